This design comes from an exercise in tuning for small area, a short achievable clock period and few clock cycles per item on the open sky130 flow, not from production work. The RTL was checked by simulation tests, not by an equivalence proof against the original design. Order is by start time. A run may have started before the one above it ended, and the first run may already hold edits. Not every run is shown, and edits may drop behaviour that the tests do not exercise.

### flow/run.sh
#!/bin/bash
# synth_recipe.tcl (not shown) runs the flow's synth.tcl, then flattens the netlist and writes it again
# the make line also repeats each setting of config.mk as NAME=value (left out here)
make -C /OpenROAD-flow-scripts/flow DESIGN_CONFIG=/design/flow/config.mk WORK_HOME=/design/flow/orfs CLKGATE_MAP_FILE= SYNTH_SCRIPT=/design/flow/synth_recipe.tcl finish
### flow/config.mk
export PLATFORM = sky130hd
export DESIGN_NAME = line_segment_clipper
export DESIGN_NICKNAME = line_segment_clipper
export VERILOG_FILES = /design/flow/design.v
export SDC_FILE = /design/flow/constraint.sdc
export NUM_CORES = 4
export LEC_CHECK = 0
export CAP_MARGIN = 20
export CORE_MARGIN = 2
export CORE_UTILIZATION = 40
export SLEW_MARGIN = 20
### flow/constraint.sdc
create_clock -name core_clock -period 10.0 [get_ports {clk}]
set_input_delay 2.0000 -clock core_clock [delete_from_list [all_inputs] [get_ports {clk}]]
set_output_delay 2.0000 -clock core_clock [all_outputs]
set_load 0.01 [all_outputs]
### flow/design.v
package lsc_pkg;
	localparam int COORD_BITS = 16;
	localparam int DIV_BITS_PER_STAGE = 2;
	localparam int DIV_STAGES = COORD_BITS / DIV_BITS_PER_STAGE;
	localparam int LANES = 4;
	typedef logic signed [COORD_BITS-1:0] coord_t;
	typedef logic signed [COORD_BITS:0] snum_t;
	typedef logic [COORD_BITS-1:0] mag_t;
	typedef logic [2*COORD_BITS-1:0] prod_t;
	typedef logic signed [2*COORD_BITS+1:0] sprod_t;
	typedef logic signed [COORD_BITS+1:0] wide_t;
	typedef logic [1:0] cfg_idx_t;
	localparam cfg_idx_t REG_LEFT = 2'd0;
	localparam cfg_idx_t REG_RIGHT = 2'd1;
	localparam cfg_idx_t REG_BOTTOM = 2'd2;
	localparam cfg_idx_t REG_TOP = 2'd3;
	localparam coord_t WIN_LEFT_RST = -16'sd100;
	localparam coord_t WIN_RIGHT_RST = 16'sd100;
	localparam coord_t WIN_BOTTOM_RST = -16'sd100;
	localparam coord_t WIN_TOP_RST = 16'sd100;
	typedef struct packed {
		prod_t num;
		mag_t den;
		coord_t base;
		logic neg;
	} div_in_t;
	typedef struct packed {
		mag_t quo;
		logic rem_nz;
		coord_t base;
		logic neg;
	} div_out_t;
endpackage
module lsc_divider (
	input logic clk,
	input logic adv,
	input logic [4*lsc_pkg::COORD_BITS:0] din,
	output logic [2*lsc_pkg::COORD_BITS+1:0] dout
);
	localparam int C = lsc_pkg::COORD_BITS;
	localparam int S = lsc_pkg::DIV_STAGES;
	logic [C-1:0] rem_s [S];
	logic [C-1:0] low_s [S];
	logic [C-1:0] quo_s [S];
	logic [C-1:0] den_s [S];
	logic [C-1:0] base_s [S];
	logic neg_s [S];
	for (genvar g = 0; g < S; g++) begin : g_stage
		logic [C-1:0] rem_i, low_i, quo_i, den_i, base_i;
		logic neg_i;
		logic [C-1:0] rem_o, low_o, quo_o;
		if (g == 0) begin : g_first
			assign rem_i = din[4*C:3*C+1];
			assign low_i = din[3*C:2*C+1];
			assign quo_i = '0;
			assign den_i = din[2*C:C+1];
			assign base_i = din[C:1];
			assign neg_i = din[0];
		end else begin : g_rest
			assign rem_i = rem_s[g-1];
			assign low_i = low_s[g-1];
			assign quo_i = quo_s[g-1];
			assign den_i = den_s[g-1];
			assign base_i = base_s[g-1];
			assign neg_i = neg_s[g-1];
		end
		always_comb begin
			logic [C:0] trial;
			logic fits;
			rem_o = rem_i;
			low_o = low_i;
			quo_o = quo_i;
			for (int i = 0; i < lsc_pkg::DIV_BITS_PER_STAGE; i++) begin
				trial = {rem_o, low_o[C-1]};
				fits = trial >= {1'b0, den_i};
				if (fits) begin
					trial = trial - {1'b0, den_i};
				end
				rem_o = trial[C-1:0];
				low_o = {low_o[C-2:0], 1'b0};
				quo_o = {quo_o[C-2:0], fits};
			end
		end
		always_ff @(posedge clk) begin
			if (adv) begin
				rem_s[g] <= rem_o;
				low_s[g] <= low_o;
				quo_s[g] <= quo_o;
				den_s[g] <= den_i;
				base_s[g] <= base_i;
				neg_s[g] <= neg_i;
			end
		end
	end
	assign dout = {quo_s[S-1], |rem_s[S-1], base_s[S-1], neg_s[S-1]};
endmodule
module line_segment_clipper (
	input logic clk,
	input logic arst_n,
	input logic in_valid,
	output logic in_stall,
	input lsc_pkg::coord_t start_x,
	input lsc_pkg::coord_t start_y,
	input lsc_pkg::coord_t end_x,
	input lsc_pkg::coord_t end_y,
	output logic out_valid,
	input logic out_stall,
	output logic visible,
	output lsc_pkg::coord_t clip_start_x,
	output lsc_pkg::coord_t clip_start_y,
	output lsc_pkg::coord_t clip_end_x,
	output lsc_pkg::coord_t clip_end_y,
	input logic cfg_write,
	input lsc_pkg::cfg_idx_t cfg_index,
	input lsc_pkg::coord_t cfg_data
);
	localparam int C = lsc_pkg::COORD_BITS;
	localparam int LAST = lsc_pkg::DIV_STAGES - 1;
	typedef struct packed {
		lsc_pkg::coord_t x0;
		lsc_pkg::coord_t y0;
		logic xneg;
		logic yneg;
		lsc_pkg::mag_t adx;
		lsc_pkg::mag_t ady;
		logic rej;
	} geo_t;
	typedef struct packed {
		lsc_pkg::mag_t den;
		lsc_pkg::mag_t en;
		lsc_pkg::snum_t ex;
	} axis_t;
	function automatic logic signed [C:0] ext(lsc_pkg::coord_t v);
		ext = {v[C-1], v};
	endfunction
	function automatic logic [3*C:0] clamp_axis(lsc_pkg::mag_t d, lsc_pkg::snum_t en,
		lsc_pkg::snum_t ex);
		axis_t a;
		lsc_pkg::snum_t dn;
		dn = $signed({1'b0, d});
		if (d == '0) begin
			a.den = 16'd1;
			a.en = '0;
			a.ex = 17'sd1;
		end else begin
			a.den = d;
			a.en = en[C] ? '0 : en[C-1:0];
			a.ex = (ex > dn) ? dn : ex;
		end
		clamp_axis = a;
	endfunction
	function automatic logic [C-1:0] finish(lsc_pkg::div_out_t d);
		lsc_pkg::wide_t fl;
		lsc_pkg::wide_t sum;
		fl = {2'b00, d.quo};
		if (d.neg) begin
			fl = -fl - {{(C+1){1'b0}}, d.rem_nz};
		end
		sum = {{2{d.base[C-1]}}, d.base} + fl;
		if (d.rem_nz && sum[C+1]) begin
			sum = sum + 18'sd1;
		end
		finish = sum[C-1:0];
	endfunction
	lsc_pkg::coord_t win_left_q, win_right_q, win_bottom_q, win_top_q;
	always_ff @(posedge clk or negedge arst_n) begin
		if (!arst_n) begin
			win_left_q <= lsc_pkg::WIN_LEFT_RST;
			win_right_q <= lsc_pkg::WIN_RIGHT_RST;
			win_bottom_q <= lsc_pkg::WIN_BOTTOM_RST;
			win_top_q <= lsc_pkg::WIN_TOP_RST;
		end else if (cfg_write) begin
			case (cfg_index)
				lsc_pkg::REG_LEFT: win_left_q <= cfg_data;
				lsc_pkg::REG_RIGHT: win_right_q <= cfg_data;
				lsc_pkg::REG_BOTTOM: win_bottom_q <= cfg_data;
				lsc_pkg::REG_TOP: win_top_q <= cfg_data;
				default: ;
			endcase
		end
	end
	logic adv;
	logic out_valid_q;
	assign adv = !out_valid_q || !out_stall;
	assign in_stall = !adv;
	logic vld_s1, vld_s2, vld_s3, vld_s4, vld_s5, vld_s6;
	logic vld_sdiv [lsc_pkg::DIV_STAGES];
	logic ok_sdiv [lsc_pkg::DIV_STAGES];
	lsc_pkg::snum_t dx_c, dy_c, ndx_c, ndy_c, qxl_c, qxr_c, qyb_c, qyt_c;
	geo_t geo_c;
	lsc_pkg::snum_t enx_c, exx_c, eny_c, exy_c;
	always_comb begin
		dx_c = ext(end_x) - ext(start_x);
		dy_c = ext(end_y) - ext(start_y);
		ndx_c = -dx_c;
		ndy_c = -dy_c;
		qxl_c = ext(start_x) - ext(win_left_q);
		qxr_c = ext(win_right_q) - ext(start_x);
		qyb_c = ext(start_y) - ext(win_bottom_q);
		qyt_c = ext(win_top_q) - ext(start_y);
		geo_c.x0 = start_x;
		geo_c.y0 = start_y;
		geo_c.xneg = dx_c[C];
		geo_c.yneg = dy_c[C];
		geo_c.adx = dx_c[C] ? ndx_c[C-1:0] : dx_c[C-1:0];
		geo_c.ady = dy_c[C] ? ndy_c[C-1:0] : dy_c[C-1:0];
		geo_c.rej = (dx_c == '0 && (qxl_c[C] || qxr_c[C]))
			|| (dy_c == '0 && (qyb_c[C] || qyt_c[C]));
		enx_c = dx_c[C] ? -qxr_c : -qxl_c;
		exx_c = dx_c[C] ? qxl_c : qxr_c;
		eny_c = dy_c[C] ? -qyt_c : -qyb_c;
		exy_c = dy_c[C] ? qyb_c : qyt_c;
	end
	geo_t geo_s1, geo_s2, geo_s3, geo_s4, geo_s5;
	lsc_pkg::snum_t enx_s1, exx_s1, eny_s1, exy_s1;
	axis_t ax_s2, ay_s2, ax_s3, ay_s3;
	lsc_pkg::prod_t pe_x_s3, pe_y_s3;
	lsc_pkg::sprod_t px_x_s3, px_y_s3;
	lsc_pkg::mag_t en_num_s4, en_den_s4, ex_den_s4, en_den_s5, ex_den_s5;
	lsc_pkg::snum_t ex_num_s4;
	lsc_pkg::prod_t cmp_a_s5, pen_x_s5, pen_y_s5, pex_x_s5, pex_y_s5;
	lsc_pkg::sprod_t cmp_b_s5;
	logic ok_s6;
	logic [lsc_pkg::LANES-1:0][4*C:0] lane_s6;
	logic [lsc_pkg::LANES-1:0][2*C+1:0] lane_out;
	always_ff @(posedge clk or negedge arst_n) begin
		if (!arst_n) begin
			vld_s1 <= 1'b0;
			vld_s2 <= 1'b0;
			vld_s3 <= 1'b0;
			vld_s4 <= 1'b0;
			vld_s5 <= 1'b0;
			vld_s6 <= 1'b0;
			out_valid_q <= 1'b0;
			for (int i = 0; i < lsc_pkg::DIV_STAGES; i++) begin
				vld_sdiv[i] <= 1'b0;
			end
		end else if (adv) begin
			vld_s1 <= in_valid;
			vld_s2 <= vld_s1;
			vld_s3 <= vld_s2;
			vld_s4 <= vld_s3;
			vld_s5 <= vld_s4;
			vld_s6 <= vld_s5;
			vld_sdiv[0] <= vld_s6;
			for (int i = 1; i < lsc_pkg::DIV_STAGES; i++) begin
				vld_sdiv[i] <= vld_sdiv[i-1];
			end
			out_valid_q <= vld_sdiv[LAST];
		end
	end
	always_ff @(posedge clk) begin
		if (adv) begin
			geo_s1 <= geo_c;
			enx_s1 <= enx_c;
			exx_s1 <= exx_c;
			eny_s1 <= eny_c;
			exy_s1 <= exy_c;
			geo_s2 <= geo_s1;
			ax_s2 <= clamp_axis(geo_s1.adx, enx_s1, exx_s1);
			ay_s2 <= clamp_axis(geo_s1.ady, eny_s1, exy_s1);
			geo_s3 <= geo_s2;
			ax_s3 <= ax_s2;
			ay_s3 <= ay_s2;
			pe_x_s3 <= {16'b0, ax_s2.en} * {16'b0, ay_s2.den};
			pe_y_s3 <= {16'b0, ay_s2.en} * {16'b0, ax_s2.den};
			px_x_s3 <= $signed({{17{ax_s2.ex[C]}}, ax_s2.ex}) * $signed({18'b0, ay_s2.den});
			px_y_s3 <= $signed({{17{ay_s2.ex[C]}}, ay_s2.ex}) * $signed({18'b0, ax_s2.den});
			geo_s4 <= geo_s3;
			if (pe_x_s3 >= pe_y_s3) begin
				en_num_s4 <= ax_s3.en;
				en_den_s4 <= ax_s3.den;
			end else begin
				en_num_s4 <= ay_s3.en;
				en_den_s4 <= ay_s3.den;
			end
			if (px_x_s3 <= px_y_s3) begin
				ex_num_s4 <= ax_s3.ex;
				ex_den_s4 <= ax_s3.den;
			end else begin
				ex_num_s4 <= ay_s3.ex;
				ex_den_s4 <= ay_s3.den;
			end
			geo_s5 <= geo_s4;
			en_den_s5 <= en_den_s4;
			ex_den_s5 <= ex_den_s4;
			cmp_a_s5 <= {16'b0, en_num_s4} * {16'b0, ex_den_s4};
			cmp_b_s5 <= $signed({{17{ex_num_s4[C]}}, ex_num_s4}) * $signed({18'b0, en_den_s4});
			pen_x_s5 <= {16'b0, en_num_s4} * {16'b0, geo_s4.adx};
			pen_y_s5 <= {16'b0, en_num_s4} * {16'b0, geo_s4.ady};
			pex_x_s5 <= {16'b0, ex_num_s4[C-1:0]} * {16'b0, geo_s4.adx};
			pex_y_s5 <= {16'b0, ex_num_s4[C-1:0]} * {16'b0, geo_s4.ady};
			ok_s6 <= !geo_s5.rej && ($signed({2'b00, cmp_a_s5}) <= cmp_b_s5);
			lane_s6[0] <= {pen_x_s5, en_den_s5, geo_s5.x0, geo_s5.xneg};
			lane_s6[1] <= {pen_y_s5, en_den_s5, geo_s5.y0, geo_s5.yneg};
			lane_s6[2] <= {pex_x_s5, ex_den_s5, geo_s5.x0, geo_s5.xneg};
			lane_s6[3] <= {pex_y_s5, ex_den_s5, geo_s5.y0, geo_s5.yneg};
			ok_sdiv[0] <= ok_s6;
			for (int i = 1; i < lsc_pkg::DIV_STAGES; i++) begin
				ok_sdiv[i] <= ok_sdiv[i-1];
			end
		end
	end
	for (genvar l = 0; l < lsc_pkg::LANES; l++) begin : g_lane
		lsc_divider u_div (
			.clk (clk),
			.adv (adv),
			.din (lane_s6[l]),
			.dout(lane_out[l])
		);
	end
	logic visible_q;
	lsc_pkg::coord_t csx_q, csy_q, cex_q, cey_q;
	always_ff @(posedge clk) begin
		if (adv) begin
			visible_q <= ok_sdiv[LAST];
			csx_q <= ok_sdiv[LAST] ? finish(lane_out[0]) : '0;
			csy_q <= ok_sdiv[LAST] ? finish(lane_out[1]) : '0;
			cex_q <= ok_sdiv[LAST] ? finish(lane_out[2]) : '0;
			cey_q <= ok_sdiv[LAST] ? finish(lane_out[3]) : '0;
		end
	end
	assign out_valid = out_valid_q;
	assign visible = visible_q;
	assign clip_start_x = csx_q;
	assign clip_start_y = csy_q;
	assign clip_end_x = cex_q;
	assign clip_end_y = cey_q;
endmodule
==> summary.txt, run 1 <==
Num CTS Buffers = 328
Post-CTS setup buffers = 0
Layout cell share with drive strength beyond 1 = 7.36%
Crit-path slowest cell = or4b_2
Mapped Area = 253000 µm²
Nets = 28800
CP Max Fanout = 41
Worst-Margin Slew = 1180 ps
Non-filler cells, final = 32700
Vias in the first global route = 176000
Slew headroom = 21.1%
Overflow after GRT = 0
Footprint of the multi-input gates = 151000 µm²
Placed cell count = 32100
Initial DRC Count = 12000
Die Width = 800 µm
Asr flop ratio synth = 2.77%
Port Buffer Count = 153
CTS tree = built
Final Hold Viols = 0
Prevailing post-synth register cell = edfxtp_1
Final ANT Viol Nets = 0
IO Pins = 154
Critical path cell sequence = buf_4 -> nand2_1 -> fa_1 -> fa_1 -> fa_1 -> inv_1 -> ha_1 -> fa_1 -> inv_1 -> fa_1 -> inv_1 -> ha_1 -> a2111oi_0 -> o21ai_0 -> nand4_1 -> a31oi_1 -> o31a_1 -> o21ai_0 -> a31oi_1 -> or4b_2 -> nand4b_1
Vias per cell = 5.26
Worst hold path type = reg2reg
Final instance area = 276000 µm²
RSZ-0062 raised after global routing = false
Fillers = 59300
Reg area = 85400 µm²
Required time of the critical path = 10820 ps
CP arrival = 8490 ps
Final setup fails = 0
Cts hold-fix bufs = 0
Total Routing Usage GR = 20.3%
Area of the core = 632000 µm²
Avg WL per Cell = 19.9 µm
Nature of the critical path endpoint = flip-flop
Peak Freq = 130 MHz
Synthesized Nets = 28800
Register area share after synthesis = 33.7%
DIE AREA = 640000 µm²
Cts repair resizes = 0
Family with the most delay on the worst path = adder cells
MaxCap Viol Count = 0
Clock skew = 71.0 ps
Run status = finished clean
First-pass DRT Iterations = 8
Setup CP Type = reg2reg
GPL Wtd Cong = 0.904
Gate count after technology mapping = 24000
Final worst-path cycle share = 76.6%
Max clock buf depth = 4
Clock-pin slew on the worst setup and hold paths = 60 ps
Die Height = 800 µm
Pre-CTS setup slack = 2450 ps
Global-route wire length before repair = 1020 mm
Post-synth EDFFs = 2778
Syn_area_per_cell = 10.5 µm²
Root buf cell = clkbuf_16
Syn. warnings = 10
Htree depth = 5
DP Area = 265000 µm²
Crit path buffers/inverters = 4
Row count = 292
Initial antenna violation count = 52
Top cell by count, worst path = fa_1
Final wirelength = 653 mm
#FFs+latches synth = 2857
Pin count of the biggest net entering global routing = 181
Slowest cell delay on critical path = 650 ps
Post-DP HPWL = 501 mm
Final setup margin = 2340 ps
Final Slew Violations = 0
Starting Density = 40.1%
Clk Latency, worst-skew pair = 990 ps
Sink Count = 2857
Cell variety after synth = 115
# DRC = 0
Final Critical Period = 7660 ps
Area delta synth->final = 8.86%
Crit path launch type = flip-flop
Via Count = 172000
## metal layers
layer	global-route usage [%]	routed length (µm)	vias to the layer above
met5	0	25	-
met1	27.0	283000	85400
met4	8.93	32400	4
met3	2.19	32500	1055
met2	33.7	305000	4256
li1	-	-	81400
## sequential cells by signal, summed over array words and instances, names as in the netlist, 67 cells and up
name	flops
lane_s6	194
geo_s4	67
g_lane.u_div.base_s	256
geo_s1	67
g_lane.u_div.den_s	224
geo_s2	67
geo_s3	67
g_lane.u_div.low_s	224
g_lane.u_div.quo_s	288
g_lane.u_div.rem_s	512
## cell usage after synthesis (65+ instances only)
cell      instances  area share [%]
nor2b_1         226            0.56
or2_2            86            0.21
a31oi_1         115            0.28
o31ai_1          78            0.23
a211oi_1        120            0.36
o211ai_1         65            0.19
edfxtp_1       2778              33
nand2b_1        149            0.37
nor2_1         1042             1.5
o21bai_1        143            0.42
o21ai_0         703             1.4
mux2_2          827             3.7
a21oi_1        1011             2.0
nor3_1          304            0.60
and2_1         1266             3.1
a21o_1          495             1.5
nor4_1          115            0.28
nand2_1        2234             3.3
o21a_1          209            0.62
xnor2_1         930             3.2
mux2i_1         126            0.50
fa_1           2269              18
xor2_1          345             1.2
nand4_1         247            0.61
inv_1          3678             5.5
or3_1            99            0.24
and3_1          130            0.32
clkbuf_1        609            0.90
ha_1           2393              12
nand3_1         268            0.53
## placed cells by master (no fill, tap or decap), types with 304 or more instances in the layout
cell and n:
inv_1 3677, edfxtp_1 2778, ha_1 2393, fa_1 2269
nand2_1 2233, and2_1 1266, nor2_1 1042, a21oi_1 1010
xnor2_1 930, mux2_2 827, o21ai_0 702, a21o_1 495
xor2_1 345, clkbuf_16 331, nor3_1 304
## layout make-up
| type | instances | area share [%] |
|---|---|---|
| antenna | 55 | 0.0499 |
| clock buffer | 380 | 3.07 |
| clock inverter | 212 | 0.882 |
| inverter | 3682 | 5.01 |
| multi-input combinational | 16800 | 54.9 |
| sequential | 2857 | 31.0 |
| tap | 8379 | 3.80 |
| timing repair buffer | 387 | 1.26 |
## metrics by stage
step | hold WS [ps] | setup TNS, ps | utilization [%]
2_1_floorplan | 400 | -1370 | -
3_3_place_gp | 400 | 0 | 41.9
3_5_place_dp | 405 | 0 | 41.9
4_1_cts | 380 | 0 | 43.6
5_1_grt | 378 | 0 | 43.6
6_report | 391 | 0 | 43.6
## worst paths after layout
kind | cells after the start | start | slack (ps) | to
max | 21 | en_num_s4[9] | 2340 | pen_y_s5[28]
min | 0 | pex_x_s5[21] | 390 | lane_s6[184]
max reg2reg | 21 | en_num_s4[9] | 2340 | pen_y_s5[28]
min reg2reg | 0 | pex_x_s5[21] | 390 | lane_s6[184]
max in group asynchronous | 2 | arst_n | 7970 | win_right_q[3]
min in group asynchronous | 1 | arst_n | 890 | out_valid_q
## cells by family (layout without fill, tap and decap cells)
kind of cell / count (synthesis) / in the layout / share of synthesized area, %
mux: 959 / 959 / 4.20
flops: 2857 / 2857 / 33.7
other cells: 0 / 55 / 0
simple gates: 6318 / 6318 / 12.2
compound gates: 3567 / 3567 / 9.17
fa+ha+maj: 4662 / 4662 / 29.8
buf+inv: 4368 / 4661 / 6.51
xor+xnor: 1276 / 1276 / 4.42
Testbench counts, summed over its fixed seeds: cycles 34,752, segments 33,600.
Power of run 1 is not shown: default switching activity piles up to over one toggle a cycle in this logic, so the estimate is an artifact.
==> run 2: changes to the inputs <==
==> flow/design.v (replaced) <==
package lsc_pkg;
	localparam int COORD_BITS = 16;
	typedef logic signed [COORD_BITS-1:0] coord_t;
	typedef logic [1:0] cfg_idx_t;
	localparam cfg_idx_t REG_LEFT = 2'd0;
	localparam cfg_idx_t REG_RIGHT = 2'd1;
	localparam cfg_idx_t REG_BOTTOM = 2'd2;
	localparam cfg_idx_t REG_TOP = 2'd3;
	localparam coord_t WIN_LEFT_RST = -16'sd100;
	localparam coord_t WIN_RIGHT_RST = 16'sd100;
	localparam coord_t WIN_BOTTOM_RST = -16'sd100;
	localparam coord_t WIN_TOP_RST = 16'sd100;
endpackage
module lsc_divider #(
	parameter int PW = 1,
	parameter logic [15:0] CUT = 16'h0000
) (
	input logic clk,
	input logic arst_n,
	input logic adv,
	input logic vin,
	input logic [31:0] na,
	input logic [15:0] da,
	input logic [31:0] nb,
	input logic [15:0] db,
	input logic [PW-1:0] pin,
	output logic vout,
	output logic [15:0] qa,
	output logic rza,
	output logic [15:0] dao,
	output logic [15:0] qb,
	output logic rzb,
	output logic [15:0] dbo,
	output logic [PW-1:0] pout
);
	logic [15:0] ra_i [17];
	logic [15:0] la_i [17];
	logic [15:0] da_i [17];
	logic [15:0] rb_i [17];
	logic [15:0] lb_i [17];
	logic [15:0] db_i [17];
	logic v_i [17];
	logic [PW-1:0] p_i [17];
	assign ra_i[0] = na[31:16];
	assign la_i[0] = na[15:0];
	assign da_i[0] = da;
	assign rb_i[0] = nb[31:16];
	assign lb_i[0] = nb[15:0];
	assign db_i[0] = db;
	assign v_i[0] = vin;
	assign p_i[0] = pin;
	for (genvar k = 0; k < 16; k++) begin : g_step
		logic [15:0] ra_o, la_o, rb_o, lb_o;
		logic [17:0] ta, tb;
		logic fa, fb;
		always_comb begin
			ta = {1'b0, ra_i[k], la_i[k][15]} - {2'b00, da_i[k]};
			fa = !ta[17];
			ra_o = fa ? ta[15:0] : {ra_i[k][14:0], la_i[k][15]};
			la_o = {la_i[k][14:0], fa};
			tb = {1'b0, rb_i[k], lb_i[k][15]} - {2'b00, db_i[k]};
			fb = !tb[17];
			rb_o = fb ? tb[15:0] : {rb_i[k][14:0], lb_i[k][15]};
			lb_o = {lb_i[k][14:0], fb};
		end
		if (CUT[k]) begin : g_reg
			logic v_q;
			logic [15:0] ra_q, la_q, da_q, rb_q, lb_q, db_q;
			logic [PW-1:0] p_q;
			always_ff @(posedge clk or negedge arst_n) begin
				if (!arst_n) begin
					v_q <= 1'b0;
				end else if (adv) begin
					v_q <= v_i[k];
				end
			end
			always_ff @(posedge clk) begin
				if (adv) begin
					ra_q <= ra_o;
					la_q <= la_o;
					da_q <= da_i[k];
					rb_q <= rb_o;
					lb_q <= lb_o;
					db_q <= db_i[k];
					p_q <= p_i[k];
				end
			end
			assign v_i[k+1] = v_q;
			assign ra_i[k+1] = ra_q;
			assign la_i[k+1] = la_q;
			assign da_i[k+1] = da_q;
			assign rb_i[k+1] = rb_q;
			assign lb_i[k+1] = lb_q;
			assign db_i[k+1] = db_q;
			assign p_i[k+1] = p_q;
		end else begin : g_wire
			assign v_i[k+1] = v_i[k];
			assign ra_i[k+1] = ra_o;
			assign la_i[k+1] = la_o;
			assign da_i[k+1] = da_i[k];
			assign rb_i[k+1] = rb_o;
			assign lb_i[k+1] = lb_o;
			assign db_i[k+1] = db_i[k];
			assign p_i[k+1] = p_i[k];
		end
	end
	assign vout = v_i[16];
	assign qa = la_i[16];
	assign rza = |ra_i[16];
	assign dao = da_i[16];
	assign qb = lb_i[16];
	assign rzb = |rb_i[16];
	assign dbo = db_i[16];
	assign pout = p_i[16];
endmodule
module lsc_mul16 (input [15:0] a, input [15:0] b, output [31:0] p);
wire t1 = (a[13] & b[0]) ^ (a[12] & b[1]);
wire t2 = (a[13] & b[0]) & (a[12] & b[1]);
wire t3 = (a[14] & b[0]) ^ (a[13] & b[1]) ^ (a[12] & b[2]);
wire t4 = ((a[14] & b[0]) & (a[13] & b[1])) | ((a[14] & b[0]) & (a[12] & b[2])) | ((a[13] & b[1]) & (a[12] & b[2]));
wire t5 = (a[11] & b[3]) ^ (a[10] & b[4]);
wire t6 = (a[11] & b[3]) & (a[10] & b[4]);
wire t7 = (a[15] & b[0]) ^ (a[14] & b[1]) ^ (a[13] & b[2]);
wire t8 = ((a[15] & b[0]) & (a[14] & b[1])) | ((a[15] & b[0]) & (a[13] & b[2])) | ((a[14] & b[1]) & (a[13] & b[2]));
wire t9 = (a[12] & b[3]) ^ (a[11] & b[4]) ^ (a[10] & b[5]);
wire t10 = ((a[12] & b[3]) & (a[11] & b[4])) | ((a[12] & b[3]) & (a[10] & b[5])) | ((a[11] & b[4]) & (a[10] & b[5]));
wire t11 = (a[9] & b[6]) ^ (a[8] & b[7]);
wire t12 = (a[9] & b[6]) & (a[8] & b[7]);
wire t13 = (a[15] & b[1]) ^ (a[14] & b[2]) ^ (a[13] & b[3]);
wire t14 = ((a[15] & b[1]) & (a[14] & b[2])) | ((a[15] & b[1]) & (a[13] & b[3])) | ((a[14] & b[2]) & (a[13] & b[3]));
wire t15 = (a[12] & b[4]) ^ (a[11] & b[5]) ^ (a[10] & b[6]);
wire t16 = ((a[12] & b[4]) & (a[11] & b[5])) | ((a[12] & b[4]) & (a[10] & b[6])) | ((a[11] & b[5]) & (a[10] & b[6]));
wire t17 = (a[9] & b[7]) ^ (a[8] & b[8]);
wire t18 = (a[9] & b[7]) & (a[8] & b[8]);
wire t19 = (a[15] & b[2]) ^ (a[14] & b[3]) ^ (a[13] & b[4]);
wire t20 = ((a[15] & b[2]) & (a[14] & b[3])) | ((a[15] & b[2]) & (a[13] & b[4])) | ((a[14] & b[3]) & (a[13] & b[4]));
wire t21 = (a[12] & b[5]) ^ (a[11] & b[6]) ^ (a[10] & b[7]);
wire t22 = ((a[12] & b[5]) & (a[11] & b[6])) | ((a[12] & b[5]) & (a[10] & b[7])) | ((a[11] & b[6]) & (a[10] & b[7]));
wire t23 = (a[15] & b[3]) ^ (a[14] & b[4]) ^ (a[13] & b[5]);
wire t24 = ((a[15] & b[3]) & (a[14] & b[4])) | ((a[15] & b[3]) & (a[13] & b[5])) | ((a[14] & b[4]) & (a[13] & b[5]));
wire t25 = (a[9] & b[0]) ^ (a[8] & b[1]);
wire t26 = (a[9] & b[0]) & (a[8] & b[1]);
wire t27 = (a[10] & b[0]) ^ (a[9] & b[1]) ^ (a[8] & b[2]);
wire t28 = ((a[10] & b[0]) & (a[9] & b[1])) | ((a[10] & b[0]) & (a[8] & b[2])) | ((a[9] & b[1]) & (a[8] & b[2]));
wire t29 = (a[7] & b[3]) ^ (a[6] & b[4]);
wire t30 = (a[7] & b[3]) & (a[6] & b[4]);
wire t31 = (a[11] & b[0]) ^ (a[10] & b[1]) ^ (a[9] & b[2]);
wire t32 = ((a[11] & b[0]) & (a[10] & b[1])) | ((a[11] & b[0]) & (a[9] & b[2])) | ((a[10] & b[1]) & (a[9] & b[2]));
wire t33 = (a[8] & b[3]) ^ (a[7] & b[4]) ^ (a[6] & b[5]);
wire t34 = ((a[8] & b[3]) & (a[7] & b[4])) | ((a[8] & b[3]) & (a[6] & b[5])) | ((a[7] & b[4]) & (a[6] & b[5]));
wire t35 = (a[5] & b[6]) ^ (a[4] & b[7]);
wire t36 = (a[5] & b[6]) & (a[4] & b[7]);
wire t37 = (a[12] & b[0]) ^ (a[11] & b[1]) ^ (a[10] & b[2]);
wire t38 = ((a[12] & b[0]) & (a[11] & b[1])) | ((a[12] & b[0]) & (a[10] & b[2])) | ((a[11] & b[1]) & (a[10] & b[2]));
wire t39 = (a[9] & b[3]) ^ (a[8] & b[4]) ^ (a[7] & b[5]);
wire t40 = ((a[9] & b[3]) & (a[8] & b[4])) | ((a[9] & b[3]) & (a[7] & b[5])) | ((a[8] & b[4]) & (a[7] & b[5]));
wire t41 = (a[6] & b[6]) ^ (a[5] & b[7]) ^ (a[4] & b[8]);
wire t42 = ((a[6] & b[6]) & (a[5] & b[7])) | ((a[6] & b[6]) & (a[4] & b[8])) | ((a[5] & b[7]) & (a[4] & b[8]));
wire t43 = (a[3] & b[9]) ^ (a[2] & b[10]);
wire t44 = (a[3] & b[9]) & (a[2] & b[10]);
wire t45 = (a[11] & b[2]) ^ (a[10] & b[3]) ^ (a[9] & b[4]);
wire t46 = ((a[11] & b[2]) & (a[10] & b[3])) | ((a[11] & b[2]) & (a[9] & b[4])) | ((a[10] & b[3]) & (a[9] & b[4]));
wire t47 = (a[8] & b[5]) ^ (a[7] & b[6]) ^ (a[6] & b[7]);
wire t48 = ((a[8] & b[5]) & (a[7] & b[6])) | ((a[8] & b[5]) & (a[6] & b[7])) | ((a[7] & b[6]) & (a[6] & b[7]));
wire t49 = (a[5] & b[8]) ^ (a[4] & b[9]) ^ (a[3] & b[10]);
wire t50 = ((a[5] & b[8]) & (a[4] & b[9])) | ((a[5] & b[8]) & (a[3] & b[10])) | ((a[4] & b[9]) & (a[3] & b[10]));
wire t51 = (a[2] & b[11]) ^ (a[1] & b[12]) ^ (a[0] & b[13]);
wire t52 = ((a[2] & b[11]) & (a[1] & b[12])) | ((a[2] & b[11]) & (a[0] & b[13])) | ((a[1] & b[12]) & (a[0] & b[13]));
wire t53 = (a[9] & b[5]) ^ (a[8] & b[6]) ^ (a[7] & b[7]);
wire t54 = ((a[9] & b[5]) & (a[8] & b[6])) | ((a[9] & b[5]) & (a[7] & b[7])) | ((a[8] & b[6]) & (a[7] & b[7]));
wire t55 = (a[6] & b[8]) ^ (a[5] & b[9]) ^ (a[4] & b[10]);
wire t56 = ((a[6] & b[8]) & (a[5] & b[9])) | ((a[6] & b[8]) & (a[4] & b[10])) | ((a[5] & b[9]) & (a[4] & b[10]));
wire t57 = (a[3] & b[11]) ^ (a[2] & b[12]) ^ (a[1] & b[13]);
wire t58 = ((a[3] & b[11]) & (a[2] & b[12])) | ((a[3] & b[11]) & (a[1] & b[13])) | ((a[2] & b[12]) & (a[1] & b[13]));
wire t59 = (a[0] & b[14]) ^ t3 ^ t5;
wire t60 = ((a[0] & b[14]) & t3) | ((a[0] & b[14]) & t5) | (t3 & t5);
wire t61 = (a[7] & b[8]) ^ (a[6] & b[9]) ^ (a[5] & b[10]);
wire t62 = ((a[7] & b[8]) & (a[6] & b[9])) | ((a[7] & b[8]) & (a[5] & b[10])) | ((a[6] & b[9]) & (a[5] & b[10]));
wire t63 = (a[4] & b[11]) ^ (a[3] & b[12]) ^ (a[2] & b[13]);
wire t64 = ((a[4] & b[11]) & (a[3] & b[12])) | ((a[4] & b[11]) & (a[2] & b[13])) | ((a[3] & b[12]) & (a[2] & b[13]));
wire t65 = (a[1] & b[14]) ^ (a[0] & b[15]) ^ t7;
wire t66 = ((a[1] & b[14]) & (a[0] & b[15])) | ((a[1] & b[14]) & t7) | ((a[0] & b[15]) & t7);
wire t67 = t9 ^ t11 ^ t4;
wire t68 = (t9 & t11) | (t9 & t4) | (t11 & t4);
wire t69 = (a[7] & b[9]) ^ (a[6] & b[10]) ^ (a[5] & b[11]);
wire t70 = ((a[7] & b[9]) & (a[6] & b[10])) | ((a[7] & b[9]) & (a[5] & b[11])) | ((a[6] & b[10]) & (a[5] & b[11]));
wire t71 = (a[4] & b[12]) ^ (a[3] & b[13]) ^ (a[2] & b[14]);
wire t72 = ((a[4] & b[12]) & (a[3] & b[13])) | ((a[4] & b[12]) & (a[2] & b[14])) | ((a[3] & b[13]) & (a[2] & b[14]));
wire t73 = (a[1] & b[15]) ^ t13 ^ t15;
wire t74 = ((a[1] & b[15]) & t13) | ((a[1] & b[15]) & t15) | (t13 & t15);
wire t75 = t17 ^ t8 ^ t10;
wire t76 = (t17 & t8) | (t17 & t10) | (t8 & t10);
wire t77 = (a[9] & b[8]) ^ (a[8] & b[9]) ^ (a[7] & b[10]);
wire t78 = ((a[9] & b[8]) & (a[8] & b[9])) | ((a[9] & b[8]) & (a[7] & b[10])) | ((a[8] & b[9]) & (a[7] & b[10]));
wire t79 = (a[6] & b[11]) ^ (a[5] & b[12]) ^ (a[4] & b[13]);
wire t80 = ((a[6] & b[11]) & (a[5] & b[12])) | ((a[6] & b[11]) & (a[4] & b[13])) | ((a[5] & b[12]) & (a[4] & b[13]));
wire t81 = (a[3] & b[14]) ^ (a[2] & b[15]) ^ t19;
wire t82 = ((a[3] & b[14]) & (a[2] & b[15])) | ((a[3] & b[14]) & t19) | ((a[2] & b[15]) & t19);
wire t83 = t21 ^ t14 ^ t16;
wire t84 = (t21 & t14) | (t21 & t16) | (t14 & t16);
wire t85 = (a[12] & b[6]) ^ (a[11] & b[7]) ^ (a[10] & b[8]);
wire t86 = ((a[12] & b[6]) & (a[11] & b[7])) | ((a[12] & b[6]) & (a[10] & b[8])) | ((a[11] & b[7]) & (a[10] & b[8]));
wire t87 = (a[9] & b[9]) ^ (a[8] & b[10]) ^ (a[7] & b[11]);
wire t88 = ((a[9] & b[9]) & (a[8] & b[10])) | ((a[9] & b[9]) & (a[7] & b[11])) | ((a[8] & b[10]) & (a[7] & b[11]));
wire t89 = (a[6] & b[12]) ^ (a[5] & b[13]) ^ (a[4] & b[14]);
wire t90 = ((a[6] & b[12]) & (a[5] & b[13])) | ((a[6] & b[12]) & (a[4] & b[14])) | ((a[5] & b[13]) & (a[4] & b[14]));
wire t91 = (a[3] & b[15]) ^ t23 ^ t20;
wire t92 = ((a[3] & b[15]) & t23) | ((a[3] & b[15]) & t20) | (t23 & t20);
wire t93 = (a[15] & b[4]) ^ (a[14] & b[5]) ^ (a[13] & b[6]);
wire t94 = ((a[15] & b[4]) & (a[14] & b[5])) | ((a[15] & b[4]) & (a[13] & b[6])) | ((a[14] & b[5]) & (a[13] & b[6]));
wire t95 = (a[12] & b[7]) ^ (a[11] & b[8]) ^ (a[10] & b[9]);
wire t96 = ((a[12] & b[7]) & (a[11] & b[8])) | ((a[12] & b[7]) & (a[10] & b[9])) | ((a[11] & b[8]) & (a[10] & b[9]));
wire t97 = (a[9] & b[10]) ^ (a[8] & b[11]) ^ (a[7] & b[12]);
wire t98 = ((a[9] & b[10]) & (a[8] & b[11])) | ((a[9] & b[10]) & (a[7] & b[12])) | ((a[8] & b[11]) & (a[7] & b[12]));
wire t99 = (a[6] & b[13]) ^ (a[5] & b[14]) ^ (a[4] & b[15]);
wire t100 = ((a[6] & b[13]) & (a[5] & b[14])) | ((a[6] & b[13]) & (a[4] & b[15])) | ((a[5] & b[14]) & (a[4] & b[15]));
wire t101 = (a[15] & b[5]) ^ (a[14] & b[6]) ^ (a[13] & b[7]);
wire t102 = ((a[15] & b[5]) & (a[14] & b[6])) | ((a[15] & b[5]) & (a[13] & b[7])) | ((a[14] & b[6]) & (a[13] & b[7]));
wire t103 = (a[12] & b[8]) ^ (a[11] & b[9]) ^ (a[10] & b[10]);
wire t104 = ((a[12] & b[8]) & (a[11] & b[9])) | ((a[12] & b[8]) & (a[10] & b[10])) | ((a[11] & b[9]) & (a[10] & b[10]));
wire t105 = (a[9] & b[11]) ^ (a[8] & b[12]) ^ (a[7] & b[13]);
wire t106 = ((a[9] & b[11]) & (a[8] & b[12])) | ((a[9] & b[11]) & (a[7] & b[13])) | ((a[8] & b[12]) & (a[7] & b[13]));
wire t107 = (a[15] & b[6]) ^ (a[14] & b[7]) ^ (a[13] & b[8]);
wire t108 = ((a[15] & b[6]) & (a[14] & b[7])) | ((a[15] & b[6]) & (a[13] & b[8])) | ((a[14] & b[7]) & (a[13] & b[8]));
wire t109 = (a[12] & b[9]) ^ (a[11] & b[10]) ^ (a[10] & b[11]);
wire t110 = ((a[12] & b[9]) & (a[11] & b[10])) | ((a[12] & b[9]) & (a[10] & b[11])) | ((a[11] & b[10]) & (a[10] & b[11]));
wire t111 = (a[15] & b[7]) ^ (a[14] & b[8]) ^ (a[13] & b[9]);
wire t112 = ((a[15] & b[7]) & (a[14] & b[8])) | ((a[15] & b[7]) & (a[13] & b[9])) | ((a[14] & b[8]) & (a[13] & b[9]));
wire t113 = (a[6] & b[0]) ^ (a[5] & b[1]);
wire t114 = (a[6] & b[0]) & (a[5] & b[1]);
wire t115 = (a[7] & b[0]) ^ (a[6] & b[1]) ^ (a[5] & b[2]);
wire t116 = ((a[7] & b[0]) & (a[6] & b[1])) | ((a[7] & b[0]) & (a[5] & b[2])) | ((a[6] & b[1]) & (a[5] & b[2]));
wire t117 = (a[4] & b[3]) ^ (a[3] & b[4]);
wire t118 = (a[4] & b[3]) & (a[3] & b[4]);
wire t119 = (a[8] & b[0]) ^ (a[7] & b[1]) ^ (a[6] & b[2]);
wire t120 = ((a[8] & b[0]) & (a[7] & b[1])) | ((a[8] & b[0]) & (a[6] & b[2])) | ((a[7] & b[1]) & (a[6] & b[2]));
wire t121 = (a[5] & b[3]) ^ (a[4] & b[4]) ^ (a[3] & b[5]);
wire t122 = ((a[5] & b[3]) & (a[4] & b[4])) | ((a[5] & b[3]) & (a[3] & b[5])) | ((a[4] & b[4]) & (a[3] & b[5]));
wire t123 = (a[2] & b[6]) ^ (a[1] & b[7]);
wire t124 = (a[2] & b[6]) & (a[1] & b[7]);
wire t125 = (a[7] & b[2]) ^ (a[6] & b[3]) ^ (a[5] & b[4]);
wire t126 = ((a[7] & b[2]) & (a[6] & b[3])) | ((a[7] & b[2]) & (a[5] & b[4])) | ((a[6] & b[3]) & (a[5] & b[4]));
wire t127 = (a[4] & b[5]) ^ (a[3] & b[6]) ^ (a[2] & b[7]);
wire t128 = ((a[4] & b[5]) & (a[3] & b[6])) | ((a[4] & b[5]) & (a[2] & b[7])) | ((a[3] & b[6]) & (a[2] & b[7]));
wire t129 = (a[1] & b[8]) ^ (a[0] & b[9]) ^ t25;
wire t130 = ((a[1] & b[8]) & (a[0] & b[9])) | ((a[1] & b[8]) & t25) | ((a[0] & b[9]) & t25);
wire t131 = (a[5] & b[5]) ^ (a[4] & b[6]) ^ (a[3] & b[7]);
wire t132 = ((a[5] & b[5]) & (a[4] & b[6])) | ((a[5] & b[5]) & (a[3] & b[7])) | ((a[4] & b[6]) & (a[3] & b[7]));
wire t133 = (a[2] & b[8]) ^ (a[1] & b[9]) ^ (a[0] & b[10]);
wire t134 = ((a[2] & b[8]) & (a[1] & b[9])) | ((a[2] & b[8]) & (a[0] & b[10])) | ((a[1] & b[9]) & (a[0] & b[10]));
wire t135 = t27 ^ t29 ^ t26;
wire t136 = (t27 & t29) | (t27 & t26) | (t29 & t26);
wire t137 = (a[3] & b[8]) ^ (a[2] & b[9]) ^ (a[1] & b[10]);
wire t138 = ((a[3] & b[8]) & (a[2] & b[9])) | ((a[3] & b[8]) & (a[1] & b[10])) | ((a[2] & b[9]) & (a[1] & b[10]));
wire t139 = (a[0] & b[11]) ^ t31 ^ t33;
wire t140 = ((a[0] & b[11]) & t31) | ((a[0] & b[11]) & t33) | (t31 & t33);
wire t141 = t35 ^ t28 ^ t30;
wire t142 = (t35 & t28) | (t35 & t30) | (t28 & t30);
wire t143 = (a[1] & b[11]) ^ (a[0] & b[12]) ^ t37;
wire t144 = ((a[1] & b[11]) & (a[0] & b[12])) | ((a[1] & b[11]) & t37) | ((a[0] & b[12]) & t37);
wire t145 = t39 ^ t41 ^ t43;
wire t146 = (t39 & t41) | (t39 & t43) | (t41 & t43);
wire t147 = t32 ^ t34 ^ t36;
wire t148 = (t32 & t34) | (t32 & t36) | (t34 & t36);
wire t149 = t1 ^ t45 ^ t47;
wire t150 = (t1 & t45) | (t1 & t47) | (t45 & t47);
wire t151 = t49 ^ t51 ^ t38;
wire t152 = (t49 & t51) | (t49 & t38) | (t51 & t38);
wire t153 = t40 ^ t42 ^ t44;
wire t154 = (t40 & t42) | (t40 & t44) | (t42 & t44);
wire t155 = t2 ^ t53 ^ t55;
wire t156 = (t2 & t53) | (t2 & t55) | (t53 & t55);
wire t157 = t57 ^ t59 ^ t46;
wire t158 = (t57 & t59) | (t57 & t46) | (t59 & t46);
wire t159 = t48 ^ t50 ^ t52;
wire t160 = (t48 & t50) | (t48 & t52) | (t50 & t52);
wire t161 = t6 ^ t61 ^ t63;
wire t162 = (t6 & t61) | (t6 & t63) | (t61 & t63);
wire t163 = t65 ^ t67 ^ t54;
wire t164 = (t65 & t67) | (t65 & t54) | (t67 & t54);
wire t165 = t56 ^ t58 ^ t60;
wire t166 = (t56 & t58) | (t56 & t60) | (t58 & t60);
wire t167 = t12 ^ t69 ^ t71;
wire t168 = (t12 & t69) | (t12 & t71) | (t69 & t71);
wire t169 = t73 ^ t75 ^ t62;
wire t170 = (t73 & t75) | (t73 & t62) | (t75 & t62);
wire t171 = t64 ^ t66 ^ t68;
wire t172 = (t64 & t66) | (t64 & t68) | (t66 & t68);
wire t173 = t18 ^ t77 ^ t79;
wire t174 = (t18 & t77) | (t18 & t79) | (t77 & t79);
wire t175 = t81 ^ t83 ^ t70;
wire t176 = (t81 & t83) | (t81 & t70) | (t83 & t70);
wire t177 = t72 ^ t74 ^ t76;
wire t178 = (t72 & t74) | (t72 & t76) | (t74 & t76);
wire t179 = t22 ^ t85 ^ t87;
wire t180 = (t22 & t85) | (t22 & t87) | (t85 & t87);
wire t181 = t89 ^ t91 ^ t78;
wire t182 = (t89 & t91) | (t89 & t78) | (t91 & t78);
wire t183 = t80 ^ t82 ^ t84;
wire t184 = (t80 & t82) | (t80 & t84) | (t82 & t84);
wire t185 = t24 ^ t93 ^ t95;
wire t186 = (t24 & t93) | (t24 & t95) | (t93 & t95);
wire t187 = t97 ^ t99 ^ t86;
wire t188 = (t97 & t99) | (t97 & t86) | (t99 & t86);
wire t189 = t88 ^ t90 ^ t92;
wire t190 = (t88 & t90) | (t88 & t92) | (t90 & t92);
wire t191 = (a[6] & b[14]) ^ (a[5] & b[15]) ^ t101;
wire t192 = ((a[6] & b[14]) & (a[5] & b[15])) | ((a[6] & b[14]) & t101) | ((a[5] & b[15]) & t101);
wire t193 = t103 ^ t105 ^ t94;
wire t194 = (t103 & t105) | (t103 & t94) | (t105 & t94);
wire t195 = t96 ^ t98 ^ t100;
wire t196 = (t96 & t98) | (t96 & t100) | (t98 & t100);
wire t197 = (a[9] & b[12]) ^ (a[8] & b[13]) ^ (a[7] & b[14]);
wire t198 = ((a[9] & b[12]) & (a[8] & b[13])) | ((a[9] & b[12]) & (a[7] & b[14])) | ((a[8] & b[13]) & (a[7] & b[14]));
wire t199 = (a[6] & b[15]) ^ t107 ^ t109;
wire t200 = ((a[6] & b[15]) & t107) | ((a[6] & b[15]) & t109) | (t107 & t109);
wire t201 = t102 ^ t104 ^ t106;
wire t202 = (t102 & t104) | (t102 & t106) | (t104 & t106);
wire t203 = (a[12] & b[10]) ^ (a[11] & b[11]) ^ (a[10] & b[12]);
wire t204 = ((a[12] & b[10]) & (a[11] & b[11])) | ((a[12] & b[10]) & (a[10] & b[12])) | ((a[11] & b[11]) & (a[10] & b[12]));
wire t205 = (a[9] & b[13]) ^ (a[8] & b[14]) ^ (a[7] & b[15]);
wire t206 = ((a[9] & b[13]) & (a[8] & b[14])) | ((a[9] & b[13]) & (a[7] & b[15])) | ((a[8] & b[14]) & (a[7] & b[15]));
wire t207 = t111 ^ t108 ^ t110;
wire t208 = (t111 & t108) | (t111 & t110) | (t108 & t110);
wire t209 = (a[15] & b[8]) ^ (a[14] & b[9]) ^ (a[13] & b[10]);
wire t210 = ((a[15] & b[8]) & (a[14] & b[9])) | ((a[15] & b[8]) & (a[13] & b[10])) | ((a[14] & b[9]) & (a[13] & b[10]));
wire t211 = (a[12] & b[11]) ^ (a[11] & b[12]) ^ (a[10] & b[13]);
wire t212 = ((a[12] & b[11]) & (a[11] & b[12])) | ((a[12] & b[11]) & (a[10] & b[13])) | ((a[11] & b[12]) & (a[10] & b[13]));
wire t213 = (a[9] & b[14]) ^ (a[8] & b[15]) ^ t112;
wire t214 = ((a[9] & b[14]) & (a[8] & b[15])) | ((a[9] & b[14]) & t112) | ((a[8] & b[15]) & t112);
wire t215 = (a[15] & b[9]) ^ (a[14] & b[10]) ^ (a[13] & b[11]);
wire t216 = ((a[15] & b[9]) & (a[14] & b[10])) | ((a[15] & b[9]) & (a[13] & b[11])) | ((a[14] & b[10]) & (a[13] & b[11]));
wire t217 = (a[12] & b[12]) ^ (a[11] & b[13]) ^ (a[10] & b[14]);
wire t218 = ((a[12] & b[12]) & (a[11] & b[13])) | ((a[12] & b[12]) & (a[10] & b[14])) | ((a[11] & b[13]) & (a[10] & b[14]));
wire t219 = (a[15] & b[10]) ^ (a[14] & b[11]) ^ (a[13] & b[12]);
wire t220 = ((a[15] & b[10]) & (a[14] & b[11])) | ((a[15] & b[10]) & (a[13] & b[12])) | ((a[14] & b[11]) & (a[13] & b[12]));
wire t221 = (a[4] & b[0]) ^ (a[3] & b[1]);
wire t222 = (a[4] & b[0]) & (a[3] & b[1]);
wire t223 = (a[5] & b[0]) ^ (a[4] & b[1]) ^ (a[3] & b[2]);
wire t224 = ((a[5] & b[0]) & (a[4] & b[1])) | ((a[5] & b[0]) & (a[3] & b[2])) | ((a[4] & b[1]) & (a[3] & b[2]));
wire t225 = (a[2] & b[3]) ^ (a[1] & b[4]);
wire t226 = (a[2] & b[3]) & (a[1] & b[4]);
wire t227 = (a[4] & b[2]) ^ (a[3] & b[3]) ^ (a[2] & b[4]);
wire t228 = ((a[4] & b[2]) & (a[3] & b[3])) | ((a[4] & b[2]) & (a[2] & b[4])) | ((a[3] & b[3]) & (a[2] & b[4]));
wire t229 = (a[1] & b[5]) ^ (a[0] & b[6]) ^ t113;
wire t230 = ((a[1] & b[5]) & (a[0] & b[6])) | ((a[1] & b[5]) & t113) | ((a[0] & b[6]) & t113);
wire t231 = (a[2] & b[5]) ^ (a[1] & b[6]) ^ (a[0] & b[7]);
wire t232 = ((a[2] & b[5]) & (a[1] & b[6])) | ((a[2] & b[5]) & (a[0] & b[7])) | ((a[1] & b[6]) & (a[0] & b[7]));
wire t233 = t115 ^ t117 ^ t114;
wire t234 = (t115 & t117) | (t115 & t114) | (t117 & t114);
wire t235 = (a[0] & b[8]) ^ t119 ^ t121;
wire t236 = ((a[0] & b[8]) & t119) | ((a[0] & b[8]) & t121) | (t119 & t121);
wire t237 = t123 ^ t116 ^ t118;
wire t238 = (t123 & t116) | (t123 & t118) | (t116 & t118);
wire t239 = t125 ^ t127 ^ t129;
wire t240 = (t125 & t127) | (t125 & t129) | (t127 & t129);
wire t241 = t120 ^ t122 ^ t124;
wire t242 = (t120 & t122) | (t120 & t124) | (t122 & t124);
wire t243 = t131 ^ t133 ^ t135;
wire t244 = (t131 & t133) | (t131 & t135) | (t133 & t135);
wire t245 = t126 ^ t128 ^ t130;
wire t246 = (t126 & t128) | (t126 & t130) | (t128 & t130);
wire t247 = t137 ^ t139 ^ t141;
wire t248 = (t137 & t139) | (t137 & t141) | (t139 & t141);
wire t249 = t132 ^ t134 ^ t136;
wire t250 = (t132 & t134) | (t132 & t136) | (t134 & t136);
wire t251 = t143 ^ t145 ^ t147;
wire t252 = (t143 & t145) | (t143 & t147) | (t145 & t147);
wire t253 = t138 ^ t140 ^ t142;
wire t254 = (t138 & t140) | (t138 & t142) | (t140 & t142);
wire t255 = t149 ^ t151 ^ t153;
wire t256 = (t149 & t151) | (t149 & t153) | (t151 & t153);
wire t257 = t144 ^ t146 ^ t148;
wire t258 = (t144 & t146) | (t144 & t148) | (t146 & t148);
wire t259 = t155 ^ t157 ^ t159;
wire t260 = (t155 & t157) | (t155 & t159) | (t157 & t159);
wire t261 = t150 ^ t152 ^ t154;
wire t262 = (t150 & t152) | (t150 & t154) | (t152 & t154);
wire t263 = t161 ^ t163 ^ t165;
wire t264 = (t161 & t163) | (t161 & t165) | (t163 & t165);
wire t265 = t156 ^ t158 ^ t160;
wire t266 = (t156 & t158) | (t156 & t160) | (t158 & t160);
wire t267 = t167 ^ t169 ^ t171;
wire t268 = (t167 & t169) | (t167 & t171) | (t169 & t171);
wire t269 = t162 ^ t164 ^ t166;
wire t270 = (t162 & t164) | (t162 & t166) | (t164 & t166);
wire t271 = t173 ^ t175 ^ t177;
wire t272 = (t173 & t175) | (t173 & t177) | (t175 & t177);
wire t273 = t168 ^ t170 ^ t172;
wire t274 = (t168 & t170) | (t168 & t172) | (t170 & t172);
wire t275 = t179 ^ t181 ^ t183;
wire t276 = (t179 & t181) | (t179 & t183) | (t181 & t183);
wire t277 = t174 ^ t176 ^ t178;
wire t278 = (t174 & t176) | (t174 & t178) | (t176 & t178);
wire t279 = t185 ^ t187 ^ t189;
wire t280 = (t185 & t187) | (t185 & t189) | (t187 & t189);
wire t281 = t180 ^ t182 ^ t184;
wire t282 = (t180 & t182) | (t180 & t184) | (t182 & t184);
wire t283 = t191 ^ t193 ^ t195;
wire t284 = (t191 & t193) | (t191 & t195) | (t193 & t195);
wire t285 = t186 ^ t188 ^ t190;
wire t286 = (t186 & t188) | (t186 & t190) | (t188 & t190);
wire t287 = t197 ^ t199 ^ t201;
wire t288 = (t197 & t199) | (t197 & t201) | (t199 & t201);
wire t289 = t192 ^ t194 ^ t196;
wire t290 = (t192 & t194) | (t192 & t196) | (t194 & t196);
wire t291 = t203 ^ t205 ^ t207;
wire t292 = (t203 & t205) | (t203 & t207) | (t205 & t207);
wire t293 = t198 ^ t200 ^ t202;
wire t294 = (t198 & t200) | (t198 & t202) | (t200 & t202);
wire t295 = t209 ^ t211 ^ t213;
wire t296 = (t209 & t211) | (t209 & t213) | (t211 & t213);
wire t297 = t204 ^ t206 ^ t208;
wire t298 = (t204 & t206) | (t204 & t208) | (t206 & t208);
wire t299 = (a[9] & b[15]) ^ t215 ^ t217;
wire t300 = ((a[9] & b[15]) & t215) | ((a[9] & b[15]) & t217) | (t215 & t217);
wire t301 = t210 ^ t212 ^ t214;
wire t302 = (t210 & t212) | (t210 & t214) | (t212 & t214);
wire t303 = (a[12] & b[13]) ^ (a[11] & b[14]) ^ (a[10] & b[15]);
wire t304 = ((a[12] & b[13]) & (a[11] & b[14])) | ((a[12] & b[13]) & (a[10] & b[15])) | ((a[11] & b[14]) & (a[10] & b[15]));
wire t305 = t219 ^ t216 ^ t218;
wire t306 = (t219 & t216) | (t219 & t218) | (t216 & t218);
wire t307 = (a[15] & b[11]) ^ (a[14] & b[12]) ^ (a[13] & b[13]);
wire t308 = ((a[15] & b[11]) & (a[14] & b[12])) | ((a[15] & b[11]) & (a[13] & b[13])) | ((a[14] & b[12]) & (a[13] & b[13]));
wire t309 = (a[12] & b[14]) ^ (a[11] & b[15]) ^ t220;
wire t310 = ((a[12] & b[14]) & (a[11] & b[15])) | ((a[12] & b[14]) & t220) | ((a[11] & b[15]) & t220);
wire t311 = (a[15] & b[12]) ^ (a[14] & b[13]) ^ (a[13] & b[14]);
wire t312 = ((a[15] & b[12]) & (a[14] & b[13])) | ((a[15] & b[12]) & (a[13] & b[14])) | ((a[14] & b[13]) & (a[13] & b[14]));
wire t313 = (a[3] & b[0]) ^ (a[2] & b[1]);
wire t314 = (a[3] & b[0]) & (a[2] & b[1]);
wire t315 = (a[2] & b[2]) ^ (a[1] & b[3]) ^ (a[0] & b[4]);
wire t316 = ((a[2] & b[2]) & (a[1] & b[3])) | ((a[2] & b[2]) & (a[0] & b[4])) | ((a[1] & b[3]) & (a[0] & b[4]));
wire t317 = (a[0] & b[5]) ^ t223 ^ t225;
wire t318 = ((a[0] & b[5]) & t223) | ((a[0] & b[5]) & t225) | (t223 & t225);
wire t319 = t227 ^ t229 ^ t224;
wire t320 = (t227 & t229) | (t227 & t224) | (t229 & t224);
wire t321 = t231 ^ t233 ^ t228;
wire t322 = (t231 & t233) | (t231 & t228) | (t233 & t228);
wire t323 = t235 ^ t237 ^ t232;
wire t324 = (t235 & t237) | (t235 & t232) | (t237 & t232);
wire t325 = t239 ^ t241 ^ t236;
wire t326 = (t239 & t241) | (t239 & t236) | (t241 & t236);
wire t327 = t243 ^ t245 ^ t240;
wire t328 = (t243 & t245) | (t243 & t240) | (t245 & t240);
wire t329 = t247 ^ t249 ^ t244;
wire t330 = (t247 & t249) | (t247 & t244) | (t249 & t244);
wire t331 = t251 ^ t253 ^ t248;
wire t332 = (t251 & t253) | (t251 & t248) | (t253 & t248);
wire t333 = t255 ^ t257 ^ t252;
wire t334 = (t255 & t257) | (t255 & t252) | (t257 & t252);
wire t335 = t259 ^ t261 ^ t256;
wire t336 = (t259 & t261) | (t259 & t256) | (t261 & t256);
wire t337 = t263 ^ t265 ^ t260;
wire t338 = (t263 & t265) | (t263 & t260) | (t265 & t260);
wire t339 = t267 ^ t269 ^ t264;
wire t340 = (t267 & t269) | (t267 & t264) | (t269 & t264);
wire t341 = t271 ^ t273 ^ t268;
wire t342 = (t271 & t273) | (t271 & t268) | (t273 & t268);
wire t343 = t275 ^ t277 ^ t272;
wire t344 = (t275 & t277) | (t275 & t272) | (t277 & t272);
wire t345 = t279 ^ t281 ^ t276;
wire t346 = (t279 & t281) | (t279 & t276) | (t281 & t276);
wire t347 = t283 ^ t285 ^ t280;
wire t348 = (t283 & t285) | (t283 & t280) | (t285 & t280);
wire t349 = t287 ^ t289 ^ t284;
wire t350 = (t287 & t289) | (t287 & t284) | (t289 & t284);
wire t351 = t291 ^ t293 ^ t288;
wire t352 = (t291 & t293) | (t291 & t288) | (t293 & t288);
wire t353 = t295 ^ t297 ^ t292;
wire t354 = (t295 & t297) | (t295 & t292) | (t297 & t292);
wire t355 = t299 ^ t301 ^ t296;
wire t356 = (t299 & t301) | (t299 & t296) | (t301 & t296);
wire t357 = t303 ^ t305 ^ t300;
wire t358 = (t303 & t305) | (t303 & t300) | (t305 & t300);
wire t359 = t307 ^ t309 ^ t304;
wire t360 = (t307 & t309) | (t307 & t304) | (t309 & t304);
wire t361 = (a[12] & b[15]) ^ t311 ^ t308;
wire t362 = ((a[12] & b[15]) & t311) | ((a[12] & b[15]) & t308) | (t311 & t308);
wire t363 = (a[15] & b[13]) ^ (a[14] & b[14]) ^ (a[13] & b[15]);
wire t364 = ((a[15] & b[13]) & (a[14] & b[14])) | ((a[15] & b[13]) & (a[13] & b[15])) | ((a[14] & b[14]) & (a[13] & b[15]));
wire t365 = (a[2] & b[0]) ^ (a[1] & b[1]);
wire t366 = (a[2] & b[0]) & (a[1] & b[1]);
wire t367 = (a[1] & b[2]) ^ (a[0] & b[3]) ^ t313;
wire t368 = ((a[1] & b[2]) & (a[0] & b[3])) | ((a[1] & b[2]) & t313) | ((a[0] & b[3]) & t313);
wire t369 = t221 ^ t315 ^ t314;
wire t370 = (t221 & t315) | (t221 & t314) | (t315 & t314);
wire t371 = t222 ^ t317 ^ t316;
wire t372 = (t222 & t317) | (t222 & t316) | (t317 & t316);
wire t373 = t226 ^ t319 ^ t318;
wire t374 = (t226 & t319) | (t226 & t318) | (t319 & t318);
wire t375 = t230 ^ t321 ^ t320;
wire t376 = (t230 & t321) | (t230 & t320) | (t321 & t320);
wire t377 = t234 ^ t323 ^ t322;
wire t378 = (t234 & t323) | (t234 & t322) | (t323 & t322);
wire t379 = t238 ^ t325 ^ t324;
wire t380 = (t238 & t325) | (t238 & t324) | (t325 & t324);
wire t381 = t242 ^ t327 ^ t326;
wire t382 = (t242 & t327) | (t242 & t326) | (t327 & t326);
wire t383 = t246 ^ t329 ^ t328;
wire t384 = (t246 & t329) | (t246 & t328) | (t329 & t328);
wire t385 = t250 ^ t331 ^ t330;
wire t386 = (t250 & t331) | (t250 & t330) | (t331 & t330);
wire t387 = t254 ^ t333 ^ t332;
wire t388 = (t254 & t333) | (t254 & t332) | (t333 & t332);
wire t389 = t258 ^ t335 ^ t334;
wire t390 = (t258 & t335) | (t258 & t334) | (t335 & t334);
wire t391 = t262 ^ t337 ^ t336;
wire t392 = (t262 & t337) | (t262 & t336) | (t337 & t336);
wire t393 = t266 ^ t339 ^ t338;
wire t394 = (t266 & t339) | (t266 & t338) | (t339 & t338);
wire t395 = t270 ^ t341 ^ t340;
wire t396 = (t270 & t341) | (t270 & t340) | (t341 & t340);
wire t397 = t274 ^ t343 ^ t342;
wire t398 = (t274 & t343) | (t274 & t342) | (t343 & t342);
wire t399 = t278 ^ t345 ^ t344;
wire t400 = (t278 & t345) | (t278 & t344) | (t345 & t344);
wire t401 = t282 ^ t347 ^ t346;
wire t402 = (t282 & t347) | (t282 & t346) | (t347 & t346);
wire t403 = t286 ^ t349 ^ t348;
wire t404 = (t286 & t349) | (t286 & t348) | (t349 & t348);
wire t405 = t290 ^ t351 ^ t350;
wire t406 = (t290 & t351) | (t290 & t350) | (t351 & t350);
wire t407 = t294 ^ t353 ^ t352;
wire t408 = (t294 & t353) | (t294 & t352) | (t353 & t352);
wire t409 = t298 ^ t355 ^ t354;
wire t410 = (t298 & t355) | (t298 & t354) | (t355 & t354);
wire t411 = t302 ^ t357 ^ t356;
wire t412 = (t302 & t357) | (t302 & t356) | (t357 & t356);
wire t413 = t306 ^ t359 ^ t358;
wire t414 = (t306 & t359) | (t306 & t358) | (t359 & t358);
wire t415 = t310 ^ t361 ^ t360;
wire t416 = (t310 & t361) | (t310 & t360) | (t361 & t360);
wire t417 = t312 ^ t363 ^ t362;
wire t418 = (t312 & t363) | (t312 & t362) | (t363 & t362);
wire t419 = (a[15] & b[14]) ^ (a[14] & b[15]) ^ t364;
wire t420 = ((a[15] & b[14]) & (a[14] & b[15])) | ((a[15] & b[14]) & t364) | ((a[14] & b[15]) & t364);
wire [31:0] r0 = {1'b0, (a[15] & b[15]), t419, t417, t415, t413, t411, t409, t407, t405, t403, t401, t399, t397, t395, t393, t391, t389, t387, t385, t383, t381, t379, t377, t375, t373, t371, t369, t367, (a[0] & b[2]), (a[1] & b[0]), (a[0] & b[0])};
wire [31:0] r1 = {1'b0, t420, t418, t416, t414, t412, t410, t408, t406, t404, t402, t400, t398, t396, t394, t392, t390, t388, t386, t384, t382, t380, t378, t376, t374, t372, t370, t368, t366, t365, (a[0] & b[1]), 1'b0};
assign p = r0 + r1;
endmodule
module line_segment_clipper (
	input logic clk,
	input logic arst_n,
	input logic in_valid,
	output logic in_stall,
	input lsc_pkg::coord_t start_x,
	input lsc_pkg::coord_t start_y,
	input lsc_pkg::coord_t end_x,
	input lsc_pkg::coord_t end_y,
	output logic out_valid,
	input logic out_stall,
	output logic visible,
	output lsc_pkg::coord_t clip_start_x,
	output lsc_pkg::coord_t clip_start_y,
	output lsc_pkg::coord_t clip_end_x,
	output lsc_pkg::coord_t clip_end_y,
	input logic cfg_write,
	input lsc_pkg::cfg_idx_t cfg_index,
	input lsc_pkg::coord_t cfg_data
);
	localparam logic [15:0] DIV_CUT = 16'b0101_0101_0101_0101;
	localparam int PW = 32 + 11;
	logic [15:0] win_l, win_r, win_b, win_t;
	always_ff @(posedge clk or negedge arst_n) begin
		if (!arst_n) begin
			win_l <= lsc_pkg::WIN_LEFT_RST;
			win_r <= lsc_pkg::WIN_RIGHT_RST;
			win_b <= lsc_pkg::WIN_BOTTOM_RST;
			win_t <= lsc_pkg::WIN_TOP_RST;
		end else if (cfg_write) begin
			case (cfg_index)
				lsc_pkg::REG_LEFT: win_l <= cfg_data;
				lsc_pkg::REG_RIGHT: win_r <= cfg_data;
				lsc_pkg::REG_BOTTOM: win_b <= cfg_data;
				lsc_pkg::REG_TOP: win_t <= cfg_data;
				default: ;
			endcase
		end
	end
	logic stall_q;
	logic adv;
	assign adv = !stall_q;
	assign in_stall = stall_q;
	function automatic logic [15+16+16+5:0] axis_prep(logic [15:0] c0, logic [15:0] c1,
		logic [15:0] lo, logic [15:0] hi);
		logic signed [16:0] d, nd, e_lo, e_hi, x_hi, x_lo, en, ex;
		logic neg, zero, enpos, clamp, rej;
		logic [15:0] ad, den, en_c, ex_c;
		d = $signed({c1[15], c1}) - $signed({c0[15], c0});
		nd = $signed({c0[15], c0}) - $signed({c1[15], c1});
		e_lo = $signed({lo[15], lo}) - $signed({c0[15], c0});
		e_hi = $signed({c0[15], c0}) - $signed({hi[15], hi});
		x_hi = $signed({hi[15], hi}) - $signed({c0[15], c0});
		x_lo = $signed({c0[15], c0}) - $signed({lo[15], lo});
		neg = d[16];
		zero = (c0 == c1);
		ad = neg ? nd[15:0] : d[15:0];
		en = neg ? e_hi : e_lo;
		ex = neg ? x_lo : x_hi;
		clamp = neg ? ($signed(c1) >= $signed(lo)) : ($signed(hi) >= $signed(c1));
		if (zero) begin
			den = 16'd1;
			en_c = 16'd0;
			ex_c = 16'd1;
			enpos = 1'b0;
			clamp = 1'b1;
			rej = (!e_lo[16] && e_lo != 17'd0) || x_hi[16];
		end else begin
			den = ad;
			en_c = en[16] ? 16'd0 : en[15:0];
			ex_c = clamp ? ad : ex[15:0];
			enpos = !en[16] && en != 17'd0;
			rej = ex[16];
		end
		axis_prep = {den, en_c, ex_c, neg, zero, enpos, clamp, rej};
	endfunction
	logic v1;
	logic [15:0] x0_1, y0_1;
	logic [15:0] denx_1, enx_1, exx_1, deny_1, eny_1, exy_1;
	logic negx_1, zerox_1, enposx_1, clampx_1, negy_1, zeroy_1, enposy_1, clampy_1, rej_1;
	always_ff @(posedge clk or negedge arst_n) begin
		if (!arst_n) v1 <= 1'b0;
		else if (adv) v1 <= in_valid;
	end
	logic [52:0] prepx, prepy;
	assign prepx = axis_prep(start_x, end_x, win_l, win_r);
	assign prepy = axis_prep(start_y, end_y, win_b, win_t);
	always_ff @(posedge clk) begin
		if (adv) begin
			x0_1 <= start_x;
			y0_1 <= start_y;
			{denx_1, enx_1, exx_1, negx_1, zerox_1, enposx_1, clampx_1} <= prepx[52:1];
			{deny_1, eny_1, exy_1, negy_1, zeroy_1, enposy_1, clampy_1} <= prepy[52:1];
			rej_1 <= prepx[0] | prepy[0];
		end
	end
	logic v2;
	logic [15:0] x0_2, y0_2, denx_2, deny_2;
	logic negx_2, zerox_2, enposx_2, clampx_2, negy_2, zeroy_2, enposy_2, clampy_2, rej_2;
	logic [31:0] pa_2, pb_2, pc_2, pd_2;
	always_ff @(posedge clk or negedge arst_n) begin
		if (!arst_n) v2 <= 1'b0;
		else if (adv) v2 <= v1;
	end
	logic [31:0] ma, mb, mc, md;
	lsc_mul16 u_ma (.a(enx_1), .b(deny_1), .p(ma));
	lsc_mul16 u_mb (.a(eny_1), .b(denx_1), .p(mb));
	lsc_mul16 u_mc (.a(exx_1), .b(deny_1), .p(mc));
	lsc_mul16 u_md (.a(exy_1), .b(denx_1), .p(md));
	always_ff @(posedge clk) begin
		if (adv) begin
			x0_2 <= x0_1;
			y0_2 <= y0_1;
			denx_2 <= denx_1;
			deny_2 <= deny_1;
			{negx_2, zerox_2, enposx_2, clampx_2} <= {negx_1, zerox_1, enposx_1, clampx_1};
			{negy_2, zeroy_2, enposy_2, clampy_2} <= {negy_1, zeroy_1, enposy_1, clampy_1};
			rej_2 <= rej_1 || (enx_1 > exx_1) || (eny_1 > exy_1);
			pa_2 <= ma;
			pb_2 <= mb;
			pc_2 <= mc;
			pd_2 <= md;
		end
	end
	logic sel_e, sel_x, vis_2;
	logic [31:0] ne, nx;
	logic [15:0] de, dx;
	always_comb begin
		sel_e = pa_2 >= pb_2;
		sel_x = pc_2 <= pd_2;
		vis_2 = !rej_2 && (pa_2 <= pd_2) && (pb_2 <= pc_2);
		ne = sel_e ? pa_2 : pb_2;
		de = sel_e ? denx_2 : deny_2;
		nx = sel_x ? pc_2 : pd_2;
		dx = sel_x ? denx_2 : deny_2;
	end
	logic vd;
	logic [15:0] qe, qx, de_d, dx_d;
	logic rze, rzx;
	logic [PW-1:0] pay;
	lsc_divider #(.PW(PW), .CUT(DIV_CUT)) u_div (
		.clk(clk), .arst_n(arst_n), .adv(adv),
		.vin(v2), .na(ne), .da(de), .nb(nx), .db(dx),
		.pin({x0_2, y0_2, sel_e, sel_x, negx_2, negy_2, zerox_2, zeroy_2,
			enposx_2, enposy_2, clampx_2, clampy_2, vis_2}),
		.vout(vd), .qa(qe), .rza(rze), .dao(de_d), .qb(qx), .rzb(rzx), .dbo(dx_d),
		.pout(pay)
	);
	function automatic logic [15:0] round_pt(logic [15:0] base, logic [15:0] q, logic rnz,
		logic neg, logic zero);
		logic [16:0] qq, s0, s1;
		logic inc;
		qq = neg ? {1'b1, ~q} : {1'b0, q};
		s0 = {base[15], base} + qq;
		s1 = {base[15], base} + qq + 17'd1;
		inc = (neg && !rnz) || (rnz && s0[16]);
		round_pt = zero ? base : (inc ? s1[15:0] : s0[15:0]);
	endfunction
	logic [15:0] px0, py0;
	logic psel_e, psel_x, pnegx, pnegy, pzerox, pzeroy, penposx, penposy, pclampx, pclampy, pvis;
	logic [64:0] res;
	always_comb begin
		logic [15:0] oe, ox, ee, ex, sx, sy, ex_, ey_, dd, ob_e, ob_x, sb_x;
		logic on_e, oz_e, on_x, oz_x, sn_x, sz_x, sc_x, sn_e, sp_e;
		{px0, py0, psel_e, psel_x, pnegx, pnegy, pzerox, pzeroy,
			penposx, penposy, pclampx, pclampy, pvis} = pay;
		ob_e = psel_e ? py0 : px0;
		on_e = psel_e ? pnegy : pnegx;
		oz_e = psel_e ? pzeroy : pzerox;
		oe = round_pt(ob_e, qe, rze, on_e, oz_e);
		sp_e = psel_e ? penposx : penposy;
		sn_e = psel_e ? pnegx : pnegy;
		ee = !sp_e ? (psel_e ? px0 : py0)
			: psel_e ? (sn_e ? win_r : win_l) : (sn_e ? win_t : win_b);
		sx = psel_e ? ee : oe;
		sy = psel_e ? oe : ee;
		ob_x = psel_x ? py0 : px0;
		on_x = psel_x ? pnegy : pnegx;
		oz_x = psel_x ? pzeroy : pzerox;
		ox = round_pt(ob_x, qx, rzx, on_x, oz_x);
		sb_x = psel_x ? px0 : py0;
		sn_x = psel_x ? pnegx : pnegy;
		sz_x = psel_x ? pzerox : pzeroy;
		sc_x = psel_x ? pclampx : pclampy;
		dd = sz_x ? 16'd0 : dx_d;
		ex = sc_x ? (sn_x ? sb_x - dd : sb_x + dd)
			: psel_x ? (sn_x ? win_l : win_r) : (sn_x ? win_b : win_t);
		ex_ = psel_x ? ex : ox;
		ey_ = psel_x ? ox : ex;
		res = pvis ? {1'b1, sx, sy, ex_, ey_} : 65'd0;
	end
	logic ov_q, sk_v;
	logic [64:0] or_q, sk_q;
	logic push, pop, head_free, ov_n, sk_n;
	always_comb begin
		push = adv && vd;
		pop = ov_q && !out_stall;
		head_free = pop || !ov_q;
		if (head_free) begin
			ov_n = sk_v || push;
			sk_n = sk_v && push;
		end else begin
			ov_n = 1'b1;
			sk_n = sk_v || push;
		end
	end
	always_ff @(posedge clk or negedge arst_n) begin
		if (!arst_n) begin
			ov_q <= 1'b0;
			sk_v <= 1'b0;
			stall_q <= 1'b0;
		end else begin
			ov_q <= ov_n;
			sk_v <= sk_n;
			stall_q <= ov_n && sk_n;
		end
	end
	always_ff @(posedge clk) begin
		if (head_free) begin
			or_q <= sk_v ? sk_q : res;
		end
		if (push && (sk_v || !head_free)) begin
			sk_q <= res;
		end
	end
	assign out_valid = ov_q;
	assign {visible, clip_start_x, clip_start_y, clip_end_x, clip_end_y} = or_q;
endmodule
--- a/flow/config.mk
+++ b/flow/config.mk
@@ -8,4 +8,5 @@
 export CAP_MARGIN = 20
 export CORE_MARGIN = 2
 export CORE_UTILIZATION = 40
+export SETUP_SLACK_MARGIN = 4
 export SLEW_MARGIN = 20
==> run 2 against run 1 <==
Compared with the run above:
- non-clock buffer count is 452 higher
- setup slack better by 1300 ps
- sequential share of layout area is 0.99 points higher
- critical path type unchanged
==> summary.txt, run 2 <==
Run status = finished clean (unchanged)
IO Pins = 154 (unchanged)
Peak Freq = 158 MHz (was 130 MHz)
Non-filler cells, final = 17800 (was 32700)
Clock-pin slew on the worst setup and hold paths = 70 ps (was 60 ps)
Initial DRC Count = 7961 (was 12000)
Crit-path slowest cell = fa_2 (was or4b_2)
Prevailing post-synth register cell = edfxtp_1 (unchanged)
MaxCap Viol Count = 0 (unchanged)
Setup CP Type = reg2reg (unchanged)
CP Max Fanout = 6 (was 41)
Final setup fails = 0 (unchanged)
Port Buffer Count = 153 (unchanged)
Asr flop ratio synth = 4.65% (was 2.77%)
Worst hold path type = reg2reg (unchanged)
Clock skew = 109 ps (was 71.0 ps)
Top cell type by total area after synthesis = edfxtp_1 (unchanged)
Placed cell count = 16900 (was 32100)
Clk Latency, worst-skew pair = 950 ps (was 990 ps)
Sink Count = 1657 (was 2857)
Initial antenna violation count = 34 (was 52)
GPL Wtd Cong = 0.959 (was 0.904)
Max clock buf depth = 4 (unchanged)
Layout cell share with drive strength beyond 1 = 15.7% (was 7.36%)
Final ANT Viol Nets = 0 (unchanged)
Post-synth EDFFs = 1580 (was 2778)
Largest register by flop count = u_div.g_step.g_reg.p_q (was g_lane.u_div.rem_s)
Most frequent cells in the layout = edfxtp_1 (1580), inv_1 (1573), ha_1 (1107) (was inv_1 (3677), edfxtp_1 (2778), ha_1 (2393))
Pin count of the biggest net entering global routing = 180 (was 181)
Flop2flop setup slack = 3670 ps (was 2340 ps)
Syn_area_per_cell = 10.4 µm² (was 10.5 µm²)
Total Routing Usage GR = 23.6% (was 20.3%)
Overflow after GRT = 0 (unchanged)
Critical path cell sequence = buf_12 -> buf_12 -> buf_6 -> nand2_2 -> fa_1 -> inv_1 -> fa_1 -> inv_2 -> fa_2 -> inv_2 -> fa_2 -> fa_1 -> fa_2 -> ha_4 -> a21oi_4 -> nor3b_4 -> nand3_4 -> a311o_1 -> a211oi_2 -> o21bai_1 -> a21oi_2 -> o21bai_1 -> a21oi_1 -> xnor2_1 (was buf_4 -> nand2_1 -> fa_1 -> fa_1 -> fa_1 -> inv_1 -> ha_1 -> fa_1 -> inv_1 -> fa_1 -> inv_1 -> ha_1 -> a2111oi_0 -> o21ai_0 -> nand4_1 -> a31oi_1 -> o31a_1 -> o21ai_0 -> a31oi_1 -> or4b_2 -> nand4b_1)
Syn. warnings = 10 (unchanged)
Final wirelength = 400 mm (was 653 mm)
DIE AREA = 335000 µm² (was 640000 µm²)
RSZ-0062 raised after global routing = true (was false)
Family with the most delay on the worst path = adder cells (unchanged)
Avg WL per Cell = 22.4 µm (was 19.9 µm)
Nets = 15400 (was 28800)
Area share of the largest cell type after synthesis = 35.9% (was 32.9%)
Crit path buffers/inverters = 6 (was 4)
Nature of the critical path endpoint = flip-flop (unchanged)
Num CTS Buffers = 192 (was 328)
Final Slew Violations = 0 (unchanged)
Max reg flops = 344 (was 512)
Most common cell after layout, fill and taps aside = edfxtp_1 (was inv_1)
Die Width = 579 µm (was 800 µm)
Cell variety after synth = 86 (was 115)
CP arrival = 6950 ps (was 8490 ps)
Global-route wire length before repair = 600 mm (was 1020 mm)
Area contributors post-synth = edfxtp_1 (36%), fa_1 (13%), ha_1 (11%) (was edfxtp_1 (33%), fa_1 (18%), ha_1 (12%))
Vias per cell = 5.47 (was 5.26)
Post-DP HPWL = 292 mm (was 501 mm)
Final Critical Period = 6330 ps (was 7660 ps)
TNS Setup = 0 ps (unchanged)
Slew headroom = 22.2% (was 21.1%)
Hold WS = 323 ps (was 391 ps)
Cell with the most instances after synthesis = inv_1 (unchanged)
Final worst-path cycle share = 63.3% (was 76.6%)
Register area share after synthesis = 37.4% (was 33.7%)
Mapped Area = 132000 µm² (was 253000 µm²)
Area delta synth->final = 16.8% (was 8.86%)
Starting Density = 40.1% (about the same)
Vias in the first global route = 95900 (was 176000)
Via Count = 97500 (was 172000)
Row count = 211 (was 292)
Synthesized Nets = 14700 (was 28800)
Area of the core = 330000 µm² (was 632000 µm²)
Slowest cell delay on critical path = 560 ps (was 650 ps)
Final Hold Viols = 0 (unchanged)
Root buf cell = clkbuf_16 (unchanged)
#FFs+latches synth = 1657 (was 2857)
First-pass DRT Iterations = 6 (was 8)
Worst-Margin Slew = 1130 ps (was 1180 ps)
Crit path launch type = flip-flop (unchanged)
Synth cell count leaders = inv_1 (1611), edfxtp_1 (1580), ha_1 (1156), nand2_1 (1098), fa_1 (831) (was inv_1 (3678), edfxtp_1 (2778), ha_1 (2393), fa_1 (2269), nand2_1 (2234))
CTS tree = built (unchanged)
Htree depth = 4 (was 5)
Die Height = 579 µm (was 800 µm)
# DRC = 0 (unchanged)
Gate count after technology mapping = 12700 (was 24000)
Required time of the critical path = 10620 ps (was 10820 ps)
==> run 2: cell count changes in the layout (fill, tap and decap cells not counted), moves of 323 or more <==
cell / delta
a21oi_1: -464
and2_1: -624
buf_4: +323
edfxtp_1: -1198
fa_1: -1477
ha_1: -1286
inv_1: -2104
mux2_2: -381
nand2_1: -1160
nor2_1: -449
xnor2_1: -490
==> run 2: cell type report <==
class	instances	area, µm²
antenna	6	15.0
clock buffer	230	5030
clock inverter	123	1410
fill	30300	175000
inverter	1616	6100
multi-input combinational	9007	79100
sequential	1657	49400
tap	4366	5460
timing repair buffer	839	8020
==> run 2: cells by family after synthesis <==
family	count (synthesis)	share of synthesized area, %
flip-flops	1657	37.4
adder cells (fa/ha/maj)	1987	23.5
buffers and inverters	2012	5.73
XOR/XNOR	608	4.03
multiplexers	577	4.81
AO/OA/AOI/OAI	2462	12.1
AND/OR/NAND/NOR	3363	12.4
==> run 2: layer usage <==
| layer | part of all wire (%) | wire length, µm | track usage (%) |
|---|---|---|---|
| met5 | 0.026 | 105 | 0 |
| met4 | 4.0 | 16200 | 8.54 |
| met3 | 7.7 | 31000 | 4.48 |
| met2 | 45 | 179000 | 37.1 |
| met1 | 43 | 174000 | 32.4 |
==> run 2: path summary, 6_finish.rpt <==
| check | startpoint | end | cells past startpoint |
|---|---|---|---|
| min reg2reg | x0_2[13] | u_div.g_step[0].g_reg.p_q[40] | 0 |
| max reg2reg | denx_1[3] | pb_2[29] | 24 |
| max in group asynchronous | arst_n | win_b[11] | 2 |
| min in group asynchronous | arst_n | win_r[15] | 1 |
| min | x0_2[13] | u_div.g_step[0].g_reg.p_q[40] | 0 |
| max | denx_1[3] | pb_2[29] | 24 |
==> run 2: what timing repair did <==
action	CTS	global route
gates cloned	30	6
setup endpoints to repair	485	481
resized for setup	569	496
setup buffers	359	176
hold endpoints to repair	0	0
pin swaps	245	304
hold buffers	0	0
==> run 2: worst reg2reg max path: cells and delay by family (launching register included) <==
family | cells | cell delay, ps
flip-flops | 1 | 440
adder cells (fa/ha/maj) | 7 | 3260
XOR/XNOR | 1 | 110
buffers and inverters | 6 | 630
AND/OR/NAND/NOR | 3 | 420
AO/OA/AOI/OAI | 7 | 1230
==> run 2: metrics by stage <==
| step | setup slack [ps] | utilization (%) | instance area [µm²] |
|---|---|---|---|
| after detailed placement | 2260 | 42.1 | 139000 |
| after floorplan | -12710 | - | 132000 |
| after global routing | 3470 | 46.9 | 154000 |
| final | 3670 | 46.9 | 155000 |
| after CTS | 3750 | 45.8 | 151000 |
| after global placement | 2330 | 42.1 | 139000 |
Testbench counts for the RTL of run 2, summed over its fixed seeds: cycles 34,464, segments 33,600.
Power of run 2 is left out for the same reason.
==> run 3: changes to the inputs <==
--- a/flow/config.mk
+++ b/flow/config.mk
@@ -5,6 +5,7 @@
 export SDC_FILE = /design/flow/constraint.sdc
 export NUM_CORES = 4
 export LEC_CHECK = 0
+export ABC_AREA = 1
 export CAP_MARGIN = 20
 export CORE_MARGIN = 2
 export CORE_UTILIZATION = 40
==> run 3 against run 2 <==
Compared with the run above:
- clock-buffer cell count decreased by 8
- register-to-register slack better by 420 ps
- synthesized cell count increased by 24%
- hold slack better by 41 ps
- flip-flop and latch count is the same
- sequential share of layout area up 0.80 points
- via count is 7.7% higher
- non-clock buffer count is 405 lower
- wire length rose by 4.1%
==> summary.txt, run 3 <==
Run status = finished clean (unchanged)
Setup CP Type = reg2reg (unchanged)
Max reg flops = 344 (unchanged)
Most common cell after layout, fill and taps aside = nand2_1 (was edfxtp_1)
Final wirelength = 417 mm (was 400 mm)
Largest register by flop count = u_div.g_step.g_reg.p_q (unchanged)
Starting Density = 40.1% (about the same)
Final Slew Violations = 0 (unchanged)
Crit path launch type = flip-flop (unchanged)
Post-synth EDFFs = 1580 (unchanged)
Final worst-path cycle share = 59.2% (was 63.3%)
Area of the core = 339000 µm² (was 330000 µm²)
First-pass DRT Iterations = 7 (was 6)
Global-route wire length before repair = 628 mm (was 600 mm)
Clock skew = 91.0 ps (was 109 ps)
Peak Freq = 169 MHz (was 158 MHz)
Synth cell count leaders = nand2_1 (3851), inv_1 (2879), edfxtp_1 (1580), ha_1 (1156), a21oi_1 (1097) (was inv_1 (1611), edfxtp_1 (1580), ha_1 (1156), nand2_1 (1098), fa_1 (831))
Avg WL per Cell = 20.3 µm (was 22.4 µm)
#FFs+latches synth = 1657 (unchanged)
Area contributors post-synth = edfxtp_1 (35%), fa_1 (12%), ha_1 (11%) (was edfxtp_1 (36%), fa_1 (13%), ha_1 (11%))
# DRC = 0 (unchanged)
Syn_area_per_cell = 8.67 µm² (was 10.4 µm²)
Non-filler cells, final = 20500 (was 17800)
RSZ-0062 raised after global routing = false (was true)
Slew headroom = 29.2% (was 22.2%)
Prevailing post-synth register cell = edfxtp_1 (unchanged)
Nets = 17900 (was 15400)
Final setup fails = 0 (unchanged)
Vias per cell = 5.12 (was 5.47)
Placed cell count = 20000 (was 16900)
Area delta synth->final = 10.8% (was 16.8%)
Top cell type by total area after synthesis = edfxtp_1 (unchanged)
Worst hold path type = reg2reg (unchanged)
Register-to-Register Path Depth = 19 (was 24)
MaxCap Viol Count = 0 (unchanged)
Via Count = 105000 (was 97500)
Initial antenna violation count = 33 (was 34)
TNS Setup = 0 ps (unchanged)
Die Width = 587 µm (was 579 µm)
Initial DRC Count = 9471 (was 7961)
Syn. warnings = 10 (unchanged)
Final Hold Viols = 0 (unchanged)
DIE AREA = 345000 µm² (was 335000 µm²)
Layout cell share with drive strength beyond 1 = 5.86% (was 15.7%)
CP Max Fanout = 33 (was 6)
Final ANT Viol Nets = 0 (unchanged)
Most frequent cells in the layout = nand2_1 (3840), inv_1 (2874), edfxtp_1 (1580) (was edfxtp_1 (1580), inv_1 (1573), ha_1 (1107))
Nature of the critical path endpoint = flip-flop (unchanged)
Synthesized Nets = 17800 (was 14700)
Asr flop ratio synth = 4.65% (unchanged)
Critical R2R Launch = denx_1[6] (was denx_1[3])
Final Critical Period = 5920 ps (was 6330 ps)
Mapped Area = 136000 µm² (was 132000 µm²)
Cell variety after synth = 83 (was 86)
CP arrival = 6480 ps (was 6950 ps)
Pin count of the biggest net entering global routing = 171 (was 180)
Port Buffer Count = 153 (unchanged)
Critical path destination = pb_2[30] (was pb_2[29])
Htree depth = 4 (unchanged)
Worst flop-to-flop path endpoint = pb_2[30] (was pb_2[29])
Total Routing Usage GR = 23.7% (was 23.6%)
Area share of the largest cell type after synthesis = 34.9% (was 35.9%)
Root buf cell = clkbuf_16 (unchanged)
Flop2flop setup slack = 4080 ps (was 3670 ps)
Post-DP HPWL = 319 mm (was 292 mm)
Vias in the first global route = 102000 (was 95900)
CTS tree = built (unchanged)
Gate count after technology mapping = 15700 (was 12700)
Overflow after GRT = 0 (unchanged)
Cell with the most instances after synthesis = nand2_1 (was inv_1)
Required time of the critical path = 10560 ps (was 10620 ps)
Worst-Margin Slew = 1060 ps (was 1130 ps)
Num CTS Buffers = 188 (was 192)
CP startpoint = denx_1[6] (was denx_1[3])
Clock-pin slew on the worst setup and hold paths = 60 ps (was 70 ps)
IO Pins = 154 (unchanged)
Fin util = 44.5% (was 46.9%)
Sink Count = 1657 (unchanged)
Clk Latency, worst-skew pair = 910 ps (was 950 ps)
Register area share after synthesis = 36.3% (was 37.4%)
Row count = 214 (was 211)
GPL Wtd Cong = 1.02 (was 0.959)
Cts hold-fix bufs = 0 (unchanged)
Fillers = 33100 (was 30300)
Die Height = 587 µm (was 579 µm)
Max clock buf depth = 4 (unchanged)
## run 3: logic make-up after synthesis
group | synth area share (%)
flops | 36.3
simple gates | 16.4
buf+inv | 9.71
fa+ha+maj | 22.9
xor+xnor | 4.55
mux | 0.118
compound gates | 10.0
## run 3: layout make-up
cell class | count | area [µm²] | share of cell area, %
tap | 4536 | 5680 | 3.77
timing repair inverter | 2 | 12.5 | 0.00830
timing repair buffer | 434 | 4350 | 2.89
clock buffer | 222 | 4910 | 3.26
sequential | 1657 | 49400 | 32.8
inverter | 2916 | 11000 | 7.28
antenna | 13 | 32.5 | 0.0216
clock inverter | 115 | 1290 | 0.854
multi-input combinational | 10600 | 74100 | 49.1
## run 3: worst max-delay path, stage by stage, from the launching register on
cell and delay [ps]:
edfxtp_1 420, buf_12 200, nand2_1 110, inv_1 60, fa_1 520, fa_1 550, inv_1 60, fa_1 480
inv_1 50, fa_1 420, fa_2 600, fa_1 430, ha_2 340, a21oi_2 180, inv_1 50, a31oi_1 190
o21ai_0 100, nand2_1 80, nand4_1 140, xor2_1 550
## run 3: stage by stage
stage	worst slack [ps]	area (µm²)	hold WS [ps]
after floorplan	3330	136000	400
after global placement	3090	142000	400
after detailed placement	3330	142000	405
after CTS	3960	149000	359
after global routing	3970	151000	362
final	4080	151000	363
## run 3: metal layers
metal  part of all wire, %  track usage, %  vias up
met1                    44            32.8    50100
met2                    44            37.4     3401
met4                   4.1            8.69       22
met3                   7.4            3.69      706
li1                      -               -    50800
met5                 0.041               0        -
## run 3: worst min-delay path by stage
stage                                       start                            end  cells past startpoint
floorplan                                clampx_1                       clampx_2                      0
global placement    u_div.g_step[2].g_reg.p_q[20]  u_div.g_step[4].g_reg.p_q[20]                      0
detailed placement                        y0_2[1]  u_div.g_step[0].g_reg.p_q[12]                      0
CTS                 u_div.g_step[4].g_reg.p_q[17]  u_div.g_step[6].g_reg.p_q[17]                      0
global route         u_div.g_step[4].g_reg.p_q[3]   u_div.g_step[6].g_reg.p_q[3]                      0
finish              u_div.g_step[4].g_reg.p_q[17]  u_div.g_step[6].g_reg.p_q[17]                      0
## run 3: what timing repair did
action,CTS,global route
setup endpoints to repair,104,303
gates cloned,0,16
setup buffers,101,61
gates resized for setup,65,124
pin swaps,4,24
Power of run 3 is left out for the same reason.
==> run 4: changes to the inputs <==
--- a/flow/design.v
+++ b/flow/design.v
@@ -13,7 +13,8 @@
 endpackage
 module lsc_divider #(
 	parameter int PW = 1,
-	parameter logic [15:0] CUT = 16'h0000
+	parameter logic [15:0] CUT = 16'h0000,
+	parameter bit CUT_IN = 1'b0
 ) (
 	input logic clk,
 	input logic arst_n,
@@ -41,14 +42,42 @@
 	logic [15:0] db_i [17];
 	logic v_i [17];
 	logic [PW-1:0] p_i [17];
-	assign ra_i[0] = na[31:16];
-	assign la_i[0] = na[15:0];
-	assign da_i[0] = da;
-	assign rb_i[0] = nb[31:16];
-	assign lb_i[0] = nb[15:0];
-	assign db_i[0] = db;
-	assign v_i[0] = vin;
-	assign p_i[0] = pin;
+	logic [15:0] ra0, la0, da0, rb0, lb0, db0;
+	logic v0;
+	logic [PW-1:0] p0;
+	if (CUT_IN) begin : g_in
+		always_ff @(posedge clk or negedge arst_n) begin
+			if (!arst_n) begin
+				v0 <= 1'b0;
+			end else if (adv) begin
+				v0 <= vin;
+			end
+		end
+		always_ff @(posedge clk) begin
+			if (adv) begin
+				{ra0, la0} <= na;
+				da0 <= da;
+				{rb0, lb0} <= nb;
+				db0 <= db;
+				p0 <= pin;
+			end
+		end
+	end else begin : g_in_wire
+		assign v0 = vin;
+		assign {ra0, la0} = na;
+		assign da0 = da;
+		assign {rb0, lb0} = nb;
+		assign db0 = db;
+		assign p0 = pin;
+	end
+	assign ra_i[0] = ra0;
+	assign la_i[0] = la0;
+	assign da_i[0] = da0;
+	assign rb_i[0] = rb0;
+	assign lb_i[0] = lb0;
+	assign db_i[0] = db0;
+	assign v_i[0] = v0;
+	assign p_i[0] = p0;
 	for (genvar k = 0; k < 16; k++) begin : g_step
 		logic [15:0] ra_o, la_o, rb_o, lb_o;
 		logic [17:0] ta, tb;
@@ -113,7 +142,7 @@
 	assign dbo = db_i[16];
 	assign pout = p_i[16];
 endmodule
-module lsc_mul16 (input [15:0] a, input [15:0] b, output [31:0] p);
+module lsc_mul16cs (input [15:0] a, input [15:0] b, output [31:0] ps, output [31:0] pc);
 wire t1 = (a[13] & b[0]) ^ (a[12] & b[1]);
 wire t2 = (a[13] & b[0]) & (a[12] & b[1]);
 wire t3 = (a[14] & b[0]) ^ (a[13] & b[1]) ^ (a[12] & b[2]);
@@ -536,7 +565,8 @@
 wire t420 = ((a[15] & b[14]) & (a[14] & b[15])) | ((a[15] & b[14]) & t364) | ((a[14] & b[15]) & t364);
 wire [31:0] r0 = {1'b0, (a[15] & b[15]), t419, t417, t415, t413, t411, t409, t407, t405, t403, t401, t399, t397, t395, t393, t391, t389, t387, t385, t383, t381, t379, t377, t375, t373, t371, t369, t367, (a[0] & b[2]), (a[1] & b[0]), (a[0] & b[0])};
 wire [31:0] r1 = {1'b0, t420, t418, t416, t414, t412, t410, t408, t406, t404, t402, t400, t398, t396, t394, t392, t390, t388, t386, t384, t382, t380, t378, t376, t374, t372, t370, t368, t366, t365, (a[0] & b[1]), 1'b0};
-assign p = r0 + r1;
+assign ps = r0;
+assign pc = r1;
 endmodule
 module line_segment_clipper (
 	input logic clk,
@@ -558,7 +588,7 @@
 	input lsc_pkg::cfg_idx_t cfg_index,
 	input lsc_pkg::coord_t cfg_data
 );
-	localparam logic [15:0] DIV_CUT = 16'b0101_0101_0101_0101;
+	localparam logic [15:0] DIV_CUT = 16'b1010_1010_1010_1010;
 	localparam int PW = 32 + 11;
 	logic [15:0] win_l, win_r, win_b, win_t;
 	always_ff @(posedge clk or negedge arst_n) begin
@@ -577,10 +607,10 @@
 			endcase
 		end
 	end
-	logic stall_q;
+	logic ov_q;
 	logic adv;
-	assign adv = !stall_q;
-	assign in_stall = stall_q;
+	assign adv = !ov_q || !out_stall;
+	assign in_stall = !adv;
 	function automatic logic [15+16+16+5:0] axis_prep(logic [15:0] c0, logic [15:0] c1,
 		logic [15:0] lo, logic [15:0] hi);
 		logic signed [16:0] d, nd, e_lo, e_hi, x_hi, x_lo, en, ex;
@@ -637,16 +667,21 @@
 	logic v2;
 	logic [15:0] x0_2, y0_2, denx_2, deny_2;
 	logic negx_2, zerox_2, enposx_2, clampx_2, negy_2, zeroy_2, enposy_2, clampy_2, rej_2;
-	logic [31:0] pa_2, pb_2, pc_2, pd_2;
+	logic [63:0] pa_2, pb_2, pc_2, pd_2;
+	logic [31:0] pa, pb, pc, pd;
+	assign pa = pa_2[63:32] + pa_2[31:0];
+	assign pb = pb_2[63:32] + pb_2[31:0];
+	assign pc = pc_2[63:32] + pc_2[31:0];
+	assign pd = pd_2[63:32] + pd_2[31:0];
 	always_ff @(posedge clk or negedge arst_n) begin
 		if (!arst_n) v2 <= 1'b0;
 		else if (adv) v2 <= v1;
 	end
-	logic [31:0] ma, mb, mc, md;
-	lsc_mul16 u_ma (.a(enx_1), .b(deny_1), .p(ma));
-	lsc_mul16 u_mb (.a(eny_1), .b(denx_1), .p(mb));
-	lsc_mul16 u_mc (.a(exx_1), .b(deny_1), .p(mc));
-	lsc_mul16 u_md (.a(exy_1), .b(denx_1), .p(md));
+	logic [63:0] ma, mb, mc, md;
+	lsc_mul16cs u_ma (.a(enx_1), .b(deny_1), .ps(ma[63:32]), .pc(ma[31:0]));
+	lsc_mul16cs u_mb (.a(eny_1), .b(denx_1), .ps(mb[63:32]), .pc(mb[31:0]));
+	lsc_mul16cs u_mc (.a(exx_1), .b(deny_1), .ps(mc[63:32]), .pc(mc[31:0]));
+	lsc_mul16cs u_md (.a(exy_1), .b(denx_1), .ps(md[63:32]), .pc(md[31:0]));
 	always_ff @(posedge clk) begin
 		if (adv) begin
 			x0_2 <= x0_1;
@@ -666,19 +701,19 @@
 	logic [31:0] ne, nx;
 	logic [15:0] de, dx;
 	always_comb begin
-		sel_e = pa_2 >= pb_2;
-		sel_x = pc_2 <= pd_2;
-		vis_2 = !rej_2 && (pa_2 <= pd_2) && (pb_2 <= pc_2);
-		ne = sel_e ? pa_2 : pb_2;
+		sel_e = pa >= pb;
+		sel_x = pc <= pd;
+		vis_2 = !rej_2 && (pa <= pd) && (pb <= pc);
+		ne = sel_e ? pa : pb;
 		de = sel_e ? denx_2 : deny_2;
-		nx = sel_x ? pc_2 : pd_2;
+		nx = sel_x ? pc : pd;
 		dx = sel_x ? denx_2 : deny_2;
 	end
 	logic vd;
 	logic [15:0] qe, qx, de_d, dx_d;
 	logic rze, rzx;
 	logic [PW-1:0] pay;
-	lsc_divider #(.PW(PW), .CUT(DIV_CUT)) u_div (
+	lsc_divider #(.PW(PW), .CUT(DIV_CUT), .CUT_IN(1'b1)) u_div (
 		.clk(clk), .arst_n(arst_n), .adv(adv),
 		.vin(v2), .na(ne), .da(de), .nb(nx), .db(dx),
 		.pin({x0_2, y0_2, sel_e, sel_x, negx_2, negy_2, zerox_2, zeroy_2,
@@ -729,39 +764,13 @@
 		ey_ = psel_x ? ox : ex;
 		res = pvis ? {1'b1, sx, sy, ex_, ey_} : 65'd0;
 	end
-	logic ov_q, sk_v;
-	logic [64:0] or_q, sk_q;
-	logic push, pop, head_free, ov_n, sk_n;
-	always_comb begin
-		push = adv && vd;
-		pop = ov_q && !out_stall;
-		head_free = pop || !ov_q;
-		if (head_free) begin
-			ov_n = sk_v || push;
-			sk_n = sk_v && push;
-		end else begin
-			ov_n = 1'b1;
-			sk_n = sk_v || push;
-		end
-	end
+	logic [64:0] or_q;
 	always_ff @(posedge clk or negedge arst_n) begin
-		if (!arst_n) begin
-			ov_q <= 1'b0;
-			sk_v <= 1'b0;
-			stall_q <= 1'b0;
-		end else begin
-			ov_q <= ov_n;
-			sk_v <= sk_n;
-			stall_q <= ov_n && sk_n;
-		end
+		if (!arst_n) ov_q <= 1'b0;
+		else if (adv) ov_q <= vd;
 	end
 	always_ff @(posedge clk) begin
-		if (head_free) begin
-			or_q <= sk_v ? sk_q : res;
-		end
-		if (push && (sk_v || !head_free)) begin
-			sk_q <= res;
-		end
+		if (adv) or_q <= res;
 	end
 	assign out_valid = ov_q;
 	assign {visible, clip_start_x, clip_start_y, clip_end_x, clip_end_y} = or_q;
--- a/flow/config.mk
+++ b/flow/config.mk
@@ -9,5 +9,5 @@
 export CAP_MARGIN = 20
 export CORE_MARGIN = 2
 export CORE_UTILIZATION = 40
-export SETUP_SLACK_MARGIN = 4
+export SETUP_SLACK_MARGIN = 5
 export SLEW_MARGIN = 20
==> run 4 against run 3 <==
Compared with the run above:
- still clean
- clock skew up 32 ps
- die area up 3.3%
- synthesized cell count up 1.3%
- setup slack better by 940 ps
- hold slack worse by 31 ps
- utilization up 0.16 points
- maximum frequency up 19%
- non-clock buffer count down 34
- final area up 3.5%
- critical path type is now in2out
==> summary.txt, run 4 <==
Post-DP HPWL = 328 mm (was 319 mm)
Synthesized Nets = 18000 (was 17800)
Area delta synth->final = 11.0% (was 10.8%)
Area contributors post-synth = edfxtp_1 (37%), fa_1 (12%), ha_1 (10%) (was edfxtp_1 (35%), fa_1 (12%), ha_1 (11%))
Top cell type by total area after synthesis = edfxtp_1 (unchanged)
GPL Wtd Cong = 0.975 (was 1.02)
Die Width = 597 µm (was 587 µm)
Row count = 217 (was 214)
Via Count = 107000 (was 105000)
Clk Latency, worst-skew pair = 890 ps (was 910 ps)
Metal3 WL = 27.0 mm (was 31.0 mm)
Cell with the most instances after synthesis = nand2_1 (unchanged)
Worst Hold End = u_div.g_step[13].g_reg.p_q[9] (was u_div.g_step[6].g_reg.p_q[17])
Synth cell count leaders = nand2_1 (3671), inv_1 (3079), edfxtp_1 (1754), ha_1 (1148), a21oi_1 (1144) (was nand2_1 (3851), inv_1 (2879), edfxtp_1 (1580), ha_1 (1156), a21oi_1 (1097))
Global-route wire length before repair = 638 mm (was 628 mm)
Final Hold Viols = 0 (unchanged)
CP arrival = 2980 ps (was 6480 ps)
Highest metal used = met5 (unchanged)
Avg WL per Cell = 20.6 µm (was 20.3 µm)
Vias in the first global route = 104000 (was 102000)
Critical R2R Launch = deny_1[3] (was denx_1[6])
Area share of the largest cell type after synthesis = 37.5% (was 34.9%)
Starting Density = 40.2% (was 40.1%)
Most frequent cells in the layout = nand2_1 (3654), inv_1 (3072), edfxtp_1 (1754) (was nand2_1 (3840), inv_1 (2874), edfxtp_1 (1580))
Num CTS Buffers = 208 (was 188)
Sink Count = 1830 (was 1657)
Cell variety after synth = 74 (was 83)
CTS tree = built (unchanged)
Syn. warnings = 10 (unchanged)
Met2 wire length = 195 mm (was 185 mm)
Flop2flop setup slack = 5110 ps (was 4080 ps)
Asr flop ratio synth = 4.15% (was 4.65%)
Worst hold path type = reg2reg (unchanged)
Nature of the critical path endpoint = output pin (was flip-flop)
# DRC = 0 (unchanged)
Clock skew = 123 ps (was 91.0 ps)
CP Max Fanout = 2 (was 33)
Run status = finished clean (unchanged)
Final ANT Viol Nets = 0 (unchanged)
Mapped Area = 141000 µm² (was 136000 µm²)
Total Routing Usage GR = 23.6% (was 23.7%)
TNS Setup = 0 ps (unchanged)
Layout cell share with drive strength beyond 1 = 5.46% (was 5.86%)
Peak Freq = 201 MHz (was 169 MHz)
Register-to-Register Path Depth = 12 (was 19)
Final wirelength = 428 mm (was 417 mm)
Root buf cell = clkbuf_16 (unchanged)
Crit path launch type = input port (was flip-flop)
Post-synth EDFFs = 1754 (was 1580)
#FFs+latches synth = 1830 (was 1657)
Syn_area_per_cell = 8.84 µm² (was 8.67 µm²)
Die Height = 597 µm (was 587 µm)
IO Pins = 154 (unchanged)
Initial DRC Count = 8806 (was 9471)
Worst hold start = u_div.g_step[11].g_reg.p_q[9] (was u_div.g_step[4].g_reg.p_q[17])
RSZ-0062 raised after global routing = true (was false)
Hold-critical path depth = 0 (unchanged)
DRT met1 WL = 188 mm (was 183 mm)
Register area share after synthesis = 38.9% (was 36.3%)
Max clock buf depth = 4 (unchanged)
Port Buffer Count = 153 (unchanged)
Overflow after GRT = 0 (unchanged)
Prevailing post-synth register cell = edfxtp_1 (unchanged)
Final setup fails = 0 (unchanged)
Pin count of the biggest net entering global routing = 189 (was 171)
Worst-Margin Slew = 1260 ps (was 1060 ps)
Final worst-path cycle share = 49.8% (was 59.2%)
Final Critical Period = 4980 ps (was 5920 ps)
Worst flop-to-flop path endpoint = pc_2[50] (was pb_2[30])
Area of the core = 350000 µm² (was 339000 µm²)
Final Slew Violations = 0 (unchanged)
Largest register by flop count = u_div.g_step.g_reg.p_q (unchanged)
Vias per cell = 5.12 (about the same)
Initial antenna violation count = 32 (was 33)
Clock-pin slew on the worst setup and hold paths = 60 ps (about the same)
Nets = 18100 (was 17900)
Most common cell after layout, fill and taps aside = nand2_1 (unchanged)
MaxCap Viol Count = 0 (unchanged)
Slew headroom = 15.3% (was 29.2%)
Required time of the critical path = 8000 ps (was 10560 ps)
Cts hold-fix bufs = 0 (unchanged)
DIE AREA = 356000 µm² (was 345000 µm²)
Gate count after technology mapping = 15900 (was 15700)
Max reg flops = 344 (unchanged)
First-pass DRT Iterations = 9 (was 7)
Setup CP Type = in2out (was reg2reg)
Htree depth = 4 (unchanged)
==> run 4: changes by cell type in the layout (fill, tap and decap cells not counted), moves of 33 or more <==
cell	delta
edfxtp_1	+174
inv_1	+198
nand2_1	-186
nand3_1	+33
nor2_1	+104
o21ai_1	-41
xor2_1	-34
==> run 4: final cells by class <==
| type | count | area [µm²] |
|---|---|---|
| antenna | 8 | 20.0 |
| clock buffer | 247 | 5410 |
| clock inverter | 128 | 1450 |
| fill | 33800 | 194000 |
| inverter | 3095 | 11700 |
| multi-input combinational | 10500 | 73200 |
| sequential | 1830 | 54600 |
| tap | 4599 | 5750 |
| timing repair buffer | 400 | 3870 |
| timing repair inverter | 8 | 55.1 |
==> run 4: worst max path at each step <==
stage / start / endpoint / slack (ps)
after global routing: u_div.db0[1] / u_div.g_step[1].g_reg.rb_q[15] / 4930
after global placement: start_y[9] / exy_1[0] / 3630
final: out_stall / in_stall / 5020
after CTS: u_div.g_step[9].g_reg.da_q[2] / u_div.g_step[11].g_reg.ra_q[0] / 5000
after floorplan: out_stall / u_div.v0 / 3200
after detailed placement: start_y[9] / exy_1[0] / 3580
==> run 4: logic make-up (layout without fill, tap and decap cells) <==
logic type      count (synthesis)  in the layout  share of synthesized area, %
flops                        1830           1830                          38.9
other cells                     0              8                             0
compound gates               2490           2490                          9.68
fa+ha+maj                    1979           1979                          22.1
buf+inv                      3605           3878                          9.81
simple gates                 5323           5338                          15.4
mux                             6              6                        0.0463
xor+xnor                      670            670                          4.17
==> run 4: what timing repair did <==
item,4_1_cts,5_1_grt
cloned,14,13
setup buffers,25,54
setup endpoints to repair,510,540
gates resized for setup,97,210
pin swaps,19,32
==> run 4: metrics by stage <==
step	cell area (µm²)	std cells	hold WS, ps	util, %	setup WS, ps
2_1_floorplan	141000	15900	400	-	3200
3_3_place_gp	147000	20300	401	42.0	3630
3_5_place_dp	147000	20300	405	42.0	3580
4_1_cts	155000	20700	310	44.2	5000
5_1_grt	156000	20800	331	44.6	4930
6_report	156000	20800	332	44.6	5020
==> run 4: layer usage <==
| layer | track usage [%] | vias up |
|---|---|---|
| li1 | - | 51400 |
| met3 | 3.15 | 708 |
| met5 | 0 | - |
| met2 | 38.3 | 3158 |
| met1 | 32.1 | 51200 |
| met4 | 8.92 | 12 |
==> run 4: critical path: stages <==
cell and delay, ps:
buf_2 200, nand2_8 90, clkinvlp_4 130, clkdlybuf4s50_1 550
Testbench counts for the RTL of run 4, summed over its fixed seeds: cycles 34,536, segments 33,600.
Power of run 4 is left out for the same reason.
==> run 5: changes to the inputs <==
--- a/flow/design.v
+++ b/flow/design.v
@@ -588,8 +588,8 @@
 	input lsc_pkg::cfg_idx_t cfg_index,
 	input lsc_pkg::coord_t cfg_data
 );
-	localparam logic [15:0] DIV_CUT = 16'b1010_1010_1010_1010;
-	localparam int PW = 32 + 11;
+	localparam logic [15:0] DIV_CUT = 16'b0010_1010_1010_1010;
+	localparam int PW = 32 + 9;
 	logic [15:0] win_l, win_r, win_b, win_t;
 	always_ff @(posedge clk or negedge arst_n) begin
 		if (!arst_n) begin
@@ -710,17 +710,33 @@
 		dx = sel_x ? denx_2 : deny_2;
 	end
 	logic vd;
-	logic [15:0] qe, qx, de_d, dx_d;
+	logic [15:0] qe_c, qx_c, dx_c, qe, qx, dx_d;
+	logic vd_c, rze_c, rzx_c;
+	logic [PW-1:0] pay_c;
 	logic rze, rzx;
 	logic [PW-1:0] pay;
 	lsc_divider #(.PW(PW), .CUT(DIV_CUT), .CUT_IN(1'b1)) u_div (
 		.clk(clk), .arst_n(arst_n), .adv(adv),
 		.vin(v2), .na(ne), .da(de), .nb(nx), .db(dx),
 		.pin({x0_2, y0_2, sel_e, sel_x, negx_2, negy_2, zerox_2, zeroy_2,
-			enposx_2, enposy_2, clampx_2, clampy_2, vis_2}),
-		.vout(vd), .qa(qe), .rza(rze), .dao(de_d), .qb(qx), .rzb(rzx), .dbo(dx_d),
-		.pout(pay)
+			sel_e ? enposx_2 : enposy_2, sel_x ? clampx_2 : clampy_2, vis_2}),
+		.vout(vd_c), .qa(qe_c), .rza(rze_c), .dao(), .qb(qx_c), .rzb(rzx_c), .dbo(dx_c),
+		.pout(pay_c)
 	);
+	always_ff @(posedge clk or negedge arst_n) begin
+		if (!arst_n) vd <= 1'b0;
+		else if (adv) vd <= vd_c;
+	end
+	always_ff @(posedge clk) begin
+		if (adv) begin
+			qe <= qe_c;
+			rze <= rze_c;
+			qx <= qx_c;
+			rzx <= rzx_c;
+			dx_d <= dx_c;
+			pay <= pay_c;
+		end
+	end
 	function automatic logic [15:0] round_pt(logic [15:0] base, logic [15:0] q, logic rnz,
 		logic neg, logic zero);
 		logic [16:0] qq, s0, s1;
@@ -732,18 +748,18 @@
 		round_pt = zero ? base : (inc ? s1[15:0] : s0[15:0]);
 	endfunction
 	logic [15:0] px0, py0;
-	logic psel_e, psel_x, pnegx, pnegy, pzerox, pzeroy, penposx, penposy, pclampx, pclampy, pvis;
+	logic psel_e, psel_x, pnegx, pnegy, pzerox, pzeroy, penpos_e, pclamp_x, pvis;
 	logic [64:0] res;
 	always_comb begin
 		logic [15:0] oe, ox, ee, ex, sx, sy, ex_, ey_, dd, ob_e, ob_x, sb_x;
 		logic on_e, oz_e, on_x, oz_x, sn_x, sz_x, sc_x, sn_e, sp_e;
 		{px0, py0, psel_e, psel_x, pnegx, pnegy, pzerox, pzeroy,
-			penposx, penposy, pclampx, pclampy, pvis} = pay;
+			penpos_e, pclamp_x, pvis} = pay;
 		ob_e = psel_e ? py0 : px0;
 		on_e = psel_e ? pnegy : pnegx;
 		oz_e = psel_e ? pzeroy : pzerox;
 		oe = round_pt(ob_e, qe, rze, on_e, oz_e);
-		sp_e = psel_e ? penposx : penposy;
+		sp_e = penpos_e;
 		sn_e = psel_e ? pnegx : pnegy;
 		ee = !sp_e ? (psel_e ? px0 : py0)
 			: psel_e ? (sn_e ? win_r : win_l) : (sn_e ? win_t : win_b);
@@ -756,7 +772,7 @@
 		sb_x = psel_x ? px0 : py0;
 		sn_x = psel_x ? pnegx : pnegy;
 		sz_x = psel_x ? pzerox : pzeroy;
-		sc_x = psel_x ? pclampx : pclampy;
+		sc_x = pclamp_x;
 		dd = sz_x ? 16'd0 : dx_d;
 		ex = sc_x ? (sn_x ? sb_x - dd : sb_x + dd)
 			: psel_x ? (sn_x ? win_l : win_r) : (sn_x ? win_b : win_t);
==> flow/flow/run.sh (new file) <==
#!/bin/bash
set -euo pipefail
bash standard.sh SETUP_SLACK_MARGIN=5.7 finish > standard.log 2>&1
==> flow/standard.sh (new file) <==
#!/bin/bash
# synth_recipe.tcl (not shown) runs the flow's synth.tcl, then flattens the netlist and writes it again
# the make line also repeats each setting of config.mk as NAME=value (left out here)
make -C /OpenROAD-flow-scripts/flow DESIGN_CONFIG=/design/flow/config.mk WORK_HOME=/design/flow/orfs CLKGATE_MAP_FILE= SYNTH_SCRIPT=/design/flow/synth_recipe.tcl "${@:-finish}"
--- a/flow/config.mk
+++ b/flow/config.mk
@@ -8,6 +8,5 @@
 export ABC_AREA = 1
 export CAP_MARGIN = 20
 export CORE_MARGIN = 2
-export CORE_UTILIZATION = 40
-export SETUP_SLACK_MARGIN = 5
+export CORE_UTILIZATION = 65
 export SLEW_MARGIN = 20
removed: flow/run.sh
==> run 5 against run 4 <==
Compared with the run above:
- maximum frequency grew 8.7%
- utilization grew 31 points
- global-route usage grew 16 points
- hold slack gained 52 ps
- die area shrank 38%
- critical path depth grew 18
- synthesized cell count grew 4.9%
- via count grew 14%
- critical path type is now reg2reg
- largest cell class unchanged
==> summary.txt, run 5 <==
Worst Hold End = u_div.p0[13] (was u_div.g_step[13].g_reg.p_q[9])
Final worst-path cycle share = 45.8% (was 49.8%)
GPL Wtd Cong = 1.06 (was 0.975)
Worst hold path type = reg2reg (unchanged)
Final ANT Viol Nets = 0 (unchanged)
Num CTS Buffers = 189 (was 208)
Initial antenna violation count = 26 (was 32)
Global-route wire length before repair = 670 mm (was 638 mm)
Register-to-Register Path Depth = 22 (was 12)
Avg WL per Cell = 23.4 µm (was 20.6 µm)
Register area share after synthesis = 37.4% (was 38.9%)
Asr flop ratio synth = 4.26% (was 4.15%)
Final setup fails = 0 (unchanged)
Root buf cell = clkbuf_16 (unchanged)
Nets = 19300 (was 18100)
Required time of the critical path = 10600 ps (was 8000 ps)
Clk Latency, worst-skew pair = 900 ps (was 890 ps)
Gate count after technology mapping = 16700 (was 15900)
Fillers = 14700 (was 33800)
CTS tree = built (unchanged)
Syn. warnings = 10 (unchanged)
Syn_area_per_cell = 8.52 µm² (was 8.84 µm²)
Top cell type by total area after synthesis = edfxtp_1 (unchanged)
Flop2flop setup slack = 5420 ps (was 5110 ps)
Most frequent cells in the layout = nand2_1 (4087), inv_1 (3224), edfxtp_1 (1706) (was nand2_1 (3654), inv_1 (3072), edfxtp_1 (1754))
Mapped Area = 142000 µm² (was 141000 µm²)
Die Height = 472 µm (was 597 µm)
Final Critical Period = 4580 ps (was 4980 ps)
#FFs+latches synth = 1782 (was 1830)
Run status = finished clean (unchanged)
Critical R2R Launch = pb_2[1] (was deny_1[3])
RSZ-0062 raised after global routing = true (unchanged)
Prevailing post-synth register cell = edfxtp_1 (unchanged)
Area of the core = 217000 µm² (was 350000 µm²)
Via Count = 121000 (was 107000)
IO Pins = 154 (unchanged)
Worst flop-to-flop path endpoint = u_div.p0[2] (was pc_2[50])
Footprint of the multi-input gates = 80000 µm² (was 73200 µm²)
Layout cell share with drive strength beyond 1 = 11.4% (was 5.46%)
Worst-Margin Slew = 1280 ps (was 1260 ps)
Clock-pin slew on the worst setup and hold paths = 60 ps (about the same)
Clock skew = 67.7 ps (was 123 ps)
Nature of the critical path endpoint = flip-flop (was output pin)
Post-synth EDFFs = 1706 (was 1754)
Die Width = 472 µm (was 597 µm)
Sink Count = 1782 (was 1830)
CP arrival = 5180 ps (was 2980 ps)
Total Routing Usage GR = 39.9% (was 23.6%)
Max clock buf depth = 3 (was 4)
Hold-critical path depth = 0 (unchanged)
Worst hold start = y0_2[4] (was u_div.g_step[11].g_reg.p_q[9])
Crit path launch type = flip-flop (was input port)
MaxCap Viol Count = 0 (unchanged)
Port Buffer Count = 153 (unchanged)
Vias per cell = 5.98 (was 5.12)
Area delta synth->final = 15.4% (was 11.0%)
TNS Setup = 0 ps (unchanged)
Reg area = 53200 µm² (was 54600 µm²)
Initial DRC Count = 14300 (was 8806)
Final wirelength = 474 mm (was 428 mm)
Synth cell count leaders = nand2_1 (4219), inv_1 (3273), edfxtp_1 (1706), ha_1 (1156), a21oi_1 (1146) (was nand2_1 (3671), inv_1 (3079), edfxtp_1 (1754), ha_1 (1148), a21oi_1 (1144))
Pin count of the biggest net entering global routing = 184 (was 189)
Largest register by flop count = u_div.g_step.g_reg.p_q (unchanged)
Post-DP HPWL = 330 mm (was 328 mm)
Row count = 171 (was 217)
Overflow after GRT = 0 (unchanged)
Htree depth = 4 (unchanged)
Area contributors post-synth = edfxtp_1 (36%), fa_1 (12%), nand2_1 (11%) (was edfxtp_1 (37%), fa_1 (12%), ha_1 (10%))
Synthesized Nets = 18800 (was 18000)
Setup CP Type = reg2reg (was in2out)
# DRC = 0 (unchanged)
Final Hold Viols = 0 (unchanged)
Peak Freq = 218 MHz (was 201 MHz)
Cts hold-fix bufs = 0 (unchanged)
Cell variety after synth = 64 (was 74)
Starting Density = 65.4% (was 40.2%)
Area share of the largest cell type after synthesis = 36.0% (was 37.5%)
First-pass DRT Iterations = 12 (was 9)
CP Max Fanout = 6 (was 2)
Cell with the most instances after synthesis = nand2_1 (unchanged)
Vias in the first global route = 114000 (was 104000)
Final Slew Violations = 0 (unchanged)
Slew headroom = 14.0% (was 15.3%)
Max reg flops = 287 (was 344)
Most common cell after layout, fill and taps aside = nand2_1 (unchanged)
DIE AREA = 223000 µm² (was 356000 µm²)
==> run 5: per-layer routing <==
layer	share of wire, %	wire length, µm	vias to the layer above	track usage, %
met5	0.041	194	-	0
met4	7.6	36200	26	23.5
met3	11	53300	1846	8.39
met2	44	211000	7358	62.3
met1	37	174000	57200	51.6
li1	-	-	54600	-
==> run 5: how the worst max path moves through the flow <==
stage	depth (start not counted)	startpoint	slack, ps	endpoint
floorplan	3	out_stall	3320	v1
detailed placement	16	start_y[11]	3530	exy_1[0]
finish	22	pb_2[1]	5420	u_div.p0[2]
global placement	16	start_y[11]	3520	exy_1[0]
CTS	4	out_stall	5560	in_stall
global route	20	pb_2[20]	5380	u_div.p0[2]
==> run 5: metrics by stage <==
step	setup WS, ps	std cells	instance area, µm²	utilization [%]	hold WS, ps
3_5_place_dp	3530	19300	146000	67.3	405
3_3_place_gp	3520	19300	146000	67.3	400
6_report	5420	20200	164000	75.5	384
4_1_cts	5560	19900	156000	72.0	370
2_1_floorplan	3320	16700	142000	-	400
5_1_grt	5380	20200	164000	75.4	380
==> run 5: worst max-delay path: stages (launching register included) <==
cell and delay [ps]:
edfxtp_1 330, ha_1 160, inv_1 70, fa_2 390
o21ai_2 170, nand2_1 90, nand2_2 120, a31oi_1 180
o21ai_2 240, nand4_1 240, nand3_1 200, nand2_2 190
ha_1 360, nand3_1 120, nor3_2 210, nand2_1 90
inv_1 100, nand4_1 180, nand3_4 250, buf_16 170
clkinvlp_4 210, nand2_2 140, nand2_2 90
==> run 5: timing repair <==
item	4_1_cts	5_1_grt
gates resized for setup	487	1022
pin swaps	57	293
endpoints found under the setup margin	786	745
setup buffers	162	282
cloned	38	63
==> run 5: cell families after synthesis <==
logic type,after synthesis,share of synthesized area (%)
AND/OR/NAND/NOR,5943,16.9
buffers and inverters,3769,10.1
AO/OA/AOI/OAI,2571,9.83
adder cells (fa/ha/maj),1987,21.9
flip-flops,1782,37.4
XOR/XNOR,634,3.91
multiplexers,4,0.0290
==> run 5: area by class of cell <==
class	instances	area share, %
tap	2854	2.18
timing repair inverter	16	0.0915
multi-input combinational	11200	48.8
timing repair buffer	758	4.90
clock buffer	219	2.98
inverter	3298	7.66
clock inverter	133	0.995
sequential	1782	32.4
antenna	12	0.0183
Testbench counts for the RTL of run 5, summed over its fixed seeds: cycles 34,536, segments 33,600.
Power of run 5 is left out for the same reason.
==> run 6: changes to the inputs <==
==> flow/design.v: back to that of run 4 <==
==> flow/run.sh (new file) <==
#!/bin/bash
# synth_recipe.tcl (not shown) runs the flow's synth.tcl, then flattens the netlist and writes it again
# the make line also repeats each setting of config.mk as NAME=value (left out here)
make -C /OpenROAD-flow-scripts/flow DESIGN_CONFIG=/design/flow/config.mk WORK_HOME=/design/flow/orfs CLKGATE_MAP_FILE= SYNTH_SCRIPT=/design/flow/synth_recipe.tcl finish
--- a/flow/config.mk
+++ b/flow/config.mk
@@ -9,4 +9,5 @@
 export CAP_MARGIN = 20
 export CORE_MARGIN = 2
 export CORE_UTILIZATION = 65
+export SETUP_SLACK_MARGIN = 5
 export SLEW_MARGIN = 20
removed: flow/flow/run.sh
removed: flow/standard.sh
==> run 6 against run 5 <==
Compared with the run above:
- still clean
- critical path depth up 6
- utilization is 3.8 points lower
- final area decreased by 6.1%
- non-clock buffer count down 371
- clock skew increased by 41 ps
- first-iteration DRC count is 10% lower
- setup slack worse by 420 ps
- critical endpoint is now u_div.g_step[13].g_reg.rb_q[8]
- largest cell class unchanged
==> summary.txt, run 6 <==
Most common cell after layout, fill and taps aside = nand2_1 (unchanged)
Synthesized Nets = 18000 (was 18800)
Slowest cell delay on critical path = 430 ps (was 390 ps)
Die Width = 469 µm (was 472 µm)
Initial antenna violation count = 37 (was 26)
Area of the core = 215000 µm² (was 217000 µm²)
CP Max Fanout = 16 (was 6)
Mapped Area = 141000 µm² (was 142000 µm²)
Port Buffer Count = 153 (unchanged)
Setup CP Type = reg2reg (unchanged)
Gate count after technology mapping = 15900 (was 16700)
Pre-CTS setup slack = 2970 ps (was 3530 ps)
Post-DP HPWL = 326 mm (was 330 mm)
Worst-Margin Slew = 1260 ps (was 1280 ps)
Htree depth = 4 (unchanged)
Pin count of the biggest net entering global routing = 197 (was 184)
Final Critical Period = 5000 ps (was 4580 ps)
RSZ-0062 raised after global routing = true (unchanged)
Area share of the largest cell type after synthesis = 37.5% (was 36.0%)
Vias per cell = 6.01 (was 5.98)
Row count = 170 (was 171)
Initial DRC Count = 12900 (was 14300)
Global-route wire length before repair = 655 mm (was 670 mm)
Xor/xnor cell area share of the yosys netlist = 4.17% (was 3.91%)
Starting Density = 65.4% (about the same)
Nature of the critical path endpoint = flip-flop (unchanged)
Crit path launch type = flip-flop (unchanged)
Adder-Cell Fraction of Synth Area = 22.1% (was 21.9%)
Clk Latency, worst-skew pair = 930 ps (was 900 ps)
Num CTS Buffers = 194 (was 189)
MaxCap Viol Count = 0 (unchanged)
Cell with the most instances after synthesis = nand2_1 (unchanged)
Area delta synth->final = 9.59% (was 15.4%)
Clock-pin slew on the worst setup and hold paths = 70 ps (was 60 ps)
Overflow after GRT = 0 (unchanged)
Required time of the critical path = 10660 ps (was 10600 ps)
Worst hold path type = reg2reg (unchanged)
Synth cell count leaders = nand2_1 (3671), inv_1 (3079), edfxtp_1 (1754), ha_1 (1148), a21oi_1 (1144) (was nand2_1 (4219), inv_1 (3273), edfxtp_1 (1706), ha_1 (1156), a21oi_1 (1146))
Nets = 18100 (was 19300)
DIE AREA = 220000 µm² (was 223000 µm²)
Most frequent cells in the layout = nand2_1 (3651), inv_1 (3065), edfxtp_1 (1754) (was nand2_1 (4087), inv_1 (3224), edfxtp_1 (1706))
Final worst-path cycle share = 50.0% (was 45.8%)
Post-synth EDFFs = 1754 (was 1706)
Avg WL per Cell = 23.1 µm (was 23.4 µm)
# DRC = 0 (unchanged)
Syn. warnings = 10 (unchanged)
Largest register by flop count = u_div.g_step.g_reg.p_q (unchanged)
Crit-path slowest cell = edfxtp_1 (was fa_2)
Die Height = 469 µm (was 472 µm)
Post-synthesis mux area share = 0.0463% (was 0.0290%)
Final Hold Viols = 0 (unchanged)
Layout cell share with drive strength beyond 1 = 5.74% (was 11.4%)
Main combinational cell family by area after synthesis = adder cells (unchanged)
Final setup margin = 5000 ps (was 5420 ps)
Final setup fails = 0 (unchanged)
Register area share after synthesis = 38.9% (was 37.4%)
Crit path buffers/inverters = 4 (unchanged)
Vias in the first global route = 113000 (was 114000)
CTS tree = built (unchanged)
Syn_area_per_cell = 8.84 µm² (was 8.52 µm²)
Run status = finished clean (unchanged)
Post-synthesis compound-gate area fraction = 9.68% (was 9.83%)
Final Slew Violations = 0 (unchanged)
Final ANT Viol Nets = 0 (unchanged)
Area contributors post-synth = edfxtp_1 (37%), fa_1 (12%), ha_1 (10%) (was edfxtp_1 (36%), fa_1 (12%), nand2_1 (11%))
CP arrival = 5660 ps (was 5180 ps)
Clock skew = 109 ps (was 67.7 ps)
Slew headroom = 15.2% (was 14.0%)
TNS Setup = 0 ps (unchanged)
Cell variety after synth = 74 (was 64)
Top cell by count, worst path = nand2_1 (was nand2_2)
Top cell type by total area after synthesis = edfxtp_1 (unchanged)
First-pass DRT Iterations = 9 (was 12)
#FFs+latches synth = 1830 (was 1782)
Max clock buf depth = 3 (unchanged)
GPL Wtd Cong = 1.05 (was 1.06)
Family with the most delay on the worst path = compound AO/OA/AOI/OAI gates (was simple AND/OR/NAND/NOR gates)
Simple-Gate Fraction of Synth Area = 15.4% (was 16.9%)
Total Routing Usage GR = 39.4% (was 39.9%)
Peak Freq = 200 MHz (was 218 MHz)
Prevailing post-synth register cell = edfxtp_1 (unchanged)
Max reg flops = 344 (was 287)
Asr flop ratio synth = 4.15% (was 4.26%)
Fillers = 15300 (was 14700)
Sink Count = 1830 (was 1782)
Final wirelength = 440 mm (was 474 mm)
Root buf cell = clkbuf_16 (unchanged)
IO Pins = 154 (unchanged)
Via Count = 114000 (was 121000)
-- run 6: cell types whose count changed in the layout (fill, tap and decap cells not counted), sizes merged, moves of 28 or more --
| cell | previous run | this run |
|---|---|---|
| inv | 3312 | 3093 |
| o21ai | 1018 | 896 |
| xnor2 | 235 | 272 |
| buf | 562 | 227 |
| a31oi | 49 | 81 |
| nand2 | 4263 | 3692 |
| edfxtp | 1706 | 1754 |
| nor3 | 139 | 100 |
| a211oi | 23 | 52 |
| clkdlybuf4s50 | 118 | 146 |
-- run 6: logic make-up after synthesis --
| group | count (synthesis) |
|---|---|
| flip-flops | 1830 |
| adder cells (fa/ha/maj) | 1979 |
| XOR/XNOR | 670 |
| AO/OA/AOI/OAI | 2490 |
| AND/OR/NAND/NOR | 5323 |
| multiplexers | 6 |
| buffers and inverters | 3605 |
-- run 6: worst reg2reg max path: cells and delay by family (launching register included) --
family,cells,cell delay (ps)
AO/OA/AOI/OAI,10,1570
adder cells (fa/ha/maj),2,580
buffers and inverters,4,760
flip-flops,1,430
AND/OR/NAND/NOR,12,1420
-- run 6: cell type report --
type,instances,area [µm²],area share (%)
Antenna cell,16,40.0,0.0260
Inverter,3095,11700,7.58
Clock inverter,141,1670,1.08
Timing Repair inverter,7,50.0,0.0325
Multi-Input combinational cell,10500,73600,47.8
Tap cell,2838,3550,2.31
Sequential cell,1830,54600,35.5
Timing Repair Buffer,387,3850,2.50
Clock buffer,224,4990,3.24
-- run 6: path summary, 6_finish.rpt --
kind	slack, ps	start	cells after the start	end
worst max-delay path	5000	u_div.g_step[11].g_reg.db_q[4]	28	u_div.g_step[13].g_reg.rb_q[8]
worst min-delay path	350	u_div.g_step[7].g_reg.p_q[15]	0	u_div.g_step[9].g_reg.p_q[15]
worst max register to register	5000	u_div.g_step[11].g_reg.db_q[4]	28	u_div.g_step[13].g_reg.rb_q[8]
worst min register to register	350	u_div.g_step[7].g_reg.p_q[15]	0	u_div.g_step[9].g_reg.p_q[15]
max in group asynchronous	7810	arst_n	2	win_r[14]
min in group asynchronous	1010	arst_n	1	u_div.v0
-- run 6: timing repair --
action                                  4_1_cts  5_1_grt
gates cloned                                 18       10
pin swaps                                    21       47
setup buffers                                30       66
resized for setup                           111      293
hold buffers                                  0        0
endpoints found under the setup margin      756      453
-- run 6: metrics by stage --
step	utilization, %	hold WS [ps]	cells	instance area [µm²]
after floorplan	-	400	15900	141000
after global placement	67.3	400	18500	145000
after detailed placement	67.3	405	18500	145000
after CTS	70.8	345	18900	152000
after global routing	71.7	352	19000	154000
final	71.7	348	19000	154000
-- run 6: layer usage --
layer | track usage, % | up-vias | share of wire, %
li1 | - | 51400 | -
met1 | 48.8 | 54300 | 36
met2 | 62.0 | 6683 | 45
met3 | 10.3 | 1843 | 11
met4 | 24.2 | 32 | 7.5
met5 | 0.541 | - | 0.086
Testbench counts for the RTL of run 6, summed over its fixed seeds: cycles 34,536, segments 33,600.
Power of run 6 is left out for the same reason.
==> run 7: changes to the inputs <==
==> flow/design.v: back to that of run 5 <==
==> flow/flow/run.sh (new file) <==
#!/bin/bash
set -euo pipefail
bash standard.sh SETUP_SLACK_MARGIN=5.45 finish > standard.log 2>&1
==> flow/standard.sh (new file) <==
#!/bin/bash
# synth_recipe.tcl (not shown) runs the flow's synth.tcl, then flattens the netlist and writes it again
# the make line also repeats each setting of config.mk as NAME=value (left out here)
make -C /OpenROAD-flow-scripts/flow DESIGN_CONFIG=/design/flow/config.mk WORK_HOME=/design/flow/orfs CLKGATE_MAP_FILE= SYNTH_SCRIPT=/design/flow/synth_recipe.tcl "${@:-finish}"
--- a/flow/config.mk
+++ b/flow/config.mk
@@ -9,5 +9,4 @@
 export CAP_MARGIN = 20
 export CORE_MARGIN = 2
 export CORE_UTILIZATION = 65
-export SETUP_SLACK_MARGIN = 5
 export SLEW_MARGIN = 20
removed: flow/run.sh
==> run 7 against run 6 <==
Compared with the run above:
- die area increased by 1.1%
- sequential share of layout area shrank 1.6 points
- synthesized cell count is 4.9% higher
- cell count increased by 4.8%
- utilization up 0.64 points
- highest routed layer unchanged
- flip-flop and latch count is 48 lower
- critical path type unchanged
- still clean
- maximum frequency increased by 9.7%
- synthesized area up 1.2%
- setup slack better by 440 ps
- final area rose by 2.1%
- critical endpoint is now u_div.la0[5]
- clock-buffer cell count shrank 5
==> summary.txt, run 7 <==
Port Buffer Count = 153 (unchanged)
Worst-Margin Slew = 1320 ps (was 1260 ps)
Total Routing Usage GR = 39.0% (was 39.4%)
Via Count = 117000 (was 114000)
Area contributors post-synth = edfxtp_1 (36%), fa_1 (12%), nand2_1 (11%) (was edfxtp_1 (37%), fa_1 (12%), ha_1 (10%))
CTS tree = built (unchanged)
CP arrival = 5190 ps (was 5660 ps)
Cell with the most instances after synthesis = nand2_1 (unchanged)
CP Max Fanout = 22 (was 16)
Final Critical Period = 4560 ps (was 5000 ps)
Syn. warnings = 10 (unchanged)
Avg WL per Cell = 22.3 µm (was 23.1 µm)
Nature of the critical path endpoint = flip-flop (unchanged)
Reg area = 53200 µm² (was 54600 µm²)
Num CTS Buffers = 189 (was 194)
Post-synthesis compound-gate area fraction = 9.83% (was 9.68%)
Hold-critical path depth = 0 (unchanged)
Final wirelength = 444 mm (was 440 mm)
Prevailing post-synth register cell = edfxtp_1 (unchanged)
Cell variety after synth = 64 (was 74)
Most frequent cells in the layout = nand2_1 (4182), inv_1 (3264), edfxtp_1 (1706) (was nand2_1 (3651), inv_1 (3065), edfxtp_1 (1754))
Post-synth EDFFs = 1706 (was 1754)
Max clock buf depth = 3 (unchanged)
Sink Count = 1782 (was 1830)
Final setup fails = 0 (unchanged)
Asr flop ratio synth = 4.26% (was 4.15%)
Post-DP HPWL = 330 mm (was 326 mm)
First-pass DRT Iterations = 9 (unchanged)
Root buf cell = clkbuf_16 (unchanged)
Cts hold-fix bufs = 0 (unchanged)
Area of the core = 217000 µm² (was 215000 µm²)
Crit path launch type = flip-flop (unchanged)
Final Hold Viols = 0 (unchanged)
Area delta synth->final = 10.6% (was 9.59%)
Register area share after synthesis = 37.4% (was 38.9%)
Register-to-Register Path Depth = 18 (was 28)
Top cell type by total area after synthesis = edfxtp_1 (unchanged)
Largest register by flop count = u_div.g_step.g_reg.p_q (unchanged)
Flop2flop setup slack = 5440 ps (was 5000 ps)
Initial DRC Count = 13000 (was 12900)
Fillers = 16200 (was 15300)
Simple-Gate Fraction of Synth Area = 16.9% (was 15.4%)
CP startpoint = pb_2[4] (was u_div.g_step[11].g_reg.db_q[4])
Worst flop-to-flop path endpoint = u_div.la0[5] (was u_div.g_step[13].g_reg.rb_q[8])
Max reg flops = 287 (was 344)
Row count = 171 (was 170)
Hold WS = 387 ps (was 348 ps)
MaxCap Viol Count = 0 (unchanged)
Starting Density = 65.4% (about the same)
Footprint of the multi-input gates = 76600 µm² (was 73600 µm²)
Required time of the critical path = 10630 ps (was 10660 ps)
GPL Wtd Cong = 1.06 (was 1.05)
Post-synthesis mux area share = 0.0290% (was 0.0463%)
Main combinational cell family by area after synthesis = adder cells (unchanged)
Adder-Cell Fraction of Synth Area = 21.9% (was 22.1%)
#FFs+latches synth = 1782 (was 1830)
Global-route wire length before repair = 657 mm (was 655 mm)
Run status = finished clean (unchanged)
Die Height = 472 µm (was 469 µm)
Syn_area_per_cell = 8.52 µm² (was 8.84 µm²)
Final Slew Violations = 0 (unchanged)
Layout cell share with drive strength beyond 1 = 6.45% (was 5.74%)
Final ANT Viol Nets = 0 (unchanged)
Clk Latency, worst-skew pair = 900 ps (was 930 ps)
DIE AREA = 223000 µm² (was 220000 µm²)
Nets = 19000 (was 18100)
Fin util = 72.3% (was 71.7%)
Peak Freq = 219 MHz (was 200 MHz)
Synthesized Nets = 18800 (was 18000)
TNS Setup = 0 ps (unchanged)
Critical R2R Launch = pb_2[4] (was u_div.g_step[11].g_reg.db_q[4])
Mapped Area = 142000 µm² (was 141000 µm²)
IO Pins = 154 (unchanged)
Worst hold path type = reg2reg (unchanged)
Worst Hold End = u_div.g_step[13].g_reg.p_q[4] (was u_div.g_step[9].g_reg.p_q[15])
Gate count after technology mapping = 16700 (was 15900)
Xor/xnor cell area share of the yosys netlist = 3.91% (was 4.17%)
# DRC = 0 (unchanged)
Die Width = 472 µm (was 469 µm)
Pre-CTS setup slack = 3530 ps (was 2970 ps)
Clock skew = 61.8 ps (was 109 ps)
Worst hold start = u_div.g_step[11].g_reg.p_q[4] (was u_div.g_step[7].g_reg.p_q[15])
Most common cell after layout, fill and taps aside = nand2_1 (unchanged)
Final setup margin = 5440 ps (was 5000 ps)
Final worst-path cycle share = 45.6% (was 50.0%)
Clock-pin slew on the worst setup and hold paths = 60 ps (was 70 ps)
Synth cell count leaders = nand2_1 (4219), inv_1 (3273), edfxtp_1 (1706), ha_1 (1156), a21oi_1 (1146) (was nand2_1 (3671), inv_1 (3079), edfxtp_1 (1754), ha_1 (1148), a21oi_1 (1144))
RSZ-0062 raised after global routing = true (unchanged)
Initial antenna violation count = 28 (was 37)
Overflow after GRT = 0 (unchanged)
Area share of the largest cell type after synthesis = 36.0% (was 37.5%)
Htree depth = 4 (unchanged)
Slew headroom = 11.0% (was 15.2%)
Pin count of the biggest net entering global routing = 184 (was 197)
Vias per cell = 5.85 (was 6.01)
Vias in the first global route = 112000 (was 113000)
Setup CP Type = reg2reg (unchanged)
## run 7: kinds of logic after synthesis
group | Yosys count
buf+inv | 3769
fa+ha+maj | 1987
simple gates | 5943
flops | 1782
xor+xnor | 634
mux | 4
compound gates | 2571
## run 7: worst max-delay path by stage
stage,end,cells after the start,slack [ps]
global placement,exy_1[0],16,3520
floorplan,v1,3,3320
CTS,in_stall,4,5400
global route,u_div.g_step[3].g_reg.rb_q[0],24,5340
finish,u_div.la0[5],18,5440
detailed placement,exy_1[0],16,3530
## run 7: worst max-delay path, cell delays in order (launching register included)
cell and delay, ps:
edfxtp_1 370, ha_1 360, a21oi_1 190, o21ai_2 100
nand2_1 80, nand2_2 90, a21o_1 200, nand2_1 70
nand2_1 80, xnor2_1 790, ha_1 380, a21oi_1 120
o21a_1 120, o221ai_1 120, a21oi_1 260, nand3_4 190
buf_4 190, clkbuf_16 190, o21ai_1 400
## run 7: routing by layer
metal | up-vias | wire [µm] | share of wire [%] | track usage (%)
met5 | - | 167 | 0.038 | 0
met4 | 24 | 29300 | 6.6 | 21.6
met3 | 1390 | 45300 | 10 | 7.38
met2 | 6304 | 200000 | 45 | 61.4
met1 | 55000 | 169000 | 38 | 51.1
li1 | 54000 | - | - | -
## run 7: layout make-up
type / count / share of cell area [%]
clock buffer: 219 / 3.11
timing repair inverter: 2 / 0.0103
timing repair buffer: 483 / 3.10
antenna: 7 / 0.0111
clock inverter: 133 / 1.04
tap: 2854 / 2.27
sequential: 1782 / 33.8
inverter: 3298 / 7.97
multi-input combinational: 11200 / 48.7
## run 7: stage by stage
step	std cells	area [µm²]
after global placement	19300	146000
final	19900	157000
after global routing	19900	157000
after CTS	19800	154000
after floorplan	16700	142000
after detailed placement	19300	146000
## run 7: timing repair
action,4_1_cts,5_1_grt
pin swaps,11,67
gates cloned,15,23
gates resized for setup,221,393
endpoints found under the setup margin,741,724
setup buffers,54,151
Testbench counts for the RTL of run 7, summed over its fixed seeds: cycles 34,536, segments 33,600.
Power of run 7 is left out for the same reason.
==> run 8: changes to the inputs <==
==> flow/flow/run.sh (replaced) <==
#!/bin/bash
set -euo pipefail
bash standard.sh SETUP_SLACK_MARGIN=5.3 finish > standard.log 2>&1
==> run 8 against run 7 <==
Compared with the run above:
- highest routed layer unchanged
- clock-buffer cell count unchanged
- register-to-register slack got worse by 70 ps
- critical endpoint is now pc_2[49]
- utilization decreased by 0.82 points
- first-iteration DRC count decreased by 3.9%
- final area decreased by 1.1%
- cell count decreased by 0.41%
- critical path depth decreased by 9
- global-route usage decreased by 0.26 points
- still clean on timing, DRC and antenna
- largest cell class unchanged
- setup slack got worse by 69 ps
==> summary.txt, run 8 <==
Required time of the critical path = 10600 ps (was 10630 ps)
Nature of the critical path endpoint = flip-flop (unchanged)
Area share of the largest cell type after synthesis = 36.0% (unchanged)
Final Slew Violations = 0 (unchanged)
Die Height = 472 µm (unchanged)
MaxCap Viol Count = 0 (unchanged)
Vias in the first global route = 112000 (about the same)
Vias per cell = 5.83 (was 5.85)
Syn_area_per_cell = 8.52 µm² (unchanged)
Final setup fails = 0 (unchanged)
Via Count = 116000 (was 117000)
Total Routing Usage GR = 38.7% (was 39.0%)
Run status = finished clean (unchanged)
Cts hold-fix bufs = 0 (unchanged)
Final worst-path cycle share = 46.3% (was 45.6%)
CP arrival = 5230 ps (was 5190 ps)
Mapped Area = 142000 µm² (unchanged)
Footprint of the multi-input gates = 75800 µm² (was 76600 µm²)
Final Critical Period = 4630 ps (was 4560 ps)
Global-route wire length before repair = 653 mm (was 657 mm)
Most frequent cells in the layout = nand2_1 (4200), inv_1 (3266), edfxtp_1 (1706) (was nand2_1 (4182), inv_1 (3264), edfxtp_1 (1706))
TNS Setup = 0 ps (unchanged)
Synthesized Nets = 18800 (unchanged)
Worst hold start = y0_2[4] (was u_div.g_step[11].g_reg.p_q[4])
Largest register by flop count = u_div.g_step.g_reg.p_q (unchanged)
Gate count after technology mapping = 16700 (unchanged)
Cell with the most instances after synthesis = nand2_1 (unchanged)
Register-to-Register Path Depth = 9 (was 18)
Crit path launch type = flip-flop (unchanged)
Die Width = 472 µm (unchanged)
CTS tree = built (unchanged)
IO Pins = 154 (unchanged)
Top cell by count, worst path = fa_1
Starting Density = 65.4% (unchanged)
Critical R2R Launch = deny_1[7] (was pb_2[4])
# DRC = 0 (unchanged)
Post-synth EDFFs = 1706 (unchanged)
Post-DP HPWL = 330 mm (unchanged)
Area delta synth->final = 9.35% (was 10.6%)
Clk Latency, worst-skew pair = 890 ps (was 900 ps)
Worst flop-to-flop path endpoint = pc_2[49] (was u_div.la0[5])
Setup CP Type = reg2reg (unchanged)
Cell variety after synth = 64 (unchanged)
Reg area = 53200 µm² (unchanged)
Initial antenna violation count = 26 (was 28)
Flop2flop setup slack = 5370 ps (was 5440 ps)
Prevailing post-synth register cell = edfxtp_1 (unchanged)
Max reg flops = 287 (unchanged)
Area of the core = 217000 µm² (unchanged)
Peak Freq = 216 MHz (was 219 MHz)
Top cell type by total area after synthesis = edfxtp_1 (unchanged)
CP Max Fanout = 32 (was 22)
Worst hold path type = reg2reg (unchanged)
Slowest cell delay on critical path = 610 ps (was 790 ps)
Num CTS Buffers = 189 (unchanged)
Synth cell count leaders = nand2_1 (4219), inv_1 (3273), edfxtp_1 (1706), ha_1 (1156), a21oi_1 (1146) (unchanged)
Slew headroom = 19.2% (was 11.0%)
RSZ-0062 raised after global routing = true (unchanged)
Final wirelength = 437 mm (was 444 mm)
Most common cell after layout, fill and taps aside = nand2_1 (unchanged)
Syn. warnings = 10 (unchanged)
First-pass DRT Iterations = 7 (was 9)
Clock skew = 60.4 ps (was 61.8 ps)
Max clock buf depth = 3 (unchanged)
Htree depth = 4 (unchanged)
Final Hold Viols = 0 (unchanged)
Nets = 18900 (was 19000)
Row count = 171 (unchanged)
Pin count of the biggest net entering global routing = 184 (unchanged)
Worst-Margin Slew = 1200 ps (was 1320 ps)
Clock-pin slew on the worst setup and hold paths = 70 ps (was 60 ps)
Final ANT Viol Nets = 0 (unchanged)
Sink Count = 1782 (unchanged)
Avg WL per Cell = 22.0 µm (was 22.3 µm)
Overflow after GRT = 0 (unchanged)
Critical path destination = pc_2[49] (was u_div.la0[5])
#FFs+latches synth = 1782 (unchanged)
GPL Wtd Cong = 1.06 (unchanged)
Area contributors post-synth = edfxtp_1 (36%), fa_1 (12%), nand2_1 (11%) (unchanged)
Initial DRC Count = 12500 (was 13000)
Layout cell share with drive strength beyond 1 = 5.15% (was 6.45%)
CP startpoint = deny_1[7] (was pb_2[4])
Root buf cell = clkbuf_16 (unchanged)
DIE AREA = 223000 µm² (unchanged)
Asr flop ratio synth = 4.26% (unchanged)
Register area share after synthesis = 37.4% (unchanged)
Crit-path slowest cell = edfxtp_1 (was xnor2_1)
Critical path cell sequence = buf_6 -> nand2_1 -> fa_1 -> fa_1 -> fa_1 -> fa_1 -> fa_1 -> inv_1 -> fa_1 (was ha_1 -> a21oi_1 -> o21ai_2 -> nand2_1 -> nand2_2 -> a21o_1 -> nand2_1 -> nand2_1 -> xnor2_1 -> ha_1 -> a21oi_1 -> o21a_1 -> o221ai_1 -> a21oi_1 -> nand3_4 -> buf_4 -> clkbuf_16 -> o21ai_1)
Fillers = 16500 (was 16200)
Port Buffer Count = 153 (unchanged)
run 8: worst max-delay path: cells and delay by family, from the launching register on:
family / cells / cell delay [ps]
buffers and inverters: 2 / 460
adder cells (fa/ha/maj): 6 / 3060
AND/OR/NAND/NOR: 1 / 140
flip-flops: 1 / 610
run 8: how the worst min path moves through the flow:
stage                                               end  slack (ps)  cells past startpoint
after global placement    u_div.g_step[5].g_reg.p_q[12]         400                      0
after CTS                  u_div.g_step[5].g_reg.p_q[1]         370                      0
after global routing       u_div.g_step[5].g_reg.p_q[2]         380                      0
final                                      u_div.p0[13]         390                      0
after floorplan                                clampx_2         400                      0
after detailed placement                         negx_2         400                      0
run 8: metal layers:
layer	track usage (%)	vias up	share of wire, %
li1	-	53800	-
met1	50.7	54500	39
met2	61.0	6071	45
met3	7.19	1319	9.9
met4	21.6	20	6.4
met5	0	-	0.029
run 8: layout make-up:
cell class / count / share of cell area [%]
Clock buffer: 219 / 3.14
Antenna cell: 15 / 0.0241
Sequential cell: 1782 / 34.2
Tap cell: 2854 / 2.30
Multi-Input combinational cell: 11200 / 48.7
Inverter: 3298 / 8.06
Timing Repair inverter: 1 / 0.00483
Timing Repair Buffer: 399 / 2.50
Clock inverter: 133 / 1.05
run 8: metrics by stage:
stage / util (%) / setup WS (ps) / cells / cell area [µm²] / hold WS, ps
6_report: 71.5 / 5370 / 19900 / 155000 / 386
5_1_grt: 71.5 / 5220 / 19800 / 155000 / 381
4_1_cts: 70.6 / 5090 / 19700 / 153000 / 370
3_5_place_dp: 67.3 / 3530 / 19300 / 146000 / 405
3_3_place_gp: 67.3 / 3520 / 19300 / 146000 / 400
2_1_floorplan: - / 3320 / 16700 / 142000 / 400
run 8: kinds of logic after synthesis:
group | Yosys count | share of synthesized area, %
xor gates and xnor gates | 634 | 3.91
and+or+nand+nor | 5943 | 16.9
AOI/OAI and AO/OA | 2571 | 9.83
DFF | 1782 | 37.4
buffers and inverters | 3769 | 10.1
muxes | 4 | 0.0290
adders and majority gates | 1987 | 21.9
run 8: repair_timing:
action / in CTS / in global routing
setup buffers: 16 / 114
pin swaps: 5 / 44
gates cloned: 9 / 15
endpoints found under the setup margin: 681 / 694
resized for setup: 134 / 246
Power of run 8 is left out for the same reason.
==> run 9: changes to the inputs <==
==> flow/flow/run.sh (replaced) <==
#!/bin/bash
set -euo pipefail
bash standard.sh SETUP_SLACK_MARGIN=5.45 finish > standard.log 2>&1
--- a/flow/config.mk
+++ b/flow/config.mk
@@ -8,5 +8,5 @@
 export ABC_AREA = 1
 export CAP_MARGIN = 20
 export CORE_MARGIN = 2
-export CORE_UTILIZATION = 65
+export CORE_UTILIZATION = 55
 export SLEW_MARGIN = 20
==> run 9 against run 8 <==
Compared with the run above:
- final area up 1.6%
- die area increased by 18%
- still clean on timing, DRC and antenna
- global-route usage is 5.3 points lower
- synthesized cell count unchanged
- wire length increased by 2.6%
- cell count up 3.1%
- critical path depth grew 8
- via count is 2.5% lower
- synthesized area unchanged
- hold slack got worse by 14 ps
- first-iteration DRC count shrank 16%
- sequential share of layout area fell by 0.52 points
==> summary.txt, run 9 <==
# DRC = 0 (unchanged)
Syn_area_per_cell = 8.52 µm² (unchanged)
Layout cell share with drive strength beyond 1 = 6.32% (was 5.15%)
Prevailing post-synth register cell = edfxtp_1 (unchanged)
Cell variety after synth = 64 (unchanged)
Initial DRC Count = 10500 (was 12500)
Clock skew = 69.7 ps (was 60.4 ps)
Global-route wire length before repair = 663 mm (was 653 mm)
#FFs+latches synth = 1782 (unchanged)
CP Max Fanout = 31 (was 32)
Largest register by flop count = u_div.g_step.g_reg.p_q (unchanged)
Xor/xnor cell area share of the yosys netlist = 3.91% (unchanged)
Final Slew Violations = 0 (unchanged)
Port Buffer Count = 153 (unchanged)
Nature of the critical path endpoint = flip-flop (unchanged)
Asr flop ratio synth = 4.26% (unchanged)
CTS tree = built (unchanged)
Synth cell count leaders = nand2_1 (4219), inv_1 (3273), edfxtp_1 (1706), ha_1 (1156), a21oi_1 (1146) (unchanged)
Clk Latency, worst-skew pair = 910 ps (was 890 ps)
Nets = 19000 (was 18900)
Die Height = 512 µm (was 472 µm)
Synthesized Nets = 18800 (unchanged)
Worst hold path type = reg2reg (unchanged)
Crit path launch type = input port (was flip-flop)
First-pass DRT Iterations = 6 (was 7)
Vias per cell = 5.51 (was 5.83)
Worst hold start = negy_2 (was y0_2[4])
Final wirelength = 449 mm (was 437 mm)
Overflow after GRT = 0 (unchanged)
Initial antenna violation count = 25 (was 26)
Final worst-path cycle share = 44.7% (was 46.3%)
Adder-Cell Fraction of Synth Area = 21.9% (unchanged)
IO Pins = 154 (unchanged)
Avg WL per Cell = 21.9 µm (was 22.0 µm)
Final setup fails = 0 (unchanged)
Worst-Margin Slew = 1150 ps (was 1200 ps)
Hold-critical path depth = 0 (unchanged)
GRT met2 Usage = 53.0% (was 61.0%)
RSZ-0062 raised after global routing = true (unchanged)
Area of the core = 257000 µm² (was 217000 µm²)
Total Routing Usage GR = 33.4% (was 38.7%)
Register area share after synthesis = 37.4% (unchanged)
Sink Count = 1782 (unchanged)
Most common cell after layout, fill and taps aside = nand2_1 (unchanged)
Post-DP HPWL = 341 mm (was 330 mm)
Footprint of the multi-input gates = 76600 µm² (was 75800 µm²)
Setup CP Type = in2reg (was reg2reg)
Grt peak-use layer = met2 (unchanged)
Max reg flops = 287 (unchanged)
Run status = finished clean (unchanged)
Post-synth EDFFs = 1706 (unchanged)
Simple-Gate Fraction of Synth Area = 16.9% (unchanged)
Final setup margin = 5530 ps (was 5370 ps)
Syn. warnings = 10 (unchanged)
Final Hold Viols = 0 (unchanged)
Flop2flop setup slack = 5540 ps (was 5370 ps)
Via Count = 113000 (was 116000)
Peak Freq = 224 MHz (was 216 MHz)
Htree depth = 4 (unchanged)
Area share of the largest cell type after synthesis = 36.0% (unchanged)
Final ANT Viol Nets = 0 (unchanged)
CP arrival = 5090 ps (was 5230 ps)
Worst Hold End = u_div.p0[5] (was u_div.p0[13])
Main combinational cell family by area after synthesis = adder cells (unchanged)
Global routing met3 resource utilization = 4.94% (was 7.19%)
Pre-CTS setup slack = 3250 ps (was 3530 ps)
Root buf cell = clkbuf_16 (unchanged)
Reg area = 53200 µm² (unchanged)
Fin util = 61.5% (was 71.5%)
Required time of the critical path = 10620 ps (was 10600 ps)
GPL Wtd Cong = 1.05 (was 1.06)
Final Critical Period = 4470 ps (was 4630 ps)
Num CTS Buffers = 206 (was 189)
MaxCap Viol Count = 0 (unchanged)
Row count = 186 (was 171)
Area contributors post-synth = edfxtp_1 (36%), fa_1 (12%), nand2_1 (11%) (unchanged)
Max clock buf depth = 4 (was 3)
Clock-pin slew on the worst setup and hold paths = 60 ps (was 70 ps)
Die Width = 512 µm (was 472 µm)
Vias in the first global route = 108000 (was 112000)
Mapped Area = 142000 µm² (unchanged)
Cell with the most instances after synthesis = nand2_1 (unchanged)
Slew headroom = 23.4% (was 19.2%)
Hold WS = 373 ps (was 386 ps)
Post-synthesis compound-gate area fraction = 9.83% (unchanged)
Area delta synth->final = 11.1% (was 9.35%)
Worst flop-to-flop path endpoint = u_div.p0[0] (was pc_2[49])
Starting Density = 55.3% (was 65.4%)
Fillers = 22500 (was 16500)
Top cell type by total area after synthesis = edfxtp_1 (unchanged)
Most frequent cells in the layout = nand2_1 (4180), inv_1 (3259), edfxtp_1 (1706) (was nand2_1 (4200), inv_1 (3266), edfxtp_1 (1706))
TNS Setup = 0 ps (unchanged)
Gate count after technology mapping = 16700 (unchanged)
DIE AREA = 263000 µm² (was 223000 µm²)
Pin count of the biggest net entering global routing = 177 (was 184)
M1 GR Usage = 45.3% (was 50.7%)
Register-to-Register Path Depth = 20 (was 9)
Post-synthesis mux area share = 0.0290% (unchanged)
Critical R2R Launch = pb_2[33] (was deny_1[7])
## run 9: cell families after synthesis
kind of cell,count (synthesis)
AND/OR/NAND/NOR,5943
buffers and inverters,3769
AO/OA/AOI/OAI,2571
adder cells (fa/ha/maj),1987
flip-flops,1782
XOR/XNOR,634
multiplexers,4
## run 9: how the worst max path moves through the flow
stage	slack [ps]	to	cells past startpoint	startpoint
after floorplan	3320	v1	3	out_stall
after global placement	3300	exy_1[0]	17	start_y[6]
after detailed placement	3250	exy_1[0]	17	start_y[6]
after CTS	5400	in_stall	4	out_stall
after global routing	5350	u_div.p0[2]	26	pb_2[33]
final	5530	enposx_1	17	end_x[0]
## run 9: layout make-up
| class | instances | share of cell area (%) |
|---|---|---|
| well taps | 3384 | 2.68 |
| repair buffers | 455 | 2.95 |
| diodes | 5 | 0.00792 |
| inverters | 3298 | 7.94 |
| clock inverters | 119 | 0.807 |
| repair inverters | 5 | 0.0254 |
| multi-input cells | 11200 | 48.5 |
| flip-flops and latches | 1782 | 33.7 |
| clock buffers | 250 | 3.40 |
## run 9: per-stage QoR
| stage | cell area, µm² | instances |
|---|---|---|
| final | 158000 | 20500 |
| after global routing | 158000 | 20500 |
| after CTS | 155000 | 20300 |
| after detailed placement | 147000 | 19900 |
| after global placement | 147000 | 19900 |
| after floorplan | 142000 | 16700 |
## run 9: per-layer routing
| layer | up-vias | share of wire [%] |
|---|---|---|
| met5 | - | 0.015 |
| met4 | 10 | 5.4 |
| met3 | 935 | 7.8 |
| met2 | 4193 | 45 |
| met1 | 53700 | 42 |
| li1 | 54000 | - |
## run 9: worst max-delay path, cell delays in order
cell             delay (ps)
clkdlybuf4s50_1         550
inv_1                    90
ha_1                    250
fa_2                    410
o21ai_2                 230
nand2_1                  90
nand2_1                 110
nand2_2                  90
nand3_4                 150
nand2_4                 110
bufbuf_16               340
o21ai_1                 190
nand2_1                  70
nor2_1                  130
nand3_1                  90
nor2_1                  130
nor2_1                   60
## run 9: what timing repair did
action | in CTS | in global routing
pin swaps | 15 | 57
cloned | 18 | 22
endpoints found under the hold margin | 0 | 0
resized for setup | 224 | 407
setup buffers | 52 | 118
endpoints found under the setup margin | 1196 | 822
hold buffers | 0 | 0
Power of run 9 is left out for the same reason.

what the ideal ports hide:
The flow's constraints put no driver on any port. The routed layouts listed below were extracted and timed again, unchanged, in two steps.
Step 1 (the two cells are an assumption about what drives the block):
set clk [get_ports {clk}]
set_driving_cell -lib_cell sky130_fd_sc_hd__clkbuf_16 $clk
set_driving_cell -lib_cell sky130_fd_sc_hd__buf_2 [delete_from_list [all_inputs] $clk]
Step 2 also shifts input and output timing later by t, the mid clock arrival at the registers, as if the neighbouring blocks saw the same clock.
a / b / c = no drivers / after step 1 / after step 2; a / b = the first two.
run	shift t [ns]	slack for setup (ns)	slew at the worst register clock pin (ns)
run 1	1.081	2.337 / 2.337 / 2.337	0.07 / 0.07
run 2	0.984	3.669 / 3.669 / 3.220	0.07 / 0.07
run 3	0.980	4.085 / 4.085 / 3.397	0.08 / 0.08
run 4	0.960	5.023 / 5.001 / 4.161	0.08 / 0.08
run 5	0.978	5.420 / 5.420 / 4.825	0.07 / 0.07
run 6	0.980	4.997 / 4.997 / 4.163	0.07 / 0.07
run 7	0.975	5.440 / 5.440 / 4.624	0.08 / 0.08
run 8	0.964	5.370 / 5.370 / 4.493	0.07 / 0.07
run 9	0.976	5.533 / 5.529 / 4.626	0.07 / 0.07
After both steps setup and hold are still met in every run listed. For run 9, which loses most, drivers alone change the setup slack by -0.004 ns; drivers and shift together by -0.907 ns.
